What follows belongs to an exercise in optimizing a design on an open flow for small area, a short achievable clock period and few clock cycles per item; a production flow would make more cautious choices. RTL that was checked went through simulation tests only; none was proved equivalent to the original. The runs stand in the order in which they began. Some may have run side by side, so a run need not build on the results above it, and the first need not be the original design. The series may have gaps, and a smaller design here may also do less where the tests do not look. The RTL of runs 8 and 13 was laid out without a check of its function.

[config.mk]
export PLATFORM = sky130hd
export DESIGN_NAME = fft8_engine
export DESIGN_NICKNAME = fft8_engine
export VERILOG_FILES = /design/flow/design.v
export SDC_FILE = /design/flow/constraint.sdc
export NUM_CORES = 4
export LEC_CHECK = 0
export CAP_MARGIN = 20
export CORE_MARGIN = 2
export CORE_UTILIZATION = 40
export SLEW_MARGIN = 20
[constraint.sdc]
create_clock -name core_clock -period 12.0 [get_ports {clk}]
set_input_delay 2.4000 -clock core_clock [delete_from_list [all_inputs] [get_ports {clk}]]
set_output_delay 2.4000 -clock core_clock [all_outputs]
set_load 0.01 [all_outputs]
[design.v]
module fft8_engine (
  input  logic        clk,
  input  logic        rst,
  input  logic        cmd_valid,
  input  logic [1:0]  cmd_op,
  input  logic [3:0]  cmd_sel,
  input  logic [31:0] cmd_data,
  output logic        cmd_ready,
  output logic        busy,
  output logic        done,
  output logic [31:0] result,
  output logic        result_valid
);
  localparam logic [1:0] OP_LOAD   = 2'd0;
  localparam logic [1:0] OP_FFT    = 2'd1;
  localparam logic [1:0] OP_EXPORT = 2'd2;
  localparam logic [1:0] OP_IFFT   = 2'd3;
  typedef enum logic [1:0] {S_IDLE, S_RUN, S_DONE} state_t;
  state_t             r_state;
  logic [1:0]         r_n;
  logic [1:0]         r_stage;
  logic               r_inv;
  logic               r_ready;
  logic               r_busy;
  logic               r_done;
  logic               r_rv;
  logic [31:0]        r_result;
  logic signed [15:0] r_re [8];
  logic signed [15:0] r_im [8];
  logic               w_accept;
  logic [2:0]         w_ld_idx;
  logic [2:0]         w_top;
  logic [2:0]         w_bot;
  logic [1:0]         w_widx;
  logic signed [15:0] w_wr;
  logic signed [15:0] w_wi;
  logic signed [31:0] w_br32, w_bi32, w_wr32, w_wi32;
  logic signed [31:0] w_tr_full, w_ti_full;
  logic signed [16:0] w_tr17, w_ti17;
  function automatic logic signed [15:0] tw_re(input logic [1:0] idx);
    case (idx)
      2'd0:    tw_re = 16'sd16384;
      2'd1:    tw_re = 16'sd11585;
      2'd2:    tw_re = 16'sd0;
      default: tw_re = -16'sd11585;
    endcase
  endfunction
  function automatic logic signed [15:0] tw_im(input logic [1:0] idx, input logic inv);
    logic signed [15:0] v;
    case (idx)
      2'd0:    v = 16'sd0;
      2'd1:    v = -16'sd11585;
      2'd2:    v = -16'sd16384;
      default: v = -16'sd11585;
    endcase
    tw_im = inv ? -v : v;
  endfunction
  function automatic logic signed [15:0] bfly_half(input logic signed [15:0] a,
                                                   input logic signed [16:0] t,
                                                   input logic sub);
    logic signed [16:0] a17;
    logic signed [16:0] s;
    a17 = {a[15], a};
    s   = sub ? (a17 - t) : (a17 + t);
    bfly_half = s[16:1];
  endfunction
  assign w_accept = cmd_valid & r_ready;
  assign w_ld_idx = {cmd_sel[0], cmd_sel[1], cmd_sel[2]};
  always_comb begin
    w_top  = 3'd0;
    w_bot  = 3'd0;
    w_widx = 2'd0;
    case (r_stage)
      2'd1: begin w_top = {r_n, 1'b0};             w_bot = w_top | 3'd1; w_widx = 2'd0;            end
      2'd2: begin w_top = {r_n[1], 1'b0, r_n[0]};  w_bot = w_top | 3'd2; w_widx = {r_n[0], 1'b0};  end
      2'd3: begin w_top = {1'b0, r_n};             w_bot = w_top | 3'd4; w_widx = r_n;             end
      default: ;
    endcase
  end
  assign w_wr      = tw_re(w_widx);
  assign w_wi      = tw_im(w_widx, r_inv);
  assign w_br32    = 32'(r_re[w_bot]);
  assign w_bi32    = 32'(r_im[w_bot]);
  assign w_wr32    = 32'(w_wr);
  assign w_wi32    = 32'(w_wi);
  assign w_tr_full = w_br32 * w_wr32 - w_bi32 * w_wi32;
  assign w_ti_full = w_br32 * w_wi32 + w_bi32 * w_wr32;
  assign w_tr17    = 17'(w_tr_full >>> 14);
  assign w_ti17    = 17'(w_ti_full >>> 14);
  always_ff @(posedge clk or posedge rst) begin
    if (rst) begin
      for (int i = 0; i < 8; i++) begin
        r_re[i] <= '0;
        r_im[i] <= '0;
      end
    end else if (w_accept && cmd_op == OP_LOAD) begin
      r_re[w_ld_idx] <= cmd_data[31:16];
      r_im[w_ld_idx] <= cmd_data[15:0];
    end else if (r_state == S_RUN) begin
      r_re[w_top] <= bfly_half(r_re[w_top], w_tr17, 1'b0);
      r_im[w_top] <= bfly_half(r_im[w_top], w_ti17, 1'b0);
      r_re[w_bot] <= bfly_half(r_re[w_top], w_tr17, 1'b1);
      r_im[w_bot] <= bfly_half(r_im[w_top], w_ti17, 1'b1);
    end
  end
  always_ff @(posedge clk or posedge rst) begin
    if (rst) begin
      r_state  <= S_IDLE;
      r_n      <= 2'd0;
      r_stage  <= 2'd0;
      r_inv    <= 1'b0;
      r_ready  <= 1'b1;
      r_busy   <= 1'b0;
      r_done   <= 1'b0;
      r_rv     <= 1'b0;
      r_result <= '0;
    end else begin
      r_rv <= 1'b0;
      case (r_state)
        S_IDLE: begin
          if (w_accept) begin
            case (cmd_op)
              OP_EXPORT: begin
                r_result <= cmd_sel[3] ? {{16{r_im[cmd_sel[2:0]][15]}}, r_im[cmd_sel[2:0]]}
                                       : {{16{r_re[cmd_sel[2:0]][15]}}, r_re[cmd_sel[2:0]]};
                r_rv     <= 1'b1;
              end
              OP_FFT, OP_IFFT: begin
                r_inv   <= (cmd_op == OP_IFFT);
                r_n     <= 2'd0;
                r_ready <= 1'b0;
                r_busy  <= 1'b1;
                if (cmd_sel[3:2] == 2'b00 && cmd_sel[1:0] != 2'b00) begin
                  r_stage <= cmd_sel[1:0];
                  r_state <= S_RUN;
                end else begin
                  r_state <= S_DONE;
                  r_done  <= 1'b1;
                end
              end
              default: ;
            endcase
          end
        end
        S_RUN: begin
          r_n <= r_n + 2'd1;
          if (r_n == 2'd3) begin
            r_state <= S_DONE;
            r_done  <= 1'b1;
          end
        end
        S_DONE: begin
          r_state <= S_IDLE;
          r_done  <= 1'b0;
          r_busy  <= 1'b0;
          r_ready <= 1'b1;
        end
        default: r_state <= S_IDLE;
      endcase
    end
  end
  assign cmd_ready    = r_ready;
  assign busy         = r_busy;
  assign done         = r_done;
  assign result       = r_result;
  assign result_valid = r_rv;
endmodule
[run.sh]
#!/bin/bash
# synth_recipe.tcl (not shown) runs the flow's synth.tcl, then flattens the netlist and writes it again
# the make line also repeats each setting of config.mk as NAME=value (left out here)
make -C /OpenROAD-flow-scripts/flow DESIGN_CONFIG=/design/flow/config.mk WORK_HOME=/design/flow/orfs CLKGATE_MAP_FILE= SYNTH_SCRIPT=/design/flow/synth_recipe.tcl finish
==> metrics.md, run 1 <==
| Metric | Value |
|---|---|
| Result of the run | complete, no violations |
| Synth Instances | 6290 |
| Final Net Count | 8203 |
| Hold Startpoint | r_result[4] |
| Number of synthesized flops with an enable pin | 0 |
| Startpoint-to-endpoint class of the critical path | flip-flop to flip-flop |
| Arrival time reported for the critical path endpoint | between 10 and 15 ns |
| Number of distinct library cells after synthesis | 105 |
| Largest stage delay on the critical path | 0.58 ns |
| Area fraction in compound gates after synthesis | 0.150 |
| Ys Warns | 3 |
| Net Count, Synth | 7739 |
| Clock latency on the worst-skew pair | 0.61 ns |
| Clock tree from TritonCTS | built |
| Biggest area contributors in the synthesized netlist | fa_1 (37%), dfrtp_1 (13%), inv_1 (9.3%), ha_1 (8.1%), nand2_1 (3.9%) |
| Adder and majority gate portion of the synthesized area | 0.452 |
| Pin slew with the least headroom to its limit | 1.26 ns |
| Initial Util | 0.403 |
| Gp weighted congestion | 0.985 |
| Number of I/O port buffers | 76 |
| Vias after detailed routing | 48200 |
| Number of slew-limit violations in the final report | 0 |
| Capture endpoint of the worst hold path | r_result[4] |
| Via count of the first global-routing pass | 50000 |
| Standard cell with the maximum stage delay on the critical path | fa_1 |
| Number of maximum-capacitance constraint violations | 0 |
| Leading cell types in the layout, fill and taps excluded | inv_1 (1388), fa_1 (1037), buf_4 (655), nand2_1 (560), nor2_1 (513) |
| Synthesis-to-layout area growth | 16.2% |
| Worst clock skew | around 0.022 ns |
| Critical Path Sink Type | flip-flop |
| Avg Synthesized Cell Area | 8.95 µm² |
| Drt drc | 0 |
| Crit path max-delay family | adder cells |
| Cell area after synthesis | between 0.05 and 0.06 mm² |
| Sequential-to-total area share from yosys stat | 0.126 |
| Post-DR vias/cell | 5.57 |
| #FFs+latches synth | 283 |
| Logic depth of the worst register-to-register path | 50 |
| Critical Path Source Type | flip-flop |
| Number of buffers on the longest clock path | 3 |
| Post-synth top area cell | fa_1 |
| Headroom to the max-slew limit | 0.155 |
| Setup repair after global routing missed its margin | true |
| H-tree depth reported by CTS | 1 |
| Placed cell area | between 0.06 and 0.07 mm² |
| FMAX | roughly 85 MHz |
| Antenna violations before repair | 3 |
| Post-cts hold buffer count | 0 |
| Final Instance Area | around 0.065 mm² |
| Die height | 379 µm |
| Register-to-register setup slack | 0.30 ns |
| Leftover overflow at the end of global routing | 0 |
| Synth top area share | 0.371 |
| Wire length of the first global-routing pass | ~320000 µm |
| Post-layout minimum cycle time | 11.70 ns |
| First-pass detailed-route iteration total | 9 |
| DRT antenna net count | 0 |
| Total die area | between 0.1 and 0.15 mm² |
| Fraction of layout instances using a drive strength above 1 | 0.140 |
| Count of clock tree sinks | roughly 280 |
| Critical Path Fanout Max | 12 |
| Row Count | 137 |
| Clock Root Buffer | clkbuf_16 |
| Most common cell after layout, fill and taps aside | inv_1 |
| Parity-gate share of the synthesized area counting xor and xnor cells | 0.0290 |
| Largest net degree at the start of global routing | 165 |
| Final Routed Wirelength | 216000 µm |
| Number of buffers and inverters on the critical path | 14 |
| IO Count | 77 |
| Final setup slack of the worst path | 0.298 ns |
| Number of hold violations in the final report | 0 |
| Final cycle utilization of the critical path | 0.975 |
| HPWL after DPL | between 150000 and 200000 µm |
| Cells on Worst Hold Path | 2 |
| Iteration-0 DRC count of the detailed router | 6121 |
| Required arrival time at the worst endpoint | 12.44 ns |
| Capture point of the worst reg-to-reg path | r_re[4][15] |
| Area fraction in and, or, nand and nor cells after synthesis | 0.104 |
| Gr usage total | 0.305 |
| Worst hold path class | flip-flop to flip-flop |
| FILL cells | 13600 |
| Main combinational cell family by area after synthesis | adder cells |
| Setup Viol. Count Final | 0 |
| Reg clk slew, reported paths | 0.07 ns |
| Die X | 379 µm |
| Pre-CTS setup slack | -0.121 ns |
| Final Instance Count excl. Fillers | 8656 |
| Share of flip-flops with an asynchronous set or reset | 1.00 |
| Multiplexer area fraction after synthesis | 0.0198 |
| Average detailed-routed wire length per instance | 25.0 µm |
| Area of the placeable core | 0.140 mm² |
| Total Negative Setup Slacks | 0 ns |
| Instance count after placement with tap cells included | roughly 8600 |
| Number of CTS-inserted buffers | 31 |
| Leading register cell type out of synthesis | dfrtp_1 |
| R2R Path Start | r_stage[1] |
-- sequential cells by signal (all words and copies together) (netlist names) --
signal and cells:
r_rv 1, r_done 1, r_state 2, r_im 128, r_n 2, r_stage 2, r_ready 1, r_busy 1
r_result 16, r_inv 1, r_re 128
-- tightest hold or removal path: stages (launching register included) --
cell and delay, ns:
dfrtp_1 0.34, nand2_1 0.05, o21ai_0 0.06
-- cells in the mapped netlist (all sizes together) (18+ instances only) --
master / count
nor2: 530
o21ai: 191
mux2: 20
nand3: 43
and2: 21
a311oi: 31
a211oi: 109
dfrtp: 282
buf: 84
and3: 21
o31ai: 127
nand2: 580
mux2i: 66
nand2b: 33
o22ai: 26
a22o: 18
ha: 366
nor3: 53
a222oi: 57
xnor2: 134
xor2: 46
inv: 1400
a21o: 59
a31oi: 57
a221o: 32
fa: 1042
o211ai: 24
clkbuf: 252
a221oi: 88
nor2b: 33
a21oi: 221
-- how the worst max path moves through the flow --
stage | startpoint | to | slack [ns] | cells after the start
detailed placement | r_stage[1] | r_im[6][15] | -0.12 | 44
global placement | r_stage[1] | r_im[2][13] | -0.11 | 47
global route | r_stage[1] | r_re[6][15] | -0.09 | 51
finish | r_stage[1] | r_re[4][15] | 0.30 | 50
CTS | r_stage[1] | r_re[4][15] | 0.0008 | 50
floorplan | r_n[1] | r_re[0][15] | 0.19 | 46
-- repair_timing --
action,CTS,global route
setup buffers,0,14
gates resized for setup,7,112
setup endpoints to repair,46,126
cloned,0,0
pin swaps,1,43
-- kinds of logic after synthesis --
group,count (synthesis)
buffers and inverters,1740
adders and majority gates,1408
and+or+nand+nor,1388
AOI/OAI and AO/OA,1194
DFF,283
xor gates and xnor gates,181
muxes,96
-- layout make-up --
cell class | instances | area, µm² | share of cell area
clock buffers | 43 | 891 | 0.0136
clock inverters | 13 | 171 | 0.00262
well taps | 1876 | 2350 | 0.0359
flip-flops and latches | 283 | 7090 | 0.108
multi-input cells | 4267 | 43200 | 0.661
diodes | 3 | 7.51 | 0.000115
repair buffers | 767 | 6380 | 0.0976
inverters | 1404 | 5280 | 0.0808
-- layer usage --
layer	part of all wire	GRT usage	wire length (µm)
met1	0.39	0.394	84000
met2	0.45	0.487	98400
met3	0.090	0.0536	19500
met4	0.068	0.164	14700
met5	0.000065	0	14
-- metrics by stage --
stage / utilization / hold slack [ns]
after detailed placement: 0.457 / 0.469
after global placement: 0.456 / 0.465
after global routing: 0.468 / 0.508
final: 0.468 / 0.480
after CTS: 0.464 / 0.486
after floorplan: - / 0.456
Testbench counts, summed over its fixed seeds: cycles 13,448, items 320.
Power of run 1 is left out: the tool's default activity adds up to more than one toggle a clock period on the data nets, which glitch-free logic cannot reach.
==> inputs of run 2 (changes only) <==
==> design.v (replaced) <==
module fft8_engine (
  input  logic        clk,
  input  logic        rst,
  input  logic        cmd_valid,
  input  logic [1:0]  cmd_op,
  input  logic [3:0]  cmd_sel,
  input  logic [31:0] cmd_data,
  output logic        cmd_ready,
  output logic        busy,
  output logic        done,
  output logic [31:0] result,
  output logic        result_valid
);
  localparam logic [1:0] OP_LOAD   = 2'd0;
  localparam logic [1:0] OP_EXPORT = 2'd2;
  localparam logic [1:0] TW_0 = 2'd0;    
  localparam logic [1:0] TW_2 = 2'd1;    
  localparam logic [1:0] TW_1 = 2'd2;    
  localparam logic [1:0] TW_3 = 2'd3;    
  localparam int SB  = 0;    
  localparam int SX  = 1;    
  localparam int ST0 = 2;
  localparam int ST1 = 3;
  localparam int SLD = 4;
  logic [15:0] xr [8];
  logic [15:0] xi [8];
  logic        r_ready;
  logic        r_busy;
  logic        r_done;
  logic        r_rv;
  logic [15:0] r_result;
  logic [3:0]  r_nst;
  logic        r_lbv;
  logic [2:0]  r_lbi;
  logic [31:0] r_lbd;
  logic [7:0]  q_v;
  logic        q_ex [8];
  logic [3:0]  q_f  [8];
  logic        r_act;
  logic [1:0]  r_st;
  logic [2:0]  r_k;
  logic        r_inv;
  logic        r_fast;
  logic        r_tv;        
  logic [7:0]  r_fin;       
  logic        c_ldx;       
  logic [7:0]  c_sa, c_sb, c_we;
  logic [4:0]  c_pr, c_pi;
  logic        c_sr, c_si, c_nr, c_ni;
  logic [16:0] r_u;
  logic [16:0] r_t0, r_t1;
  logic        r_z0, r_z1;
  function automatic logic par3(input logic [2:0] k);
    par3 = ^k;
  endfunction
  function automatic logic [2:0] lastk(input logic [1:0] s, input logic f);
    lastk = (s == 2'd3 && !f) ? 3'd5 : 3'd3;
  endfunction
  function automatic logic [8:0] bfly(input logic [1:0] s, input logic f, input logic [2:0] k);
    logic [2:0] t, b;
    logic [1:0] w;
    logic       en;
    t = 3'd0; b = 3'd0; w = TW_0; en = 1'b1;
    case (s)
      2'd1: begin t = {k[1:0], 1'b0}; b = {k[1:0], 1'b1}; end
      2'd2: case (k[1:0])
              2'd0: begin t = 3'd5; b = 3'd7; w = TW_2; end
              2'd1: begin t = 3'd0; b = 3'd2; end
              2'd2: begin t = 3'd1; b = 3'd3; w = TW_2; end
              default: begin t = 3'd4; b = 3'd6; end
            endcase
      default:
        if (f) case (k[1:0])
              2'd0: begin t = 3'd0; b = 3'd4; end
              2'd1: begin t = 3'd1; b = 3'd5; w = TW_1; end
              2'd2: begin t = 3'd2; b = 3'd6; w = TW_2; end
              default: begin t = 3'd3; b = 3'd7; w = TW_3; end
            endcase
        else case (k)
              3'd0: begin t = 3'd0; b = 3'd4; end
              3'd1: begin t = 3'd2; b = 3'd6; w = TW_2; end
              3'd3: begin t = 3'd1; b = 3'd5; w = TW_1; end
              3'd5: begin t = 3'd3; b = 3'd7; w = TW_3; end
              default: en = 1'b0;
            endcase
    endcase
    bfly = {en, w, b, t};
  endfunction
  function automatic logic [2:0] wstep(input logic [1:0] s, input logic f, input logic [2:0] j);
    case (s)
      2'd1: wstep = {1'b0, j[2:1]};
      2'd2: case (j)
              3'd5, 3'd7: wstep = 3'd0;
              3'd0, 3'd2: wstep = 3'd1;
              3'd1, 3'd3: wstep = 3'd2;
              default:    wstep = 3'd3;
            endcase
      default:
        if (f) wstep = {1'b0, j[1:0]};
        else case (j[1:0])
              2'd0:    wstep = 3'd0;
              2'd2:    wstep = 3'd1;
              2'd1:    wstep = 3'd3;
              default: wstep = 3'd5;
            endcase
    endcase
  endfunction
  function automatic logic [3:0] mctl(input logic [1:0] s, input logic f, input logic [2:0] k);
    mctl = 4'b0000;
    case (s)
      2'd2: case (k)
              3'd1: mctl = 4'b0000;         
              3'd2: mctl = 4'b0101;         
              3'd3: mctl = 4'b1000;         
              default: ;
            endcase
      2'd3:
        if (f) case (k)
              3'd0: mctl = 4'b0010;         
              3'd1: mctl = 4'b0111;         
              3'd2: mctl = 4'b1000;         
              default: ;
            endcase
        else case (k)
              3'd0: mctl = 4'b0000;         
              3'd1: mctl = 4'b0101;         
              3'd2: mctl = 4'b1010;         
              3'd3: mctl = 4'b0111;         
              3'd4: mctl = 4'b1000;         
              default: ;
            endcase
      default: ;
    endcase
  endfunction
  logic       h_v, h_ex;
  logic [3:0] h_f;
  assign h_v  = q_v[0];
  assign h_ex = q_ex[0];
  assign h_f  = q_f[0];
  logic last, free;
  assign last = r_act & (r_k == lastk(r_st, r_fast));
  assign free = !r_act | last;
  logic xq, nq, sq, pop;
  assign xq  = h_v & h_ex & r_fin[h_f[2:0]];
  assign nq  = h_v & !h_ex & (h_f[1:0] == 2'd0) & !r_act;
  assign sq  = h_v & !h_ex & (h_f[1:0] != 2'd0) & free;
  assign pop = xq | nq | sq;
  logic       act_s, inv_s, fast_s, tv_n;
  logic [1:0] st_s;
  logic [2:0] k_s;
  assign tv_n   = (r_act & (r_st == 2'd2) & last) | (r_tv & !we[5]);
  assign act_s  = sq | (r_act & !last);
  assign st_s   = sq ? h_f[1:0] : r_st;
  assign k_s    = sq ? 3'd0 : r_k + 3'd1;
  assign inv_s  = sq ? h_f[3] : r_inv;
  assign fast_s = sq ? tv_n : r_fast;
  logic [8:0] qv9;       
  logic [8:0] qvm;       
  assign qv9 = {1'b0, q_v};
  assign qvm = {q_v, 1'b1};
  logic [7:0] blk, blk_p, blk_s;
  always_comb begin
    blk_s = {8{act_s}};
    blk_p = {8{act_s}};
    if (q_v[0] && !q_ex[0]) blk_s = 8'hff;
    if (q_v[1] && !q_ex[1]) blk_p = 8'hff;
    for (int i = 1; i < 8; i++) begin
      if (q_v[i]) begin
        if (!q_ex[i]) blk_s = 8'hff;
        else blk_s[q_f[i][2:0]] = 1'b1;
      end
      if (i < 7 && qv9[i + 1]) begin
        if (!q_ex[i + 1]) blk_p = 8'hff;
        else blk_p[q_f[i + 1][2:0]] = 1'b1;
      end
    end
    blk = pop ? blk_p : blk_s;
  end
  logic       acc, acc_ld, acc_st, byp, push;
  logic [1:0] in_code;
  logic [2:0] in_idx;
  assign acc     = cmd_valid & r_ready;
  assign acc_ld  = acc & (cmd_op == OP_LOAD);
  assign acc_st  = acc & cmd_op[0];
  assign in_code = (cmd_sel[3:2] == 2'b00) ? cmd_sel[1:0] : 2'b00;
  assign in_idx  = {cmd_sel[0], cmd_sel[1], cmd_sel[2]};
  assign byp     = acc_st & !q_v[0] & free & (in_code != 2'd0);
  assign push    = acc & (cmd_op != OP_LOAD) & !byp;
  logic       ldx;       
  logic       lbv_n, ldx_n;
  logic [2:0] lbi_n;
  assign ldx   = c_ldx;
  assign lbv_n = acc_ld | (r_lbv & !ldx);
  assign lbi_n = acc_ld ? in_idx : r_lbi;
  assign ldx_n = lbv_n & !blk[lbi_n];
  logic space_n;
  assign space_n = pop ? !(push & q_v[7]) : !(q_v[7] | (push & q_v[6]));
  logic       act_n;
  logic [1:0] st_n;
  logic [2:0] k_n;
  logic       inv_n, fast_n;
  assign act_n  = act_s | byp;
  assign st_n   = byp ? in_code : st_s;
  assign k_n    = byp ? 3'd0 : k_s;
  assign inv_n  = byp ? cmd_op[1] : inv_s;
  assign fast_n = byp ? tv_n : fast_s;
  function automatic logic [37:0] bctl(input logic [1:0] s, input logic f, input logic [2:0] k,
                                       input logic inv);
    logic [8:0] bf;
    logic [2:0] t, b;
    logic [7:0] sa, sb, we;
    logic [4:0] pr, pi;
    logic       sr, si, nr, ni;
    bf = bfly(s, f, k);
    t  = bf[2:0];
    b  = bf[5:3];
    sa = 8'd0; sb = 8'd0; we = 8'd0; pr = 5'd0; pi = 5'd0;
    sr = 1'b0; si = 1'b0; nr = 1'b0; ni = 1'b0;
    if (bf[8]) begin
      sa[t] = 1'b1;
      sb[b] = 1'b1;
      we[t] = 1'b1;
      we[b] = 1'b1;
      case (bf[7:6])
        TW_0: begin pr[SB] = 1'b1; pi[SB] = 1'b1; end
        TW_2: begin pr[SX] = 1'b1; pi[SX] = 1'b1; sr = inv; si = !inv; end
        TW_1: begin
          if (inv) begin pr[ST1] = 1'b1; pi[ST0] = 1'b1; nr = 1'b1; end
          else     begin pr[ST0] = 1'b1; pi[ST1] = 1'b1; end
        end
        default: begin
          if (inv) begin pr[ST0] = 1'b1; pi[ST1] = 1'b1; nr = 1'b1; end
          else     begin pr[ST1] = 1'b1; pi[ST0] = 1'b1; end
          ni = 1'b1;
        end
      endcase
      sr = sr ^ nr ^ par3(t);
      si = si ^ ni ^ par3(t);
    end
    bctl = {sr, si, nr, ni, pi, pr, we, sb, sa};
  endfunction
  logic [37:0] ctl_n;
  assign ctl_n = byp   ? bctl(in_code, tv_n, 3'd0, cmd_op[1]) :
                 act_s ? bctl(st_s, fast_s, k_s, inv_s) : 38'd0;
  logic [7:0] fin_n;
  always_comb begin
    for (int j = 0; j < 8; j++)
      fin_n[j] = !byp && (!act_s || (wstep(st_s, fast_s, 3'(j)) < k_s));
  end
  logic [15:0] ar, ai, br, bi;
  always_comb begin
    ar = 16'd0; ai = 16'd0; br = 16'd0; bi = 16'd0;
    for (int j = 0; j < 8; j++) begin
      ar = ar | (xr[j] & {16{c_sa[j]}});
      ai = ai | (xi[j] & {16{c_sa[j]}});
      br = br | (xr[j] & {16{c_sb[j]}});
      bi = bi | (xi[j] & {16{c_sb[j]}});
    end
  end
  logic [16:0] pr, pi;
  assign pr = ({br[15], br} & {17{c_pr[SB]}}) | ({bi[15], bi} & {17{c_pr[SX]}}) |
              (r_t0 & {17{c_pr[ST0]}}) | (r_t1 & {17{c_pr[ST1]}}) |
              ({r_lbd[31:16], 1'b0} & {17{c_ldx}});
  assign pi = ({bi[15], bi} & {17{c_pi[SB]}}) | ({br[15], br} & {17{c_pi[SX]}}) |
              (r_t0 & {17{c_pi[ST0]}}) | (r_t1 & {17{c_pi[ST1]}}) |
              ({r_lbd[15:0], 1'b0} & {17{c_ldx}});
  logic csr, csi;
  assign csr = c_nr & ((c_pr[ST0] & r_z0) | (c_pr[ST1] & r_z1));
  assign csi = c_ni & ((c_pi[ST0] & r_z0) | (c_pi[ST1] & r_z1));
  logic [17:0] s_r, d_r, s_i, d_i;
  assign s_r = {ar[15], ar, 1'b1} + {pr, csr};
  assign d_r = {ar[15], ar, 1'b1} + {~pr, !csr};
  assign s_i = {ai[15], ai, 1'b1} + {pi, csi};
  assign d_i = {ai[15], ai, 1'b1} + {~pi, !csi};
  logic [15:0] er, ei, or_, oi;
  logic xsr, xsi;
  assign xsr = c_ldx ? par3(r_lbi) : c_sr;
  assign xsi = c_ldx ? par3(r_lbi) : c_si;
  assign er  = xsr ? d_r[17:2] : s_r[17:2];
  assign or_ = xsr ? s_r[17:2] : d_r[17:2];
  assign ei  = xsi ? d_i[17:2] : s_i[17:2];
  assign oi  = xsi ? s_i[17:2] : d_i[17:2];
  logic [7:0] we;
  always_comb begin
    for (int j = 0; j < 8; j++) we[j] = c_we[j] | (c_ldx && r_lbi == 3'(j));
  end
  always_ff @(posedge clk) begin
    for (int j = 0; j < 8; j++) begin
      if (we[j]) begin
        xr[j] <= par3(3'(j)) ? or_ : er;
        xi[j] <= par3(3'(j)) ? oi  : ei;
      end
    end
  end
  logic [3:0]  mc;
  logic [15:0] mr, mi;
  assign mc = r_act ? mctl(r_st, r_fast, r_k) : 4'b0000;
  assign mr = mc[1] ? xr[7] : xr[5];
  assign mi = mc[1] ? xi[7] : xi[5];
  localparam logic [30:0] MOFF = 31'(-((64'd1 << 29) + (64'd1 << 27) + (64'd1 << 26) +
                                       (64'd1 << 24) + (64'd1 << 22) + (64'd1 << 16)));
  function automatic logic [61:0] csa(input logic [30:0] x, input logic [30:0] y,
                                      input logic [30:0] z);
    csa = {((x & y) | (x & z) | (y & z)) << 1, x ^ y ^ z};
  endfunction
  logic [16:0] up;
  logic [30:0] m0, m1, m2, m3, m4, m5, mp;
  logic [61:0] l1a, l1b, l2a, l2b, l3;
  assign up  = {~r_u[16], r_u[15:0]};
  assign m0  = {14'd0, up} << 13;
  assign m1  = {14'd0, up} << 11;
  assign m2  = {14'd0, up} << 10;
  assign m3  = {14'd0, up} << 8;
  assign m4  = {14'd0, up} << 6;
  assign m5  = {14'd0, up};
  assign l1a = csa(m0, m1, m2);
  assign l1b = csa(m3, m4, m5);
  assign l2a = csa(l1a[30:0], l1a[61:31], l1b[30:0]);
  assign l2b = csa(l2a[30:0], l2a[61:31], l1b[61:31]);
  assign l3  = csa(l2b[30:0], l2b[61:31], MOFF);
  assign mp  = l3[30:0] + l3[61:31];
  always_ff @(posedge clk) begin
    r_u <= {mi[15], mi} + ({mr[15], mr} ^ {17{mc[0]}}) + {16'd0, mc[0]};
    if (mc[2]) begin
      r_t0 <= mp[30:14];
      r_z0 <= |mp[13:0];
    end
    if (mc[3]) begin
      r_t1 <= mp[30:14];
      r_z1 <= |mp[13:0];
    end
  end
  always_ff @(posedge clk) begin
    for (int i = 0; i < 8; i++) begin
      if (pop) begin
        if (push && q_v[i] && !qv9[i + 1]) begin
          q_ex[i] <= (cmd_op == OP_EXPORT);
          q_f[i]  <= (cmd_op == OP_EXPORT) ? cmd_sel : {cmd_op[1], 1'b0, in_code};
        end else if (i < 7) begin
          q_ex[i] <= q_ex[i + 1];
          q_f[i]  <= q_f[i + 1];
        end
      end else if (push && !q_v[i] && qvm[i]) begin
        q_ex[i] <= (cmd_op == OP_EXPORT);
        q_f[i]  <= (cmd_op == OP_EXPORT) ? cmd_sel : {cmd_op[1], 1'b0, in_code};
      end
    end
    if (acc_ld) begin
      r_lbi <= {cmd_sel[0], cmd_sel[1], cmd_sel[2]};
      r_lbd <= cmd_data;
    end
    r_st     <= st_n;
    r_k      <= k_n;
    r_inv    <= inv_n;
    r_fast   <= fast_n;
    r_result <= h_f[3] ? xi[h_f[2:0]] : xr[h_f[2:0]];
  end
  always_ff @(posedge clk or posedge rst) begin
    if (rst) begin
      r_ready <= 1'b1;
      r_busy  <= 1'b0;
      r_done  <= 1'b0;
      r_rv    <= 1'b0;
      r_nst   <= 4'd0;
      r_lbv   <= 1'b0;
      q_v     <= 8'd0;
      r_act   <= 1'b0;
      r_tv    <= 1'b0;
      r_fin   <= 8'hff;
      c_ldx   <= 1'b0;
      c_sa    <= 8'd0;
      c_sb    <= 8'd0;
      c_we    <= 8'hff;
      c_pr    <= 5'd0;
      c_pi    <= 5'd0;
      c_sr    <= 1'b0;
      c_si    <= 1'b0;
      c_nr    <= 1'b0;
      c_ni    <= 1'b0;
    end else begin
      r_lbv   <= lbv_n;
      for (int i = 0; i < 8; i++)
        q_v[i] <= pop ? (qv9[i + 1] | (push & q_v[i])) : (q_v[i] | (push & qvm[i]));
      r_act   <= act_n;
      r_tv    <= tv_n;
      r_fin   <= fin_n;
      c_ldx   <= ldx_n;
      r_rv    <= xq;
      r_done  <= last | nq;
      r_nst   <= r_nst + {3'd0, acc_st} - {3'd0, r_done};
      r_busy  <= acc_st | (r_nst > 4'd1) | (r_nst == 4'd1 && !r_done);
      r_ready <= space_n & !(lbv_n & !ldx_n);
      {c_sr, c_si, c_nr, c_ni, c_pi, c_pr, c_we, c_sb, c_sa} <= ctl_n;
    end
  end
  assign cmd_ready    = r_ready;
  assign busy         = r_busy;
  assign done         = r_done;
  assign result       = {{16{r_result[15]}}, r_result};
  assign result_valid = r_rv;
endmodule
==> metrics.md, run 2 <==
| Metric | Value |
|---|---|
| Result of the run | complete, no violations (unchanged) |
| Vias after detailed routing | 25300 (was 48200) |
| Final setup slack of the worst path | 6.26 ns (was 0.298 ns) |
| Wire length of the first global-routing pass | 159000 µm (was 324000 µm) |
| Reg clk slew, reported paths | 0.06 ns (was 0.07 ns) |
| Required arrival time at the worst endpoint | 12.39 ns (was 12.44 ns) |
| Count leader, synth | edfxtp_1 (was inv_1) |
| Number of synthesized flops with an enable pin | 364 (was 0) |
| Final Net Count | 3200 (was 8203) |
| Logic depth of the worst register-to-register path | 12 (was 50) |
| Cell area after synthesis | 0.0305 mm² (was 0.0563 mm²) |
| Avg Synthesized Cell Area | 10.6 µm² (was 8.95 µm²) |
| Number of distinct library cells after synthesis | 81 (was 105) |
| Seq. cell area | 0.0133 mm² (was 0.00709 mm²) |
| Worst hold path class | flip-flop to flip-flop (unchanged) |
| Average detailed-routed wire length per instance | 27.7 µm (was 25.0 µm) |
| Clock tree from TritonCTS | built (unchanged) |
| Initial Util | 0.403 (about the same) |
| H-tree depth reported by CTS | 2 (was 1) |
| Count of clock tree sinks | 467 (was 283) |
| Adder and majority gate portion of the synthesized area | 0.123 (was 0.452) |
| Area fraction in and, or, nand and nor cells after synthesis | 0.0975 (was 0.104) |
| Biggest area contributors in the synthesized netlist | edfxtp_1 (36%), ha_1 (8.8%), a22oi_1 (6.8%), dfrtp_1 (3.5%), fa_1 (3.5%) (was fa_1 (37%), dfrtp_1 (13%), inv_1 (9.3%), ha_1 (8.1%), nand2_1 (3.9%)) |
| Setup Viol. Count Final | 0 (unchanged) |
| Number of CTS-inserted buffers | 52 (was 31) |
| Pin slew with the least headroom to its limit | 1.19 ns (was 1.26 ns) |
| Number of I/O port buffers | 76 (unchanged) |
| Row Count | 101 (was 137) |
| IO Count | 77 (unchanged) |
| Synth Instances | 2877 (was 6290) |
| Antenna violations before repair | 6 (was 3) |
| Startpoint-to-endpoint class of the critical path | flip-flop to flip-flop (unchanged) |
| Final cycle utilization of the critical path | 0.478 (was 0.975) |
| Post-DR vias/cell | 6.48 (was 5.57) |
| Fraction of layout instances using a drive strength above 1 | 0.0979 (was 0.140) |
| Cts repair resizes | 0 (was 7) |
| #FFs+latches synth | 467 (was 283) |
| Ys Warns | 5 (was 3) |
| Largest net degree at the start of global routing | 61 (was 165) |
| Number of buffers on the longest clock path | 3 (unchanged) |
| Critical Path Source Type | flip-flop (unchanged) |
| Most common cell after layout, fill and taps aside | edfxtp_1 (was inv_1) |
| Multiplexer area fraction after synthesis | 0.0666 (was 0.0198) |
| Clock latency on the worst-skew pair | 0.62 ns (was 0.61 ns) |
| Leftover overflow at the end of global routing | 0 (unchanged) |
| Area of the placeable core | 0.0757 mm² (was 0.140 mm²) |
| Synth top area share | 0.358 (was 0.371) |
| Number of hold violations in the final report | 0 (unchanged) |
| Iteration-0 DRC count of the detailed router | 4056 (was 6121) |
| Post-layout minimum cycle time | 5.74 ns (was 11.70 ns) |
| Clock Root Buffer | clkbuf_16 (unchanged) |
| Most common library cells after synthesis | edfxtp_1 (364), a22oi_1 (276), inv_1 (240) (was inv_1 (1396), fa_1 (1042), nand2_1 (579)) |
| Number of slew-limit violations in the final report | 0 (unchanged) |
| Gr usage total | 0.271 (was 0.305) |
| Largest registers ranked by flip-flop count | xi (128), xr (128) (was r_im (128), r_re (128), r_result (16)) |
| Headroom to the max-slew limit | 0.199 (was 0.155) |
| Net Count, Synth | 3186 (was 7739) |
| Cells on Worst Hold Path | 2 (unchanged) |
| Drt drc | 0 (unchanged) |
| Share of flip-flops with an asynchronous set or reset | 0.128 (was 1.00) |
| Setup repair after global routing missed its margin | false (was true) |
| Sequential-to-total area share from yosys stat | 0.436 (was 0.126) |
| Post-cts hold buffer count | 0 (unchanged) |
| Critical Path Sink Type | flip-flop (unchanged) |
| Synthesis-to-layout area growth | 11.3% (was 16.2%) |
| Pre-CTS setup slack | 5.84 ns (was -0.121 ns) |
| Gp weighted congestion | 0.950 (was 0.985) |
| Multi-input combinational cell area | 0.0157 mm² (was 0.0432 mm²) |
| Leading cell types in the layout, fill and taps excluded | edfxtp_1 (364), a22oi_1 (276), inv_1 (238), nand2_1 (224), ha_1 (215) (was inv_1 (1388), fa_1 (1037), buf_4 (655), nand2_1 (560), nor2_1 (513)) |
| Parity-gate share of the synthesized area counting xor and xnor cells | 0.0361 (was 0.0290) |
| Total Negative Setup Slacks | 0 ns (unchanged) |
| Die X | 280 µm (was 379 µm) |
| Die height | 280 µm (was 379 µm) |
| Post-synth top area cell | edfxtp_1 (was fa_1) |
| Total die area | 0.0785 mm² (was 0.144 mm²) |
| FILL cells | 6870 (was 13600) |
| Number of maximum-capacitance constraint violations | 0 (unchanged) |
| Area fraction in compound gates after synthesis | 0.188 (was 0.150) |
| FMAX | 174 MHz (was 85.5 MHz) |
| HPWL after DPL | 71700 µm (was 171000 µm) |
| First-pass detailed-route iteration total | 11 (was 9) |
| Arrival time reported for the critical path endpoint | 6.13 ns (was 12.14 ns) |
| Final Routed Wirelength | 108000 µm (was 216000 µm) |
| Critical Path Fanout Max | 17 (was 12) |
| Worst clock skew | 0.0347 ns (was 0.0222 ns) |
| Leading register cell type out of synthesis | edfxtp_1 (was dfrtp_1) |
| Via count of the first global-routing pass | 24700 (was 50000) |
| Main combinational cell family by area after synthesis | compound AO/OA/AOI/OAI gates (was adder cells) |
| Setup bufs post-CTS | 0 (unchanged) |
| DRT antenna net count | 0 (unchanged) |
run 2: cells by family after synthesis:
| kind of cell | count (synthesis) |
|---|---|
| compound gates | 818 |
| fa+ha+maj | 268 |
| buf+inv | 413 |
| xor+xnor | 126 |
| flops | 467 |
| simple gates | 623 |
| mux | 162 |
run 2: final cells by class:
cell class | instances | area share
multi-input cells | 1997 | 0.461
clock inverters | 31 | 0.00843
inverters | 242 | 0.0267
clock buffers | 65 | 0.0415
diodes | 2 | 0.000147
repair buffers | 131 | 0.0345
well taps | 978 | 0.0360
flip-flops and latches | 467 | 0.392
run 2: routing by layer:
| layer | up-vias | global-route usage | wire length, µm | share of wire |
|---|---|---|---|---|
| li1 | 10900 | - | - | - |
| met1 | 12300 | 0.370 | 43000 | 0.40 |
| met2 | 1819 | 0.410 | 46600 | 0.43 |
| met3 | 351 | 0.0618 | 13200 | 0.12 |
| met4 | 2 | 0.124 | 5580 | 0.052 |
| met5 | - | 0 | 8 | 0.000074 |
run 2: path summary, 6_finish.rpt:
check                       from  slack, ns   endpoint
min                        r_lbv       0.53      r_lbv
min reg2reg                r_lbv       0.53      r_lbv
min in group asynchronous    rst       2.32   r_nst[3]
max                        c_ldx       6.26  xi[2][15]
max in group asynchronous    rst       9.11       c_nr
max reg2reg                c_ldx       6.26  xi[2][15]
run 2: critical path, cell delays in order (launching register included):
cell	delay [ns]
dfrtp_1	0.69
a222oi_1	1.00
nand3_1	0.24
ha_1	0.31
or3_1	0.37
a31o_2	0.25
a31oi_1	0.43
o21ai_0	0.42
o31ai_1	0.81
o2111a_1	0.38
o21bai_1	0.10
a22oi_1	0.24
xnor2_1	0.24
run 2: through the flow:
stage | utilization | cell area [µm²] | instances | hold WS (ns)
6_report | 0.449 | 34000 | 3913 | 0.529
5_1_grt | 0.449 | 34000 | 3911 | 0.555
4_1_cts | 0.449 | 34000 | 3911 | 0.528
3_5_place_dp | 0.426 | 32300 | 3815 | 0.511
3_3_place_gp | 0.426 | 32300 | 3815 | 0.502
2_1_floorplan | - | 30500 | 2877 | 0.463
Testbench counts for the RTL of run 2, summed over its fixed seeds: cycles 8,704, items 320.
Power of run 2 is left out for the same reason.
==> inputs of run 3 (changes only) <==
==> design.v (replaced) <==
module fft8_engine (
  input  logic        clk,
  input  logic        rst,
  input  logic        cmd_valid,
  input  logic [1:0]  cmd_op,
  input  logic [3:0]  cmd_sel,
  input  logic [31:0] cmd_data,
  output logic        cmd_ready,
  output logic        busy,
  output logic        done,
  output logic [31:0] result,
  output logic        result_valid
);
  localparam logic [1:0] OP_LOAD   = 2'd0;
  localparam logic [1:0] OP_EXPORT = 2'd2;
  localparam logic [1:0] TW_0 = 2'd0;    
  localparam logic [1:0] TW_2 = 2'd1;    
  localparam logic [1:0] TW_1 = 2'd2;    
  localparam logic [1:0] TW_3 = 2'd3;    
  localparam int SB = 0;     
  localparam int SX = 1;     
  localparam int ST = 2;     
  logic [15:0] xr [8];
  logic [15:0] xi [8];
  logic        r_ready;
  logic        r_busy;
  logic        r_done;
  logic        r_rv;
  logic [15:0] r_result;
  logic [3:0]  r_nst;
  logic        r_lbv;
  logic [2:0]  r_lbi;
  logic [31:0] r_lbd;
  logic [7:0]  q_v;
  logic        q_ex [8];
  logic [3:0]  q_f  [8];
  logic        r_act;
  logic [1:0]  r_st;
  logic [2:0]  r_k;
  logic        r_inv;
  logic [7:0]  r_finr;      
  logic [7:0]  r_fini;      
  logic [7:0]  c_sa, c_sb, c_wr, c_wi;
  logic [2:0]  c_pr, c_pi;
  logic        c_sr, c_si, c_nr, c_ni;
  logic        c_ldx;       
  logic [16:0] r_u;
  logic [16:0] r_t;
  logic        r_z;
  function automatic logic par3(input logic [2:0] k);
    par3 = ^k;
  endfunction
  function automatic logic [2:0] lastk(input logic [1:0] s);
    lastk = (s == 2'd3) ? 3'd5 : 3'd3;
  endfunction
  function automatic logic [9:0] bfly(input logic [1:0] s, input logic [2:0] k);
    logic [2:0] t, b;
    logic [1:0] w;
    logic       er, ei;
    t = 3'd0; b = 3'd0; w = TW_0; er = 1'b1; ei = 1'b1;
    case (s)
      2'd1: begin t = {k[1:0], 1'b0}; b = {k[1:0], 1'b1}; end
      2'd2: case (k[1:0])
              2'd0: begin t = 3'd5; b = 3'd7; w = TW_2; end
              2'd1: begin t = 3'd0; b = 3'd2; end
              2'd2: begin t = 3'd1; b = 3'd3; w = TW_2; end
              default: begin t = 3'd4; b = 3'd6; end
            endcase
      default: case (k)
              3'd0: begin t = 3'd0; b = 3'd4; end
              3'd1: begin t = 3'd2; b = 3'd6; w = TW_2; end
              3'd2: begin t = 3'd1; b = 3'd5; w = TW_1; ei = 1'b0; end
              3'd3: begin t = 3'd1; b = 3'd5; w = TW_1; er = 1'b0; end
              3'd4: begin t = 3'd3; b = 3'd7; w = TW_3; ei = 1'b0; end
              default: begin t = 3'd3; b = 3'd7; w = TW_3; er = 1'b0; end
            endcase
    endcase
    bfly = {ei, er, w, b, t};
  endfunction
  function automatic logic [2:0] wstep(input logic [1:0] s, input logic im, input logic [2:0] j);
    case (s)
      2'd1: wstep = {1'b0, j[2:1]};
      2'd2: case (j)
              3'd5, 3'd7: wstep = 3'd0;
              3'd0, 3'd2: wstep = 3'd1;
              3'd1, 3'd3: wstep = 3'd2;
              default:    wstep = 3'd3;
            endcase
      default: case (j[1:0])
              2'd0:    wstep = 3'd0;
              2'd2:    wstep = 3'd1;
              2'd1:    wstep = {2'b01, im};
              default: wstep = {2'b10, im};
            endcase
    endcase
  endfunction
  logic       h_v, h_ex;
  logic [3:0] h_f;
  assign h_v  = q_v[0];
  assign h_ex = q_ex[0];
  assign h_f  = q_f[0];
  logic last, free;
  assign last = r_act & (r_k == lastk(r_st));
  assign free = !r_act | last;
  logic xq, nq, sq, pop;
  assign xq  = h_v & h_ex & (h_f[3] ? r_fini[h_f[2:0]] : r_finr[h_f[2:0]]);
  assign nq  = h_v & !h_ex & (h_f[1:0] == 2'd0) & !r_act;
  assign sq  = h_v & !h_ex & (h_f[1:0] != 2'd0) & free;
  assign pop = xq | nq | sq;
  logic       act_s, inv_s;
  logic [1:0] st_s;
  logic [2:0] k_s;
  assign act_s = sq | (r_act & !last);
  assign st_s  = sq ? h_f[1:0] : r_st;
  assign k_s   = sq ? 3'd0 : r_k + 3'd1;
  assign inv_s = sq ? h_f[3] : r_inv;
  logic [8:0] qv9;       
  logic [8:0] qvm;       
  assign qv9 = {1'b0, q_v};
  assign qvm = {q_v, 1'b1};
  logic [7:0] blk, blk_p, blk_s;
  always_comb begin
    blk_s = {8{act_s}};
    blk_p = {8{act_s}};
    if (q_v[0] && !q_ex[0]) blk_s = 8'hff;
    if (q_v[1] && !q_ex[1]) blk_p = 8'hff;
    for (int i = 1; i < 8; i++) begin
      if (q_v[i]) begin
        if (!q_ex[i]) blk_s = 8'hff;
        else blk_s[q_f[i][2:0]] = 1'b1;
      end
      if (i < 7 && qv9[i + 1]) begin
        if (!q_ex[i + 1]) blk_p = 8'hff;
        else blk_p[q_f[i + 1][2:0]] = 1'b1;
      end
    end
    blk = pop ? blk_p : blk_s;
  end
  logic       acc, acc_ld, acc_st, byp, push;
  logic [1:0] in_code;
  logic [2:0] in_idx;
  assign acc     = cmd_valid & r_ready;
  assign acc_ld  = acc & (cmd_op == OP_LOAD);
  assign acc_st  = acc & cmd_op[0];
  assign in_code = (cmd_sel[3:2] == 2'b00) ? cmd_sel[1:0] : 2'b00;
  assign in_idx  = {cmd_sel[0], cmd_sel[1], cmd_sel[2]};
  assign byp     = acc_st & !q_v[0] & free & (in_code != 2'd0);
  assign push    = acc & (cmd_op != OP_LOAD) & !byp;
  logic       lbv_n, ldx_n;
  logic [2:0] lbi_n;
  assign lbv_n = acc_ld | (r_lbv & !c_ldx);
  assign lbi_n = acc_ld ? in_idx : r_lbi;
  assign ldx_n = lbv_n & !blk[lbi_n];
  logic space_n;
  assign space_n = pop ? !(push & q_v[7]) : !(q_v[7] | (push & q_v[6]));
  logic       act_n;
  logic [1:0] st_n;
  logic [2:0] k_n;
  logic       inv_n;
  assign act_n = act_s | byp;
  assign st_n  = byp ? in_code : st_s;
  assign k_n   = byp ? 3'd0 : k_s;
  assign inv_n = byp ? cmd_op[1] : inv_s;
  function automatic logic [45:0] bctl(input logic [1:0] s, input logic [2:0] k,
                                       input logic inv);
    logic [9:0] bf;
    logic [2:0] t, b;
    logic [7:0] sa, sb, wr, wi;
    logic [2:0] pr, pi;
    logic       sr, si, nr, ni;
    bf = bfly(s, k);
    t  = bf[2:0];
    b  = bf[5:3];
    sa = 8'd0; sb = 8'd0; wr = 8'd0; wi = 8'd0; pr = 3'd0; pi = 3'd0;
    sr = 1'b0; si = 1'b0; nr = 1'b0; ni = 1'b0;
    sa[t] = 1'b1;
    sb[b] = 1'b1;
    if (bf[8]) begin wr[t] = 1'b1; wr[b] = 1'b1; end
    if (bf[9]) begin wi[t] = 1'b1; wi[b] = 1'b1; end
    case (bf[7:6])
      TW_0: begin pr[SB] = 1'b1; pi[SB] = 1'b1; end
      TW_2: begin pr[SX] = 1'b1; pi[SX] = 1'b1; sr = inv; si = !inv; end
      TW_1: begin
        pr[ST] = 1'b1; pi[ST] = 1'b1; nr = inv;
      end
      default: begin
        pr[ST] = 1'b1; pi[ST] = 1'b1; nr = inv; ni = 1'b1;
      end
    endcase
    sr = sr ^ nr ^ par3(t);
    si = si ^ ni ^ par3(t);
    bctl = {sr, si, nr, ni, pi, pr, wi, wr, sb, sa};
  endfunction
  logic [45:0] ctl_n;
  assign ctl_n = byp   ? bctl(in_code, 3'd0, cmd_op[1]) :
                 act_s ? bctl(st_s, k_s, inv_s) : 46'd0;
  logic [7:0] finr_n, fini_n;
  always_comb begin
    for (int j = 0; j < 8; j++) begin
      finr_n[j] = !byp && (!act_s || (wstep(st_s, 1'b0, 3'(j)) < k_s));
      fini_n[j] = !byp && (!act_s || (wstep(st_s, 1'b1, 3'(j)) < k_s));
    end
  end
  logic [15:0] ar, ai, br, bi;
  always_comb begin
    ar = 16'd0; ai = 16'd0; br = 16'd0; bi = 16'd0;
    for (int j = 0; j < 8; j++) begin
      ar = ar | (xr[j] & {16{c_sa[j]}});
      ai = ai | (xi[j] & {16{c_sa[j]}});
      br = br | (xr[j] & {16{c_sb[j]}});
      bi = bi | (xi[j] & {16{c_sb[j]}});
    end
  end
  logic [16:0] pr, pi;
  assign pr = ({br[15], br} & {17{c_pr[SB]}}) | ({bi[15], bi} & {17{c_pr[SX]}}) |
              (r_t & {17{c_pr[ST]}}) | ({r_lbd[31:16], 1'b0} & {17{c_ldx}});
  assign pi = ({bi[15], bi} & {17{c_pi[SB]}}) | ({br[15], br} & {17{c_pi[SX]}}) |
              (r_t & {17{c_pi[ST]}}) | ({r_lbd[15:0], 1'b0} & {17{c_ldx}});
  logic csr, csi;
  assign csr = c_nr & r_z;
  assign csi = c_ni & r_z;
  logic [17:0] s_r, d_r, s_i, d_i;
  assign s_r = {ar[15], ar, 1'b1} + {pr, csr};
  assign d_r = {ar[15], ar, 1'b1} + {~pr, !csr};
  assign s_i = {ai[15], ai, 1'b1} + {pi, csi};
  assign d_i = {ai[15], ai, 1'b1} + {~pi, !csi};
  logic        xsr, xsi;
  logic [15:0] er, ei, or_, oi;
  assign xsr = c_ldx ? par3(r_lbi) : c_sr;
  assign xsi = c_ldx ? par3(r_lbi) : c_si;
  assign er  = xsr ? d_r[17:2] : s_r[17:2];
  assign or_ = xsr ? s_r[17:2] : d_r[17:2];
  assign ei  = xsi ? d_i[17:2] : s_i[17:2];
  assign oi  = xsi ? s_i[17:2] : d_i[17:2];
  logic [7:0] wer, wei;
  always_comb begin
    for (int j = 0; j < 8; j++) begin
      wer[j] = c_wr[j] | (c_ldx && r_lbi == 3'(j));
      wei[j] = c_wi[j] | (c_ldx && r_lbi == 3'(j));
    end
  end
  always_ff @(posedge clk) begin
    for (int j = 0; j < 8; j++) begin
      if (wer[j]) xr[j] <= par3(3'(j)) ? or_ : er;
      if (wei[j]) xi[j] <= par3(3'(j)) ? oi  : ei;
    end
  end
  logic        m7, msub;
  logic [15:0] mr, mi;
  assign m7   = r_k[1];
  assign msub = r_inv ^ r_k[0] ^ r_k[1];
  assign mr   = m7 ? xr[7] : xr[5];
  assign mi   = m7 ? xi[7] : xi[5];
  localparam logic [30:0] MOFF = 31'(-((64'd1 << 29) + (64'd1 << 27) + (64'd1 << 26) +
                                       (64'd1 << 24) + (64'd1 << 22) + (64'd1 << 16)));
  function automatic logic [61:0] csa(input logic [30:0] x, input logic [30:0] y,
                                      input logic [30:0] z);
    csa = {((x & y) | (x & z) | (y & z)) << 1, x ^ y ^ z};
  endfunction
  logic [16:0] up;
  logic [30:0] m0, m1, m2, m3, m4, m5, mp;
  logic [61:0] l1a, l1b, l2a, l2b, l3;
  assign up  = {~r_u[16], r_u[15:0]};
  assign m0  = {14'd0, up} << 13;
  assign m1  = {14'd0, up} << 11;
  assign m2  = {14'd0, up} << 10;
  assign m3  = {14'd0, up} << 8;
  assign m4  = {14'd0, up} << 6;
  assign m5  = {14'd0, up};
  assign l1a = csa(m0, m1, m2);
  assign l1b = csa(m3, m4, m5);
  assign l2a = csa(l1a[30:0], l1a[61:31], l1b[30:0]);
  assign l2b = csa(l2a[30:0], l2a[61:31], l1b[61:31]);
  assign l3  = csa(l2b[30:0], l2b[61:31], MOFF);
  assign mp  = l3[30:0] + l3[61:31];
  always_ff @(posedge clk) begin
    r_u <= {mi[15], mi} + ({mr[15], mr} ^ {17{msub}}) + {16'd0, msub};
    r_t <= mp[30:14];
    r_z <= |mp[13:0];
  end
  always_ff @(posedge clk) begin
    for (int i = 0; i < 8; i++) begin
      if (pop) begin
        if (push && q_v[i] && !qv9[i + 1]) begin
          q_ex[i] <= (cmd_op == OP_EXPORT);
          q_f[i]  <= (cmd_op == OP_EXPORT) ? cmd_sel : {cmd_op[1], 1'b0, in_code};
        end else if (i < 7) begin
          q_ex[i] <= q_ex[i + 1];
          q_f[i]  <= q_f[i + 1];
        end
      end else if (push && !q_v[i] && qvm[i]) begin
        q_ex[i] <= (cmd_op == OP_EXPORT);
        q_f[i]  <= (cmd_op == OP_EXPORT) ? cmd_sel : {cmd_op[1], 1'b0, in_code};
      end
    end
    if (acc_ld) begin
      r_lbi <= in_idx;
      r_lbd <= cmd_data;
    end
    r_st     <= st_n;
    r_k      <= k_n;
    r_inv    <= inv_n;
    r_result <= h_f[3] ? xi[h_f[2:0]] : xr[h_f[2:0]];
  end
  always_ff @(posedge clk or posedge rst) begin
    if (rst) begin
      r_ready <= 1'b1;
      r_busy  <= 1'b0;
      r_done  <= 1'b0;
      r_rv    <= 1'b0;
      r_nst   <= 4'd0;
      r_lbv   <= 1'b0;
      q_v     <= 8'd0;
      r_act   <= 1'b0;
      r_finr  <= 8'hff;
      r_fini  <= 8'hff;
      c_ldx   <= 1'b0;
      c_sa    <= 8'd0;
      c_sb    <= 8'd0;
      c_wr    <= 8'hff;
      c_wi    <= 8'hff;
      c_pr    <= 3'd0;
      c_pi    <= 3'd0;
      c_sr    <= 1'b0;
      c_si    <= 1'b0;
      c_nr    <= 1'b0;
      c_ni    <= 1'b0;
    end else begin
      r_lbv   <= lbv_n;
      for (int i = 0; i < 8; i++)
        q_v[i] <= pop ? (qv9[i + 1] | (push & q_v[i])) : (q_v[i] | (push & qvm[i]));
      r_act   <= act_n;
      r_finr  <= finr_n;
      r_fini  <= fini_n;
      c_ldx   <= ldx_n;
      r_rv    <= xq;
      r_done  <= last | nq;
      r_nst   <= r_nst + {3'd0, acc_st} - {3'd0, r_done};
      r_busy  <= acc_st | (r_nst > 4'd1) | (r_nst == 4'd1 && !r_done);
      r_ready <= space_n & !(lbv_n & !ldx_n);
      if (act_n) {c_sr, c_si, c_nr, c_ni, c_pi, c_pr, c_wi, c_wr, c_sb, c_sa} <= ctl_n;
      else       {c_sr, c_si, c_nr, c_ni, c_pi, c_pr, c_wi, c_wr, c_sb, c_sa} <= 46'd0;
    end
  end
  assign cmd_ready    = r_ready;
  assign busy         = r_busy;
  assign done         = r_done;
  assign result       = {{16{r_result[15]}}, r_result};
  assign result_valid = r_rv;
endmodule
==> metrics.md, run 3 <==
| Metric | Value |
|---|---|
| Result of the run | complete, no violations (unchanged) |
| Synth Instances | 2779 (was 2877) |
| Pin slew with the least headroom to its limit | 1.18 ns (was 1.19 ns) |
| Final Routed Wirelength | 105000 µm (was 108000 µm) |
| Avg Synthesized Cell Area | 10.8 µm² (was 10.6 µm²) |
| Synth top area share | 0.329 (was 0.358) |
| Area of the placeable core | 0.0742 mm² (was 0.0757 mm²) |
| FMAX | 182 MHz (was 174 MHz) |
| Fraction of layout instances using a drive strength above 1 | 0.115 (was 0.0979) |
| Parity-gate share of the synthesized area counting xor and xnor cells | 0.0377 (was 0.0361) |
| Adder and majority gate portion of the synthesized area | 0.123 (about the same) |
| Largest net degree at the start of global routing | 76 (was 61) |
| Number of maximum-capacitance constraint violations | 0 (unchanged) |
| Headroom to the max-slew limit | 0.211 (was 0.199) |
| Post-cts hold buffer count | 0 (unchanged) |
| Instance count after placement with tap cells included | 3711 (was 3815) |
| Arrival time reported for the critical path endpoint | 5.87 ns (was 6.13 ns) |
| Antenna violations before repair | 3 (was 6) |
| Sequential-to-total area share from yosys stat | 0.429 (was 0.436) |
| Initial Util | 0.403 (about the same) |
| Gr usage total | 0.266 (was 0.271) |
| Cells on Worst Hold Path | 2 (unchanged) |
| Number of CTS-inserted buffers | 54 (was 52) |
| Setup Viol. Count Final | 0 (unchanged) |
| Startpoint-to-endpoint class of the critical path | primary input to flip-flop (was flip-flop to flip-flop) |
| Total Negative Setup Slacks | 0 ns (unchanged) |
| Total die area | 0.0770 mm² (was 0.0785 mm²) |
| Final setup slack of the worst path | 6.51 ns (was 6.26 ns) |
| Global-route met3 utilization | 0.0541 (was 0.0618) |
| Leftover overflow at the end of global routing | 0 (unchanged) |
| Via count of the first global-routing pass | 24400 (was 24700) |
| Area fraction in compound gates after synthesis | 0.198 (was 0.188) |
| Ys Warns | 5 (unchanged) |
| Critical Path Fanout Max | 20 (was 17) |
| Final Net Count | 3102 (was 3200) |
| Met1 track demand over resource | 0.336 (was 0.370) |
| Die height | 277 µm (was 280 µm) |
| #FFs+latches synth | 458 (was 467) |
| Required arrival time at the worst endpoint | 12.38 ns (was 12.39 ns) |
| H-tree depth reported by CTS | 2 (unchanged) |
| Leading cell types in the layout, fill and taps excluded | edfxtp_1 (328), a22oi_1 (272), inv_1 (240), ha_1 (210), nor2_1 (148) (was edfxtp_1 (364), a22oi_1 (276), inv_1 (238), nand2_1 (224), ha_1 (215)) |
| GR Layer Usage met2 | 0.431 (was 0.410) |
| Share of flip-flops with an asynchronous set or reset | 0.153 (was 0.128) |
| Count of clock tree sinks | 458 (was 467) |
| Clock Root Buffer | clkbuf_16 (unchanged) |
| Final Instance Count excl. Fillers | 3812 (was 3913) |
| Post-layout minimum cycle time | 5.49 ns (was 5.74 ns) |
| IO Count | 77 (unchanged) |
| Antenna diode count | 0 (was 2) |
| Worst hold path class | flip-flop to flip-flop (unchanged) |
| Area fraction in and, or, nand and nor cells after synthesis | 0.0940 (was 0.0975) |
| Min Hold Slack | 0.506 ns (was 0.529 ns) |
| Cts repair resizes | 0 (unchanged) |
| Multiplexer area fraction after synthesis | 0.0640 (was 0.0666) |
| Number of I/O port buffers | 76 (unchanged) |
| Final cycle utilization of the critical path | 0.457 (was 0.478) |
| Post-synth top area cell | edfxtp_1 (unchanged) |
| Clock tree from TritonCTS | built (unchanged) |
| Critical Path Sink Type | flip-flop (unchanged) |
| Drt drc | 0 (unchanged) |
| Post-DR vias/cell | 6.37 (was 6.48) |
| Logic depth of the worst register-to-register path | 14 (was 12) |
| Synthesis-to-layout area growth | 11.9% (was 11.3%) |
| Row Count | 100 (was 101) |
| Reg clk slew, reported paths | 0.06 ns (about the same) |
| DRT antenna net count | 0 (unchanged) |
| Most common library cells after synthesis | edfxtp_1 (328), a22oi_1 (272), inv_1 (241) (was edfxtp_1 (364), a22oi_1 (276), inv_1 (240)) |
| Largest registers ranked by flip-flop count | xi (128), xr (128) (unchanged) |
| Main combinational cell family by area after synthesis | compound AO/OA/AOI/OAI gates (unchanged) |
| HPWL after DPL | 68500 µm (was 71700 µm) |
| Pre-CTS setup slack | 5.88 ns (was 5.84 ns) |
| Number of slew-limit violations in the final report | 0 (unchanged) |
| Most Crowded Layer GR | met2 (unchanged) |
| Wire length of the first global-routing pass | 154000 µm (was 159000 µm) |
| Worst clock skew | 0.0329 ns (was 0.0347 ns) |
| First-pass detailed-route iteration total | 9 (was 11) |
| Number of distinct library cells after synthesis | 99 (was 81) |
| Most common cell after layout, fill and taps aside | edfxtp_1 (unchanged) |
| Biggest area contributors in the synthesized netlist | edfxtp_1 (33%), ha_1 (8.8%), a22oi_1 (6.8%), dfxtp_1 (4.0%), fa_1 (3.5%) (was edfxtp_1 (36%), ha_1 (8.8%), a22oi_1 (6.8%), dfrtp_1 (3.5%), fa_1 (3.5%)) |
| Number of synthesized flops with an enable pin | 328 (was 364) |
| Clock latency on the worst-skew pair | 0.63 ns (was 0.62 ns) |
| Iteration-0 DRC count of the detailed router | 3054 (was 4056) |
| Critical Path Source Type | primary input (was flip-flop) |
| Leading register cell type out of synthesis | edfxtp_1 (unchanged) |
| Setup repair after global routing missed its margin | false (unchanged) |
| Number of hold violations in the final report | 0 (unchanged) |
| Die X | 277 µm (was 280 µm) |
| Setup bufs post-CTS | 0 (unchanged) |
| Vias after detailed routing | 24300 (was 25300) |
| Gp weighted congestion | 0.965 (was 0.950) |
| Cell area after synthesis | 0.0299 mm² (was 0.0305 mm²) |
| Number of buffers on the longest clock path | 3 (unchanged) |
| Count leader, synth | edfxtp_1 (unchanged) |
| Average detailed-routed wire length per instance | 27.6 µm (was 27.7 µm) |
| Net Count, Synth | 3083 (was 3186) |
[run 3: cell families (layout without fill, tap and decap cells)]
group | after synthesis | after routing
XOR/XNOR | 128 | 128
AND/OR/NAND/NOR | 555 | 555
flip-flops | 458 | 458
multiplexers | 138 | 138
buffers and inverters | 407 | 471
adder cells (fa/ha/maj) | 263 | 263
AO/OA/AOI/OAI | 830 | 830
[run 3: cell type report]
| type | instances | area (µm²) |
|---|---|---|
| Fill cell | 6775 | 40700 |
| Multi-Input combinational cell | 1914 | 15500 |
| Sequential cell | 458 | 12800 |
| Clock buffer | 84 | 1720 |
| Tap cell | 969 | 1210 |
| Timing Repair Buffer | 125 | 1150 |
| Inverter | 245 | 920 |
| Clock inverter | 17 | 151 |
[run 3: worst max-delay path, cell delays in order]
cell and delay (ns):
clkdlybuf4s50_1 0.49, nor2_1 0.27, nand2_1 0.16, ha_1 0.22, nor3_1 0.25, and2_1 0.70, nor2_1 0.39, a31oi_1 0.57
mux2_2 0.40
[run 3: metal layers]
layer / share of wire / wire length (µm)
met1: 0.37 / 39300
met3: 0.11 / 11300
met5: 0.00011 / 12
met2: 0.46 / 48100
met4: 0.060 / 6290
[run 3: final timing paths]
kind | from | to | slack, ns
setup / recovery | cmd_sel[2] | q_f[4][3] | 6.51
hold / removal | r_lbv | r_lbv | 0.51
setup reg to reg | c_sb[4] | xi[1][13] | 6.84
hold reg to reg | r_lbv | r_lbv | 0.51
max in group asynchronous | rst | c_sa[2] | 9.01
min in group asynchronous | rst | r_busy | 2.32
[run 3: stage by stage]
stage / utilization / cell area, µm²
2_1_floorplan: - / 29900
3_3_place_gp: 0.425 / 31600
3_5_place_dp: 0.426 / 31600
4_1_cts: 0.451 / 33500
5_1_grt: 0.451 / 33500
6_report: 0.451 / 33500
Testbench counts for the RTL of run 3, summed over its fixed seeds: cycles 8,704, items 320.
Power of run 3 is left out for the same reason.
==> inputs of run 4 (changes only) <==
--- a/design.v
+++ b/design.v
@@ -39,4 +39,5 @@
   logic [2:0]  r_k;
   logic        r_inv;
+  logic        r_last;      
   logic [7:0]  r_finr;      
   logic [7:0]  r_fini;      
@@ -101,6 +102,6 @@
   assign h_f  = q_f[0];
   logic last, free;
-  assign last = r_act & (r_k == lastk(r_st));
-  assign free = !r_act | last;
+  assign last = r_act & r_last;
+  assign free = !r_act | r_last;
   logic xq, nq, sq, pop;
   assign xq  = h_v & h_ex & (h_f[3] ? r_fini[h_f[2:0]] : r_finr[h_f[2:0]]);
@@ -108,11 +109,7 @@
   assign sq  = h_v & !h_ex & (h_f[1:0] != 2'd0) & free;
   assign pop = xq | nq | sq;
-  logic       act_s, inv_s;
-  logic [1:0] st_s;
-  logic [2:0] k_s;
-  assign act_s = sq | (r_act & !last);
-  assign st_s  = sq ? h_f[1:0] : r_st;
-  assign k_s   = sq ? 3'd0 : r_k + 3'd1;
-  assign inv_s = sq ? h_f[3] : r_inv;
+  logic       act_s, cont;
+  assign cont  = r_act & !r_last;
+  assign act_s = sq | cont;
   logic [8:0] qv9;       
   logic [8:0] qvm;       
@@ -147,19 +144,20 @@
   assign byp     = acc_st & !q_v[0] & free & (in_code != 2'd0);
   assign push    = acc & (cmd_op != OP_LOAD) & !byp;
-  logic       lbv_n, ldx_n;
-  logic [2:0] lbi_n;
-  assign lbv_n = acc_ld | (r_lbv & !c_ldx);
-  assign lbi_n = acc_ld ? in_idx : r_lbi;
-  assign ldx_n = lbv_n & !blk[lbi_n];
+  logic lbw, lbv_n, ldx_n;
+  assign lbw   = r_lbv & !c_ldx;
+  assign lbv_n = acc_ld | lbw;
+  assign ldx_n = acc_ld ? !blk[in_idx] : (lbw & !blk[r_lbi]);
   logic space_n;
-  assign space_n = pop ? !(push & q_v[7]) : !(q_v[7] | (push & q_v[6]));
-  logic       act_n;
+  logic acc_q;
+  assign acc_q   = acc & (cmd_op != OP_LOAD);
+  assign space_n = pop ? !(acc_q & q_v[7]) : !(q_v[7] | (acc_q & q_v[6]));
+  logic       act_n, inv_n, last_n;
   logic [1:0] st_n;
   logic [2:0] k_n;
-  logic       inv_n;
-  assign act_n = act_s | byp;
-  assign st_n  = byp ? in_code : st_s;
-  assign k_n   = byp ? 3'd0 : k_s;
-  assign inv_n = byp ? cmd_op[1] : inv_s;
+  assign act_n  = act_s | byp;
+  assign st_n   = byp ? in_code : sq ? h_f[1:0] : r_st;
+  assign k_n    = (byp | sq) ? 3'd0 : r_k + 3'd1;
+  assign inv_n  = byp ? cmd_op[1] : sq ? h_f[3] : r_inv;
+  assign last_n = cont & (r_k + 3'd1 == lastk(r_st));
   function automatic logic [45:0] bctl(input logic [1:0] s, input logic [2:0] k,
                                        input logic inv);
@@ -193,12 +191,15 @@
   endfunction
   logic [45:0] ctl_n;
-  assign ctl_n = byp   ? bctl(in_code, 3'd0, cmd_op[1]) :
-                 act_s ? bctl(st_s, k_s, inv_s) : 46'd0;
-  logic [7:0] finr_n, fini_n;
+  assign ctl_n = byp  ? bctl(in_code, 3'd0, cmd_op[1]) :
+                 sq   ? bctl(h_f[1:0], 3'd0, h_f[3]) :
+                 cont ? bctl(r_st, r_k + 3'd1, r_inv) : 46'd0;
+  logic [7:0] finr_c, fini_c, finr_n, fini_n;
   always_comb begin
     for (int j = 0; j < 8; j++) begin
-      finr_n[j] = !byp && (!act_s || (wstep(st_s, 1'b0, 3'(j)) < k_s));
-      fini_n[j] = !byp && (!act_s || (wstep(st_s, 1'b1, 3'(j)) < k_s));
+      finr_c[j] = wstep(r_st, 1'b0, 3'(j)) <= r_k;
+      fini_c[j] = wstep(r_st, 1'b1, 3'(j)) <= r_k;
     end
+    finr_n = (byp | sq) ? 8'd0 : cont ? finr_c : 8'hff;
+    fini_n = (byp | sq) ? 8'd0 : cont ? fini_c : 8'hff;
   end
   logic [15:0] ar, ai, br, bi;
@@ -281,18 +282,13 @@
   always_ff @(posedge clk) begin
     for (int i = 0; i < 8; i++) begin
-      if (pop) begin
-        if (push && q_v[i] && !qv9[i + 1]) begin
-          q_ex[i] <= (cmd_op == OP_EXPORT);
-          q_f[i]  <= (cmd_op == OP_EXPORT) ? cmd_sel : {cmd_op[1], 1'b0, in_code};
-        end else if (i < 7) begin
-          q_ex[i] <= q_ex[i + 1];
-          q_f[i]  <= q_f[i + 1];
-        end
-      end else if (push && !q_v[i] && qvm[i]) begin
+      if (pop ? (q_v[i] && !qv9[i + 1]) : (!q_v[i] && qvm[i])) begin
         q_ex[i] <= (cmd_op == OP_EXPORT);
         q_f[i]  <= (cmd_op == OP_EXPORT) ? cmd_sel : {cmd_op[1], 1'b0, in_code};
+      end else if (pop && i < 7) begin
+        q_ex[i] <= q_ex[i + 1];
+        q_f[i]  <= q_f[i + 1];
       end
     end
-    if (acc_ld) begin
+    if (!lbw) begin
       r_lbi <= in_idx;
       r_lbd <= cmd_data;
@@ -301,4 +297,5 @@
     r_k      <= k_n;
     r_inv    <= inv_n;
+    r_last   <= last_n;
     r_result <= h_f[3] ? xi[h_f[2:0]] : xr[h_f[2:0]];
   end
@@ -338,7 +335,6 @@
       r_nst   <= r_nst + {3'd0, acc_st} - {3'd0, r_done};
       r_busy  <= acc_st | (r_nst > 4'd1) | (r_nst == 4'd1 && !r_done);
-      r_ready <= space_n & !(lbv_n & !ldx_n);
-      if (act_n) {c_sr, c_si, c_nr, c_ni, c_pi, c_pr, c_wi, c_wr, c_sb, c_sa} <= ctl_n;
-      else       {c_sr, c_si, c_nr, c_ni, c_pi, c_pr, c_wi, c_wr, c_sb, c_sa} <= 46'd0;
+      r_ready <= space_n & !(acc_ld & blk[in_idx]) & !(lbw & blk[r_lbi]);
+      {c_sr, c_si, c_nr, c_ni, c_pi, c_pr, c_wi, c_wr, c_sb, c_sa} <= ctl_n;
     end
   end
==> flow/run.sh (new file) <==
#!/bin/bash
# The standard ORFS layout, with its setup repair aimed below the clock period
# (repair_timing's -setup_margin), so that it also works on paths that already meet it.
set -euo pipefail
bash standard.sh SETUP_SLACK_MARGIN=8.5 finish > standard_flow.log 2>&1
==> standard.sh (new file) <==
#!/bin/bash
# synth_recipe.tcl (not shown) runs the flow's synth.tcl, then flattens the netlist and writes it again
# the make line also repeats each setting of config.mk as NAME=value (left out here)
make -C /OpenROAD-flow-scripts/flow DESIGN_CONFIG=/design/flow/config.mk WORK_HOME=/design/flow/orfs CLKGATE_MAP_FILE= SYNTH_SCRIPT=/design/flow/synth_recipe.tcl "${@:-finish}"
removed: run.sh
==> metrics.md, run 4 <==
| Metric | Value |
|---|---|
| Result of the run | complete, no violations (unchanged) |
| Initial Util | 0.402 (was 0.403) |
| Arrival time reported for the critical path endpoint | 4.89 ns (was 5.87 ns) |
| Hold Startpoint | r_lbv (unchanged) |
| #FFs+latches synth | 459 (was 458) |
| Pin slew with the least headroom to its limit | 1.20 ns (was 1.18 ns) |
| Cell area after synthesis | 0.0298 mm² (was 0.0299 mm²) |
| Final Net Count | 3371 (was 3102) |
| Row Count | 100 (unchanged) |
| Standard cell with the maximum stage delay on the critical path | fa_1 (was and2_1) |
| Logic depth of the worst register-to-register path | 19 (was 14) |
| Required arrival time at the worst endpoint | 12.50 ns (was 12.38 ns) |
| Area of the placeable core | 0.0742 mm² (unchanged) |
| Setup repair after global routing missed its margin | true (was false) |
| Leading register cell type out of synthesis | edfxtp_1 (unchanged) |
| Vias after detailed routing | 26400 (was 24300) |
| H-tree depth reported by CTS | 2 (unchanged) |
| HPWL after DPL | 66800 µm (was 68500 µm) |
| Seq. cell area | 0.0130 mm² (was 0.0128 mm²) |
| Total die area | 0.0768 mm² (was 0.0770 mm²) |
| Final Instance Count excl. Fillers | 4073 (was 3812) |
| First-pass detailed-route iteration total | 13 (was 9) |
| Iteration-0 DRC count of the detailed router | 4234 (was 3054) |
| Clock Root Buffer | clkbuf_16 (unchanged) |
| Reg clk slew, reported paths | 0.06 ns (about the same) |
| Largest registers ranked by flip-flop count | xi (128), xr (128) (unchanged) |
| Crit path max-delay family | adder cells (was simple AND/OR/NAND/NOR gates) |
| Leftover overflow at the end of global routing | 0 (unchanged) |
| Avg Synthesized Cell Area | 10.4 µm² (was 10.8 µm²) |
| Post-cts hold buffer count | 0 (unchanged) |
| Headroom to the max-slew limit | 0.201 (was 0.211) |
| Most common cell on crit path | fa_1 (was nor2_1) |
| Worst hold path class | flip-flop to flip-flop (unchanged) |
| Wire length of the first global-routing pass | 161000 µm (was 154000 µm) |
| Number of CTS-inserted buffers | 53 (was 54) |
| R2R Path Start | r_u[1] (was c_sb[4]) |
| Setup Viol. Count Final | 0 (unchanged) |
| Most common library cells after synthesis | edfxtp_1 (334), a22oi_1 (312), inv_1 (234) (was edfxtp_1 (328), a22oi_1 (272), inv_1 (241)) |
| Multi-input combinational cell area | 0.0174 mm² (was 0.0155 mm²) |
| Sequential-to-total area share from yosys stat | 0.433 (was 0.429) |
| Count leader, synth | edfxtp_1 (unchanged) |
| Leading cell types in the layout, fill and taps excluded | edfxtp_1 (334), a22oi_1 (295), inv_1 (220), ha_1 (181), buf_4 (176) (was edfxtp_1 (328), a22oi_1 (272), inv_1 (240), ha_1 (210), nor2_1 (148)) |
| Most common cell after layout, fill and taps aside | edfxtp_1 (unchanged) |
| Number of buffers and inverters on the critical path | 5 (was 1) |
| Number of synthesized flops with an enable pin | 334 (was 328) |
| Critical Path Sink Type | flip-flop (unchanged) |
| Ys Warns | 5 (unchanged) |
| Instance count after placement with tap cells included | 3783 (was 3711) |
| Die height | 277 µm (about the same) |
| Number of buffers on the longest clock path | 3 (unchanged) |
| IO Count | 77 (unchanged) |
| Count of clock tree sinks | 459 (was 458) |
| Cells on Worst Hold Path | 1 (was 2) |
| Net Count, Synth | 3172 (was 3083) |
| Via count of the first global-routing pass | 25900 (was 24400) |
| List of cells traversed by the critical path | inv_4, fa_1, inv_1, fa_1, inv_1, fa_1, inv_2, ha_4, ha_4, o21a_1, o21a_1, o22a_1, o21ai_4, o211ai_1, nand3_1, and3_4, buf_6, or3_4, xnor2_2 (was clkdlybuf4s50_1, nor2_1, nand2_1, ha_1, nor3_1, and2_1, nor2_1, a31oi_1, mux2_2) |
| Gp weighted congestion | 0.991 (was 0.965) |
| Clock latency on the worst-skew pair | 0.63 ns (about the same) |
| Largest net degree at the start of global routing | 71 (was 76) |
| DRT antenna net count | 0 (unchanged) |
| Critical Path Source Type | flip-flop (was primary input) |
| Synthesis-to-layout area growth | 25.0% (was 11.9%) |
| Number of hold violations in the final report | 0 (unchanged) |
| Final cycle utilization of the critical path | 0.366 (was 0.457) |
| Gr usage total | 0.275 (was 0.266) |
| Largest stage delay on the critical path | 0.52 ns (was 0.70 ns) |
| Die X | 277 µm (about the same) |
| Number of I/O port buffers | 76 (unchanged) |
| Critical Path Fanout Max | 4 (was 20) |
| Capture point of the worst reg-to-reg path | r_t[14] (was xi[1][13]) |
| Post-layout minimum cycle time | 4.39 ns (was 5.49 ns) |
| Synth top area share | 0.336 (was 0.329) |
| Register-to-register setup slack | 7.61 ns (was 6.84 ns) |
| Final Routed Wirelength | 111000 µm (was 105000 µm) |
| Post-synth top area cell | edfxtp_1 (unchanged) |
| FMAX | 228 MHz (was 182 MHz) |
| Antenna violations before repair | 2 (was 3) |
| Biggest area contributors in the synthesized netlist | edfxtp_1 (34%), ha_1 (9.2%), a22oi_1 (7.8%), dfxtp_1 (3.7%), fa_1 (3.6%) (was edfxtp_1 (33%), ha_1 (8.8%), a22oi_1 (6.8%), dfxtp_1 (4.0%), fa_1 (3.5%)) |
| Share of flip-flops with an asynchronous set or reset | 0.153 (about the same) |
| Startpoint-to-endpoint class of the critical path | flip-flop to flip-flop (was primary input to flip-flop) |
| Number of maximum-capacitance constraint violations | 0 (unchanged) |
| FILL cells | 6484 (was 6775) |
| Clock tree from TritonCTS | built (unchanged) |
| Fraction of layout instances using a drive strength above 1 | 0.260 (was 0.115) |
| Post-DR vias/cell | 6.48 (was 6.37) |
| Total Negative Setup Slacks | 0 ns (unchanged) |
| Number of slew-limit violations in the final report | 0 (unchanged) |
| Synth Instances | 2859 (was 2779) |
| Worst clock skew | 0.0433 ns (was 0.0329 ns) |
| Drt drc | 0 (unchanged) |
| Number of distinct library cells after synthesis | 93 (was 99) |
| Capture endpoint of the worst hold path | c_ldx (was r_lbv) |
| Average detailed-routed wire length per instance | 27.4 µm (was 27.6 µm) |
run 4: area by class of cell:
type | count | share of cell area
Clock buffer | 76 | 0.0403
Antenna cell | 2 | 0.000134
Inverter | 234 | 0.0238
Clock inverter | 23 | 0.00667
Tap cell | 969 | 0.0325
Sequential cell | 459 | 0.348
Multi-Input combinational cell | 1992 | 0.466
Timing Repair Buffer | 318 | 0.0820
run 4: per-stage QoR:
step	util	hold WS [ns]	setup slack, ns	cell area, µm²
after floorplan	-	0.484	7.88	30300
after global placement	0.430	0.531	7.33	31900
after detailed placement	0.430	0.529	7.30	31900
after CTS	0.485	0.544	7.63	36000
after global routing	0.503	0.566	7.46	37300
final	0.503	0.545	7.61	37300
run 4: cell families (layout without fill, tap and decap cells):
group | after synthesis | in the layout | share of synthesized area
muxes | 83 | 83 | 0.0304
other | 0 | 2 | 0
buffers and inverters | 408 | 651 | 0.0541
DFF | 459 | 459 | 0.433
AOI/OAI and AO/OA | 916 | 916 | 0.221
xor gates and xnor gates | 126 | 126 | 0.0376
adders and majority gates | 272 | 272 | 0.127
and+or+nand+nor | 595 | 595 | 0.0965
run 4: repair_timing:
action,in CTS,in global routing
pin swaps,122,112
gates resized for setup,434,201
setup buffers,123,59
cloned,6,1
setup endpoints to repair,362,306
run 4: worst reg2reg max path, cell delays in order, from the launching register on:
cell,delay (ns)
dfxtp_4,0.36
inv_4,0.04
fa_1,0.52
inv_1,0.05
fa_1,0.47
inv_1,0.05
fa_1,0.49
inv_2,0.04
ha_4,0.21
ha_4,0.27
o21a_1,0.12
o21a_1,0.12
o22a_1,0.17
o21ai_4,0.08
o211ai_1,0.25
nand3_1,0.18
and3_4,0.21
buf_6,0.11
or3_4,0.39
xnor2_2,0.13
run 4: worst max path at each step:
stage | startpoint | to | slack [ns] | depth (start not counted)
floorplan | r_u[5] | r_t[15] | 7.88 | 17
global placement | cmd_sel[2] | c_sb[2] | 7.33 | 9
detailed placement | cmd_op[1] | q_f[0][0] | 7.30 | 5
CTS | r_u[9] | r_t[16] | 7.63 | 17
global route | r_u[7] | r_t[14] | 7.46 | 17
finish | r_u[1] | r_t[14] | 7.61 | 19
run 4: metal layers:
layer / part of all wire / global-route usage / wire, µm / vias to the layer above
met4: 0.081 / 0.186 / 9030 / 2
met5: 0.00016 / 0 / 18 / -
met1: 0.36 / 0.333 / 40000 / 12600
met2: 0.44 / 0.431 / 49300 / 1953
li1: - / - / - / 11200
met3: 0.12 / 0.0708 / 13200 / 527
Testbench counts for the RTL of run 4, summed over its fixed seeds: cycles 8,704, items 320.
Power of run 4 is left out for the same reason.
==> inputs of run 5 (changes only) <==
==> flow/run.sh (replaced) <==
#!/bin/bash
# The standard ORFS layout, with its setup repair aimed below the clock period
# (repair_timing's -setup_margin), so that it also works on paths that already meet it.
set -euo pipefail
bash standard.sh SETUP_SLACK_MARGIN=7 finish > standard_flow.log 2>&1
==> metrics.md, run 5 <==
| Metric | Value |
|---|---|
| Drt drc | 0 (unchanged) |
| Biggest area contributors in the synthesized netlist | edfxtp_1 (34%), ha_1 (9.2%), a22oi_1 (7.8%), dfxtp_1 (3.7%), fa_1 (3.6%) (unchanged) |
| First-pass detailed-route iteration total | 7 (was 13) |
| Via count of the first global-routing pass | 24900 (was 25900) |
| Share of flip-flops with an asynchronous set or reset | 0.153 (unchanged) |
| Number of hold violations in the final report | 0 (unchanged) |
| Initial Util | 0.402 (unchanged) |
| FILL cells | 6809 (was 6484) |
| Cell area after synthesis | 0.0298 mm² (unchanged) |
| Fraction of layout instances using a drive strength above 1 | 0.0940 (was 0.260) |
| Final Instance Count excl. Fillers | 3883 (was 4073) |
| Leftover overflow at the end of global routing | 0 (unchanged) |
| Post-synth top area cell | edfxtp_1 (unchanged) |
| Number of buffers on the longest clock path | 3 (unchanged) |
| Gr usage total | 0.262 (was 0.275) |
| Cells on Worst Hold Path | 1 (unchanged) |
| Setup Viol. Count Final | 0 (unchanged) |
| Pin slew with the least headroom to its limit | 1.17 ns (was 1.20 ns) |
| Leading register cell type out of synthesis | edfxtp_1 (unchanged) |
| Number of I/O port buffers | 76 (unchanged) |
| Final Net Count | 3182 (was 3371) |
| Sequential-to-total area share from yosys stat | 0.433 (unchanged) |
| Number of synthesized flops with an enable pin | 334 (unchanged) |
| Number of maximum-capacitance constraint violations | 0 (unchanged) |
| Avg Synthesized Cell Area | 10.4 µm² (unchanged) |
| Required arrival time at the worst endpoint | 12.34 ns (was 12.50 ns) |
| Number of slew-limit violations in the final report | 0 (unchanged) |
| DRT antenna net count | 0 (unchanged) |
| Seq. cell area | 0.0129 mm² (was 0.0130 mm²) |
| Setup repair after global routing missed its margin | true (unchanged) |
| Synth Instances | 2859 (unchanged) |
| Number of distinct library cells after synthesis | 93 (unchanged) |
| Startpoint-to-endpoint class of the critical path | flip-flop to flip-flop (unchanged) |
| Capture point of the worst reg-to-reg path | xr[1][14] (was r_t[14]) |
| Core Util, Final | 0.451 (was 0.503) |
| Most common library cells after synthesis | edfxtp_1 (334), a22oi_1 (312), inv_1 (234) (unchanged) |
| Iteration-0 DRC count of the detailed router | 3856 (was 4234) |
| IO Count | 77 (unchanged) |
| Clock tree from TritonCTS | built (unchanged) |
| Post-DR vias/cell | 6.43 (was 6.48) |
| Row Count | 100 (unchanged) |
| Reg clk slew, reported paths | 0.06 ns (about the same) |
| Critical Path Sink Type | flip-flop (unchanged) |
| Headroom to the max-slew limit | 0.223 (was 0.201) |
| Die height | 277 µm (unchanged) |
| Antenna diode count | 0 (was 2) |
| Register-to-register setup slack | 7.16 ns (was 7.61 ns) |
| Wire length of the first global-routing pass | 153000 µm (was 161000 µm) |
| Worst clock skew | 0.0337 ns (was 0.0433 ns) |
| Area of the placeable core | 0.0742 mm² (unchanged) |
| Net Count, Synth | 3172 (unchanged) |
| Synth top area share | 0.336 (unchanged) |
| Gp weighted congestion | 0.932 (was 0.991) |
| Number of CTS-inserted buffers | 55 (was 53) |
| Synthesis-to-layout area growth | 12.2% (was 25.0%) |
| Clock Root Buffer | clkbuf_16 (unchanged) |
| Final Routed Wirelength | 104000 µm (was 111000 µm) |
| Hold Startpoint | r_nst[0] (was r_lbv) |
| FMAX | 207 MHz (was 228 MHz) |
| Capture endpoint of the worst hold path | r_nst[0] (was c_ldx) |
| Logic depth of the worst register-to-register path | 15 (was 19) |
| Die X | 277 µm (unchanged) |
| H-tree depth reported by CTS | 2 (unchanged) |
| Average detailed-routed wire length per instance | 26.7 µm (was 27.4 µm) |
| #FFs+latches synth | 459 (unchanged) |
| Critical Path Fanout Max | 29 (was 4) |
| Total Negative Setup Slacks | 0 ns (unchanged) |
| Total die area | 0.0768 mm² (unchanged) |
| Final cycle utilization of the critical path | 0.403 (was 0.366) |
| Result of the run | complete, no violations (unchanged) |
| Largest net degree at the start of global routing | 71 (unchanged) |
| Leading cell types in the layout, fill and taps excluded | edfxtp_1 (334), a22oi_1 (312), inv_1 (233), ha_1 (216), nand2_1 (184) (was edfxtp_1 (334), a22oi_1 (295), inv_1 (220), ha_1 (181), buf_4 (176)) |
| Largest registers ranked by flip-flop count | xi (128), xr (128) (unchanged) |
| Post-layout minimum cycle time | 4.84 ns (was 4.39 ns) |
| Vias after detailed routing | 25000 (was 26400) |
| Count leader, synth | edfxtp_1 (unchanged) |
| Critical Path Source Type | flip-flop (unchanged) |
| Most common cell after layout, fill and taps aside | edfxtp_1 (unchanged) |
| Antenna violations before repair | 0 (was 2) |
| Instance count after placement with tap cells included | 3779 (was 3783) |
| R2R Path Start | c_sb[6] (was r_u[1]) |
| Ys Warns | 5 (unchanged) |
| HPWL after DPL | 67000 µm (was 66800 µm) |
| Clock latency on the worst-skew pair | 0.64 ns (was 0.63 ns) |
| Multi-input combinational cell area | 0.0155 mm² (was 0.0174 mm²) |
| Count of clock tree sinks | 459 (unchanged) |
| Worst hold path class | flip-flop to flip-flop (unchanged) |
| Arrival time reported for the critical path endpoint | 5.18 ns (was 4.89 ns) |
## run 5: cell count changes in the layout (fill, tap and decap cells not counted), moves of 26 or more
cell / delta
a21oi_1: +51
a21oi_2: -39
buf_4: -126
buf_6: -57
clkdlybuf4s50_1: +43
ha_1: +35
ha_4: -34
nor2_1: +26
o21ai_0: +43
xnor2_1: +29
xnor2_2: -28
## run 5: how the worst max path moves through the flow
stage                      to  slack [ns]  startpoint  cells after the start
floorplan             r_t[15]        7.48      r_u[8]                     17
CTS                   r_t[15]        7.05      r_u[6]                     17
global placement       q_v[6]        6.86  cmd_sel[2]                      8
finish              xr[1][14]        7.16     c_sb[6]                     15
detailed placement     q_v[2]        6.73  cmd_sel[2]                      8
global route        xi[3][14]        6.95     c_sb[6]                     15
## run 5: routing by layer
layer,track usage,share of wire,vias to the layer above
met5,0,0,-
met4,0.154,0.063,0
met3,0.0516,0.10,402
met2,0.420,0.46,1650
met1,0.328,0.38,12100
li1,-,-,10900
## run 5: what timing repair did
action	in CTS	in global routing
setup endpoints to repair	3	58
hold buffers	0	0
setup buffers	0	2
gates resized for setup	3	23
pin swaps	0	3
## run 5: layout make-up
class | instances | share of cell area
Clock buffer | 73 | 0.0446
Clock inverter | 29 | 0.0110
Inverter | 234 | 0.0262
Multi-Input combinational cell | 1992 | 0.461
Sequential cell | 459 | 0.386
Tap cell | 969 | 0.0362
Timing Repair Buffer | 127 | 0.0343
## run 5: metrics by stage
step / worst slack [ns] / hold WS (ns) / cell area [µm²]
floorplan: 7.48 / 0.484 / 29800
global placement: 6.86 / 0.511 / 31500
detailed placement: 6.73 / 0.520 / 31500
CTS: 7.05 / 0.532 / 33400
global route: 6.95 / 0.567 / 33500
finish: 7.16 / 0.528 / 33500
## run 5: critical path, stage by stage (launching register included)
cell	delay [ns]
dfrtp_1	0.42
buf_4	0.34
a22oi_1	0.26
nand4_1	0.25
a221o_1	0.44
ha_1	0.42
a21oi_2	0.25
a21oi_1	0.12
or4b_1	0.55
a41oi_1	0.36
nor2_1	0.13
a41oi_2	0.34
nand2b_1	0.10
a21o_1	0.20
mux2i_1	0.21
xnor2_1	0.15
## run 5: logic make-up after synthesis
group                      count (synthesis)  synth area share
xor gates and xnor gates                 126            0.0376
adders and majority gates                272             0.127
muxes                                     83            0.0304
buffers and inverters                    408            0.0541
and+or+nand+nor                          595            0.0965
DFF                                      459             0.433
AOI/OAI and AO/OA                        916             0.221
Power of run 5 is left out for the same reason.
==> inputs of run 6 (changes only) <==
--- a/config.mk
+++ b/config.mk
@@ -6,4 +6,5 @@
 export NUM_CORES = 4
 export LEC_CHECK = 0
+export ABC_AREA = 1
 export CAP_MARGIN = 20
 export CORE_MARGIN = 2
==> metrics.md, run 6 <==
| Metric | Value |
|---|---|
| Result of the run | complete, no violations (unchanged) |
| FILL cells | 7603 (was 6809) |
| Reg clk slew, reported paths | 0.06 ns (about the same) |
| Core Util, Final | 0.451 (about the same) |
| Clock tree from TritonCTS | built (unchanged) |
| Largest registers ranked by flip-flop count | xi (128), xr (128) (unchanged) |
| Total Negative Setup Slacks | 0 ns (unchanged) |
| #FFs+latches synth | 459 (unchanged) |
| Gp weighted congestion | 1.01 (was 0.932) |
| Setup Viol. Count Final | 0 (unchanged) |
| Clock latency on the worst-skew pair | 0.64 ns (about the same) |
| Final cycle utilization of the critical path | 0.404 (was 0.403) |
| Die X | 283 µm (was 277 µm) |
| Initial Util | 0.403 (was 0.402) |
| Pin slew with the least headroom to its limit | 1.27 ns (was 1.17 ns) |
| IO Count | 77 (unchanged) |
| Critical Path Sink Type | flip-flop (unchanged) |
| Cells on Worst Hold Path | 1 (unchanged) |
| Final Net Count | 4072 (was 3182) |
| Most common library cells after synthesis | nand2_1 (937), inv_1 (564), edfxtp_1 (334) (was edfxtp_1 (334), a22oi_1 (312), inv_1 (234)) |
| Leading cell types in the layout, fill and taps excluded | nand2_1 (933), inv_1 (562), edfxtp_1 (334), o21ai_0 (267), ha_1 (218) (was edfxtp_1 (334), a22oi_1 (312), inv_1 (233), ha_1 (216), nand2_1 (184)) |
| Pre-CTS setup slack | 6.59 ns (was 6.73 ns) |
| Post-cts hold buffer count | 0 (unchanged) |
| Die height | 283 µm (was 277 µm) |
| Number of CTS-inserted buffers | 54 (was 55) |
| Count leader, synth | nand2_1 (was edfxtp_1) |
| Capture endpoint of the worst hold path | r_done (was r_nst[0]) |
| Final Routed Wirelength | 115000 µm (was 104000 µm) |
| Synthesis-to-layout area growth | 12.0% (was 12.2%) |
| Post-DR vias/cell | 5.70 (was 6.43) |
| Seq. cell area | 0.0129 mm² (about the same) |
| Startpoint-to-endpoint class of the critical path | flip-flop to flip-flop (unchanged) |
| Post-synth top area cell | edfxtp_1 (unchanged) |
| FMAX | 206 MHz (was 207 MHz) |
| Number of maximum-capacitance constraint violations | 0 (unchanged) |
| Required arrival time at the worst endpoint | 12.37 ns (was 12.34 ns) |
| Setup repair after global routing missed its margin | false (was true) |
| Average detailed-routed wire length per instance | 23.6 µm (was 26.7 µm) |
| Ys Warns | 5 (unchanged) |
| Vias after detailed routing | 27600 (was 25000) |
| Arrival time reported for the critical path endpoint | 5.22 ns (was 5.18 ns) |
| Worst clock skew | 0.0427 ns (was 0.0337 ns) |
| Number of synthesized flops with an enable pin | 334 (unchanged) |
| Critical Path Fanout Max | 16 (was 29) |
| Synth Instances | 3723 (was 2859) |
| Largest net degree at the start of global routing | 71 (unchanged) |
| Post-layout minimum cycle time | 4.85 ns (was 4.84 ns) |
| Cell area after synthesis | 0.0311 mm² (was 0.0298 mm²) |
| Number of I/O port buffers | 76 (unchanged) |
| Number of hold violations in the final report | 0 (unchanged) |
| Leading register cell type out of synthesis | edfxtp_1 (unchanged) |
| Critical Path Source Type | flip-flop (unchanged) |
| Leftover overflow at the end of global routing | 0 (unchanged) |
| Avg Synthesized Cell Area | 8.36 µm² (was 10.4 µm²) |
| Count of clock tree sinks | 459 (unchanged) |
| Number of buffers on the longest clock path | 3 (unchanged) |
| Logic depth of the worst register-to-register path | 20 (was 15) |
| Number of distinct library cells after synthesis | 69 (was 93) |
| Most common cell after layout, fill and taps aside | nand2_1 (was edfxtp_1) |
| Biggest area contributors in the synthesized netlist | edfxtp_1 (32%), nand2_1 (11%), ha_1 (8.8%), inv_1 (6.8%), o21ai_0 (4.3%) (was edfxtp_1 (34%), ha_1 (9.2%), a22oi_1 (7.8%), dfxtp_1 (3.7%), fa_1 (3.6%)) |
| Area of the placeable core | 0.0772 mm² (was 0.0742 mm²) |
| Hold Startpoint | r_last (was r_nst[0]) |
| Gr usage total | 0.283 (was 0.262) |
| Headroom to the max-slew limit | 0.154 (was 0.223) |
| Clock Root Buffer | clkbuf_16 (unchanged) |
| H-tree depth reported by CTS | 2 (unchanged) |
| DRT antenna net count | 0 (unchanged) |
| Row Count | 102 (was 100) |
| Synth top area share | 0.322 (was 0.336) |
| Register-to-register setup slack | 7.15 ns (was 7.16 ns) |
| Multi-input combinational cell area | 0.0154 mm² (was 0.0155 mm²) |
| Via count of the first global-routing pass | 26200 (was 24900) |
| R2R Path Start | c_sb[1] (was c_sb[6]) |
| Worst hold path class | flip-flop to flip-flop (unchanged) |
| Sequential-to-total area share from yosys stat | 0.415 (was 0.433) |
| Fraction of layout instances using a drive strength above 1 | 0.0623 (was 0.0940) |
| Wire length of the first global-routing pass | 167000 µm (was 153000 µm) |
| First-pass detailed-route iteration total | 9 (was 7) |
| Share of flip-flops with an asynchronous set or reset | 0.153 (unchanged) |
| Iteration-0 DRC count of the detailed router | 3849 (was 3856) |
| Number of slew-limit violations in the final report | 0 (unchanged) |
| Final setup slack of the worst path | 7.15 ns (was 7.16 ns) |
| Net Count, Synth | 4036 (was 3172) |
| Drt drc | 0 (unchanged) |
| Total die area | 0.0800 mm² (was 0.0768 mm²) |
| Min Hold Slack | 0.507 ns (was 0.528 ns) |
| Antenna violations before repair | 3 (was 0) |
| HPWL after DPL | 80000 µm (was 67000 µm) |
| Capture point of the worst reg-to-reg path | xi[1][14] (was xr[1][14]) |
run 6: worst max path at each step:
stage | startpoint | cells past startpoint | to | slack (ns)
after floorplan | cmd_sel[2] | 9 | r_inv | 7.66
after global placement | cmd_sel[2] | 9 | r_st[1] | 6.67
after detailed placement | cmd_sel[2] | 9 | r_inv | 6.59
after CTS | cmd_sel[2] | 9 | r_inv | 7.26
after global routing | c_sb[1] | 20 | xr[0][11] | 7.00
final | c_sb[1] | 20 | xi[1][14] | 7.15
run 6: kinds of logic after synthesis:
kind of cell / Yosys count / share of synthesized area
and+or+nand+nor: 1333 / 0.175
AOI/OAI and AO/OA: 821 / 0.166
buffers and inverters: 736 / 0.0919
DFF: 459 / 0.415
adders and majority gates: 272 / 0.122
xor gates and xnor gates: 101 / 0.0293
muxes: 1 / 0.000322
run 6: critical path, stage by stage, from the launching register on:
cell      delay, ns
dfrtp_1        0.36
buf_4          0.22
inv_1          0.23
buf_4          0.39
o22ai_1        0.13
a221oi_1       0.24
nand2_1        0.10
a221oi_1       0.21
o21ai_0        0.28
nand2_1        0.20
nand3_1        0.24
ha_1           0.52
inv_1          0.10
a21o_1         0.18
a21oi_1        0.15
nor2_1         0.07
a211oi_1       0.19
nand2_1        0.14
xor2_1         0.15
inv_1          0.06
o21ai_0        0.41
run 6: metal layers:
layer	part of all wire	track usage	up-vias	routed length, µm
met5	0.00017	0	-	19
li1	-	-	12700	-
met2	0.42	0.431	1627	48500
met3	0.11	0.0651	423	13200
met4	0.075	0.176	4	8540
met1	0.39	0.365	12900	44300
run 6: final cells by class:
| class | count | share of cell area |
|---|---|---|
| inverter | 586 | 0.0633 |
| tap | 1040 | 0.0373 |
| multi-input combinational | 2528 | 0.441 |
| sequential | 459 | 0.371 |
| timing repair buffer | 130 | 0.0339 |
| clock buffer | 72 | 0.0429 |
| clock inverter | 30 | 0.0109 |
| antenna | 1 | 0.0000718 |
run 6: per-stage QoR:
stage	cells	instance area (µm²)
finish	4846	34800
global route	4845	34800
CTS	4842	34800
detailed placement	4740	32900
global placement	4740	32900
floorplan	3723	31100
run 6: timing repair:
item	CTS	global route
resized for setup	0	4
setup endpoints to repair	0	32
hold endpoints to repair	0	0
setup buffers	0	0
Power of run 6 is left out for the same reason.
==> inputs of run 7 (changes only) <==
==> flow/run.sh (replaced) <==
#!/bin/bash
# The standard ORFS layout, with its setup repair aimed below the clock period
# (repair_timing's -setup_margin), so that it also works on paths that already meet it.
set -euo pipefail
bash standard.sh SETUP_SLACK_MARGIN=8 finish > standard_flow.log 2>&1
--- a/config.mk
+++ b/config.mk
@@ -6,5 +6,4 @@
 export NUM_CORES = 4
 export LEC_CHECK = 0
-export ABC_AREA = 1
 export CAP_MARGIN = 20
 export CORE_MARGIN = 2
==> metrics.md, run 7 <==
| Metric | Value |
|---|---|
| Critical Path Fanout Max | 3 (was 16) |
| Drt drc | 0 (unchanged) |
| List of cells traversed by the critical path | fa_1, inv_2, fa_1, inv_1, fa_1, ha_4, ha_4, o21a_1, o21a_1, o22a_1, o21ai_4, o211ai_1, nand3_1, and3_4, o41ai_2, a21oi_1, xor2_1 (was buf_4, inv_1, buf_4, o22ai_1, a221oi_1, nand2_1, a221oi_1, o21ai_0, nand2_1, nand3_1, ha_1, inv_1, a21o_1, a21oi_1, nor2_1, a211oi_1, nand2_1, xor2_1, inv_1, o21ai_0) |
| Count leader, synth | edfxtp_1 (was nand2_1) |
| First-pass detailed-route iteration total | 9 (unchanged) |
| Setup repair after global routing missed its margin | true (was false) |
| Largest net degree at the start of global routing | 71 (unchanged) |
| Fraction of layout instances using a drive strength above 1 | 0.188 (was 0.0623) |
| Die height | 277 µm (was 283 µm) |
| Area of the placeable core | 0.0742 mm² (was 0.0772 mm²) |
| Crit path max-delay family | adder cells (was compound AO/OA/AOI/OAI gates) |
| Largest registers ranked by flip-flop count | xi (128), xr (128) (unchanged) |
| Final Instance Area | 0.0358 mm² (was 0.0348 mm²) |
| Most common library cells after synthesis | edfxtp_1 (334), a22oi_1 (312), inv_1 (234) (was nand2_1 (937), inv_1 (564), edfxtp_1 (334)) |
| Total die area | 0.0768 mm² (was 0.0800 mm²) |
| Ys Warns | 5 (unchanged) |
| Register-to-register setup slack | 7.63 ns (was 7.15 ns) |
| Final Net Count | 3295 (was 4072) |
| Most common cell after layout, fill and taps aside | edfxtp_1 (was nand2_1) |
| Synthesis-to-layout area growth | 20.0% (was 12.0%) |
| Leading cell types in the layout, fill and taps excluded | edfxtp_1 (334), a22oi_1 (304), inv_1 (220), ha_1 (187), nand2_1 (178) (was nand2_1 (933), inv_1 (562), edfxtp_1 (334), o21ai_0 (267), ha_1 (218)) |
| Worst hold path class | flip-flop to flip-flop (unchanged) |
| Number of buffers on the longest clock path | 3 (unchanged) |
| Post-cts hold buffer count | 0 (unchanged) |
| H-tree depth reported by CTS | 2 (unchanged) |
| Gp weighted congestion | 0.926 (was 1.01) |
| Biggest area contributors in the synthesized netlist | edfxtp_1 (34%), ha_1 (9.2%), a22oi_1 (7.8%), dfxtp_1 (3.7%), fa_1 (3.6%) (was edfxtp_1 (32%), nand2_1 (11%), ha_1 (8.8%), inv_1 (6.8%), o21ai_0 (4.3%)) |
| Count of clock tree sinks | 459 (unchanged) |
| Final cycle utilization of the critical path | 0.364 (was 0.404) |
| Vias after detailed routing | 25800 (was 27600) |
| #FFs+latches synth | 459 (unchanged) |
| Most common cell on crit path | fa_1 |
| Required arrival time at the worst endpoint | 12.51 ns (was 12.37 ns) |
| Setup Viol. Count Final | 0 (unchanged) |
| Number of hold violations in the final report | 0 (unchanged) |
| IO Count | 77 (unchanged) |
| Post-layout minimum cycle time | 4.37 ns (was 4.85 ns) |
| Headroom to the max-slew limit | 0.337 (was 0.154) |
| Number of I/O port buffers | 76 (unchanged) |
| Share of flip-flops with an asynchronous set or reset | 0.153 (unchanged) |
| DRT antenna net count | 0 (unchanged) |
| Number of CTS-inserted buffers | 54 (unchanged) |
| Wire length of the first global-routing pass | 160000 µm (was 167000 µm) |
| Die X | 277 µm (was 283 µm) |
| Cell area after synthesis | 0.0298 mm² (was 0.0311 mm²) |
| Synth top area share | 0.336 (was 0.322) |
| Number of buffers and inverters on the critical path | 2 (was 5) |
| Synth Instances | 2859 (was 3723) |
| Antenna violations before repair | 0 (was 3) |
| Antenna diode count | 0 (was 1) |
| Startpoint-to-endpoint class of the critical path | flip-flop to flip-flop (unchanged) |
| Clock tree from TritonCTS | built (unchanged) |
| Row Count | 100 (was 102) |
| Reg clk slew, reported paths | 0.06 ns (about the same) |
| Via count of the first global-routing pass | 25400 (was 26200) |
| Number of synthesized flops with an enable pin | 334 (unchanged) |
| Result of the run | complete, no violations (unchanged) |
| Post-DR vias/cell | 6.45 (was 5.70) |
| Avg Synthesized Cell Area | 10.4 µm² (was 8.36 µm²) |
| Post-synth top area cell | edfxtp_1 (unchanged) |
| Standard cell with the maximum stage delay on the critical path | fa_1 (was ha_1) |
| Number of slew-limit violations in the final report | 0 (unchanged) |
| Pin slew with the least headroom to its limit | 0.992 ns (was 1.27 ns) |
| Total Negative Setup Slacks | 0 ns (unchanged) |
| Number of maximum-capacitance constraint violations | 0 (unchanged) |
| Net Count, Synth | 3172 (was 4036) |
| Iteration-0 DRC count of the detailed router | 4022 (was 3849) |
| Largest stage delay on the critical path | 0.55 ns (was 0.52 ns) |
| HPWL after DPL | 67400 µm (was 80000 µm) |
| Sequential-to-total area share from yosys stat | 0.433 (was 0.415) |
| Critical Path Sink Type | flip-flop (unchanged) |
| Leftover overflow at the end of global routing | 0 (unchanged) |
| Initial Util | 0.402 (was 0.403) |
| Number of distinct library cells after synthesis | 93 (was 69) |
| Critical Path Source Type | flip-flop (unchanged) |
| Worst clock skew | 0.0409 ns (was 0.0427 ns) |
| Arrival time reported for the critical path endpoint | 4.88 ns (was 5.22 ns) |
| Clock latency on the worst-skew pair | 0.64 ns (about the same) |
| FMAX | 229 MHz (was 206 MHz) |
| Leading register cell type out of synthesis | edfxtp_1 (unchanged) |
| Placed cell area | 0.0317 mm² (was 0.0329 mm²) |
| Clock Root Buffer | clkbuf_16 (unchanged) |
| Gr usage total | 0.273 (was 0.283) |
| Final Routed Wirelength | 109000 µm (was 115000 µm) |
| Average detailed-routed wire length per instance | 27.4 µm (was 23.6 µm) |
-- run 7: changes by cell type after synthesis, moves of 44 or more --
cell      delta
nand2_1    -752
inv_1      -330
a22oi_1    +310
nand3_1    -144
o21ai_0    -112
a221oi_1    -88
xnor2_1     +66
a21oi_1     -64
nand4_1     +56
a222oi_1    +44
-- run 7: what timing repair did --
item / CTS / global route
gates cloned: 4 / 2
pin swaps: 63 / 73
setup buffers: 58 / 50
gates resized for setup: 164 / 137
setup endpoints to repair: 258 / 172
-- run 7: cells by family after synthesis --
kind of cell,after synthesis,share of synthesized area
xor+xnor,126,0.0376
buf+inv,408,0.0541
compound gates,916,0.221
mux,83,0.0304
flops,459,0.433
fa+ha+maj,272,0.127
simple gates,595,0.0965
-- run 7: worst reg2reg max path, cell delays in order (launching register included) --
cell and delay (ns):
dfxtp_4 0.35, fa_1 0.55, inv_2 0.04, fa_1 0.53
inv_1 0.05, fa_1 0.51, ha_4 0.22, ha_4 0.27
o21a_1 0.12, o21a_1 0.15, o22a_1 0.18, o21ai_4 0.09
o211ai_1 0.25, nand3_1 0.19, and3_4 0.20, o41ai_2 0.30
a21oi_1 0.11, xor2_1 0.15
-- run 7: cell type report --
class                   instances  area [µm²]
flip-flops and latches        459       13000
clock buffers                  72        1530
well taps                     969        1210
inverters                     234         893
multi-input cells            1992       16500
repair buffers                241        2310
clock inverters                29         318
fillers                      6556       38400
-- run 7: worst paths after layout --
check	from	end	cells past startpoint
max in group asynchronous	rst	c_sb[1]	3
worst max-delay path	r_u[9]	r_t[16]	17
min in group asynchronous	rst	r_rv	3
worst min register to register	r_nst[0]	r_nst[0]	1
worst max register to register	r_u[9]	r_t[16]	17
worst min-delay path	r_nst[0]	r_nst[0]	1
-- run 7: routing by layer --
metal / part of all wire / up-vias / GRT usage
li1: - / 11100 / -
met1: 0.37 / 12400 / 0.345
met2: 0.44 / 1835 / 0.427
met3: 0.11 / 482 / 0.0644
met4: 0.071 / 0 / 0.164
met5: 0 / - / 0
-- run 7: metrics by stage --
stage,setup WS [ns],utilization,hold slack (ns),std cells
after floorplan,7.87,-,0.484,2859
after global placement,7.08,0.427,0.504,3780
after detailed placement,6.98,0.427,0.512,3780
after CTS,7.65,0.468,0.526,3943
after global routing,7.45,0.483,0.545,3996
final,7.63,0.483,0.522,3996
Power of run 7 is left out for the same reason.
==> inputs of run 8 (changes only) <==
--- a/design.v
+++ b/design.v
@@ -42,5 +42,5 @@
   logic [7:0]  r_finr;      
   logic [7:0]  r_fini;      
-  logic [7:0]  c_sa, c_sb, c_wr, c_wi;
+  logic [7:0]  c_sar, c_sai, c_sbr, c_sbi, c_wr, c_wi;
   logic [2:0]  c_pr, c_pi;
   logic        c_sr, c_si, c_nr, c_ni;
@@ -156,9 +156,9 @@
   logic [2:0] k_n;
   assign act_n  = act_s | byp;
-  assign st_n   = byp ? in_code : sq ? h_f[1:0] : r_st;
+  assign st_n   = cont ? r_st : byp ? in_code : h_f[1:0];
   assign k_n    = (byp | sq) ? 3'd0 : r_k + 3'd1;
-  assign inv_n  = byp ? cmd_op[1] : sq ? h_f[3] : r_inv;
+  assign inv_n  = cont ? r_inv : byp ? cmd_op[1] : h_f[3];
   assign last_n = cont & (r_k + 3'd1 == lastk(r_st));
-  function automatic logic [45:0] bctl(input logic [1:0] s, input logic [2:0] k,
+  function automatic logic [57:0] bctl(input logic [1:0] s, input logic [2:0] k,
                                        input logic inv);
     logic [9:0] bf;
@@ -188,10 +188,11 @@
     sr = sr ^ nr ^ par3(t);
     si = si ^ ni ^ par3(t);
-    bctl = {sr, si, nr, ni, pi, pr, wi, wr, sb, sa};
+    bctl = {sr, si, nr, ni, pi, pr, wi, wr, (bf[9] ? sb : 8'd0), (bf[8] ? sb : 8'd0),
+            (bf[9] ? sa : 8'd0), (bf[8] ? sa : 8'd0)};
   endfunction
-  logic [45:0] ctl_n;
+  logic [57:0] ctl_n;
   assign ctl_n = byp  ? bctl(in_code, 3'd0, cmd_op[1]) :
                  sq   ? bctl(h_f[1:0], 3'd0, h_f[3]) :
-                 cont ? bctl(r_st, r_k + 3'd1, r_inv) : 46'd0;
+                 cont ? bctl(r_st, r_k + 3'd1, r_inv) : 58'd0;
   logic [7:0] finr_c, fini_c, finr_n, fini_n;
   always_comb begin
@@ -207,8 +208,8 @@
     ar = 16'd0; ai = 16'd0; br = 16'd0; bi = 16'd0;
     for (int j = 0; j < 8; j++) begin
-      ar = ar | (xr[j] & {16{c_sa[j]}});
-      ai = ai | (xi[j] & {16{c_sa[j]}});
-      br = br | (xr[j] & {16{c_sb[j]}});
-      bi = bi | (xi[j] & {16{c_sb[j]}});
+      ar = ar | (xr[j] & {16{c_sar[j]}});
+      ai = ai | (xi[j] & {16{c_sai[j]}});
+      br = br | (xr[j] & {16{c_sbr[j]}});
+      bi = bi | (xi[j] & {16{c_sbi[j]}});
     end
   end
@@ -298,4 +299,6 @@
     r_inv    <= inv_n;
     r_last   <= last_n;
+    {c_sr, c_si} <= ctl_n[57:56];
+    {c_sbi, c_sbr} <= ctl_n[31:16];
     r_result <= h_f[3] ? xi[h_f[2:0]] : xr[h_f[2:0]];
   end
@@ -313,12 +316,10 @@
       r_fini  <= 8'hff;
       c_ldx   <= 1'b0;
-      c_sa    <= 8'd0;
-      c_sb    <= 8'd0;
+      c_sar   <= 8'd0;
+      c_sai   <= 8'd0;
       c_wr    <= 8'hff;
       c_wi    <= 8'hff;
       c_pr    <= 3'd0;
       c_pi    <= 3'd0;
-      c_sr    <= 1'b0;
-      c_si    <= 1'b0;
       c_nr    <= 1'b0;
       c_ni    <= 1'b0;
@@ -336,5 +337,6 @@
       r_busy  <= acc_st | (r_nst > 4'd1) | (r_nst == 4'd1 && !r_done);
       r_ready <= space_n & !(acc_ld & blk[in_idx]) & !(lbw & blk[r_lbi]);
-      {c_sr, c_si, c_nr, c_ni, c_pi, c_pr, c_wi, c_wr, c_sb, c_sa} <= ctl_n;
+      {c_nr, c_ni, c_pi, c_pr, c_wi, c_wr} <= ctl_n[55:32];
+      {c_sai, c_sar} <= ctl_n[15:0];
     end
   end
==> metrics.md, run 8 <==
| Metric | Value |
|---|---|
| Result of the run | complete, no violations (unchanged) |
| H-tree depth reported by CTS | 2 (unchanged) |
| Worst hold path class | flip-flop to flip-flop (unchanged) |
| Synthesis-to-layout area growth | 19.6% (was 20.0%) |
| Largest net degree at the start of global routing | 71 (unchanged) |
| Leftover overflow at the end of global routing | 0 (unchanged) |
| Vias after detailed routing | 25400 (was 25800) |
| Post-synth top area cell | edfxtp_1 (unchanged) |
| Clock latency on the worst-skew pair | 0.62 ns (was 0.64 ns) |
| Reg clk slew, reported paths | 0.06 ns (about the same) |
| Final setup slack of the worst path | 7.48 ns (was 7.63 ns) |
| Most common cell on crit path | fa_1 (unchanged) |
| Area of the placeable core | 0.0746 mm² (was 0.0742 mm²) |
| Number of buffers and inverters on the critical path | 2 (unchanged) |
| Gr usage total | 0.270 (was 0.273) |
| Row Count | 100 (unchanged) |
| Final Routed Wirelength | 108000 µm (was 109000 µm) |
| Clock tree from TritonCTS | built (unchanged) |
| Avg Synthesized Cell Area | 10.5 µm² (was 10.4 µm²) |
| Largest registers ranked by flip-flop count | xi (128), xr (128) (unchanged) |
| Number of maximum-capacitance constraint violations | 0 (unchanged) |
| Pin slew with the least headroom to its limit | 1.24 ns (was 0.992 ns) |
| Most Crowded Layer GR | met2 (unchanged) |
| Wire length of the first global-routing pass | 157000 µm (was 160000 µm) |
| Fraction of layout instances using a drive strength above 1 | 0.196 (was 0.188) |
| First-pass detailed-route iteration total | 12 (was 9) |
| DRT antenna net count | 0 (unchanged) |
| Most common library cells after synthesis | edfxtp_1 (334), a22oi_1 (284), inv_1 (221) (was edfxtp_1 (334), a22oi_1 (312), inv_1 (234)) |
| Global-route met3 utilization | 0.0510 (was 0.0644) |
| Crit path max-delay family | adder cells (unchanged) |
| Standard cell with the maximum stage delay on the critical path | fa_1 (unchanged) |
| Arrival time reported for the critical path endpoint | 5.04 ns (was 4.88 ns) |
| Iteration-0 DRC count of the detailed router | 3953 (was 4022) |
| IO Count | 77 (unchanged) |
| FMAX | 221 MHz (was 229 MHz) |
| Number of I/O port buffers | 76 (unchanged) |
| Core Util, Final | 0.484 (was 0.483) |
| Final Net Count | 3311 (was 3295) |
| Drt drc | 0 (unchanged) |
| Final cycle utilization of the critical path | 0.377 (was 0.364) |
| Sequential-to-total area share from yosys stat | 0.438 (was 0.433) |
| Number of synthesized flops with an enable pin | 334 (unchanged) |
| Largest stage delay on the critical path | 0.56 ns (was 0.55 ns) |
| Biggest area contributors in the synthesized netlist | edfxtp_1 (33%), ha_1 (9.1%), a22oi_1 (7.1%), dfxtp_1 (4.8%), fa_1 (3.5%) (was edfxtp_1 (34%), ha_1 (9.2%), a22oi_1 (7.8%), dfxtp_1 (3.7%), fa_1 (3.6%)) |
| Multi-input combinational cell area | 0.0166 mm² (was 0.0165 mm²) |
| Critical Path Fanout Max | 5 (was 3) |
| Worst clock skew | 0.0236 ns (was 0.0409 ns) |
| Setup Viol. Count Final | 0 (unchanged) |
| Clock Root Buffer | clkbuf_16 (unchanged) |
| Initial Util | 0.405 (was 0.402) |
| Ys Warns | 5 (unchanged) |
| Total Negative Setup Slacks | 0 ns (unchanged) |
| Leading cell types in the layout, fill and taps excluded | edfxtp_1 (334), a22oi_1 (269), inv_1 (204), ha_1 (189), nand2_1 (180) (was edfxtp_1 (334), a22oi_1 (304), inv_1 (220), ha_1 (187), nand2_1 (178)) |
| Pre-CTS setup slack | 6.85 ns (was 6.98 ns) |
| HPWL after DPL | 72100 µm (was 67400 µm) |
| Antenna violations before repair | 1 (was 0) |
| Share of flip-flops with an asynchronous set or reset | 0.143 (was 0.153) |
| Post-cts hold buffer count | 0 (unchanged) |
| Startpoint-to-endpoint class of the critical path | flip-flop to flip-flop (unchanged) |
| Headroom to the max-slew limit | 0.176 (was 0.337) |
| Average detailed-routed wire length per instance | 27.0 µm (was 27.4 µm) |
| Net Count, Synth | 3198 (was 3172) |
| FILL cells | 6609 (was 6556) |
| Critical Path Source Type | flip-flop (unchanged) |
| #FFs+latches synth | 475 (was 459) |
| Critical Path Sink Type | flip-flop (unchanged) |
| Number of CTS-inserted buffers | 55 (was 54) |
| Seq. cell area | 0.0133 mm² (was 0.0130 mm²) |
| Count leader, synth | edfxtp_1 (unchanged) |
| Met1 track demand over resource | 0.353 (was 0.345) |
| Gp weighted congestion | 0.971 (was 0.926) |
| Synth top area share | 0.332 (was 0.336) |
| Die height | 279 µm (was 277 µm) |
| GR Layer Usage met2 | 0.422 (was 0.427) |
| Most common cell after layout, fill and taps aside | edfxtp_1 (unchanged) |
| Count of clock tree sinks | 475 (was 459) |
| Number of distinct library cells after synthesis | 87 (was 93) |
| Die X | 279 µm (was 277 µm) |
| Post-layout minimum cycle time | 4.52 ns (was 4.37 ns) |
| Leading register cell type out of synthesis | edfxtp_1 (unchanged) |
| List of cells traversed by the critical path | fa_1, inv_1, fa_1, inv_1, fa_1, ha_4, ha_4, a21o_1, a2111o_1, a41oi_2, o21ai_2, a31o_2, o41a_1, a21oi_2, o21bai_1, xnor2_1 (was fa_1, inv_2, fa_1, inv_1, fa_1, ha_4, ha_4, o21a_1, o21a_1, o22a_1, o21ai_4, o211ai_1, nand3_1, and3_4, o41ai_2, a21oi_1, xor2_1) |
| Cell area after synthesis | 0.0302 mm² (was 0.0298 mm²) |
| Synth Instances | 2884 (was 2859) |
| Via count of the first global-routing pass | 24800 (was 25400) |
| Setup repair after global routing missed its margin | true (unchanged) |
| Total die area | 0.0777 mm² (was 0.0768 mm²) |
| Number of buffers on the longest clock path | 3 (unchanged) |
| Required arrival time at the worst endpoint | 12.52 ns (was 12.51 ns) |
| Number of hold violations in the final report | 0 (unchanged) |
| Post-DR vias/cell | 6.34 (was 6.45) |
| Number of slew-limit violations in the final report | 0 (unchanged) |
[run 8: cell types whose count changed in the layout (fill, tap and decap cells not counted), sizes merged, moves of 18 or more]
cell / delta
o21ai: -54
dfxtp: +18
a222oi: -25
mux2: +31
nor2: +21
a21oi: +28
a21o: +18
a22oi: -28
[run 8: per-layer routing]
layer / vias up / part of all wire
met5: - / 0
li1: 11000 / -
met2: 1685 / 0.45
met1: 12400 / 0.39
met3: 362 / 0.10
met4: 0 / 0.061
[run 8: worst reg2reg max path: cells and delay by family (launching register included)]
family,cells,cell delay (ns)
fa+ha+maj,5,2.02
flops,1,0.38
buf+inv,2,0.12
xor+xnor,1,0.13
compound gates,8,1.79
[run 8: cell type report]
| cell class | count | area share |
|---|---|---|
| Inverter | 223 | 0.0234 |
| Clock buffer | 81 | 0.0442 |
| Tap cell | 969 | 0.0336 |
| Multi-Input combinational cell | 2000 | 0.460 |
| Timing Repair Buffer | 242 | 0.0617 |
| Sequential cell | 475 | 0.368 |
| Clock inverter | 22 | 0.00939 |
| Antenna cell | 1 | 0.0000693 |
[run 8: logic make-up (layout without fill, tap and decap cells)]
logic type / Yosys count / count (layout) / share of synthesized area
compound gates: 853 / 853 / 0.201
buf+inv: 409 / 568 / 0.0531
other cells: 0 / 1 / 0
simple gates: 634 / 634 / 0.100
mux: 109 / 109 / 0.0427
xor+xnor: 130 / 130 / 0.0379
fa+ha+maj: 274 / 274 / 0.127
flops: 475 / 475 / 0.438
[run 8: repair_timing]
item	4_1_cts	5_1_grt
setup endpoints to repair	211	168
setup buffers	53	47
pin swaps	61	60
gates resized for setup	163	124
[run 8: worst paths after layout]
kind | slack (ns) | endpoint | start | cells past startpoint
hold / removal | 0.53 | r_nst[0] | r_nst[0] | 1
setup / recovery | 7.48 | r_t[16] | r_u[7] | 16
setup reg to reg | 7.48 | r_t[16] | r_u[7] | 16
max in group asynchronous | 8.90 | c_sai[7] | rst | 3
min in group asynchronous | 2.42 | r_busy | rst | 3
hold reg to reg | 0.53 | r_nst[0] | r_nst[0] | 1
[run 8: per-stage QoR]
stage / area, µm² / hold slack (ns) / std cells
3_5_place_dp: 32100 / 0.522 / 3808
4_1_cts: 35200 / 0.535 / 3964
3_3_place_gp: 32100 / 0.513 / 3807
2_1_floorplan: 30400 / 0.471 / 2884
6_report: 36100 / 0.529 / 4013
5_1_grt: 36100 / 0.542 / 4012
Power of run 8 is left out for the same reason.
==> inputs of run 9 (changes only) <==
==> design.v: back to that of run 4 <==
--- a/config.mk
+++ b/config.mk
@@ -10,2 +10,3 @@
 export CORE_UTILIZATION = 40
 export SLEW_MARGIN = 20
+export TNS_END_PERCENT = 20
==> metrics.md, run 9 <==
| Metric | Value |
|---|---|
| Result of the run | complete, no violations (unchanged) |
| List of cells traversed by the critical path | fa_1, inv_1, fa_1, inv_2, fa_1, ha_4, ha_4, o21a_1, o21a_4, o22a_1, o21ai_4, o211ai_1, nand3_1, and3_4, o41ai_2, a21oi_1, xor2_1 (was fa_1, inv_1, fa_1, inv_1, fa_1, ha_4, ha_4, a21o_1, a2111o_1, a41oi_2, o21ai_2, a31o_2, o41a_1, a21oi_2, o21bai_1, xnor2_1) |
| Area of the placeable core | 0.0742 mm² (was 0.0746 mm²) |
| Total Negative Setup Slacks | 0 ns (unchanged) |
| Core Util, Final | 0.478 (was 0.484) |
| Most common cell after layout, fill and taps aside | edfxtp_1 (unchanged) |
| Post-synth top area cell | edfxtp_1 (unchanged) |
| Die height | 277 µm (was 279 µm) |
| Clock tree from TritonCTS | built (unchanged) |
| Number of synthesized flops with an enable pin | 334 (unchanged) |
| Headroom to the max-slew limit | 0.192 (was 0.176) |
| Startpoint-to-endpoint class of the critical path | flip-flop to flip-flop (unchanged) |
| #FFs+latches synth | 459 (was 475) |
| Area fraction in and, or, nand and nor cells after synthesis | 0.0965 (was 0.100) |
| Critical Path Fanout Max | 3 (was 5) |
| Number of slew-limit violations in the final report | 0 (unchanged) |
| Most common cell on crit path | fa_1 (unchanged) |
| Largest stage delay on the critical path | 0.55 ns (was 0.56 ns) |
| Cells on Worst Hold Path | 1 (unchanged) |
| Setup Viol. Count Final | 0 (unchanged) |
| Drt drc | 0 (unchanged) |
| Most common library cells after synthesis | edfxtp_1 (334), a22oi_1 (312), inv_1 (234) (was edfxtp_1 (334), a22oi_1 (284), inv_1 (221)) |
| Setup repair after global routing missed its margin | true (unchanged) |
| Multiplexer area fraction after synthesis | 0.0304 (was 0.0427) |
| Via count of the first global-routing pass | 25500 (was 24800) |
| Clock latency on the worst-skew pair | 0.63 ns (was 0.62 ns) |
| Number of maximum-capacitance constraint violations | 0 (unchanged) |
| Final cycle utilization of the critical path | 0.365 (was 0.377) |
| Final Instance Count excl. Fillers | 3977 (was 4013) |
| Iteration-0 DRC count of the detailed router | 4250 (was 3953) |
| Die X | 277 µm (was 279 µm) |
| Worst clock skew | 0.0256 ns (was 0.0236 ns) |
| Instance count after placement with tap cells included | 3781 (was 3808) |
| Required arrival time at the worst endpoint | 12.50 ns (was 12.52 ns) |
| Avg Synthesized Cell Area | 10.4 µm² (was 10.5 µm²) |
| Count of clock tree sinks | 459 (was 475) |
| Wire length of the first global-routing pass | 160000 µm (was 157000 µm) |
| First-pass detailed-route iteration total | 10 (was 12) |
| Main combinational cell family by area after synthesis | compound AO/OA/AOI/OAI gates (unchanged) |
| DRT antenna net count | 0 (unchanged) |
| Parity-gate share of the synthesized area counting xor and xnor cells | 0.0376 (was 0.0379) |
| Total die area | 0.0768 mm² (was 0.0777 mm²) |
| Critical Path Source Type | flip-flop (unchanged) |
| Final Routed Wirelength | 109000 µm (was 108000 µm) |
| Antenna diode count | 0 (was 1) |
| Fraction of layout instances using a drive strength above 1 | 0.173 (was 0.196) |
| Clock Root Buffer | clkbuf_16 (unchanged) |
| Largest registers ranked by flip-flop count | xi (128), xr (128) (unchanged) |
| Biggest area contributors in the synthesized netlist | edfxtp_1 (34%), ha_1 (9.2%), a22oi_1 (7.8%), dfxtp_1 (3.7%), fa_1 (3.6%) (was edfxtp_1 (33%), ha_1 (9.1%), a22oi_1 (7.1%), dfxtp_1 (4.8%), fa_1 (3.5%)) |
| Sequential-to-total area share from yosys stat | 0.433 (was 0.438) |
| Leading register cell type out of synthesis | edfxtp_1 (unchanged) |
| Cell area after synthesis | 0.0298 mm² (was 0.0302 mm²) |
| Arrival time reported for the critical path endpoint | 4.88 ns (was 5.04 ns) |
| Largest net degree at the start of global routing | 71 (unchanged) |
| Register-to-register setup slack | 7.62 ns (was 7.48 ns) |
| Initial Util | 0.402 (was 0.405) |
| Logic depth of the worst register-to-register path | 17 (was 16) |
| Gr usage total | 0.275 (was 0.270) |
| Synth Instances | 2859 (was 2884) |
| Number of CTS-inserted buffers | 54 (was 55) |
| Synth top area share | 0.336 (was 0.332) |
| Row Count | 100 (unchanged) |
| Adder and majority gate portion of the synthesized area | 0.127 (about the same) |
| H-tree depth reported by CTS | 2 (unchanged) |
| Leading cell types in the layout, fill and taps excluded | edfxtp_1 (334), a22oi_1 (303), inv_1 (220), ha_1 (188), nand2_1 (180) (was edfxtp_1 (334), a22oi_1 (269), inv_1 (204), ha_1 (189), nand2_1 (180)) |
| Post-layout minimum cycle time | 4.38 ns (was 4.52 ns) |
| Synthesis-to-layout area growth | 18.8% (was 19.6%) |
| HPWL after DPL | 67600 µm (was 72100 µm) |
| Count leader, synth | edfxtp_1 (unchanged) |
| Pin slew with the least headroom to its limit | 1.21 ns (was 1.24 ns) |
| Vias after detailed routing | 25800 (was 25400) |
| Leftover overflow at the end of global routing | 0 (unchanged) |
| Standard cell with the maximum stage delay on the critical path | fa_1 (unchanged) |
| Share of flip-flops with an asynchronous set or reset | 0.153 (was 0.143) |
| FMAX | 228 MHz (was 221 MHz) |
| Number of I/O port buffers | 76 (unchanged) |
| Antenna violations before repair | 2 (was 1) |
| Reg clk slew, reported paths | 0.06 ns (about the same) |
| Ys Warns | 5 (unchanged) |
| Final Net Count | 3276 (was 3311) |
| Critical Path Sink Type | flip-flop (unchanged) |
| Average detailed-routed wire length per instance | 27.5 µm (was 27.0 µm) |
| Net Count, Synth | 3172 (was 3198) |
| IO Count | 77 (unchanged) |
| Number of hold violations in the final report | 0 (unchanged) |
| Post-DR vias/cell | 6.50 (was 6.34) |
| Number of buffers on the longest clock path | 3 (unchanged) |
| Area fraction in compound gates after synthesis | 0.221 (was 0.201) |
| Gp weighted congestion | 0.927 (was 0.971) |
| Number of distinct library cells after synthesis | 93 (was 87) |
| Worst hold path class | flip-flop to flip-flop (unchanged) |
==> run 9: metrics by stage <==
| stage | area, µm² | hold WS, ns | setup slack (ns) |
|---|---|---|---|
| 2_1_floorplan | 30000 | 0.484 | 7.87 |
| 3_3_place_gp | 31700 | 0.508 | 6.82 |
| 3_5_place_dp | 31700 | 0.525 | 6.70 |
| 4_1_cts | 34900 | 0.538 | 7.60 |
| 5_1_grt | 35500 | 0.567 | 7.49 |
| 6_report | 35500 | 0.542 | 7.62 |
==> run 9: worst max-delay path, delay by kind of cell, from the launching register on <==
family	cells	cell delay, ns
adder cells (fa/ha/maj)	5	2.08
buffers and inverters	2	0.09
AND/OR/NAND/NOR	2	0.36
flip-flops	1	0.37
XOR/XNOR	1	0.15
AO/OA/AOI/OAI	7	1.22
==> run 9: repair_timing <==
| item | CTS | global route |
|---|---|---|
| setup buffers | 62 | 23 |
| hold buffers | 0 | 0 |
| hold endpoints to repair | 0 | 0 |
| gates resized for setup | 159 | 67 |
| pin swaps | 67 | 51 |
| cloned | 8 | 0 |
| endpoints found under the setup margin | 254 | 243 |
==> run 9: final cells by class <==
class                           instances  area, µm²
Multi-Input combinational cell       1992      16300
Tap cell                              969       1210
Clock inverter                         21        195
Sequential cell                       459      13000
Inverter                              234        887
Clock buffer                           80       1650
Timing Repair Buffer                  222       2210
Fill cell                            6631      38700
==> run 9: kinds of logic (layout without fill, tap and decap cells) <==
| logic type | after synthesis | in the layout |
|---|---|---|
| and+or+nand+nor | 595 | 595 |
| xor gates and xnor gates | 126 | 126 |
| AOI/OAI and AO/OA | 916 | 916 |
| DFF | 459 | 459 |
| buffers and inverters | 408 | 557 |
| adders and majority gates | 272 | 272 |
| muxes | 83 | 83 |
==> run 9: metal layers <==
| layer | global-route usage | vias up | wire (µm) |
|---|---|---|---|
| li1 | - | 11100 | - |
| met1 | 0.343 | 12500 | 40800 |
| met2 | 0.427 | 1820 | 48200 |
| met3 | 0.0642 | 456 | 12300 |
| met4 | 0.179 | 2 | 8100 |
| met5 | 0 | - | 13 |
==> run 9: worst paths after layout <==
| check | from | end |
|---|---|---|
| setup reg to reg | r_u[7] | r_t[16] |
| min in group asynchronous | rst | r_rv |
| hold / removal | r_nst[0] | r_nst[0] |
| setup / recovery | r_u[7] | r_t[16] |
| max in group asynchronous | rst | c_sb[2] |
| hold reg to reg | r_nst[0] | r_nst[0] |
Testbench counts for the RTL of run 9, summed over its fixed seeds: cycles 8,704, items 320.
Power of run 9 is left out for the same reason.
==> inputs of run 10 (changes only) <==
--- a/config.mk
+++ b/config.mk
@@ -8,5 +8,6 @@
 export CAP_MARGIN = 20
 export CORE_MARGIN = 2
-export CORE_UTILIZATION = 40
+export CORE_UTILIZATION = 60
+export PLACE_DENSITY = 0.75
 export SLEW_MARGIN = 20
 export TNS_END_PERCENT = 20
==> metrics.md, run 10 <==
| Metric | Value |
|---|---|
| Placed cell area | 0.0313 mm² (was 0.0317 mm²) |
| Post-DR vias/cell | 7.20 (was 6.50) |
| Post-synth top area cell | edfxtp_1 (unchanged) |
| Sequential-to-total area share from yosys stat | 0.433 (unchanged) |
| Critical Path Sink Type | flip-flop (unchanged) |
| Initial Util | 0.608 (was 0.402) |
| Number of distinct library cells after synthesis | 93 (unchanged) |
| Number of synthesized flops with an enable pin | 334 (unchanged) |
| Most Crowded Layer GR | met2 (unchanged) |
| Count of clock tree sinks | 459 (unchanged) |
| Count leader, synth | edfxtp_1 (unchanged) |
| Required arrival time at the worst endpoint | 12.50 ns (about the same) |
| Leading register cell type out of synthesis | edfxtp_1 (unchanged) |
| R2R Path Start | r_u[1] (was r_u[7]) |
| Final Net Count | 3271 (was 3276) |
| Vias after detailed routing | 26400 (was 25800) |
| Antenna violations before repair | 0 (was 2) |
| IO Count | 77 (unchanged) |
| Average detailed-routed wire length per instance | 28.3 µm (was 27.5 µm) |
| Headroom to the max-slew limit | 0.180 (was 0.192) |
| Setup repair after global routing missed its margin | true (unchanged) |
| Global-route met3 utilization | 0.120 (was 0.0642) |
| Most common cell after layout, fill and taps aside | edfxtp_1 (unchanged) |
| Pin slew with the least headroom to its limit | 1.23 ns (was 1.21 ns) |
| Final Routed Wirelength | 104000 µm (was 109000 µm) |
| DRT antenna net count | 0 (unchanged) |
| Worst clock skew | 0.0172 ns (was 0.0256 ns) |
| Clock Root Buffer | clkbuf_16 (unchanged) |
| Fraction of layout instances using a drive strength above 1 | 0.162 (was 0.173) |
| First-pass detailed-route iteration total | 14 (was 10) |
| Origin of the worst setup path | r_u[1] (was r_u[7]) |
| Die X | 227 µm (was 277 µm) |
| Number of CTS-inserted buffers | 50 (was 54) |
| Critical Path Source Type | flip-flop (unchanged) |
| Startpoint-to-endpoint class of the critical path | flip-flop to flip-flop (unchanged) |
| Biggest area contributors in the synthesized netlist | edfxtp_1 (34%), ha_1 (9.2%), a22oi_1 (7.8%), dfxtp_1 (3.7%), fa_1 (3.6%) (unchanged) |
| Drt drc | 0 (unchanged) |
| Via count of the first global-routing pass | 26200 (was 25500) |
| H-tree depth reported by CTS | 2 (unchanged) |
| Hold Startpoint | r_last (was r_nst[0]) |
| Ys Warns | 5 (unchanged) |
| Area of the placeable core | 0.0491 mm² (was 0.0742 mm²) |
| Iteration-0 DRC count of the detailed router | 5073 (was 4250) |
| Register-to-register setup slack | 7.57 ns (was 7.62 ns) |
| Net Count, Synth | 3172 (unchanged) |
| Largest net degree at the start of global routing | 71 (unchanged) |
| Number of maximum-capacitance constraint violations | 0 (unchanged) |
| #FFs+latches synth | 459 (unchanged) |
| Capture point of the worst reg-to-reg path | r_t[16] (unchanged) |
| Clock tree from TritonCTS | built (unchanged) |
| Number of hold violations in the final report | 0 (unchanged) |
| Synth top area share | 0.336 (unchanged) |
| Avg Synthesized Cell Area | 10.4 µm² (unchanged) |
| Clock latency on the worst-skew pair | 0.63 ns (about the same) |
| Synthesis-to-layout area growth | 16.7% (was 18.8%) |
| Setup Viol. Count Final | 0 (unchanged) |
| Min Hold Slack | 0.532 ns (was 0.542 ns) |
| Share of flip-flops with an asynchronous set or reset | 0.153 (unchanged) |
| Leftover overflow at the end of global routing | 0 (unchanged) |
| Number of I/O port buffers | 76 (unchanged) |
| Gr usage total | 0.399 (was 0.275) |
| Die height | 227 µm (was 277 µm) |
| Worst hold path class | flip-flop to flip-flop (unchanged) |
| Arrival time reported for the critical path endpoint | 4.93 ns (was 4.88 ns) |
| Critical path endpoint | r_t[16] (unchanged) |
| Gp weighted congestion | 0.982 (was 0.927) |
| Logic depth of the worst register-to-register path | 19 (was 17) |
| Row Count | 81 (was 100) |
| Number of slew-limit violations in the final report | 0 (unchanged) |
| Leading cell types in the layout, fill and taps excluded | edfxtp_1 (334), a22oi_1 (304), inv_1 (225), ha_1 (188), nand2_1 (181) (was edfxtp_1 (334), a22oi_1 (303), inv_1 (220), ha_1 (188), nand2_1 (180)) |
| FMAX | 226 MHz (was 228 MHz) |
| Result of the run | complete, no violations (unchanged) |
| Total die area | 0.0515 mm² (was 0.0768 mm²) |
| Post-layout minimum cycle time | 4.43 ns (was 4.38 ns) |
| Final cycle utilization of the critical path | 0.369 (was 0.365) |
| Total Negative Setup Slacks | 0 ns (unchanged) |
| Largest registers ranked by flip-flop count | xi (128), xr (128) (unchanged) |
| Number of buffers on the longest clock path | 3 (unchanged) |
| HPWL after DPL | 63500 µm (was 67600 µm) |
| Synth Instances | 2859 (unchanged) |
| Reg clk slew, reported paths | 0.06 ns (about the same) |
| Most common library cells after synthesis | edfxtp_1 (334), a22oi_1 (312), inv_1 (234) (unchanged) |
| Cell area after synthesis | 0.0298 mm² (unchanged) |
| GR Layer Usage met2 | 0.601 (was 0.427) |
| Final Instance Area | 0.0348 mm² (was 0.0355 mm²) |
| Critical Path Fanout Max | 3 (unchanged) |
| Met1 track demand over resource | 0.479 (was 0.343) |
| Wire length of the first global-routing pass | 154000 µm (was 160000 µm) |
==> run 10: repair_timing <==
item                       4_1_cts  5_1_grt
cloned                           2        2
pin swaps                       62       46
resized for setup              118       87
setup buffers                   65       20
hold buffers                     0        0
setup endpoints to repair      269      261
==> run 10: routing by layer <==
layer	wire [µm]	part of all wire	up-vias
met5	0	0	-
met4	10100	0.097	0
met3	14200	0.14	692
met2	44600	0.43	2172
met1	34800	0.34	12500
li1	-	-	11000
==> run 10: worst min-delay path by stage <==
stage                     endpoint  slack (ns)  cells after the start
final                       r_done        0.53                      1
after global routing        r_done        0.56                      1
after CTS                 r_nst[0]        0.54                      1
after detailed placement    r_done        0.51                      1
after global placement    r_nst[0]        0.51                      1
after floorplan             r_done        0.48                      1
==> run 10: critical path, stage by stage (launching register included) <==
cell and delay, ns:
dfxtp_4 0.35, inv_2 0.05, fa_1 0.53, inv_1 0.05, fa_1 0.49, inv_1 0.05, fa_1 0.50, inv_2 0.05
ha_4 0.22, ha_4 0.26, o21a_1 0.12, o21a_1 0.13, o22a_1 0.17, o21ai_4 0.08, o211ai_1 0.30, nand3_1 0.18
and3_4 0.20, o41ai_2 0.31, a21oi_1 0.11, xor2_1 0.15
==> run 10: layout make-up <==
cell class	instances	area (µm²)
Multi-Input combinational cell	1992	16200
Fill cell	3454	14200
Sequential cell	459	13000
Timing Repair Buffer	221	2090
Clock buffer	64	1450
Inverter	234	885
Tap cell	664	831
Clock inverter	30	358
Antenna cell	1	2.50
==> run 10: metrics by stage <==
stage                     instances  setup slack (ns)  utilization
after detailed placement       3481              6.75        0.638
after global placement         3481              6.87        0.638
after floorplan                2859              7.87            -
final                          3665              7.57        0.710
after CTS                      3642              7.60        0.698
after global routing           3664              7.44        0.710
==> run 10: cell families (layout without fill, tap and decap cells) <==
family / Yosys count / count (layout) / share of synthesized area
fa+ha+maj: 272 / 272 / 0.127
mux: 83 / 83 / 0.0304
compound gates: 916 / 916 / 0.221
other cells: 0 / 1 / 0
flops: 459 / 459 / 0.433
xor+xnor: 126 / 126 / 0.0376
buf+inv: 408 / 549 / 0.0541
simple gates: 595 / 595 / 0.0965
Power of run 10 is left out for the same reason.
==> inputs of run 11 (changes only) <==
==> flow/run.sh (replaced) <==
#!/bin/bash
# The standard ORFS layout, with its setup repair aimed below the clock period
# (repair_timing's -setup_margin), so that it also works on paths that already meet it.
set -euo pipefail
bash standard.sh SETUP_SLACK_MARGIN=9 finish > standard_flow.log 2>&1
--- a/config.mk
+++ b/config.mk
@@ -8,6 +8,5 @@
 export CAP_MARGIN = 20
 export CORE_MARGIN = 2
-export CORE_UTILIZATION = 60
-export PLACE_DENSITY = 0.75
+export CORE_UTILIZATION = 40
 export SLEW_MARGIN = 20
-export TNS_END_PERCENT = 20
+export TNS_END_PERCENT = 5
==> metrics.md, run 11 <==
| Metric | Value |
|---|---|
| Area fraction in compound gates after synthesis | 0.221 (unchanged) |
| Pin slew with the least headroom to its limit | 1.17 ns (was 1.23 ns) |
| Vias after detailed routing | 25800 (was 26400) |
| Cell area after synthesis | 0.0298 mm² (unchanged) |
| Crit path max-delay family | adder cells (unchanged) |
| Initial Util | 0.402 (was 0.608) |
| Die height | 277 µm (was 227 µm) |
| Die X | 277 µm (was 227 µm) |
| Wire length of the first global-routing pass | 157000 µm (was 154000 µm) |
| Parity-gate share of the synthesized area counting xor and xnor cells | 0.0376 (unchanged) |
| Ys Warns | 5 (unchanged) |
| Arrival time reported for the critical path endpoint | 4.95 ns (was 4.93 ns) |
| Iteration-0 DRC count of the detailed router | 3832 (was 5073) |
| Biggest area contributors in the synthesized netlist | edfxtp_1 (34%), ha_1 (9.2%), a22oi_1 (7.8%), dfxtp_1 (3.7%), fa_1 (3.6%) (unchanged) |
| Row Count | 100 (was 81) |
| Setup repair after global routing missed its margin | true (unchanged) |
| Number of slew-limit violations in the final report | 0 (unchanged) |
| Via count of the first global-routing pass | 25300 (was 26200) |
| Critical Path Source Type | flip-flop (unchanged) |
| Antenna violations before repair | 2 (was 0) |
| Largest net degree at the start of global routing | 71 (unchanged) |
| FMAX | 224 MHz (was 226 MHz) |
| Pre-CTS setup slack | 6.85 ns (was 6.75 ns) |
| Clock Root Buffer | clkbuf_16 (unchanged) |
| Count of clock tree sinks | 459 (unchanged) |
| Number of hold violations in the final report | 0 (unchanged) |
| Hold Startpoint | r_nst[0] (was r_last) |
| Final setup slack of the worst path | 7.54 ns (was 7.57 ns) |
| Area of the placeable core | 0.0742 mm² (was 0.0491 mm²) |
| Synthesis-to-layout area growth | 19.3% (was 16.7%) |
| Largest stage delay on the critical path | 0.55 ns (was 0.53 ns) |
| R2R Path Start | r_u[9] (was r_u[1]) |
| Most common cell after layout, fill and taps aside | edfxtp_1 (unchanged) |
| Largest registers ranked by flip-flop count | xi (128), xr (128) (unchanged) |
| Share of flip-flops with an asynchronous set or reset | 0.153 (unchanged) |
| Fraction of layout instances using a drive strength above 1 | 0.175 (was 0.162) |
| Most common cell on crit path | fa_1 (unchanged) |
| Setup Viol. Count Final | 0 (unchanged) |
| Gr usage total | 0.270 (was 0.399) |
| Cells on Worst Hold Path | 1 (unchanged) |
| Headroom to the max-slew limit | 0.218 (was 0.180) |
| Clock tree from TritonCTS | built (unchanged) |
| Number of buffers and inverters on the critical path | 2 (was 4) |
| Gp weighted congestion | 0.951 (was 0.982) |
| Number of CTS-inserted buffers | 53 (was 50) |
| Total Negative Setup Slacks | 0 ns (unchanged) |
| List of cells traversed by the critical path | fa_1, inv_2, fa_1, inv_1, fa_1, ha_4, ha_4, o21a_1, o21a_1, o22a_1, o21ai_4, o211ai_1, nand3_1, and3_4, o41ai_4, a21oi_1, xor2_1 (was inv_2, fa_1, inv_1, fa_1, inv_1, fa_1, inv_2, ha_4, ha_4, o21a_1, o21a_1, o22a_1, o21ai_4, o211ai_1, nand3_1, and3_4, o41ai_2, a21oi_1, xor2_1) |
| Avg Synthesized Cell Area | 10.4 µm² (unchanged) |
| Number of I/O port buffers | 76 (unchanged) |
| Reg clk slew, reported paths | 0.06 ns (about the same) |
| Number of distinct library cells after synthesis | 93 (unchanged) |
| Worst clock skew | 0.0437 ns (was 0.0172 ns) |
| Final Routed Wirelength | 108000 µm (was 104000 µm) |
| Net Count, Synth | 3172 (unchanged) |
| HPWL after DPL | 67000 µm (was 63500 µm) |
| Most common library cells after synthesis | edfxtp_1 (334), a22oi_1 (312), inv_1 (234) (unchanged) |
| Post-synth top area cell | edfxtp_1 (unchanged) |
| #FFs+latches synth | 459 (unchanged) |
| Number of buffers on the longest clock path | 3 (unchanged) |
| Sequential-to-total area share from yosys stat | 0.433 (unchanged) |
| Result of the run | complete, no violations (unchanged) |
| Leftover overflow at the end of global routing | 0 (unchanged) |
| Clock latency on the worst-skew pair | 0.64 ns (was 0.63 ns) |
| H-tree depth reported by CTS | 2 (unchanged) |
| Critical Path Sink Type | flip-flop (unchanged) |
| Critical Path Fanout Max | 2 (was 3) |
| Synth top area share | 0.336 (unchanged) |
| Synth Instances | 2859 (unchanged) |
| Core Util, Final | 0.480 (was 0.710) |
| Standard cell with the maximum stage delay on the critical path | fa_1 (unchanged) |
| Leading register cell type out of synthesis | edfxtp_1 (unchanged) |
| Multiplexer area fraction after synthesis | 0.0304 (unchanged) |
| Required arrival time at the worst endpoint | 12.50 ns (about the same) |
| Main combinational cell family by area after synthesis | compound AO/OA/AOI/OAI gates (unchanged) |
| Area fraction in and, or, nand and nor cells after synthesis | 0.0965 (unchanged) |
| Post-layout minimum cycle time | 4.46 ns (was 4.43 ns) |
| Count leader, synth | edfxtp_1 (unchanged) |
| Post-cts hold buffer count | 0 (unchanged) |
| Worst hold path class | flip-flop to flip-flop (unchanged) |
| Final cycle utilization of the critical path | 0.371 (was 0.369) |
| Capture point of the worst reg-to-reg path | r_t[16] (unchanged) |
| Total die area | 0.0768 mm² (was 0.0515 mm²) |
| Adder and majority gate portion of the synthesized area | 0.127 (unchanged) |
| First-pass detailed-route iteration total | 13 (was 14) |
| Register-to-register setup slack | 7.54 ns (was 7.57 ns) |
| Min Hold Slack | 0.530 ns (was 0.532 ns) |
| Average detailed-routed wire length per instance | 27.1 µm (was 28.3 µm) |
| Number of synthesized flops with an enable pin | 334 (unchanged) |
| Capture endpoint of the worst hold path | r_nst[0] (was r_done) |
| Final Net Count | 3291 (was 3271) |
| Drt drc | 0 (unchanged) |
| DRT antenna net count | 0 (unchanged) |
| Number of maximum-capacitance constraint violations | 0 (unchanged) |
| Logic depth of the worst register-to-register path | 17 (was 19) |
| Leading cell types in the layout, fill and taps excluded | edfxtp_1 (334), a22oi_1 (302), inv_1 (220), ha_1 (187), nand2_1 (180) (was edfxtp_1 (334), a22oi_1 (304), inv_1 (225), ha_1 (188), nand2_1 (181)) |
| IO Count | 77 (unchanged) |
| Startpoint-to-endpoint class of the critical path | flip-flop to flip-flop (unchanged) |
| Post-DR vias/cell | 6.46 (was 7.20) |
run 11: worst max-delay path by stage:
stage	startpoint	endpoint	slack, ns	depth (start not counted)
after floorplan	r_u[5]	r_t[15]	7.88	17
after detailed placement	cmd_sel[2]	q_v[4]	6.85	8
after CTS	r_u[5]	r_t[16]	7.53	17
final	r_u[9]	r_t[16]	7.54	17
after global placement	cmd_sel[2]	q_v[2]	6.93	8
after global routing	r_u[9]	r_t[16]	7.38	17
run 11: metrics by stage:
step,std cells,instance area [µm²]
final,3993,35600
after CTS,3945,34700
after floorplan,2859,30000
after detailed placement,3781,31700
after global routing,3992,35600
after global placement,3781,31700
run 11: layer usage:
metal | global-route usage | wire length (µm)
met5 | 0 | 7
met2 | 0.426 | 48000
met1 | 0.342 | 40500
met3 | 0.0596 | 12500
met4 | 0.159 | 7160
run 11: final cells by class:
class / instances / area [µm²]
fillers: 6664 / 38600
diodes: 1 / 2.50
clock buffers: 67 / 1430
multi-input cells: 1992 / 16300
repair buffers: 238 / 2370
inverters: 234 / 887
clock inverters: 33 / 390
well taps: 969 / 1210
flip-flops and latches: 459 / 13000
run 11: repair_timing:
item,CTS,global route
cloned,5,2
resized for setup,116,124
setup buffers,59,44
pin swaps,55,80
endpoints found under the setup margin,479,546
run 11: cells by family after synthesis:
group,after synthesis
AOI/OAI and AO/OA,916
xor gates and xnor gates,126
adders and majority gates,272
buffers and inverters,408
DFF,459
muxes,83
and+or+nand+nor,595
Power of run 11 is left out for the same reason.
==> inputs of run 12 (changes only) <==
==> flow/run.sh (replaced) <==
#!/bin/bash
# The standard ORFS layout, with its setup repair aimed below the clock period
# (repair_timing's -setup_margin), so that it also works on paths that already meet it.
set -euo pipefail
bash standard.sh SETUP_SLACK_MARGIN=8 finish > standard_flow.log 2>&1
==> metrics.md, run 12 <==
| Metric | Value |
|---|---|
| HPWL after DPL | 67400 µm (was 67000 µm) |
| Critical Path Sink Type | flip-flop (unchanged) |
| Adder and majority gate portion of the synthesized area | 0.127 (unchanged) |
| Final Net Count | 3244 (was 3291) |
| Post-DR vias/cell | 6.42 (was 6.46) |
| Number of hold violations in the final report | 0 (unchanged) |
| Leading register cell type out of synthesis | edfxtp_1 (unchanged) |
| Gp weighted congestion | 0.915 (was 0.951) |
| Setup Viol. Count Final | 0 (unchanged) |
| Met1 track demand over resource | 0.343 (was 0.342) |
| Largest net degree at the start of global routing | 71 (unchanged) |
| Area fraction in and, or, nand and nor cells after synthesis | 0.0965 (unchanged) |
| Critical Path Fanout Max | 6 (was 2) |
| Worst clock skew | 0.0221 ns (was 0.0437 ns) |
| Iteration-0 DRC count of the detailed router | 3938 (was 3832) |
| Leftover overflow at the end of global routing | 0 (unchanged) |
| Standard cell with the maximum stage delay on the critical path | fa_1 (unchanged) |
| Synthesis-to-layout area growth | 15.7% (was 19.3%) |
| Area of the placeable core | 0.0742 mm² (unchanged) |
| Average detailed-routed wire length per instance | 27.1 µm (about the same) |
| Number of buffers on the longest clock path | 3 (unchanged) |
| Sequential-to-total area share from yosys stat | 0.433 (unchanged) |
| Avg Synthesized Cell Area | 10.4 µm² (unchanged) |
| Main combinational cell family by area after synthesis | compound AO/OA/AOI/OAI gates (unchanged) |
| Setup repair after global routing missed its margin | true (unchanged) |
| Required arrival time at the worst endpoint | 12.49 ns (was 12.50 ns) |
| Final cycle utilization of the critical path | 0.370 (was 0.371) |
| H-tree depth reported by CTS | 2 (unchanged) |
| Via count of the first global-routing pass | 25200 (was 25300) |
| Synth Instances | 2859 (unchanged) |
| Largest stage delay on the critical path | 0.55 ns (about the same) |
| Die X | 277 µm (unchanged) |
| Wire length of the first global-routing pass | 158000 µm (was 157000 µm) |
| Total Negative Setup Slacks | 0 ns (unchanged) |
| Clock latency on the worst-skew pair | 0.62 ns (was 0.64 ns) |
| Number of I/O port buffers | 76 (unchanged) |
| FILL cells | 6803 (was 6664) |
| Clock Root Buffer | clkbuf_16 (unchanged) |
| Area fraction in compound gates after synthesis | 0.221 (unchanged) |
| Number of synthesized flops with an enable pin | 334 (unchanged) |
| Leading cell types in the layout, fill and taps excluded | edfxtp_1 (334), a22oi_1 (309), inv_1 (228), ha_1 (200), nand2_1 (183) (was edfxtp_1 (334), a22oi_1 (302), inv_1 (220), ha_1 (187), nand2_1 (180)) |
| Global-route met3 utilization | 0.0616 (was 0.0596) |
| IO Count | 77 (unchanged) |
| Fraction of layout instances using a drive strength above 1 | 0.139 (was 0.175) |
| Count leader, synth | edfxtp_1 (unchanged) |
| Most Crowded Layer GR | met2 (unchanged) |
| Arrival time reported for the critical path endpoint | 4.94 ns (was 4.95 ns) |
| Most common cell after layout, fill and taps aside | edfxtp_1 (unchanged) |
| Post-layout minimum cycle time | 4.45 ns (was 4.46 ns) |
| Net Count, Synth | 3172 (unchanged) |
| Vias after detailed routing | 25300 (was 25800) |
| Final Routed Wirelength | 107000 µm (was 108000 µm) |
| First-pass detailed-route iteration total | 11 (was 13) |
| Share of flip-flops with an asynchronous set or reset | 0.153 (unchanged) |
| Synth top area share | 0.336 (unchanged) |
| Clock tree from TritonCTS | built (unchanged) |
| Most common cell on crit path | fa_1 (unchanged) |
| Critical Path Source Type | flip-flop (unchanged) |
| Number of CTS-inserted buffers | 52 (was 53) |
| Placed cell area | 0.0317 mm² (about the same) |
| Largest registers ranked by flip-flop count | xi (128), xr (128) (unchanged) |
| Antenna violations before repair | 1 (was 2) |
| Number of slew-limit violations in the final report | 0 (unchanged) |
| #FFs+latches synth | 459 (unchanged) |
| Die height | 277 µm (unchanged) |
| Multiplexer area fraction after synthesis | 0.0304 (unchanged) |
| Startpoint-to-endpoint class of the critical path | flip-flop to flip-flop (unchanged) |
| Number of distinct library cells after synthesis | 93 (unchanged) |
| Worst hold path class | flip-flop to flip-flop (unchanged) |
| FMAX | 225 MHz (was 224 MHz) |
| Row Count | 100 (unchanged) |
| Post-synth top area cell | edfxtp_1 (unchanged) |
| Pin slew with the least headroom to its limit | 1.38 ns (was 1.17 ns) |
| Gr usage total | 0.271 (was 0.270) |
| List of cells traversed by the critical path | fa_1, fa_1, inv_1, fa_1, inv_1, ha_1, ha_1, o21ai_0, a21oi_2, o21ai_4, o211ai_1, nand3_1, and3_4, o41ai_2, a21oi_1, xor2_1 (was fa_1, inv_2, fa_1, inv_1, fa_1, ha_4, ha_4, o21a_1, o21a_1, o22a_1, o21ai_4, o211ai_1, nand3_1, and3_4, o41ai_4, a21oi_1, xor2_1) |
| Most common library cells after synthesis | edfxtp_1 (334), a22oi_1 (312), inv_1 (234) (unchanged) |
| Final Instance Area | 0.0345 mm² (was 0.0356 mm²) |
| Headroom to the max-slew limit | 0.0808 (was 0.218) |
| Ys Warns | 5 (unchanged) |
| Result of the run | complete, no violations (unchanged) |
| Number of maximum-capacitance constraint violations | 0 (unchanged) |
| DRT antenna net count | 0 (unchanged) |
| Total die area | 0.0768 mm² (unchanged) |
| Min Hold Slack | 0.531 ns (was 0.530 ns) |
| Parity-gate share of the synthesized area counting xor and xnor cells | 0.0376 (unchanged) |
| Reg clk slew, reported paths | 0.06 ns (about the same) |
| Post-cts hold buffer count | 0 (unchanged) |
| Biggest area contributors in the synthesized netlist | edfxtp_1 (34%), ha_1 (9.2%), a22oi_1 (7.8%), dfxtp_1 (3.7%), fa_1 (3.6%) (unchanged) |
| GR Layer Usage met2 | 0.429 (was 0.426) |
| Count of clock tree sinks | 459 (unchanged) |
| Initial Util | 0.402 (unchanged) |
| Cell area after synthesis | 0.0298 mm² (unchanged) |
| Drt drc | 0 (unchanged) |
run 12: cell counts after synthesis:
Identical to the previous run, type by type.
run 12: final timing paths:
check                      slack [ns]  startpoint  depth (start not counted)  endpoint
setup / recovery                 7.55     r_u[13]                         16   r_t[16]
hold / removal                   0.53    r_nst[0]                          1  r_nst[0]
setup reg to reg                 7.55     r_u[13]                         16   r_t[16]
hold reg to reg                  0.53    r_nst[0]                          1  r_nst[0]
max in group asynchronous        8.96         rst                          3     c_ldx
min in group asynchronous        2.36         rst                          3      r_rv
run 12: critical path, delay by kind of cell, from the launching register on:
family,cells,cell delay [ns]
AO/OA/AOI/OAI,6,1.20
flip-flops,1,0.39
AND/OR/NAND/NOR,2,0.38
adder cells (fa/ha/maj),5,2.12
buffers and inverters,2,0.09
XOR/XNOR,1,0.15
run 12: final cells by class:
type	count	area [µm²]	share of cell area
antenna	1	2.50	0.0000725
multi-input combinational	1992	16000	0.462
timing repair buffer	192	1820	0.0529
clock inverter	30	231	0.00671
inverter	234	883	0.0256
clock buffer	67	1430	0.0414
tap	969	1210	0.0351
sequential	459	13000	0.376
run 12: kinds of logic after synthesis:
group                      count (synthesis)
and+or+nand+nor                          595
adders and majority gates                272
buffers and inverters                    408
muxes                                     83
AOI/OAI and AO/OA                        916
DFF                                      459
xor gates and xnor gates                 126
run 12: layer usage:
| metal | up-vias | routed length (µm) |
|---|---|---|
| met3 | 438 | 11800 |
| li1 | 11000 | - |
| met5 | - | 0 |
| met1 | 12200 | 40200 |
| met4 | 0 | 7040 |
| met2 | 1690 | 47800 |
run 12: per-stage QoR:
step,setup slack [ns],instances,util
after global routing,7.44,3943,0.465
final,7.55,3944,0.465
after global placement,6.79,3783,0.427
after detailed placement,6.75,3783,0.427
after floorplan,7.87,2859,-
after CTS,7.57,3933,0.462
run 12: repair_timing:
action	CTS	global route
endpoints found under the setup margin	271	260
endpoints found under the hold margin	0	0
cloned	3	0
setup buffers	50	10
pin swaps	50	12
resized for setup	100	34
Power of run 12 is left out for the same reason.
==> inputs of run 13 (changes only) <==
--- a/design.v
+++ b/design.v
@@ -156,7 +156,7 @@
   logic [2:0] k_n;
   assign act_n  = act_s | byp;
-  assign st_n   = byp ? in_code : sq ? h_f[1:0] : r_st;
+  assign st_n   = cont ? r_st : byp ? in_code : h_f[1:0];
   assign k_n    = (byp | sq) ? 3'd0 : r_k + 3'd1;
-  assign inv_n  = byp ? cmd_op[1] : sq ? h_f[3] : r_inv;
+  assign inv_n  = cont ? r_inv : byp ? cmd_op[1] : h_f[3];
   assign last_n = cont & (r_k + 3'd1 == lastk(r_st));
   function automatic logic [45:0] bctl(input logic [1:0] s, input logic [2:0] k,
@@ -298,4 +298,6 @@
     r_inv    <= inv_n;
     r_last   <= last_n;
+    {c_sr, c_si} <= ctl_n[41:40];
+    c_sb         <= ctl_n[15:8];
     r_result <= h_f[3] ? xi[h_f[2:0]] : xr[h_f[2:0]];
   end
@@ -314,11 +316,8 @@
       c_ldx   <= 1'b0;
       c_sa    <= 8'd0;
-      c_sb    <= 8'd0;
       c_wr    <= 8'hff;
       c_wi    <= 8'hff;
       c_pr    <= 3'd0;
       c_pi    <= 3'd0;
-      c_sr    <= 1'b0;
-      c_si    <= 1'b0;
       c_nr    <= 1'b0;
       c_ni    <= 1'b0;
@@ -336,5 +335,6 @@
       r_busy  <= acc_st | (r_nst > 4'd1) | (r_nst == 4'd1 && !r_done);
       r_ready <= space_n & !(acc_ld & blk[in_idx]) & !(lbw & blk[r_lbi]);
-      {c_sr, c_si, c_nr, c_ni, c_pi, c_pr, c_wi, c_wr, c_sb, c_sa} <= ctl_n;
+      {c_nr, c_ni, c_pi, c_pr, c_wi, c_wr} <= ctl_n[39:16];
+      c_sa    <= ctl_n[7:0];
     end
   end
==> metrics.md, run 13 <==
| Metric | Value |
|---|---|
| Wire length of the first global-routing pass | 154000 µm (was 158000 µm) |
| DRT antenna net count | 0 (unchanged) |
| Number of I/O port buffers | 76 (unchanged) |
| Startpoint-to-endpoint class of the critical path | flip-flop to flip-flop (unchanged) |
| Number of CTS-inserted buffers | 53 (was 52) |
| First-pass detailed-route iteration total | 10 (was 11) |
| Worst clock skew | 0.0264 ns (was 0.0221 ns) |
| Biggest area contributors in the synthesized netlist | edfxtp_1 (34%), ha_1 (9.3%), a22oi_1 (8.1%), dfxtp_1 (4.4%), fa_1 (3.6%) (was edfxtp_1 (34%), ha_1 (9.2%), a22oi_1 (7.8%), dfxtp_1 (3.7%), fa_1 (3.6%)) |
| Final Instance Area | 0.0350 mm² (was 0.0345 mm²) |
| Total Negative Setup Slacks | 0 ns (unchanged) |
| Number of synthesized flops with an enable pin | 334 (unchanged) |
| Number of maximum-capacitance constraint violations | 0 (unchanged) |
| Post-cts hold buffer count | 0 (unchanged) |
| Number of hold violations in the final report | 0 (unchanged) |
| Ys Warns | 5 (unchanged) |
| Worst hold path class | flip-flop to flip-flop (unchanged) |
| IO Count | 77 (unchanged) |
| Setup repair after global routing missed its margin | true (unchanged) |
| Leftover overflow at the end of global routing | 0 (unchanged) |
| Vias after detailed routing | 25300 (about the same) |
| Drt drc | 0 (unchanged) |
| H-tree depth reported by CTS | 2 (unchanged) |
| Count leader, synth | edfxtp_1 (unchanged) |
| Largest net degree at the start of global routing | 61 (was 71) |
| Die X | 276 µm (was 277 µm) |
| Fraction of layout instances using a drive strength above 1 | 0.161 (was 0.139) |
| Avg Synthesized Cell Area | 10.4 µm² (about the same) |
| Leading cell types in the layout, fill and taps excluded | edfxtp_1 (334), a22oi_1 (302), inv_1 (203), nand2_1 (197), ha_1 (190) (was edfxtp_1 (334), a22oi_1 (309), inv_1 (228), ha_1 (200), nand2_1 (183)) |
| Core Util, Final | 0.479 (was 0.465) |
| FILL cells | 6582 (was 6803) |
| Sequential-to-total area share from yosys stat | 0.435 (was 0.433) |
| #FFs+latches synth | 459 (unchanged) |
| Count of clock tree sinks | 459 (unchanged) |
| Iteration-0 DRC count of the detailed router | 3497 (was 3938) |
| Gp weighted congestion | 0.914 (was 0.915) |
| Post-synth top area cell | edfxtp_1 (unchanged) |
| Row Count | 99 (was 100) |
| Headroom to the max-slew limit | 0.181 (was 0.0808) |
| Most common cell after layout, fill and taps aside | edfxtp_1 (unchanged) |
| Result of the run | complete, no violations (unchanged) |
| Total die area | 0.0762 mm² (was 0.0768 mm²) |
| Pin slew with the least headroom to its limit | 1.23 ns (was 1.38 ns) |
| Required arrival time at the worst endpoint | 12.44 ns (was 12.49 ns) |
| Critical Path Fanout Max | 22 (was 6) |
| Standard cell with the maximum stage delay on the critical path | and2_2 (was fa_1) |
| Synth Instances | 2849 (was 2859) |
| Clock Root Buffer | clkbuf_16 (unchanged) |
| HPWL after DPL | 66100 µm (was 67400 µm) |
| Synth top area share | 0.339 (was 0.336) |
| Average detailed-routed wire length per instance | 26.9 µm (was 27.1 µm) |
| Number of distinct library cells after synthesis | 77 (was 93) |
| Critical Path Source Type | flip-flop (unchanged) |
| Largest stage delay on the critical path | 0.93 ns (was 0.55 ns) |
| Share of flip-flops with an asynchronous set or reset | 0.131 (was 0.153) |
| Net Count, Synth | 3162 (was 3172) |
| Clock tree from TritonCTS | built (unchanged) |
| Critical Path Sink Type | flip-flop (unchanged) |
| Final cycle utilization of the critical path | 0.380 (was 0.370) |
| Area of the placeable core | 0.0731 mm² (was 0.0742 mm²) |
| Cell area after synthesis | 0.0296 mm² (was 0.0298 mm²) |
| Final Net Count | 3250 (was 3244) |
| FMAX | 219 MHz (was 225 MHz) |
| Post-layout minimum cycle time | 4.56 ns (was 4.45 ns) |
| Initial Util | 0.405 (was 0.402) |
| Largest registers ranked by flip-flop count | xi (128), xr (128) (unchanged) |
| Setup Viol. Count Final | 0 (unchanged) |
| Die height | 276 µm (was 277 µm) |
| Gr usage total | 0.271 (about the same) |
| Post-DR vias/cell | 6.42 (about the same) |
| Antenna diode count | 0 (was 1) |
| Arrival time reported for the critical path endpoint | 5.00 ns (was 4.94 ns) |
| Synthesis-to-layout area growth | 18.3% (was 15.7%) |
| Number of buffers on the longest clock path | 3 (unchanged) |
| Clock latency on the worst-skew pair | 0.63 ns (was 0.62 ns) |
| Most common library cells after synthesis | edfxtp_1 (334), a22oi_1 (319), ha_1 (219), inv_1 (219), nand2_1 (198) (was edfxtp_1 (334), a22oi_1 (312), inv_1 (234)) |
| Placed cell area | 0.0314 mm² (was 0.0317 mm²) |
| Number of slew-limit violations in the final report | 0 (unchanged) |
| Leading register cell type out of synthesis | edfxtp_1 (unchanged) |
| Via count of the first global-routing pass | 24800 (was 25200) |
| Antenna violations before repair | 0 (was 1) |
| Reg clk slew, reported paths | 0.06 ns (about the same) |
| Final Routed Wirelength | 106000 µm (was 107000 µm) |
| List of cells traversed by the critical path | inv_1, ha_2, and2_2, or4_2, nor2_1, a31oi_1, nor2_1, a31oi_1 (was fa_1, fa_1, inv_1, fa_1, inv_1, ha_1, ha_1, o21ai_0, a21oi_2, o21ai_4, o211ai_1, nand3_1, and3_4, o41ai_2, a21oi_1, xor2_1) |
## run 13: changes by cell type in the layout (fill, tap and decap cells not counted), moves of 11 or more
cell / previous run / this run
a21oi_1: 114 / 135
a222oi_1: 44 / 23
a22oi_2: 3 / 17
dfrtp_1: 40 / 28
inv_1: 228 / 203
mux2_2: 40 / 63
mux2i_1: 38 / 27
nand2_1: 183 / 197
nor2b_1: 26 / 13
o2111ai_1: 14 / 1
o21ai_0: 152 / 139
xnor2_1: 91 / 105
xor2_1: 29 / 18
## run 13: through the flow
step / hold WS [ns] / setup WS (ns) / cells
after floorplan: 0.451 / 7.97 / 2849
after global placement: 0.513 / 7.14 / 3763
after detailed placement: 0.542 / 7.06 / 3763
after CTS: 0.536 / 7.68 / 3925
after global routing: 0.550 / 7.53 / 3941
final: 0.531 / 7.44 / 3941
## run 13: area by class of cell
cell class	count	area, µm²	share of cell area
Tap cell	959	1200	0.0343
Clock inverter	27	320	0.00915
Clock buffer	73	1490	0.0427
Inverter	221	848	0.0242
Sequential cell	459	13000	0.370
Multi-Input combinational cell	1999	16000	0.458
Timing Repair Buffer	203	2130	0.0610
## run 13: routing by layer
layer	GRT usage	part of all wire	vias up
met5	0	0	-
met4	0.149	0.066	0
met3	0.0653	0.11	475
met2	0.424	0.44	1748
met1	0.346	0.38	12200
li1	-	-	10900
## run 13: final timing paths
check                                from           end  slack [ns]  cells after the start
worst max-delay path            q_f[0][1]  r_result[12]        7.44                      8
worst min-delay path               r_k[0]        r_k[0]        0.53                      1
worst max register to register  q_f[0][1]  r_result[12]        7.44                      8
worst min register to register     r_k[0]        r_k[0]        0.53                      1
max in group asynchronous             rst         c_ldx        9.12                      3
min in group asynchronous             rst          r_rv        2.28                      3
## run 13: critical path: cells and delay by family, from the launching register on
family          cells  cell delay [ns]
flops               1             0.58
buf+inv             1             0.19
compound gates      2             0.99
simple gates        4             1.76
fa+ha+maj           1             0.83
## run 13: cells by family (layout without fill, tap and decap cells)
logic type / Yosys count / after routing / synth area share
and+or+nand+nor: 598 / 598 / 0.0970
adders and majority gates: 272 / 272 / 0.128
AOI/OAI and AO/OA: 906 / 906 / 0.214
muxes: 95 / 95 / 0.0361
DFF: 459 / 459 / 0.435
buffers and inverters: 391 / 524 / 0.0520
xor gates and xnor gates: 128 / 128 / 0.0379
## run 13: what timing repair did
item | in CTS | in global routing
endpoints found under the setup margin | 207 | 229
cloned | 9 | 0
setup buffers | 53 | 16
pin swaps | 63 | 45
gates resized for setup | 136 | 67
Power of run 13 is left out for the same reason.
==> inputs of run 14 (changes only) <==
--- a/design.v
+++ b/design.v
@@ -156,7 +156,7 @@
   logic [2:0] k_n;
   assign act_n  = act_s | byp;
-  assign st_n   = cont ? r_st : byp ? in_code : h_f[1:0];
+  assign st_n   = byp ? in_code : sq ? h_f[1:0] : r_st;
   assign k_n    = (byp | sq) ? 3'd0 : r_k + 3'd1;
-  assign inv_n  = cont ? r_inv : byp ? cmd_op[1] : h_f[3];
+  assign inv_n  = byp ? cmd_op[1] : sq ? h_f[3] : r_inv;
   assign last_n = cont & (r_k + 3'd1 == lastk(r_st));
   function automatic logic [45:0] bctl(input logic [1:0] s, input logic [2:0] k,
@@ -298,6 +298,4 @@
     r_inv    <= inv_n;
     r_last   <= last_n;
-    {c_sr, c_si} <= ctl_n[41:40];
-    c_sb         <= ctl_n[15:8];
     r_result <= h_f[3] ? xi[h_f[2:0]] : xr[h_f[2:0]];
   end
@@ -316,8 +314,11 @@
       c_ldx   <= 1'b0;
       c_sa    <= 8'd0;
+      c_sb    <= 8'd0;
       c_wr    <= 8'hff;
       c_wi    <= 8'hff;
       c_pr    <= 3'd0;
       c_pi    <= 3'd0;
+      c_sr    <= 1'b0;
+      c_si    <= 1'b0;
       c_nr    <= 1'b0;
       c_ni    <= 1'b0;
@@ -335,6 +336,5 @@
       r_busy  <= acc_st | (r_nst > 4'd1) | (r_nst == 4'd1 && !r_done);
       r_ready <= space_n & !(acc_ld & blk[in_idx]) & !(lbw & blk[r_lbi]);
-      {c_nr, c_ni, c_pi, c_pr, c_wi, c_wr} <= ctl_n[39:16];
-      c_sa    <= ctl_n[7:0];
+      {c_sr, c_si, c_nr, c_ni, c_pi, c_pr, c_wi, c_wr, c_sb, c_sa} <= ctl_n;
     end
   end
--- a/config.mk
+++ b/config.mk
@@ -10,3 +10,3 @@
 export CORE_UTILIZATION = 40
 export SLEW_MARGIN = 20
-export TNS_END_PERCENT = 5
+export TNS_END_PERCENT = 0
==> metrics.md, run 14 <==
| Metric | Value |
|---|---|
| Startpoint-to-endpoint class of the critical path | flip-flop to flip-flop (unchanged) |
| Number of I/O port buffers | 76 (unchanged) |
| Number of distinct library cells after synthesis | 93 (was 77) |
| Post-DR vias/cell | 6.44 (was 6.42) |
| Required arrival time at the worst endpoint | 12.39 ns (was 12.44 ns) |
| Synth top area share | 0.336 (was 0.339) |
| IO Count | 77 (unchanged) |
| Vias after detailed routing | 25200 (was 25300) |
| Share of flip-flops with an asynchronous set or reset | 0.153 (was 0.131) |
| Number of hold violations in the final report | 0 (unchanged) |
| Leading cell types in the layout, fill and taps excluded | edfxtp_1 (334), a22oi_1 (312), inv_1 (229), ha_1 (205), nand2_1 (183) (was edfxtp_1 (334), a22oi_1 (302), inv_1 (203), nand2_1 (197), ha_1 (190)) |
| Synthesis-to-layout area growth | 13.9% (was 18.3%) |
| Origin of the worst setup path | c_sb[5] (was q_f[0][1]) |
| Reg clk slew, reported paths | 0.06 ns (about the same) |
| Post-cts hold buffer count | 0 (unchanged) |
| Core Util, Final | 0.458 (was 0.479) |
| #FFs+latches synth | 459 (unchanged) |
| Critical Path Fanout Max | 23 (was 22) |
| Setup repair after global routing missed its margin | true (unchanged) |
| Capture endpoint of the worst hold path | r_nst[0] (was r_k[0]) |
| Die height | 277 µm (was 276 µm) |
| Most common cell after layout, fill and taps aside | edfxtp_1 (unchanged) |
| Ys Warns | 5 (unchanged) |
| Sequential-to-total area share from yosys stat | 0.433 (was 0.435) |
| Die X | 277 µm (was 276 µm) |
| Final Net Count | 3212 (was 3250) |
| Number of maximum-capacitance constraint violations | 0 (unchanged) |
| Number of slew-limit violations in the final report | 0 (unchanged) |
| Min Hold Slack | 0.548 ns (was 0.531 ns) |
| Fraction of layout instances using a drive strength above 1 | 0.122 (was 0.161) |
| FMAX | 221 MHz (was 219 MHz) |
| Leading register cell type out of synthesis | edfxtp_1 (unchanged) |
| Count of clock tree sinks | 459 (unchanged) |
| Final setup slack of the worst path | 7.47 ns (was 7.44 ns) |
| Critical Path Source Type | flip-flop (unchanged) |
| Synth Instances | 2859 (was 2849) |
| Net Count, Synth | 3172 (was 3162) |
| Wire length of the first global-routing pass | 155000 µm (was 154000 µm) |
| Total Negative Setup Slacks | 0 ns (unchanged) |
| Clock tree from TritonCTS | built (unchanged) |
| Row Count | 100 (was 99) |
| Headroom to the max-slew limit | 0.269 (was 0.181) |
| Logic depth of the worst register-to-register path | 18 (was 8) |
| Antenna violations before repair | 1 (was 0) |
| Via count of the first global-routing pass | 25000 (was 24800) |
| Post-layout minimum cycle time | 4.53 ns (was 4.56 ns) |
| Clock Root Buffer | clkbuf_16 (unchanged) |
| Number of buffers on the longest clock path | 3 (unchanged) |
| HPWL after DPL | 67200 µm (was 66100 µm) |
| Pre-CTS setup slack | 6.67 ns (was 7.06 ns) |
| Worst clock skew | 0.0582 ns (was 0.0264 ns) |
| Final cycle utilization of the critical path | 0.377 (was 0.380) |
| Largest net degree at the start of global routing | 71 (was 61) |
| Count leader, synth | edfxtp_1 (unchanged) |
| Gp weighted congestion | 0.917 (was 0.914) |
| Antenna diode count | 0 (unchanged) |
| Worst hold path class | flip-flop to flip-flop (unchanged) |
| Biggest area contributors in the synthesized netlist | edfxtp_1 (34%), ha_1 (9.2%), a22oi_1 (7.8%), dfxtp_1 (3.7%), fa_1 (3.6%) (was edfxtp_1 (34%), ha_1 (9.3%), a22oi_1 (8.1%), dfxtp_1 (4.4%), fa_1 (3.6%)) |
| Final Routed Wirelength | 106000 µm (about the same) |
| Number of synthesized flops with an enable pin | 334 (unchanged) |
| Leftover overflow at the end of global routing | 0 (unchanged) |
| Area of the placeable core | 0.0742 mm² (was 0.0731 mm²) |
| Register-to-register setup slack | 7.47 ns (was 7.44 ns) |
| Cell area after synthesis | 0.0298 mm² (was 0.0296 mm²) |
| Setup Viol. Count Final | 0 (unchanged) |
| DRT antenna net count | 0 (unchanged) |
| Drt drc | 0 (unchanged) |
| Critical Path Sink Type | flip-flop (unchanged) |
| Initial Util | 0.402 (was 0.405) |
| Avg Synthesized Cell Area | 10.4 µm² (about the same) |
| Most common library cells after synthesis | edfxtp_1 (334), a22oi_1 (312), inv_1 (234) (was edfxtp_1 (334), a22oi_1 (319), ha_1 (219), inv_1 (219), nand2_1 (198)) |
| Total die area | 0.0768 mm² (was 0.0762 mm²) |
| Cells on Worst Hold Path | 1 (unchanged) |
| Post-synth top area cell | edfxtp_1 (unchanged) |
| Largest registers ranked by flip-flop count | xi (128), xr (128) (unchanged) |
| Capture point of the worst reg-to-reg path | xi[2][14] (was r_result[12]) |
| Average detailed-routed wire length per instance | 27.0 µm (was 26.9 µm) |
| Pin slew with the least headroom to its limit | 1.10 ns (was 1.23 ns) |
| R2R Path Start | c_sb[5] (was q_f[0][1]) |
| Gr usage total | 0.267 (was 0.271) |
| Iteration-0 DRC count of the detailed router | 3806 (was 3497) |
| Arrival time reported for the critical path endpoint | 4.92 ns (was 5.00 ns) |
| Number of CTS-inserted buffers | 54 (was 53) |
| H-tree depth reported by CTS | 2 (unchanged) |
| First-pass detailed-route iteration total | 11 (was 10) |
| Hold Startpoint | r_nst[0] (was r_k[0]) |
| Clock latency on the worst-skew pair | 0.64 ns (was 0.63 ns) |
| Result of the run | complete, no violations (unchanged) |
[run 14: changes by cell type after synthesis, moves of 13 or more]
cell / before / now
nand2_1: 198 / 185
mux2_2: 63 / 40
inv_1: 219 / 234
a21oi_1: 151 / 122
a222oi_1: 23 / 44
xnor2_1: 108 / 95
[run 14: cells by family after synthesis]
logic type / after synthesis / synth area share
XOR/XNOR: 126 / 0.0376
flip-flops: 459 / 0.433
buffers and inverters: 408 / 0.0541
AO/OA/AOI/OAI: 916 / 0.221
AND/OR/NAND/NOR: 595 / 0.0965
multiplexers: 83 / 0.0304
adder cells (fa/ha/maj): 272 / 0.127
[run 14: area by class of cell]
cell class                 count  area [µm²]
timing repair buffer         158        1390
multi-input combinational   1992       15700
clock inverter                39         385
clock buffer                  61        1430
sequential                   459       13000
inverter                     234         881
tap                          969        1210
fill                        6681       40200
[run 14: worst max-delay path, stage by stage, from the launching register on]
cell	delay, ns
dfrtp_1	0.37
buf_4	0.21
buf_8	0.22
a22oi_1	0.17
nand4_1	0.26
buf_4	0.23
a221o_1	0.37
ha_1	0.39
inv_1	0.11
a21oi_1	0.14
nor2_1	0.06
a211oi_2	0.28
o211ai_1	0.24
a31oi_2	0.36
o21bai_1	0.14
o31a_1	0.27
a21oi_1	0.18
xor2_1	0.08
buf_4	0.16
[run 14: worst max-delay path by stage]
stage	endpoint	slack, ns	depth (start not counted)
4_1_cts	r_t[15]	7.55	17
2_1_floorplan	r_t[15]	7.87	17
5_1_grt	xr[0][15]	7.34	17
6_report	xi[2][14]	7.47	18
3_5_place_dp	q_v[6]	6.67	8
3_3_place_gp	q_v[5]	6.76	8
[run 14: metal layers]
metal / global-route usage / share of wire / vias to the layer above
li1: - / - / 10900
met1: 0.335 / 0.37 / 12100
met2: 0.422 / 0.45 / 1735
met3: 0.0645 / 0.11 / 427
met4: 0.146 / 0.062 / 0
met5: 0.00250 / 0 / -
[run 14: what timing repair did]
| item | in CTS | in global routing |
|---|---|---|
| pin swaps | 25 | 14 |
| setup buffers | 27 | 1 |
| resized for setup | 48 | 14 |
| setup endpoints to repair | 268 | 279 |
[run 14: per-stage QoR]
step / cells / cell area (µm²)
detailed placement: 3784 / 31700
global placement: 3784 / 31700
finish: 3912 / 34000
global route: 3912 / 34000
CTS: 3911 / 33900
floorplan: 2859 / 29900
Testbench counts for the RTL of run 14, summed over its fixed seeds: cycles 8,704, items 320.
Power of run 14 is left out for the same reason.
==> inputs of run 15 (changes only) <==
==> flow/run.sh (replaced) <==
#!/bin/bash
# The standard ORFS layout, with its setup repair aimed below the clock period
# (repair_timing's -setup_margin), so that it also works on paths that already meet it.
set -euo pipefail
bash standard.sh SETUP_SLACK_MARGIN=7.5 finish > standard_flow.log 2>&1
--- a/config.mk
+++ b/config.mk
@@ -10,3 +10,3 @@
 export CORE_UTILIZATION = 40
 export SLEW_MARGIN = 20
-export TNS_END_PERCENT = 0
+export TNS_END_PERCENT = 5
==> metrics.md, run 15 <==
| Metric | Value |
|---|---|
| Setup repair after global routing missed its margin | true (unchanged) |
| Initial Util | 0.402 (unchanged) |
| FMAX | 219 MHz (was 221 MHz) |
| Reg clk slew, reported paths | 0.06 ns (about the same) |
| Leading register cell type out of synthesis | edfxtp_1 (unchanged) |
| Setup Viol. Count Final | 0 (unchanged) |
| Cell area after synthesis | 0.0298 mm² (unchanged) |
| Number of buffers and inverters on the critical path | 2 (was 5) |
| H-tree depth reported by CTS | 2 (unchanged) |
| Arrival time reported for the critical path endpoint | 4.95 ns (was 4.92 ns) |
| Standard cell with the maximum stage delay on the critical path | dfrtp_2 (was ha_1) |
| #FFs+latches synth | 459 (unchanged) |
| Core Util, Final | 0.455 (was 0.458) |
| Final Instance Area | 0.0338 mm² (was 0.0340 mm²) |
| Count of clock tree sinks | 459 (unchanged) |
| Result of the run | complete, no violations (unchanged) |
| Via count of the first global-routing pass | 24600 (was 25000) |
| Antenna violations before repair | 2 (was 1) |
| Number of CTS-inserted buffers | 53 (was 54) |
| Critical Path Sink Type | flip-flop (unchanged) |
| Vias after detailed routing | 25100 (was 25200) |
| Wire length of the first global-routing pass | 153000 µm (was 155000 µm) |
| Most common library cells after synthesis | edfxtp_1 (334), a22oi_1 (312), inv_1 (234) (unchanged) |
| Headroom to the max-slew limit | 0.231 (was 0.269) |
| Count leader, synth | edfxtp_1 (unchanged) |
| Die X | 277 µm (unchanged) |
| Synthesis-to-layout area growth | 13.1% (was 13.9%) |
| Seq. cell area | 0.0130 mm² (about the same) |
| Post-route met1 wirelength | 40000 µm (was 39400 µm) |
| Crit path max-delay family | compound AO/OA/AOI/OAI gates (unchanged) |
| Die height | 277 µm (unchanged) |
| List of cells traversed by the critical path | buf_8, a22oi_1, nand4_1, a221o_1, ha_2, a211oi_2, nor3_2, buf_4, o41ai_4, a211o_1, a311oi_4, nor2_2, o22ai_2, o21ba_2, o21ai_0, xnor2_1 (was buf_4, buf_8, a22oi_1, nand4_1, buf_4, a221o_1, ha_1, inv_1, a21oi_1, nor2_1, a211oi_2, o211ai_1, a31oi_2, o21bai_1, o31a_1, a21oi_1, xor2_1, buf_4) |
| Synth Instances | 2859 (unchanged) |
| Fraction of layout instances using a drive strength above 1 | 0.114 (was 0.122) |
| Final Routed Wirelength | 104000 µm (was 106000 µm) |
| Number of buffers on the longest clock path | 3 (unchanged) |
| Row Count | 100 (unchanged) |
| HPWL after DPL | 67900 µm (was 67200 µm) |
| DRT antenna net count | 0 (unchanged) |
| Avg Synthesized Cell Area | 10.4 µm² (unchanged) |
| Critical Path Fanout Max | 25 (was 23) |
| IO Count | 77 (unchanged) |
| Topmost layer with routed signal wires | met5 (was met4) |
| Leftover overflow at the end of global routing | 0 (unchanged) |
| Pin slew with the least headroom to its limit | 1.15 ns (was 1.10 ns) |
| Largest stage delay on the critical path | 0.47 ns (was 0.39 ns) |
| Share of flip-flops with an asynchronous set or reset | 0.153 (unchanged) |
| Pre-CTS setup slack | 6.78 ns (was 6.67 ns) |
| Critical Path Source Type | flip-flop (unchanged) |
| Iteration-0 DRC count of the detailed router | 3743 (was 3806) |
| Largest net degree at the start of global routing | 71 (unchanged) |
| Clock tree from TritonCTS | built (unchanged) |
| Post-layout minimum cycle time | 4.56 ns (was 4.53 ns) |
| Most common cell after layout, fill and taps aside | edfxtp_1 (unchanged) |
| Post-synth top area cell | edfxtp_1 (unchanged) |
| Final Net Count | 3204 (was 3212) |
| Average detailed-routed wire length per instance | 26.6 µm (was 27.0 µm) |
| Met2 routed wirelength | 46300 µm (was 47700 µm) |
| Final setup slack of the worst path | 7.44 ns (was 7.47 ns) |
| Total Negative Setup Slacks | 0 ns (unchanged) |
| Number of hold violations in the final report | 0 (unchanged) |
| Sequential-to-total area share from yosys stat | 0.433 (unchanged) |
| Number of distinct library cells after synthesis | 93 (unchanged) |
| Number of synthesized flops with an enable pin | 334 (unchanged) |
| Synth top area share | 0.336 (unchanged) |
| Worst clock skew | 0.0409 ns (was 0.0582 ns) |
| Required arrival time at the worst endpoint | 12.39 ns (about the same) |
| Final cycle utilization of the critical path | 0.380 (was 0.377) |
| WL met3 | 10600 µm (was 12100 µm) |
| Number of I/O port buffers | 76 (unchanged) |
| Leading cell types in the layout, fill and taps excluded | edfxtp_1 (334), a22oi_1 (312), inv_1 (232), ha_1 (205), nand2_1 (183) (was edfxtp_1 (334), a22oi_1 (312), inv_1 (229), ha_1 (205), nand2_1 (183)) |
| FILL cells | 6825 (was 6681) |
| Post-DR vias/cell | 6.42 (was 6.44) |
| Net Count, Synth | 3172 (unchanged) |
| Ys Warns | 5 (unchanged) |
| Total die area | 0.0768 mm² (unchanged) |
| Multi-input combinational cell area | 0.0157 mm² (about the same) |
| Clock latency on the worst-skew pair | 0.64 ns (about the same) |
| Gp weighted congestion | 0.933 (was 0.917) |
| Gr usage total | 0.262 (was 0.267) |
| Number of slew-limit violations in the final report | 0 (unchanged) |
| Area of the placeable core | 0.0742 mm² (unchanged) |
| Biggest area contributors in the synthesized netlist | edfxtp_1 (34%), ha_1 (9.2%), a22oi_1 (7.8%), dfxtp_1 (3.7%), fa_1 (3.6%) (unchanged) |
| Post-cts hold buffer count | 0 (unchanged) |
| Drt drc | 0 (unchanged) |
| Clock Root Buffer | clkbuf_16 (unchanged) |
| Placed cell area | 0.0315 mm² (was 0.0317 mm²) |
| First-pass detailed-route iteration total | 10 (was 11) |
| Largest registers ranked by flip-flop count | xi (128), xr (128) (unchanged) |
| Worst hold path class | flip-flop to flip-flop (unchanged) |
| Startpoint-to-endpoint class of the critical path | flip-flop to flip-flop (unchanged) |
| Number of maximum-capacitance constraint violations | 0 (unchanged) |
==> run 15: final timing paths <==
| kind | startpoint | end | slack [ns] | cells after the start |
|---|---|---|---|---|
| min in group asynchronous | rst | r_rv | 2.34 | 3 |
| max reg2reg | c_sb[2] | xr[4][15] | 7.44 | 16 |
| min reg2reg | r_nst[0] | r_nst[0] | 0.53 | 1 |
| max | c_sb[2] | xr[4][15] | 7.44 | 16 |
| max in group asynchronous | rst | c_sb[0] | 8.99 | 3 |
| min | r_nst[0] | r_nst[0] | 0.53 | 1 |
==> run 15: final cells by class <==
type,count,share of cell area
timing repair buffer,151,0.0405
antenna,1,0.0000741
sequential,459,0.384
clock inverter,29,0.00600
clock buffer,70,0.0437
inverter,234,0.0260
tap,969,0.0359
multi-input combinational,1992,0.464
==> run 15: through the flow <==
stage | hold WS, ns | std cells
floorplan | 0.484 | 2859
global placement | 0.512 | 3779
detailed placement | 0.517 | 3779
CTS | 0.532 | 3891
global route | 0.576 | 3904
finish | 0.527 | 3905
==> run 15: cell families (layout without fill, tap and decap cells) <==
family	count (synthesis)	after routing	synth area share
adder cells (fa/ha/maj)	272	272	0.127
buffers and inverters	408	484	0.0541
XOR/XNOR	126	126	0.0376
AO/OA/AOI/OAI	916	916	0.221
flip-flops	459	459	0.433
multiplexers	83	83	0.0304
AND/OR/NAND/NOR	595	595	0.0965
other	0	1	0
==> run 15: worst reg2reg max path: stages (launching register included) <==
cell      delay [ns]
dfrtp_2         0.47
buf_8           0.22
a22oi_1         0.26
nand4_1         0.26
a221o_1         0.41
ha_2            0.42
a211oi_2        0.08
nor3_2          0.21
buf_4           0.17
o41ai_4         0.10
a211o_1         0.38
a311oi_4        0.32
nor2_2          0.11
o22ai_2         0.29
o21ba_2         0.18
o21ai_0         0.09
xnor2_1         0.36
==> run 15: repair_timing <==
| item | in CTS | in global routing |
|---|---|---|
| endpoints found under the setup margin | 93 | 178 |
| gates resized for setup | 52 | 37 |
| pin swaps | 12 | 20 |
| setup buffers | 13 | 13 |
==> run 15: per-layer routing <==
metal | GRT usage | vias to the layer above
li1 | - | 10900
met1 | 0.335 | 12000
met2 | 0.411 | 1712
met3 | 0.0538 | 435
met4 | 0.154 | 2
met5 | 0 | -
Power of run 15 is left out for the same reason.
==> inputs of run 16 (changes only) <==
==> flow/run.sh (replaced) <==
#!/bin/bash
# The standard ORFS layout, with its setup repair aimed below the clock period
# (repair_timing's -setup_margin), so that it also works on paths that already meet it.
set -euo pipefail
bash standard.sh SETUP_SLACK_MARGIN=8.25 finish > standard_flow.log 2>&1
==> metrics.md, run 16 <==
| Metric | Value |
|---|---|
| Die height | 277 µm (unchanged) |
| H-tree depth reported by CTS | 2 (unchanged) |
| Worst clock skew | 0.0291 ns (was 0.0409 ns) |
| Sequential-to-total area share from yosys stat | 0.433 (unchanged) |
| Gr usage total | 0.271 (was 0.262) |
| Leading cell types in the layout, fill and taps excluded | edfxtp_1 (334), a22oi_1 (309), inv_1 (227), ha_1 (198), nand2_1 (181) (was edfxtp_1 (334), a22oi_1 (312), inv_1 (232), ha_1 (205), nand2_1 (183)) |
| Number of hold violations in the final report | 0 (unchanged) |
| Placed cell area | 0.0317 mm² (was 0.0315 mm²) |
| Number of I/O port buffers | 76 (unchanged) |
| Logic depth of the worst register-to-register path | 9 (was 16) |
| Synth Instances | 2859 (unchanged) |
| Pin slew with the least headroom to its limit | 1.23 ns (was 1.15 ns) |
| Initial Util | 0.402 (unchanged) |
| Worst hold path class | flip-flop to flip-flop (unchanged) |
| Critical Path Sink Type | flip-flop (unchanged) |
| Number of slew-limit violations in the final report | 0 (unchanged) |
| First-pass detailed-route iteration total | 10 (unchanged) |
| Cells on Worst Hold Path | 2 (was 1) |
| HPWL after DPL | 67800 µm (was 67900 µm) |
| Largest registers ranked by flip-flop count | xi (128), xr (128) (unchanged) |
| #FFs+latches synth | 459 (unchanged) |
| Wire length of the first global-routing pass | 157000 µm (was 153000 µm) |
| Clock Root Buffer | clkbuf_16 (unchanged) |
| Gp weighted congestion | 0.923 (was 0.933) |
| Result of the run | complete, no violations (unchanged) |
| Post-DR vias/cell | 6.40 (was 6.42) |
| Clock tree from TritonCTS | built (unchanged) |
| Synthesis-to-layout area growth | 16.4% (was 13.1%) |
| Number of CTS-inserted buffers | 54 (was 53) |
| Hold Startpoint | r_k[1] (was r_nst[0]) |
| Number of maximum-capacitance constraint violations | 0 (unchanged) |
| Largest stage delay on the critical path | 0.83 ns (was 0.47 ns) |
| Leftover overflow at the end of global routing | 0 (unchanged) |
| Most common cell on crit path | buf_4 |
| Number of buffers on the longest clock path | 3 (unchanged) |
| Drt drc | 0 (unchanged) |
| Net Count, Synth | 3172 (unchanged) |
| Arrival time reported for the critical path endpoint | 4.95 ns (about the same) |
| Post-synth top area cell | edfxtp_1 (unchanged) |
| Antenna violations before repair | 1 (was 2) |
| Synth top area share | 0.336 (unchanged) |
| Ys Warns | 5 (unchanged) |
| FMAX | 222 MHz (was 219 MHz) |
| Total Negative Setup Slacks | 0 ns (unchanged) |
| Capture endpoint of the worst hold path | r_fini[0] (was r_nst[0]) |
| Iteration-0 DRC count of the detailed router | 3744 (was 3743) |
| Final Net Count | 3242 (was 3204) |
| Share of flip-flops with an asynchronous set or reset | 0.153 (unchanged) |
| Count leader, synth | edfxtp_1 (unchanged) |
| Largest net degree at the start of global routing | 71 (unchanged) |
| Required arrival time at the worst endpoint | 12.45 ns (was 12.39 ns) |
| Post-cts hold buffer count | 0 (unchanged) |
| Critical Path Fanout Max | 20 (was 25) |
| Count of clock tree sinks | 459 (unchanged) |
| DRT antenna net count | 0 (unchanged) |
| Number of synthesized flops with an enable pin | 334 (unchanged) |
| Fraction of layout instances using a drive strength above 1 | 0.139 (was 0.114) |
| Area of the placeable core | 0.0742 mm² (unchanged) |
| IO Count | 77 (unchanged) |
| Via count of the first global-routing pass | 25200 (was 24600) |
| Startpoint-to-endpoint class of the critical path | flip-flop to flip-flop (unchanged) |
| Final Instance Area | 0.0347 mm² (was 0.0338 mm²) |
| Die X | 277 µm (unchanged) |
| Standard cell with the maximum stage delay on the critical path | or4_1 (was dfrtp_2) |
| Avg Synthesized Cell Area | 10.4 µm² (unchanged) |
| Min Hold Slack | 0.523 ns (was 0.527 ns) |
| Final Routed Wirelength | 107000 µm (was 104000 µm) |
| Capture point of the worst reg-to-reg path | r_result[4] (was xr[4][15]) |
| Leading register cell type out of synthesis | edfxtp_1 (unchanged) |
| Most common cell after layout, fill and taps aside | edfxtp_1 (unchanged) |
| Total die area | 0.0768 mm² (unchanged) |
| List of cells traversed by the critical path | inv_1, ha_1, buf_4, and2_1, buf_4, or4_1, o2111ai_1, o211ai_1, o21ai_0 (was buf_8, a22oi_1, nand4_1, a221o_1, ha_2, a211oi_2, nor3_2, buf_4, o41ai_4, a211o_1, a311oi_4, nor2_2, o22ai_2, o21ba_2, o21ai_0, xnor2_1) |
| Number of distinct library cells after synthesis | 93 (unchanged) |
| Reg clk slew, reported paths | 0.06 ns (about the same) |
| Row Count | 100 (unchanged) |
| Origin of the worst setup path | q_f[0][1] (was c_sb[2]) |
| Clock latency on the worst-skew pair | 0.63 ns (was 0.64 ns) |
| R2R Path Start | q_f[0][1] (was c_sb[2]) |
| Final cycle utilization of the critical path | 0.375 (was 0.380) |
| Most common library cells after synthesis | edfxtp_1 (334), a22oi_1 (312), inv_1 (234) (unchanged) |
| Register-to-register setup slack | 7.50 ns (was 7.44 ns) |
| FILL cells | 6679 (was 6825) |
| Headroom to the max-slew limit | 0.180 (was 0.231) |
| Setup Viol. Count Final | 0 (unchanged) |
| Setup repair after global routing missed its margin | true (unchanged) |
| Critical Path Source Type | flip-flop (unchanged) |
| Average detailed-routed wire length per instance | 27.0 µm (was 26.6 µm) |
| Cell area after synthesis | 0.0298 mm² (unchanged) |
| Biggest area contributors in the synthesized netlist | edfxtp_1 (34%), ha_1 (9.2%), a22oi_1 (7.8%), dfxtp_1 (3.7%), fa_1 (3.6%) (unchanged) |
| Post-layout minimum cycle time | 4.50 ns (was 4.56 ns) |
| Vias after detailed routing | 25200 (was 25100) |
run 16: cell families after synthesis:
kind of cell,after synthesis,synth area share
buffers and inverters,408,0.0541
adder cells (fa/ha/maj),272,0.127
flip-flops,459,0.433
XOR/XNOR,126,0.0376
multiplexers,83,0.0304
AND/OR/NAND/NOR,595,0.0965
AO/OA/AOI/OAI,916,0.221
run 16: layer usage:
layer | share of wire | global-route usage
met5 | 0.00012 | 0
met4 | 0.067 | 0.170
met3 | 0.11 | 0.0540
met2 | 0.45 | 0.426
met1 | 0.38 | 0.342
run 16: worst max-delay path: cells and delay by family, from the launching register on:
kind            cells  cell delay (ns)
fa+ha+maj           1             0.40
simple gates        2             1.44
buf+inv             3             1.09
compound gates      3             0.73
flops               1             0.63
run 16: what timing repair did:
item                                    CTS  global route
endpoints found under the hold margin     0             0
pin swaps                                38            22
endpoints found under the setup margin  352           348
setup buffers                            37            20
resized for setup                        82            54
gates cloned                              4             0
run 16: how the worst max path moves through the flow:
stage | end | slack, ns | cells after the start
5_1_grt | q_f[3][0] | 7.35 | 6
6_report | r_result[4] | 7.50 | 9
2_1_floorplan | c_ldx | 7.88 | 1
3_3_place_gp | q_v[6] | 6.80 | 8
3_5_place_dp | q_v[2] | 6.67 | 8
4_1_cts | r_t[15] | 7.57 | 19
run 16: final cells by class:
type,count,area [µm²],share of cell area
clock inverter,25,273,0.00786
antenna,1,2.50,0.0000721
tap,969,1210,0.0349
inverter,234,881,0.0254
sequential,459,13000,0.374
multi-input combinational,1992,16000,0.460
timing repair buffer,188,1820,0.0525
clock buffer,77,1590,0.0458
run 16: stage by stage:
step                       util  instances  setup slack (ns)
after detailed placement  0.427       3781              6.67
after global routing      0.468       3944              7.35
after global placement    0.427       3781              6.80
after floorplan               -       2859              7.88
after CTS                 0.462       3924              7.57
final                     0.468       3945              7.50
Power of run 16 is left out for the same reason.

[what the ideal ports hide]
No port has a modelled driver above. Below, the same layouts with a new extraction and two added sets of constraints. Step 1, drivers: a clkbuf_16 drives clk and a buf_2 each remaining input, both assumed. Step 2 also shifts input and output timing later by t, the mid clock arrival at the registers, as if the neighbouring blocks saw the same clock. Slacks: ideal / step 1 / step 2; pairs: ideal / step 1.
run | t, ns | setup slack, ns | slew at the worst register clock pin (ns)
run 1 | 0.659 | 0.298 / 0.298 / 0.298 | 0.07 / 0.07
run 2 | 0.669 | 6.259 / 6.259 / 5.818 | 0.07 / 0.07
run 3 | 0.679 | 6.512 / 6.555 / 5.875 | 0.06 / 0.06
run 4 | 0.672 | 7.605 / 7.605 / 7.605 | 0.07 / 0.07
run 5 | 0.685 | 7.161 / 7.161 / 6.711 | 0.06 / 0.06
run 6 | 0.675 | 7.151 / 7.151 / 6.576 | 0.06 / 0.06
run 7 | 0.680 | 7.629 / 7.629 / 7.454 | 0.06 / 0.06
run 8 | 0.676 | 7.476 / 7.476 / 7.476 | 0.07 / 0.07
run 9 | 0.679 | 7.616 / 7.616 / 7.113 | 0.06 / 0.06
run 10 | 0.678 | 7.574 / 7.574 / 7.198 | 0.07 / 0.07
run 11 | 0.685 | 7.545 / 7.545 / 7.084 | 0.06 / 0.06
run 12 | 0.672 | 7.554 / 7.554 / 7.130 | 0.07 / 0.07
run 13 | 0.684 | 7.443 / 7.443 / 7.032 | 0.07 / 0.07
run 14 | 0.677 | 7.471 / 7.471 / 6.927 | 0.07 / 0.07
run 15 | 0.677 | 7.441 / 7.441 / 6.853 | 0.06 / 0.06
run 16 | 0.680 | 7.500 / 7.500 / 6.931 | 0.07 / 0.07
After both steps every run listed still meets setup and hold. The setup slack of run 3, which loses most, moves by +0.043 ns with the drivers and by -0.637 ns with both steps.
